Background: an optimization exercise with open tools, aiming at small area, a short achievable clock period and few clock cycles. Do not read the settings as production practice.
Where RTL was checked, it was by simulation tests only, not by an equivalence proof against the original.
Order is by start time. A run may have started before the one above it ended, and the first run may already hold edits.
Not every run is shown, and edits may drop behaviour that the tests do not exercise.
No functional check of the RTL was part of runs 2 to 4, 8, 15 and 18.
Power figures rest on the tool's default switching activity, not on a simulated workload.

--- design/flow/run.sh ---
#!/bin/bash
# synth_recipe.tcl (not shown) runs the flow's synth.tcl, then flattens the netlist and writes it again
# the make line also repeats each setting of config.mk as NAME=value (left out here)
make -C /OpenROAD-flow-scripts/flow DESIGN_CONFIG=/design/flow/config.mk WORK_HOME=/design/flow/orfs CLKGATE_MAP_FILE= SYNTH_SCRIPT=/design/flow/synth_recipe.tcl finish
--- design/flow/config.mk ---
export PLATFORM = sky130hd
export DESIGN_NAME = tfacc_rd_burst
export DESIGN_NICKNAME = tfacc_rd_burst
export VERILOG_FILES = /design/flow/design.v
export SDC_FILE = /design/flow/constraint.sdc
export NUM_CORES = 4
export LEC_CHECK = 0
export CAP_MARGIN = 20
export CORE_MARGIN = 2
export CORE_UTILIZATION = 40
export SLEW_MARGIN = 20
--- design/flow/constraint.sdc ---
create_clock -name core_clock -period 7.0 [get_ports {clk}]
set_input_delay 1.4000 -clock core_clock [delete_from_list [all_inputs] [get_ports {clk}]]
set_output_delay 1.4000 -clock core_clock [all_outputs]
set_load 0.01 [all_outputs]
--- design/flow/design.v ---
package tfacc_pkg;
   typedef logic [127:0] u128_t;
   localparam logic [2:0] AXI_SIZE_16B   = 3'b100;
   localparam logic [1:0] AXI_BURST_INCR = 2'b01;
   localparam int BOUND_4K   = 4096;
   localparam int BEAT_BYTES = 16;
   typedef enum logic [1:0] {
      ST_IDLE  = 2'd0,
      ST_RUN   = 2'd1,
      ST_DRAIN = 2'd2
   } rd_state_t;
   function automatic logic [19:0] min_u20(input logic [19:0] a, input logic [19:0] b);
      min_u20 = (a < b) ? a : b;
   endfunction
endpackage
module tfacc_rfifo
#(
   parameter  int DEPTH = 32,
   localparam int CW    = $clog2(DEPTH + 1)
)(
   input  logic          clk,
   input  logic          xrst,
   input  logic          i_wr_vld,
   input  logic [127:0]  i_wr_dat,
   input  logic          i_rd_rdy,
   output logic [127:0]  o_rd_dat,
   output logic          o_empty,
   output logic [CW-1:0] o_count
);
   localparam int AW = (DEPTH > 1) ? $clog2(DEPTH) : 1;
   logic [127:0]  r_mem [0:DEPTH-1];
   logic [AW-1:0] r_wptr;
   logic [AW-1:0] r_rptr;
   logic [CW-1:0] r_cnt;
   logic          w_wr;
   logic          w_rd;
   function automatic logic [AW-1:0] bump(input logic [AW-1:0] p);
      bump = (p == AW'(DEPTH - 1)) ? '0 : p + AW'(1);
   endfunction
   assign w_wr     = i_wr_vld && (r_cnt != CW'(DEPTH));
   assign w_rd     = i_rd_rdy && (r_cnt != '0);
   assign o_rd_dat = r_mem[r_rptr];
   assign o_empty  = (r_cnt == '0);
   assign o_count  = r_cnt;
   always_ff @(posedge clk) begin
      if (!xrst) begin
         r_wptr <= '0;
         r_rptr <= '0;
         r_cnt  <= '0;
      end else begin
         if (w_wr) r_wptr <= bump(r_wptr);
         if (w_rd) r_rptr <= bump(r_rptr);
         case ({w_wr, w_rd})
            2'b10:   r_cnt <= r_cnt + CW'(1);
            2'b01:   r_cnt <= r_cnt - CW'(1);
            default: r_cnt <= r_cnt;
         endcase
      end
   end
   always_ff @(posedge clk) begin
      if (w_wr) r_mem[r_wptr] <= i_wr_dat;
   end
endmodule
module tfacc_rd_burst
#(
   parameter int MAXLEN = 16,
   parameter int FDEPTH = 2 * MAXLEN
)(
   input  logic         clk,
   input  logic         xrst,
   input  logic         cmd_valid,
   output logic         cmd_ready,
   input  logic [39:0]  cmd_adr,
   input  logic [19:0]  cmd_len,
   output logic         busy,
   output logic         done,
   output logic         err,
   output logic [3:0]   M00_AXI_ARID,
   output logic [39:0]  M00_AXI_ARADDR,
   output logic [7:0]   M00_AXI_ARLEN,
   output logic [2:0]   M00_AXI_ARSIZE,
   output logic [1:0]   M00_AXI_ARBURST,
   output logic         M00_AXI_ARVALID,
   input  logic         M00_AXI_ARREADY,
   input  logic [127:0] M00_AXI_RDATA,
   input  logic [1:0]   M00_AXI_RRESP,
   input  logic         M00_AXI_RLAST,
   input  logic         M00_AXI_RVALID,
   output logic         M00_AXI_RREADY,
   output logic [127:0] od,
   output logic         ovalid,
   input  logic         oready,
   output logic         olast
);
   localparam int CW = $clog2(FDEPTH + 1);
   tfacc_pkg::rd_state_t     r_state;
   tfacc_pkg::rd_state_t     w_state_nx;
   logic [39:0]   r_adr;
   logic [19:0]   r_rem;
   logic [19:0]   r_len;
   logic [19:0]   r_pop_cnt;
   logic [1:0]    r_outs;
   logic [CW-1:0] r_credit;
   logic          r_done;
   logic          r_err;
   logic [19:0]   w_bnd;
   logic [19:0]   w_blen;
   logic          w_accept;
   logic          w_ar_ok;
   logic          w_ar_hs;
   logic          w_r_acc;
   logic          w_pop;
   logic          w_empty;
   logic          w_full;
   logic          w_drained;
   logic [CW-1:0] w_cnt;
   logic [127:0]  w_fifo_dat;
   assign w_bnd  = 20'(tfacc_pkg::BOUND_4K / tfacc_pkg::BEAT_BYTES) - 20'(r_adr[11:4]);
   assign w_blen = tfacc_pkg::min_u20(tfacc_pkg::min_u20(r_rem, 20'(MAXLEN)), w_bnd);
   assign w_ar_ok   = (r_rem != '0) && (r_outs < 2'd2) && (20'(r_credit) >= w_blen);
   assign w_ar_hs   = M00_AXI_ARVALID && M00_AXI_ARREADY;
   assign w_accept  = (r_state == tfacc_pkg::ST_IDLE) && cmd_valid;
   assign w_r_acc   = M00_AXI_RVALID && (r_outs != 2'd0);
   assign w_pop     = ovalid && oready;
   assign w_full    = (w_cnt == CW'(FDEPTH));
   assign w_drained = (r_outs == 2'd0) && w_empty;
   assign M00_AXI_ARID    = 4'd0;
   assign M00_AXI_ARADDR  = r_adr;
   assign M00_AXI_ARLEN   = 8'(w_blen - 20'd1);
   assign M00_AXI_ARSIZE  = tfacc_pkg::AXI_SIZE_16B;
   assign M00_AXI_ARBURST = tfacc_pkg::AXI_BURST_INCR;
   assign M00_AXI_RREADY  = 1'b1;
   assign od     = w_fifo_dat;
   assign ovalid = !w_empty;
   assign olast  = ovalid && ((r_pop_cnt + 20'd1) == r_len);
   assign done   = r_done;
   assign err    = r_err;
   tfacc_rfifo #(
      .DEPTH(FDEPTH)
   ) u_rfifo (
      .clk      (clk),
      .xrst     (xrst),
      .i_wr_vld (w_r_acc),
      .i_wr_dat (M00_AXI_RDATA),
      .i_rd_rdy (w_pop),
      .o_rd_dat (w_fifo_dat),
      .o_empty  (w_empty),
      .o_count  (w_cnt)
   );
   always_ff @(posedge clk) begin
      if (!xrst) r_state <= tfacc_pkg::ST_IDLE;
      else       r_state <= w_state_nx;
   end
   always_comb begin
      w_state_nx = r_state;
      case (r_state)
         tfacc_pkg::ST_IDLE:  if (cmd_valid && (cmd_len != '0)) w_state_nx = tfacc_pkg::ST_RUN;
         tfacc_pkg::ST_RUN:   if (w_ar_hs && (r_rem == w_blen)) w_state_nx = tfacc_pkg::ST_DRAIN;
         tfacc_pkg::ST_DRAIN: if (w_drained) w_state_nx = tfacc_pkg::ST_IDLE;
         default:  w_state_nx = tfacc_pkg::ST_IDLE;
      endcase
   end
   always_comb begin
      cmd_ready       = 1'b0;
      busy            = 1'b0;
      M00_AXI_ARVALID = 1'b0;
      case (r_state)
         tfacc_pkg::ST_IDLE:  cmd_ready = 1'b1;
         tfacc_pkg::ST_RUN: begin
            busy            = 1'b1;
            M00_AXI_ARVALID = w_ar_ok;
         end
         tfacc_pkg::ST_DRAIN: busy = 1'b1;
         default:  cmd_ready = 1'b0;
      endcase
   end
   always_ff @(posedge clk) begin
      if (!xrst) begin
         r_adr     <= '0;
         r_rem     <= '0;
         r_len     <= '0;
         r_pop_cnt <= '0;
         r_err     <= 1'b0;
         r_done    <= 1'b0;
      end else begin
         r_done <= (w_accept && (cmd_len == '0)) || ((r_state == tfacc_pkg::ST_DRAIN) && w_drained);
         if (w_accept) begin
            r_adr     <= cmd_adr & ~40'hF;
            r_rem     <= cmd_len;
            r_len     <= cmd_len;
            r_pop_cnt <= '0;
            r_err     <= 1'b0;
         end else begin
            if (w_ar_hs) begin
               r_adr <= r_adr + {16'd0, w_blen, 4'd0};
               r_rem <= r_rem - w_blen;
            end
            if (w_r_acc && (M00_AXI_RRESP != 2'b00)) r_err <= 1'b1;
            if (w_pop) r_pop_cnt <= r_pop_cnt + 20'd1;
         end
      end
   end
   always_ff @(posedge clk) begin
      if (!xrst) begin
         r_outs <= '0;
      end else begin
         case ({w_ar_hs, w_r_acc && M00_AXI_RLAST})
            2'b10:   r_outs <= r_outs + 2'd1;
            2'b01:   r_outs <= r_outs - 2'd1;
            default: r_outs <= r_outs;
         endcase
      end
   end
   always_ff @(posedge clk) begin
      if (!xrst) begin
         r_credit <= CW'(FDEPTH);
      end else begin
         r_credit <= r_credit - (w_ar_hs ? CW'(w_blen) : '0) + (w_pop ? CW'(1) : '0);
      end
   end
endmodule
==> results of run 1 <==
## cell families after synthesis
kind of cell | after synthesis | share of synthesized area (%)
other | 2 | 0.004574
muxes | 1416 | 18.48
AOI/OAI and AO/OA | 341 | 1.318
xor gates and xnor gates | 98 | 0.5228
and+or+nand+nor | 495 | 1.446
buffers and inverters | 437 | 1.068
DFF | 4225 | 76.48
adders and majority gates | 86 | 0.6706
## final timing paths
path	end	slack, ps	startpoint
max	M00_AXI_ARLEN[7]	480	r_rem[14]$_SDFFE_PN0P_
min	r_len[18]$_SDFFE_PN0P_	470	r_len[18]$_SDFFE_PN0P_
max reg2reg	r_credit[5]$_SDFF_PN1_	1110	r_adr[7]$_SDFFE_PN0P_
min reg2reg	r_len[18]$_SDFFE_PN0P_	470	r_len[18]$_SDFFE_PN0P_
## cell usage after synthesis, types with 8 or more instances
cell type / instances
ha_1: 80
a21o_1: 22
a311oi_1: 12
o21ai_0: 75
nor2_1: 141
inv_1: 61
nand3_1: 56
clkbuf_1: 284
nand4_1: 19
or4_1: 14
mux2_2: 129
a21oi_1: 113
buf_4: 17
xnor2_1: 60
nor3_1: 14
mux4_2: 1280
xor2_1: 38
or3_1: 21
o21bai_1: 9
o211ai_1: 9
o31ai_1: 10
nor4_1: 19
buf_1: 60
dfxtp_1: 129
nand2_1: 146
edfxtp_1: 4096
nand3b_1: 8
and3_1: 16
a211oi_1: 10
a31oi_1: 25
## layout make-up
| class | count | share of cell area [%] |
|---|---|---|
| Sequential cell | 4225 | 66.19 |
| Multi-Input combinational cell | 2475 | 19.68 |
| Clock buffer | 521 | 5.831 |
| Timing Repair Buffer | 554 | 3.327 |
| Clock inverter | 257 | 1.230 |
| Antenna cell | 20 | 0.02637 |
| Tap cell | 5451 | 3.594 |
| Inverter | 64 | 0.1266 |
## layout by cell type, fill, tap and decap left out, drive strengths merged, types with 11 or more instances in the layout
cell | netlist | layout
diode | 0 | 20
mux2 | 129 | 129
nand4 | 19 | 19
a311oi | 12 | 12
xnor2 | 60 | 60
conb | 2 | 39
clkbuf | 286 | 523
clkinvlp | 0 | 13
or4 | 14 | 14
nand2 | 147 | 147
or3 | 21 | 21
a31oi | 26 | 26
xor2 | 38 | 38
and3 | 17 | 17
nor3 | 15 | 15
buf | 86 | 192
mux4 | 1280 | 1280
bufinv | 0 | 28
a21o | 22 | 22
dfxtp | 129 | 129
inv | 62 | 76
o21ai | 81 | 81
a21oi | 113 | 113
nor4 | 20 | 20
clkinv | 2 | 204
nor2 | 141 | 141
ha | 80 | 80
nand3 | 57 | 57
a211oi | 11 | 11
clkdlybuf4s50 | 0 | 359
edfxtp | 4096 | 4096
## timing repair
item                                    in CTS  in global routing
resized for setup                           14                 14
endpoints found under the hold margin        0                  0
endpoints found under the setup margin       1                  1
setup buffers                                1                  5
pin swaps                                    3                  4
## power by group through the flow
stage	combinational, mW	sequential (mW)	clock [mW]
after floorplan	4.83	28.6	0
after global placement	7.26	28.7	0
after detailed placement	7.33	28.7	0
after CTS	7.40	28.2	22.4
after global routing	7.98	28.2	23.4
final	7.34	28.2	22.0
## flip-flops by register name (all words and copies together), names as in the netlist, 6 cells and up, named ones only
name,flops
u_rfifo.r_mem,4096
r_len,20
r_adr,36
r_credit,6
r_rem,20
u_rfifo.r_cnt,6
r_pop_cnt,20
## routing by layer
layer / track usage (%) / vias up
met5: 0 / -
met4: 5.084 / 28
met3: 3.315 / 603
met2: 34.58 / 2853
met1: 27.08 / 43217
li1: - / 31653
## critical path: stages, from the launching register on
cell	delay, ps
dfxtp_1	340
nor4_2	380
and4_4	390
nand2_4	90
inv_1	80
ha_1	230
o21ai_0	150
a21oi_1	100
o21ai_2	280
buf_4	180
a31oi_4	150
or2_2	460
nor4_1	390
nand3_1	140
xnor2_1	200
clkdlybuf4s50_1	580
==> impl_metrics.yaml, run 1 <==
placement:
  gp_congestion: 0.7982
  io_buffers: 371
  dp_cells: 12763
  dpl.hpwl_um: 203000
  dp_slack_ps: 549.1
  dpl-instance-area_mm2: 0.1762
critical_path:
  r2r_cells: 29
  crit_path_start_kind: "register"
  required_ps: 5600
  worst-setup-path-type: "register to primary output"
  cp_max_fo: 9
  worstSetupEndpointType: "primary output"
  arrival_ps: 5120
finish:
  multiInputGateArea_mm2: 0.03734
  final_cells: 13567
  layout.nets: 8028
  drive_above_1_share_pct: 27.93
  finish.instance_area_mm2: 0.1898
  regArea_mm2: 0.1256
  final_core_util_pct: 46.36
  syn_to_final_growth_pct: 15.58
  n_fill_cell: 33394
pwr:
  combPwrFrac_pct: 12.8
  ir_drop_mv: 0.2364
  seq_power_share_pct: 49.0
  sw_frac_of_total_pct: 23.70
  p_int_mw: 43.86
  leakage_nw: 56.64
  cellPowerDensity_mw_per_mm2: 302.9
  p_switching_mw: 13.63
  totalPowerFinal_mw: 57.49
  p_clk_share_pct: 38.2
detailed_routing:
  drt_iter0_markers: 8682
  drt-met1-wl_um: 171800
  ant_nets: 0
  wl_met2_um: 215400
  drt_wl_total_um: 426600
  viasPerCell: 5.775
  num_vias: 78354
  wl_met3_um: 29080
  maxUsedRoutingLayer: "met5"
  dr.pass1.iters: 6
  post_drt_wl_per_cell_um: 31.44
  remaining_drc_errors: 0
grt:
  grt_pass1_wl_um: 601300
  grt_pass1_vias: 80247
  grt_max_degree: 123
  grtUsageTotal_pct: 20.22
  antenna_found_initial: 61
  overflow: 0
synthesis:
  post_synth_inst_count: 7100
  yosysTopAreaCell: "edfxtp_1"
  synth_cell_types: 87
  ys_warn_count: 2
  synth_edf_count: 4096
  async_flop_share_pct: 0
  synth_ff_type: "edfxtp_1"
  netlist.area_leader.share_pct: 74.91
  ys_top_cells_by_area: "edfxtp_1 (75%), mux4_2 (18%), dfxtp_1 (1.6%), mux2_2 (0.88%), clkbuf_1 (0.65%)"
  synth-seq-area-share_pct: 76.48
  syn_area_mm2: 0.1642
  synth_seq_cells: 4225
  syn-mean-instance-area_um2: 23.13
sta:
  slew_headroom_pct: 26.55
  fmax_mhz: 153.3
  worstMarginPinSlew_ps: 1098
  fin_crit_sh_pct: 93.21
  setup_slack_ps: 475.0
  finalHoldViolations: 0
  final.setup.tns_ps: 0
  whs_ps: 469.6
  fin_skew_ps: 58.70
  final-max-slew-violation-count: 0
  rsz0062_at_grt: "no"
  min_period_ps: 6525
  setup_viol: 0
hold_path:
  worstHoldPathType: "register to register"
  min_path_cells: 2
clock_network:
  clk_pin_slew_ps: 60
  numCtsBuffers: 427
  root_buffer: "clkbuf_16"
  cts_hold_buf: 0
  cts_buffer_depth: 4
  worstSkewPairLatency_ps: 1030
  cts.sinks: 4225
  cts_tree: "built"
  htreeDepth: 5
floorplanning:
  die_h_um: 644.7
  start_util_pct: 40.12
  io_pins: 390
  die_w_um: 644.7
  die_area_mm2: 0.4156
  coreArea_mm2: 0.4093
  fp-row-count: 235
run_status:
  status: "timing/DRC/antenna clean"
run:
  drv_cap: 0
Testbench counts, summed over its fixed seeds: cycles 164,413.
==> run 2, diff against run 1 <==
==> design/flow/design.v (replaced) <==
package tfacc_pkg;
   typedef logic [127:0] u128_t;
   localparam logic [2:0] AXI_SIZE_16B   = 3'b100;
   localparam logic [1:0] AXI_BURST_INCR = 2'b01;
endpackage
module tfacc_rfifo
#(
   parameter  int DEPTH = 32,
   localparam int CW    = $clog2(DEPTH + 1)
)(
   input  logic          clk,
   input  logic          xrst,
   input  logic          i_wr_vld,
   input  logic [128:0]  i_wr_dat,
   output logic          o_vld,
   output logic [128:0]  o_dat,
   input  logic          i_rdy
);
   logic [128:0]     r_mem [0:DEPTH-1];
   logic [DEPTH-1:0] r_wptr;
   logic [DEPTH-1:0] r_rptr;
   logic [CW-1:0]    r_cnt;
   logic             r_ne;
   logic             w_ld;
   logic             w_rd;
   logic [128:0]     w_head;
   assign w_ld = !o_vld || i_rdy;
   assign w_rd = r_ne && w_ld;
   always_comb begin
      w_head = '0;
      for (int i = 0; i < DEPTH; i++) w_head = w_head | (r_mem[i] & {129{r_rptr[i]}});
   end
   always_ff @(posedge clk) begin
      if (!xrst) begin
         r_wptr <= DEPTH'(1);
         r_rptr <= DEPTH'(1);
         r_cnt  <= '0;
         r_ne   <= 1'b0;
         o_vld  <= 1'b0;
      end else begin
         if (i_wr_vld) r_wptr <= {r_wptr[DEPTH-2:0], r_wptr[DEPTH-1]};
         if (w_rd)     r_rptr <= {r_rptr[DEPTH-2:0], r_rptr[DEPTH-1]};
         case ({i_wr_vld, w_rd})
            2'b10: begin
               r_cnt <= r_cnt + CW'(1);
               r_ne  <= 1'b1;
            end
            2'b01: begin
               r_cnt <= r_cnt - CW'(1);
               r_ne  <= (r_cnt != CW'(1));
            end
            default: ;
         endcase
         if (w_ld) o_vld <= r_ne;
      end
   end
   always_ff @(posedge clk) begin
      if (w_ld) o_dat <= w_head;
   end
   always_ff @(posedge clk) begin
      for (int i = 0; i < DEPTH; i++)
         if (i_wr_vld && r_wptr[i]) r_mem[i] <= i_wr_dat;
   end
endmodule
module tfacc_rd_burst
#(
   parameter int NENT = 15
)(
   input  logic         clk,
   input  logic         xrst,
   input  logic         cmd_valid,
   output logic         cmd_ready,
   input  logic [39:0]  cmd_adr,
   input  logic [19:0]  cmd_len,
   output logic         busy,
   output logic         done,
   output logic         err,
   output logic [3:0]   M00_AXI_ARID,
   output logic [39:0]  M00_AXI_ARADDR,
   output logic [7:0]   M00_AXI_ARLEN,
   output logic [2:0]   M00_AXI_ARSIZE,
   output logic [1:0]   M00_AXI_ARBURST,
   output logic         M00_AXI_ARVALID,
   input  logic         M00_AXI_ARREADY,
   input  logic [127:0] M00_AXI_RDATA,
   input  logic [1:0]   M00_AXI_RRESP,
   input  logic         M00_AXI_RLAST,
   input  logic         M00_AXI_RVALID,
   output logic         M00_AXI_RREADY,
   output logic [127:0] od,
   output logic         ovalid,
   input  logic         oready,
   output logic         olast
);
   localparam int CAP = NENT + 1;
   localparam int KW  = $clog2(CAP + 2);
   logic          s_idle, s_calc, s_wait, s_ar, s_drain;
   logic [39:4]   r_adr;        
   logic [19:0]   r_rem;        
   logic [4:0]    r_blen;       
   logic [3:0]    r_arlen;      
   logic          r_alliss;     
   logic [KW-1:0] r_credit;     
   logic [KW-1:0] r_bo;         
   logic          r_popq;       
   logic          r_done;
   logic          r_err;
   logic          w_hs;
   logic          w_pop;
   logic [KW-1:0] w_cred;
   logic          w_ok0;
   logic          w_ok1;
   logic          w_res;
   logic          w_wr;
   logic          w_tag;
   logic          w_islast;
   logic [128:0]  w_odat;
   function automatic logic [4:0] f_blen(input logic [11:4] a, input logic [19:0] r);
      logic [4:0] m;
      logic [4:0] b;
      m = (r[19:4] != '0) ? 5'd16 : {1'b0, r[3:0]};
      b = 5'd16 - {1'b0, a[7:4]};
      f_blen = ((a[11:8] == 4'hF) && (b < m)) ? b : m;
   endfunction
   function automatic logic [3:0] f_arlen(input logic [11:4] a, input logic [19:0] r);
      logic [3:0] m;
      logic [3:0] b;
      m = (r[19:4] != '0) ? 4'd15 : (r[3:0] - 4'd1);
      b = 4'd15 - a[7:4];
      f_arlen = ((a[11:8] == 4'hF) && (b < m)) ? b : m;
   endfunction
   assign w_hs     = s_ar && M00_AXI_ARREADY;
   assign w_pop    = ovalid && oready;
   assign w_cred   = r_credit + KW'(r_popq);
   assign w_ok0    = (w_cred >= KW'(r_blen));
   assign w_ok1    = ((w_cred + KW'(1)) >= KW'(r_blen));
   assign w_res    = s_wait && (w_ok0 || (w_pop && w_ok1));
   assign w_islast = (r_rem == 20'(r_blen));
   assign w_wr     = M00_AXI_RVALID && (r_bo != '0);
   assign w_tag    = M00_AXI_RLAST && r_alliss && (r_bo == KW'(1));
   assign cmd_ready       = s_idle;
   assign busy            = !s_idle;
   assign done            = r_done;
   assign err             = r_err;
   assign M00_AXI_ARID    = 4'd0;
   assign M00_AXI_ARADDR  = {r_adr, 4'd0};
   assign M00_AXI_ARLEN   = {4'd0, r_arlen};
   assign M00_AXI_ARSIZE  = tfacc_pkg::AXI_SIZE_16B;
   assign M00_AXI_ARBURST = tfacc_pkg::AXI_BURST_INCR;
   assign M00_AXI_ARVALID = s_ar;
   assign M00_AXI_RREADY  = 1'b1;
   assign od              = w_odat[127:0];
   assign olast           = w_odat[128];
   tfacc_rfifo #(
      .DEPTH(NENT)
   ) u_rfifo (
      .clk      (clk),
      .xrst     (xrst),
      .i_wr_vld (w_wr),
      .i_wr_dat ({w_tag, M00_AXI_RDATA}),
      .o_vld    (ovalid),
      .o_dat    (w_odat),
      .i_rdy    (oready)
   );
   always_ff @(posedge clk) begin
      if (!xrst) begin
         s_idle   <= 1'b1;
         s_calc   <= 1'b0;
         s_wait   <= 1'b0;
         s_ar     <= 1'b0;
         s_drain  <= 1'b0;
         r_alliss <= 1'b0;
         r_credit <= KW'(CAP);
         r_bo     <= '0;
         r_popq   <= 1'b0;
         r_done   <= 1'b0;
         r_err    <= 1'b0;
      end else begin
         r_done   <= 1'b0;
         r_popq   <= w_pop;
         r_credit <= w_res ? (w_cred - KW'(r_blen)) : w_cred;
         case ({w_hs, w_wr && M00_AXI_RLAST})
            2'b10:   r_bo <= r_bo + KW'(1);
            2'b01:   r_bo <= r_bo - KW'(1);
            default: ;
         endcase
         if (w_wr && (M00_AXI_RRESP != 2'b00)) r_err <= 1'b1;
         if (s_idle && cmd_valid) begin
            s_idle   <= 1'b0;
            s_calc   <= 1'b1;
            r_err    <= 1'b0;
            r_alliss <= 1'b0;
         end
         if (s_calc) begin
            s_calc <= 1'b0;
            if (r_rem == '0) begin
               r_done <= 1'b1;
               s_idle <= 1'b1;
            end else begin
               s_wait <= 1'b1;
            end
         end
         if (w_res) begin
            s_wait <= 1'b0;
            s_ar   <= 1'b1;
         end
         if (w_hs) begin
            s_ar     <= 1'b0;
            s_calc   <= !w_islast;
            s_drain  <= w_islast;
            r_alliss <= w_islast;
         end
         if (s_drain && w_pop && olast) begin
            s_drain <= 1'b0;
            s_idle  <= 1'b1;
            r_done  <= 1'b1;
         end
      end
   end
   always_ff @(posedge clk) begin
      if (s_idle) begin
         r_adr <= cmd_adr[39:4];
         r_rem <= cmd_len;
      end else if (w_hs) begin
         r_adr <= r_adr + 36'(r_blen);
         r_rem <= r_rem - 20'(r_blen);
      end
      if (s_calc) begin
         r_blen  <= f_blen(r_adr[11:4], r_rem);
         r_arlen <= f_arlen(r_adr[11:4], r_rem);
      end
   end
endmodule
==> run 2 against run 1 <==
Effect of this change: combinational power decreased by 72%; utilization increased by 0.62 points; register-to-register slack better by 2200 ps; critical path type is now primary input to register; critical endpoint is now u_rfifo.r_cnt[3]$_SDFFE_PN0P_; largest cell class unchanged; die area shrank 52%.
==> impl_metrics.yaml, run 2 <==
sta:
  fin_skew_ps: 27.16
  final.setup.tns_ps: 0
  rsz0062_at_grt: "no"
  worstMarginPinSlew_ps: 1126
  fin_crit_sh_pct: 55.72
  final-max-slew-violation-count: 0
  fmax_mhz: 256.4
  min_period_ps: 3900
  slew_headroom_pct: 24.95
  finalHoldViolations: 0
  setup_slack_ps: 3100
  setup_viol: 0
detailed_routing:
  remaining_drc_errors: 0
  drt_wl_total_um: 220600
  drt_iter0_markers: 5321
  viasPerCell: 5.939
  post_drt_wl_per_cell_um: 29.60
  ant_nets: 0
  dr.pass1.iters: 8
  num_vias: 44248
pwr:
  totalPowerFinal_mw: 28.09
  leakage_nw: 28.42
  ir_drop_mv: 0.2592
  cellPowerDensity_mw_per_mm2: 303.8
floorplanning:
  die_h_um: 448.6
  die_area_mm2: 0.2013
  io_pins: 390
  fp-row-count: 163
  start_util_pct: 40.18
  coreArea_mm2: 0.1968
  die_w_um: 448.6
synthesis:
  synth_mux_area_share_pct: 0.1867
  synth_cell_types: 66
  ys_top_cells_by_area: "edfxtp_1 (81%), a22oi_1 (4.9%), a222oi_1 (1.6%), a22o_1 (1.5%), a221oi_1 (1.4%)"
  ys_warn_count: 3
  synth_edf_count: 2129
  synth-simple-area-share_pct: 3.936
  yosysMostFrequentCell: "edfxtp_1"
  yosysTopAreaCell: "edfxtp_1"
  synth_seq_cells: 2184
  synthAdderAreaFrac_pct: 0.7404
  synth_comb_area_leader: "compound AO/OA/AOI/OAI gates"
  syn-mean-instance-area_um2: 18.64
  netlist.area_leader.share_pct: 80.84
  synth_ff_type: "edfxtp_1"
  synth-seq-area-share_pct: 82.23
  synthTopCellsByCount: "edfxtp_1 (2129), a22oi_1 (519), clkbuf_1 (223)"
  async_flop_share_pct: 0
  synth-compound-area-share_pct: 10.78
  syn_area_mm2: 0.07908
  post_synth_inst_count: 4242
  synth-xor-area-share_pct: 0.5205
run_status:
  status: "timing/DRC/antenna clean"
run:
  drv_cap: 0
finish:
  top_regs: "u_rfifo.r_mem: 1935 flops, u_rfifo.o_dat: 129 flops, r_adr: 36 flops"
  layout_common_cells: "edfxtp_1 (2129), a22oi_1 (519), clkdlybuf4s50_1 (367), clkbuf_16 (215), nand4_1 (140)"
  largest_reg_flops: 1935
  final_cells: 7451
  drive_above_1_share_pct: 8.128
  finish.instance_area_mm2: 0.09247
  syn_to_final_growth_pct: 16.93
  largest-register: "u_rfifo.r_mem"
  layout_commonest_cell: "edfxtp_1"
  layout.nets: 4862
clock_network:
  htreeDepth: 4
  root_buffer: "clkbuf_16"
  cts_tree: "built"
  cts_hold_buf: 0
  cts.sinks: 2184
  clk_pin_slew_ps: 60
  post_cts_buffers: 0
  worstSkewPairLatency_ps: 850
  cts_resized: 0
  numCtsBuffers: 212
  cts_buffer_depth: 3
critical_path:
  worstSetupEndpointType: "register"
  worst-setup-path-type: "primary input to register"
  required_ps: 7690
  arrival_ps: 4590
  r2r-start: "r_rem[6]$_DFFE_PP_"
  crit_start: "oready"
  cp_max_fo: 16
  r2r_cells: 11
  crit_path_start_kind: "primary input"
placement:
  dp_cells: 7046
  dpl-instance-area_mm2: 0.08578
  io_buffers: 367
  gp_congestion: 0.8028
  dpl.hpwl_um: 103600
  dp_slack_ps: 2274
hold_path:
  min_path_cells: 2
  hold_start: "u_rfifo.r_wptr[11]$_SDFFE_PN0P_"
  worstHoldPathType: "register to register"
grt:
  grt_pass1_wl_um: 314300
  grt_pass1_vias: 43578
  overflow: 0
  antenna_found_initial: 39
  grt_max_degree: 109
  grtUsageTotal_pct: 21.28
-- run 2: cell types whose count changed in the layout (fill, tap and decap cells not counted), sizes merged, moves of 74 or more --
| cell | delta |
|---|---|
| edfxtp | -1967 |
| mux4 | -1280 |
| a22oi | +518 |
| clkbuf | -244 |
| buf | -138 |
| a22o | +131 |
| a221oi | +129 |
| a222oi | +128 |
| mux2 | -126 |
| and3 | +122 |
| nand4 | +122 |
| clkinv | -118 |
| nor2 | -98 |
| dfxtp | -74 |
-- run 2: area by class of cell --
type | count | area, um2
antenna | 13 | 32.53
clock buffer | 279 | 5640
clock inverter | 113 | 1015
fill | 16391 | 104300
inverter | 40 | 255.2
multi-input combinational | 1761 | 12870
sequential | 2184 | 65090
tap | 2640 | 3303
timing repair buffer | 421 | 4267
-- run 2: power breakdown --
part           total, mW  internal [mW]  switching (mW)
Sequential          15.0           14.7           0.280
Clock               11.0           6.16            4.83
Combinational       2.08          0.921            1.16
Total               28.1           21.8            6.27
-- run 2: kinds of logic (layout without fill, tap and decap cells) --
| kind of cell | after synthesis | count (layout) |
|---|---|---|
| AO/OA/AOI/OAI | 1080 | 1080 |
| XOR/XNOR | 47 | 47 |
| adder cells (fa/ha/maj) | 45 | 45 |
| buffers and inverters | 313 | 853 |
| flip-flops | 2184 | 2184 |
| multiplexers | 14 | 14 |
| other | 2 | 31 |
| AND/OR/NAND/NOR | 557 | 557 |
-- run 2: final timing paths --
path                            slack, ps                              end
worst max-delay path                 3100    u_rfifo.r_cnt[3]$_SDFFE_PN0P_
worst min-delay path                  460  u_rfifo.r_wptr[11]$_SDFFE_PN0P_
worst max register to register       3270              r_blen[2]$_DFFE_PP_
worst min register to register        460  u_rfifo.r_wptr[11]$_SDFFE_PN0P_
-- run 2: per-layer routing --
metal	part of all wire (%)	track usage (%)	vias to the layer above	wire length (um)
li1	-	-	18658	-
met1	41	29.18	23192	91200
met2	48	35.00	2053	106700
met3	8.1	3.826	317	17810
met4	2.2	5.712	28	4750
met5	0.078	0	-	171
-- run 2: worst max-delay path, cell delays in order --
cell and delay (ps):
clkdlybuf4s50_1 500, nand2b_4 350, nand2_1 430, inv_1 560, ha_1 350, or4b_2 600, a21oi_1 190, xnor2_1 130
nor2_1 60
-- run 2: metrics by stage --
stage	util [%]	hold slack, ps
3_5_place_dp	43.59	448.7
6_report	46.99	459.3
5_1_grt	46.98	474.9
2_1_floorplan	-	431.9
3_3_place_gp	43.59	442.9
4_1_cts	46.97	457.1
==> run 3, diff against run 2 <==
--- a/design/flow/config.mk
+++ b/design/flow/config.mk
@@ -5,7 +5,9 @@
 export SDC_FILE = /design/flow/constraint.sdc
 export NUM_CORES = 4
 export LEC_CHECK = 0
+export ABC_CLOCK_PERIOD_IN_PS = 2000
 export CAP_MARGIN = 20
 export CORE_MARGIN = 2
-export CORE_UTILIZATION = 40
+export CORE_UTILIZATION = 55
+export SETUP_SLACK_MARGIN = 4.0
 export SLEW_MARGIN = 20
==> run 3 against run 2 <==
Effect of this change: hold slack got worse by 23 ps; sequential cell count unchanged; wire length decreased by 1.1%; via count increased by 0.88%; synthesized cell count unchanged; utilization increased by 18 points; count of clock-buffer cells in the layout increased by 2; critical path type unchanged.
==> impl_metrics.yaml, run 3 <==
detailed_routing:
  num_vias: 44639
  ant_nets: 0
  drt_iter0_markers: 5551
  post_drt_wl_per_cell_um: 32.04
  remaining_drc_errors: 0
  dr.pass1.iters: 8
  viasPerCell: 6.560
  drt_wl_total_um: 218100
clock_network:
  clk_pin_slew_ps: 60
  worstSkewPairLatency_ps: 850
  numCtsBuffers: 213
  cts_tree: "built"
  root_buffer: "clkbuf_16"
  cts_hold_buf: 0
  cts.sinks: 2184
  htreeDepth: 4
  cts_buffer_depth: 3
sta:
  min_period_ps: 3110
  fmax_mhz: 321.6
  whs_ps: 436.2
  fin_crit_sh_pct: 44.43
  final-max-slew-violation-count: 0
  finalHoldViolations: 0
  final.setup.tns_ps: 0
  setup_viol: 0
  worstMarginPinSlew_ps: 1192
  rsz0062_at_grt: "yes"
  fin_skew_ps: 28.19
  slew_headroom_pct: 20.54
critical_path:
  required_ps: 7460
  worstSetupEndpointType: "register"
  arrival_ps: 3570
  cp_max_fo: 43
  crit_path_start_kind: "primary input"
  worst-setup-path-type: "primary input to register"
synthesis:
  yosysMostFrequentCell: "edfxtp_1"
  post_synth_inst_count: 4242
  synth_seq_cells: 2184
  async_flop_share_pct: 0
  netlist.area_leader.share_pct: 80.84
  synth_edf_count: 2129
  synthTopCellsByCount: "edfxtp_1 (2129), a22oi_1 (519), clkbuf_1 (223)"
  synth_cell_types: 66
  yosysTopAreaCell: "edfxtp_1"
  syn_area_mm2: 0.07908
  synth-seq-area-share_pct: 82.23
  syn-mean-instance-area_um2: 18.64
  ys_top_cells_by_area: "edfxtp_1 (81%), a22oi_1 (4.9%), a222oi_1 (1.6%), a22o_1 (1.5%), a221oi_1 (1.4%)"
  synth_ff_type: "edfxtp_1"
  ys_warn_count: 3
finish:
  layout_common_cells: "edfxtp_1 (2129), a22oi_1 (518), clkbuf_16 (217), clkdlybuf4s50_1 (191), nand4_1 (140)"
  largest-register: "u_rfifo.r_mem"
  top_regs: "u_rfifo.r_mem: 1935 flops, u_rfifo.o_dat: 129 flops, r_adr: 36 flops"
  layout.nets: 4961
  drive_above_1_share_pct: 11.30
  layout_commonest_cell: "edfxtp_1"
  syn_to_final_growth_pct: 17.15
  n_fill_cell: 9898
  regArea_mm2: 0.06510
  largest_reg_flops: 1935
  multiInputGateArea_mm2: 0.01316
floorplanning:
  coreArea_mm2: 0.1431
  io_pins: 390
  start_util_pct: 55.25
  die_h_um: 383.2
  die_area_mm2: 0.1468
  die_w_um: 383.2
  fp-row-count: 139
grt:
  grt_max_degree: 131
  grt_pass1_vias: 43809
  grtUsageTotal_pct: 29.49
  antenna_found_initial: 30
  grt_pass1_wl_um: 309100
  overflow: 0
placement:
  gp_congestion: 0.7722
  io_buffers: 367
  dpl.hpwl_um: 97270
pwr:
  cellPowerDensity_mw_per_mm2: 302.0
  ir_drop_mv: 0.2279
  leakage_nw: 29.29
hold_path:
  worstHoldPathType: "register to register"
run:
  drv_cap: 0
run_status:
  status: "timing/DRC/antenna clean"
-- run 3: cell counts after synthesis --
No cell type changed its count.
-- run 3: power by group --
part,internal (mW),switching (mW)
logic,0.815,1.19
clock network,6.19,4.80
registers,14.7,0.238
-- run 3: layer usage --
metal / vias to the layer above / routed length [um] / track usage, %
met5: - / 212 / 0
met4: 34 / 5466 / 8.260
met3: 335 / 19150 / 5.527
met2: 2062 / 104400 / 47.17
met1: 23358 / 88780 / 41.90
li1: 18850 / - / -
-- run 3: path summary, 6_finish.rpt --
check / endpoint / cells past startpoint / slack (ps) / startpoint
max: u_rfifo.r_mem[14][97]$_DFFE_PP_ / 3 / 3890 / M00_AXI_RVALID
min: r_err$_SDFFE_PP0P_ / 2 / 440 / r_err$_SDFFE_PP0P_
max reg2reg: r_blen[4]$_DFFE_PP_ / 13 / 3990 / r_rem[7]$_DFFE_PP_
min reg2reg: r_err$_SDFFE_PP0P_ / 2 / 440 / r_err$_SDFFE_PP0P_
-- run 3: kinds of logic (layout without fill, tap and decap cells) --
group,after synthesis,count (layout),synth area share (%)
buffers and inverters,313,948,1.593
AOI/OAI and AO/OA,1080,1080,10.78
xor gates and xnor gates,47,47,0.5205
DFF,2184,2184,82.23
adders and majority gates,45,45,0.7404
other,2,25,0.009496
muxes,14,14,0.1867
and+or+nand+nor,557,559,3.936
-- run 3: per-stage QoR --
step                cells  instance area, um2  setup slack (ps)  power, mW  utilization, %
floorplan            4258               79390              2802      16.11               -
global placement     6320               85130              2455      17.31           59.47
detailed placement   6321               85150              2479      17.33           59.49
CTS                  6783               92340              3758      28.11           64.51
global route         6804               92650              3872      28.79           64.73
finish               6805               92650              3890      27.98           64.73
-- run 3: worst max-delay path, cell delays in order --
cell	delay, ps
clkdlybuf4s50_1	500
and3_4	900
buf_4	700
-- run 3: what timing repair did --
item | 4_1_cts | 5_1_grt
setup endpoints to repair | 1156 | 451
gates resized for setup | 283 | 41
cloned | 13 | 1
setup buffers | 58 | 14
pin swaps | 3 | 15
-- run 3: cell type report --
| type | instances | share of cell area [%] |
|---|---|---|
| clock buffer | 281 | 6.097 |
| sequential | 2184 | 70.26 |
| clock inverter | 110 | 1.083 |
| inverter | 40 | 0.2282 |
| timing repair inverter | 6 | 0.04051 |
| tap | 1903 | 2.570 |
| timing repair buffer | 511 | 5.498 |
| multi-input combinational | 1763 | 14.20 |
| antenna | 7 | 0.01891 |
==> run 4, diff against run 3 <==
==> design/flow/design.v (replaced) <==
package tfacc_pkg;
   typedef logic [127:0] u128_t;
   localparam logic [2:0] AXI_SIZE_16B   = 3'b100;
   localparam logic [1:0] AXI_BURST_INCR = 2'b01;
endpackage
module tfacc_rfifo
#(
   parameter int DEPTH = 15,
   parameter int W     = 129
)(
   input  logic          clk,
   input  logic          xrst,
   input  logic          i_wr_vld,
   input  logic [W-1:0]  i_wr_dat,
   output logic          o_vld,
   output logic [W-1:0]  o_dat,
   input  logic          i_rdy
);
   logic [W-1:0]     r_mem [0:DEPTH-1];
   logic [DEPTH-1:0] r_wptr;
   logic [DEPTH-1:0] r_rptr;
   logic             r_ne;       
   logic             r_full;     
   logic             w_ld;
   logic             w_rd;
   logic             w_one;      
   logic             w_almost;   
   logic [W-1:0]     w_head;
   assign w_ld     = !o_vld || i_rdy;
   assign w_rd     = r_ne && w_ld;
   assign w_one    = |({r_rptr[DEPTH-2:0], r_rptr[DEPTH-1]} & r_wptr);
   assign w_almost = |({r_wptr[DEPTH-2:0], r_wptr[DEPTH-1]} & r_rptr);
   always_comb begin
      w_head = '0;
      for (int i = 0; i < DEPTH; i++) w_head = w_head | (r_mem[i] & {W{r_rptr[i]}});
   end
   always_ff @(posedge clk) begin
      if (!xrst) begin
         r_wptr <= DEPTH'(1);
         r_rptr <= DEPTH'(1);
         r_ne   <= 1'b0;
         r_full <= 1'b0;
         o_vld  <= 1'b0;
      end else begin
         if (i_wr_vld) r_wptr <= {r_wptr[DEPTH-2:0], r_wptr[DEPTH-1]};
         if (w_rd)     r_rptr <= {r_rptr[DEPTH-2:0], r_rptr[DEPTH-1]};
         r_ne   <= i_wr_vld || (r_ne && !(w_rd && w_one));
         r_full <= (r_full && !(w_rd && !i_wr_vld)) || (i_wr_vld && !w_rd && w_almost);
         if (w_ld) o_vld <= r_ne;
      end
   end
   always_ff @(posedge clk) begin
      if (w_ld) o_dat <= w_head;
   end
   always_ff @(posedge clk) begin
      for (int i = 0; i < DEPTH; i++)
         if (r_wptr[i] && !r_full) r_mem[i] <= i_wr_dat;
   end
endmodule
module tfacc_rd_burst
#(
   parameter int NENT = 15
)(
   input  logic         clk,
   input  logic         xrst,
   input  logic         cmd_valid,
   output logic         cmd_ready,
   input  logic [39:0]  cmd_adr,
   input  logic [19:0]  cmd_len,
   output logic         busy,
   output logic         done,
   output logic         err,
   output logic [3:0]   M00_AXI_ARID,
   output logic [39:0]  M00_AXI_ARADDR,
   output logic [7:0]   M00_AXI_ARLEN,
   output logic [2:0]   M00_AXI_ARSIZE,
   output logic [1:0]   M00_AXI_ARBURST,
   output logic         M00_AXI_ARVALID,
   input  logic         M00_AXI_ARREADY,
   input  logic [127:0] M00_AXI_RDATA,
   input  logic [1:0]   M00_AXI_RRESP,
   input  logic         M00_AXI_RLAST,
   input  logic         M00_AXI_RVALID,
   output logic         M00_AXI_RREADY,
   output logic [127:0] od,
   output logic         ovalid,
   input  logic         oready,
   output logic         olast
);
   localparam int CAP = NENT + 1;
   localparam int KW  = $clog2(CAP + 2);
   logic          s_idle, s_c1, s_c2, s_wait, s_ar, s_drain;
   logic          r_busy;
   logic [39:4]   r_adr;        
   logic [19:0]   r_rem;        
   logic          r_ge16;       
   logic          r_le16;       
   logic          r_pg;         
   logic [4:0]    r_blen;       
   logic [3:0]    r_arlen;      
   logic          r_islast;     
   logic          r_cross;      
   logic          r_alliss;     
   logic [KW-1:0] r_credit;     
   logic [KW-1:0] r_bo;         
   logic          r_popq;       
   logic          r_done;
   logic          r_err;
   logic          w_hs;
   logic          w_pop;
   logic [KW-1:0] w_cred;
   logic          w_ok0;
   logic          w_ok1;
   logic          w_res;
   logic          w_wr;
   logic          w_tag;
   logic [4:0]    w_m5;
   logic [4:0]    w_b5;
   logic          w_useb;
   logic [128:0]  w_odat;
   assign w_hs   = s_ar && M00_AXI_ARREADY;
   assign w_pop  = ovalid && oready;
   assign w_cred = r_credit + KW'(r_popq);
   assign w_ok0  = (w_cred >= KW'(r_blen));
   assign w_ok1  = ((w_cred + KW'(1)) >= KW'(r_blen));
   assign w_res  = s_wait && (w_ok0 || (w_pop && w_ok1));
   assign w_wr   = M00_AXI_RVALID && (r_bo != '0);
   assign w_tag  = M00_AXI_RLAST && r_alliss && (r_bo == KW'(1));
   assign w_m5   = r_ge16 ? 5'd16 : {1'b0, r_rem[3:0]};
   assign w_b5   = 5'd16 - {1'b0, r_adr[7:4]};
   assign w_useb = r_pg && (w_b5 < w_m5);
   assign cmd_ready       = s_idle;
   assign busy            = r_busy;
   assign done            = r_done;
   assign err             = r_err;
   assign M00_AXI_ARID    = 4'd0;
   assign M00_AXI_ARADDR  = {r_adr, 4'd0};
   assign M00_AXI_ARLEN   = {4'd0, r_arlen};
   assign M00_AXI_ARSIZE  = tfacc_pkg::AXI_SIZE_16B;
   assign M00_AXI_ARBURST = tfacc_pkg::AXI_BURST_INCR;
   assign M00_AXI_ARVALID = s_ar;
   assign M00_AXI_RREADY  = 1'b1;
   assign od              = w_odat[127:0];
   assign olast           = w_odat[128];
   tfacc_rfifo #(
      .DEPTH(NENT),
      .W    (129)
   ) u_rfifo (
      .clk      (clk),
      .xrst     (xrst),
      .i_wr_vld (w_wr),
      .i_wr_dat ({w_tag, M00_AXI_RDATA}),
      .o_vld    (ovalid),
      .o_dat    (w_odat),
      .i_rdy    (oready)
   );
   always_ff @(posedge clk) begin
      if (!xrst) begin
         s_idle   <= 1'b1;
         s_c1     <= 1'b0;
         s_c2     <= 1'b0;
         s_wait   <= 1'b0;
         s_ar     <= 1'b0;
         s_drain  <= 1'b0;
         r_busy   <= 1'b0;
         r_alliss <= 1'b0;
         r_credit <= KW'(CAP);
         r_bo     <= '0;
         r_popq   <= 1'b0;
         r_done   <= 1'b0;
         r_err    <= 1'b0;
      end else begin
         r_done   <= 1'b0;
         r_popq   <= w_pop;
         r_credit <= w_res ? (w_cred - KW'(r_blen)) : w_cred;
         case ({w_hs, w_wr && M00_AXI_RLAST})
            2'b10:   r_bo <= r_bo + KW'(1);
            2'b01:   r_bo <= r_bo - KW'(1);
            default: ;
         endcase
         if (w_wr && (M00_AXI_RRESP != 2'b00)) r_err <= 1'b1;
         if (s_idle && cmd_valid) begin
            s_idle   <= 1'b0;
            r_busy   <= 1'b1;
            s_c1     <= 1'b1;
            r_err    <= 1'b0;
            r_alliss <= 1'b0;
         end
         if (s_c1) begin
            s_c1 <= 1'b0;
            if (r_rem == '0) begin
               r_done <= 1'b1;
               s_idle <= 1'b1;
               r_busy <= 1'b0;
            end else begin
               s_c2 <= 1'b1;
            end
         end
         if (s_c2) begin
            s_c2   <= 1'b0;
            s_wait <= 1'b1;
         end
         if (w_res) begin
            s_wait <= 1'b0;
            s_ar   <= 1'b1;
         end
         if (w_hs) begin
            s_ar     <= 1'b0;
            s_c1     <= !r_islast;
            s_drain  <= r_islast;
            r_alliss <= r_islast;
         end
         if (s_drain && w_pop && olast) begin
            s_drain <= 1'b0;
            s_idle  <= 1'b1;
            r_busy  <= 1'b0;
            r_done  <= 1'b1;
         end
      end
   end
   always_ff @(posedge clk) begin
      if (s_idle) begin
         r_adr <= cmd_adr[39:4];
         r_rem <= cmd_len;
      end else if (w_hs) begin
         r_adr[11:4]  <= r_adr[11:4] + 8'(r_blen);
         if (r_cross) r_adr[39:12] <= r_adr[39:12] + 28'd1;
         r_rem <= r_rem - 20'(r_blen);
      end
      if (s_c1) begin
         r_ge16 <= (r_rem[19:4] != '0);
         r_le16 <= !((r_rem[19:5] != '0) || (r_rem[4] && (r_rem[3:0] != '0)));
         r_pg   <= (r_adr[11:8] == 4'hF);
      end
      if (s_c2) begin
         r_blen   <= w_useb ? w_b5 : w_m5;
         r_arlen  <= w_useb ? (4'd15 - r_adr[7:4]) : (r_ge16 ? 4'd15 : (r_rem[3:0] - 4'd1));
         r_islast <= r_le16 && (!r_pg || (w_m5 <= w_b5));
         r_cross  <= r_pg && (w_b5 <= w_m5);
      end
   end
endmodule
--- a/design/flow/config.mk
+++ b/design/flow/config.mk
@@ -9,5 +9,5 @@
 export CAP_MARGIN = 20
 export CORE_MARGIN = 2
 export CORE_UTILIZATION = 55
-export SETUP_SLACK_MARGIN = 4.0
+export SETUP_SLACK_MARGIN = 4.5
 export SLEW_MARGIN = 20
==> run 4 against run 3 <==
Effect of this change: synthesized area hardly changed; final cell count down 0.19%; fmax rose by 4.7%; synthesized cell count is 0.42% lower.
==> impl_metrics.yaml, run 4 <==
synthesis:
  synth-seq-area-share_pct: 82.36
  async_flop_share_pct: 0
  syn_area_mm2: 0.07911
  ys_warn_count: 3
  synth_seq_cells: 2188
  yosysTopAreaCell: "edfxtp_1"
  ys_top_cells_by_area: "edfxtp_1 (81%), a22oi_1 (5.0%), a222oi_1 (1.7%), a221oi_1 (1.5%), a22o_1 (1.4%)"
  synthTopCellsByCount: "edfxtp_1 (2134), a22oi_1 (526), clkbuf_1 (220)"
  yosysMostFrequentCell: "edfxtp_1"
  syn-mean-instance-area_um2: 18.73
  synth_cell_types: 64
  post_synth_inst_count: 4224
  synth_ff_type: "edfxtp_1"
  synth_edf_count: 2134
  netlist.area_leader.share_pct: 81.00
grt:
  grtUsageTotal_pct: 29.61
  grt_busiest_layer: "met2"
  grt_pass1_vias: 43159
  grt_use_met1_pct: 42.65
  antenna_found_initial: 27
  use_met2_pct: 47.13
  overflow: 0
  met3_usage_pct: 5.465
  grt_pass1_wl_um: 311700
  grt_max_degree: 120
detailed_routing:
  dr.pass1.iters: 6
  remaining_drc_errors: 0
  drt_iter0_markers: 5620
  ant_nets: 0
  post_drt_wl_per_cell_um: 32.64
  drt_wl_total_um: 221700
  num_vias: 44847
  viasPerCell: 6.603
clock_network:
  clk_pin_slew_ps: 60
  cts_tree: "built"
  numCtsBuffers: 215
  cts_hold_buf: 0
  htreeDepth: 4
  cts.sinks: 2188
  root_buffer: "clkbuf_16"
  cts_buffer_depth: 3
  worstSkewPairLatency_ps: 840
pwr:
  p_switching_mw: 5.415
  sw_frac_of_total_pct: 20.26
  seq_power_share_pct: 54.7
  combPwrFrac_pct: 3.3
  cellPowerDensity_mw_per_mm2: 289.6
  p_clk_share_pct: 41.9
  leakage_nw: 29.34
  p_int_mw: 21.31
  ir_drop_mv: 0.2719
finish:
  top_regs: "u_rfifo.r_mem: 1935 flops, u_rfifo.o_dat: 129 flops, r_adr: 36 flops"
  largest_reg_flops: 1935
  layout_commonest_cell: "edfxtp_1"
  drive_above_1_share_pct: 14.61
  layout_common_cells: "edfxtp_1 (2134), a22oi_1 (526), clkbuf_16 (218), clkdlybuf4s50_1 (191), buf_2 (150)"
  final_core_util_pct: 64.47
  layout.nets: 4944
  largest-register: "u_rfifo.r_mem"
  syn_to_final_growth_pct: 16.64
floorplanning:
  fp-row-count: 139
  die_h_um: 383.3
  die_w_um: 383.3
  die_area_mm2: 0.1469
  coreArea_mm2: 0.1431
  start_util_pct: 55.27
  io_pins: 390
sta:
  finalHoldViolations: 0
  fin_skew_ps: 32.18
  final.setup.tns_ps: 0
  setup_viol: 0
  worstMarginPinSlew_ps: 1202
  slew_headroom_pct: 19.54
  min_period_ps: 2969
  fmax_mhz: 336.8
  setup_slack_ps: 4031
  fin_crit_sh_pct: 42.42
  final-max-slew-violation-count: 0
  rsz0062_at_grt: "yes"
critical_path:
  r2r-start: "r_credit[0]$_SDFF_PN0_"
  crit_start: "u_rfifo.o_dat[51]$_DFFE_PN_"
  arrival_ps: 1570
  cp_max_fo: 1
  required_ps: 5600
  cpMaxStageDelayCell: "edfxtp_1"
  crit_path_cell_trace: "buf_2"
  critPathBufInv: 1
  crit_path_start_kind: "register"
  worst-setup-path-type: "register to primary output"
  worstSetupEndpointType: "primary output"
  cpLargestDelayFamily: "flip-flops"
  max_stage_delay_ps: 520
hold_path:
  worstHoldPathType: "register to register"
  hold_start: "s_drain$_SDFFE_PP0P_"
placement:
  dp_slack_ps: 3458
  io_buffers: 367
  gp_congestion: 0.7947
  dpl.hpwl_um: 99310
run:
  drv_cap: 0
run_status:
  status: "timing/DRC/antenna clean"
## run 4: cell count changes in the layout (fill, tap and decap cells not counted), sizes merged, moves of 18 or more
| cell | delta |
|---|---|
| a21oi | -36 |
| nor2 | -21 |
| a21boi | +33 |
| clkinvlp | -19 |
| clkdlybuf4s15 | -26 |
| xnor2 | +24 |
| nand2 | +22 |
| dlygate4sd2 | -129 |
| nor2b | +18 |
| buf | +171 |
## run 4: what timing repair did
| item | in CTS | in global routing |
|---|---|---|
| cloned | 3 | 4 |
| pin swaps | 8 | 16 |
| gates resized for setup | 788 | 66 |
| setup buffers | 57 | 22 |
| setup endpoints to repair | 863 | 624 |
## run 4: path summary, 6_finish.rpt
path | endpoint | slack (ps) | cells after the start
setup reg to reg | r_credit[4]$_SDFF_PN1_ | 4450 | 13
hold / removal | s_drain$_SDFFE_PP0P_ | 480 | 2
hold reg to reg | s_drain$_SDFFE_PP0P_ | 480 | 2
setup / recovery | od[51] | 4030 | 1
## run 4: routing by layer
layer	up-vias	wire [um]
li1	18746	-
met1	23446	90500
met2	2273	105300
met3	358	21060
met4	24	4621
met5	-	154
## run 4: cells by family after synthesis
| family | after synthesis | synth area share [%] |
|---|---|---|
| other cells | 2 | 0.009493 |
| compound gates | 1064 | 10.71 |
| flops | 2188 | 82.36 |
| xor+xnor | 61 | 0.6753 |
| simple gates | 557 | 3.916 |
| fa+ha+maj | 39 | 0.6453 |
| mux | 13 | 0.1740 |
| buf+inv | 300 | 1.509 |
## run 4: through the flow
stage | hold WS [ps] | power [mW] | std cells | cell area (um2)
finish | 479.3 | 26.72 | 6792 | 92280
global route | 508.1 | 27.46 | 6789 | 92270
CTS | 475.9 | 26.80 | 6757 | 91770
detailed placement | 449.5 | 15.76 | 6308 | 85000
global placement | 439.8 | 15.74 | 6308 | 85000
floorplan | 434.6 | 15.23 | 4240 | 79360
## run 4: power by group through the flow
stage,Clock (mW),Combinational (mW),Sequential [mW]
2_1_floorplan,0,0.295,14.9
3_3_place_gp,0,0.813,14.9
3_5_place_dp,0,0.827,14.9
4_1_cts,11.3,0.836,14.6
5_1_grt,11.9,0.966,14.6
6_report,11.2,0.887,14.6
## run 4: area by class of cell
cell class                 count  area (um2)
antenna                        9       22.52
clock buffer                 273        5640
clock inverter               116        1145
fill                       10024       50850
inverter                      27       103.9
multi-input combinational   1757       13240
sequential                  2188       65250
tap                         1903        2381
timing repair buffer         519        4497
==> run 5, diff against run 4 <==
--- a/design/flow/design.v
+++ b/design/flow/design.v
@@ -12,8 +12,10 @@
    input  logic          xrst,
    input  logic          i_wr_vld,
    input  logic [W-1:0]  i_wr_dat,
+   input  logic          i_fin,      
    output logic          o_vld,
    output logic [W-1:0]  o_dat,
+   output logic          o_last,     
    input  logic          i_rdy
 );
    logic [W-1:0]     r_mem [0:DEPTH-1];
@@ -50,7 +52,10 @@
       end
    end
    always_ff @(posedge clk) begin
-      if (w_ld) o_dat <= w_head;
+      if (w_ld) begin
+         o_dat  <= w_head;
+         o_last <= w_one && i_fin;
+      end
    end
    always_ff @(posedge clk) begin
       for (int i = 0; i < DEPTH; i++)
@@ -113,11 +118,10 @@
    logic          w_ok1;
    logic          w_res;
    logic          w_wr;
-   logic          w_tag;
    logic [4:0]    w_m5;
    logic [4:0]    w_b5;
    logic          w_useb;
-   logic [128:0]  w_odat;
+   logic [127:0]  w_odat;
    assign w_hs   = s_ar && M00_AXI_ARREADY;
    assign w_pop  = ovalid && oready;
    assign w_cred = r_credit + KW'(r_popq);
@@ -125,7 +129,6 @@
    assign w_ok1  = ((w_cred + KW'(1)) >= KW'(r_blen));
    assign w_res  = s_wait && (w_ok0 || (w_pop && w_ok1));
    assign w_wr   = M00_AXI_RVALID && (r_bo != '0);
-   assign w_tag  = M00_AXI_RLAST && r_alliss && (r_bo == KW'(1));
    assign w_m5   = r_ge16 ? 5'd16 : {1'b0, r_rem[3:0]};
    assign w_b5   = 5'd16 - {1'b0, r_adr[7:4]};
    assign w_useb = r_pg && (w_b5 < w_m5);
@@ -140,18 +143,19 @@
    assign M00_AXI_ARBURST = tfacc_pkg::AXI_BURST_INCR;
    assign M00_AXI_ARVALID = s_ar;
    assign M00_AXI_RREADY  = 1'b1;
-   assign od              = w_odat[127:0];
-   assign olast           = w_odat[128];
+   assign od              = w_odat;
    tfacc_rfifo #(
       .DEPTH(NENT),
-      .W    (129)
+      .W    (128)
    ) u_rfifo (
       .clk      (clk),
       .xrst     (xrst),
       .i_wr_vld (w_wr),
-      .i_wr_dat ({w_tag, M00_AXI_RDATA}),
+      .i_wr_dat (M00_AXI_RDATA),
+      .i_fin    (r_alliss && (r_bo == '0)),
       .o_vld    (ovalid),
       .o_dat    (w_odat),
+      .o_last   (olast),
       .i_rdy    (oready)
    );
    always_ff @(posedge clk) begin
==> run 5 against run 4 <==
Effect of this change: non-clock buffer count is 21 higher; cell area is 0.51% lower; register-to-register slack worse by 80 ps; utilization is 0.37 points higher; critical path type unchanged; sequential cell count is 15 lower; count of clock-buffer cells in the layout is 7 lower; largest power group unchanged; sequential share of layout area is 0.12 points lower; fmax is 0.24% lower.
==> impl_metrics.yaml, run 5 <==
synthesis:
  ys_top_cells_by_area: "edfxtp_1 (81%), a22oi_1 (5.0%), a222oi_1 (1.7%), a221oi_1 (1.5%), a22o_1 (1.4%)"
  yosysTopAreaCell: "edfxtp_1"
  post_synth_inst_count: 4192
  ys_warn_count: 3
  netlist.area_leader.share_pct: 80.99
  synth_seq_cells: 2173
  syn_area_mm2: 0.07856
  synth_edf_count: 2119
  synthTopCellsByCount: "edfxtp_1 (2119), a22oi_1 (520), clkbuf_1 (224)"
  async_flop_share_pct: 0
  synth_cell_types: 61
  synth_ff_type: "edfxtp_1"
  synth-seq-area-share_pct: 82.37
  yosysMostFrequentCell: "edfxtp_1"
  syn-mean-instance-area_um2: 18.74
critical_path:
  cpLargestDelayFamily: "flip-flops"
  crit_path_cell_trace: "buf_2"
  worstSetupEndpointType: "primary output"
  worst-setup-path-type: "register to primary output"
  crit_start: "u_rfifo.o_dat[35]$_DFFE_PN_"
  cp_max_fo: 1
  max_stage_delay_ps: 540
  reg2reg_setup_slack_ps: 4370
  crit_path_start_kind: "register"
  required_ps: 5600
  r2r-start: "r_bo[3]$_SDFFE_PN0P_"
  critPathBufInv: 1
  arrival_ps: 1580
  cpMaxStageDelayCell: "edfxtp_1"
floorplanning:
  coreArea_mm2: 0.1416
  die_h_um: 381.9
  io_pins: 390
  die_area_mm2: 0.1459
  start_util_pct: 55.49
  die_w_um: 381.9
  fp-row-count: 138
detailed_routing:
  post_drt_wl_per_cell_um: 32.53
  ant_nets: 0
  drt_wl_total_um: 220200
  num_vias: 44426
  viasPerCell: 6.564
  drt_iter0_markers: 5736
  dr.pass1.iters: 9
  remaining_drc_errors: 0
sta:
  rsz0062_at_grt: "yes"
  slew_headroom_pct: 24.85
  worstMarginPinSlew_ps: 1122
  final-max-slew-violation-count: 0
  min_period_ps: 2977
  final.setup.tns_ps: 0
  setup_slack_ps: 4023
  fmax_mhz: 336.0
  setup_viol: 0
  fin_skew_ps: 19.27
  finalHoldViolations: 0
  fin_crit_sh_pct: 42.52
finish:
  top_regs: "u_rfifo.r_mem: 1920 flops, u_rfifo.o_dat: 128 flops, r_adr: 36 flops"
  layout.nets: 4932
  drive_above_1_share_pct: 15.47
  largest-register: "u_rfifo.r_mem"
  layout_commonest_cell: "edfxtp_1"
  final_cells: 6768
  syn_to_final_growth_pct: 16.86
  largest_reg_flops: 1920
  layout_common_cells: "edfxtp_1 (2119), a22oi_1 (520), clkbuf_16 (217), clkdlybuf4s50_1 (189), buf_2 (141)"
  final_core_util_pct: 64.84
grt:
  grt_max_degree: 106
  grt_pass1_vias: 43606
  overflow: 0
  antenna_found_initial: 24
  grt_pass1_wl_um: 312600
  grtUsageTotal_pct: 29.79
placement:
  dpl.hpwl_um: 99580
  dp_slack_ps: 3024
  io_buffers: 367
  dp_cells: 6271
  gp_congestion: 0.7735
hold_path:
  worstHoldPathType: "register to register"
  hold_start: "s_drain$_SDFFE_PP0P_"
pwr:
  ir_drop_mv: 0.2349
  totalPowerFinal_mw: 26.20
  leakage_nw: 29.41
  cellPowerDensity_mw_per_mm2: 285.4
clock_network:
  htreeDepth: 4
  cts_tree: "built"
  cts_hold_buf: 0
  root_buffer: "clkbuf_16"
  cts.sinks: 2173
  numCtsBuffers: 212
  worstSkewPairLatency_ps: 840
  clk_pin_slew_ps: 60
  cts_buffer_depth: 3
run_status:
  status: "timing/DRC/antenna clean"
run:
  drv_cap: 0
==> run 5: changes by cell type in the layout (fill, tap and decap cells not counted), moves of 9 or more <==
cell,delta
a21boi_0,-18
a21boi_1,-14
a21oi_1,+16
buf_2,-9
buf_4,+21
clkinv_2,+14
edfxtp_1,-15
mux2i_1,+15
nand2_1,-39
nor2_1,+29
==> run 5: cells by family after synthesis <==
kind of cell	Yosys count	share of synthesized area, %
mux	28	0.3663
simple gates	542	3.849
fa+ha+maj	40	0.6753
buf+inv	304	1.551
other cells	2	0.009559
flops	2173	82.37
xor+xnor	57	0.6355
compound gates	1046	10.54
==> run 5: timing repair <==
action | in CTS | in global routing
setup endpoints to repair | 961 | 543
gates cloned | 6 | 3
setup buffers | 49 | 42
gates resized for setup | 811 | 67
pin swaps | 8 | 17
==> run 5: area by class of cell <==
class | instances | area (um2)
clock inverters | 122 | 958.4
inverters | 30 | 121.4
repair buffers | 540 | 4748
clock buffers | 266 | 5603
diodes | 9 | 22.52
flip-flops and latches | 2173 | 64800
fillers | 9909 | 49780
multi-input cells | 1738 | 13190
well taps | 1890 | 2365
==> run 5: routing by layer <==
layer / vias to the layer above / GRT usage [%] / wire, um
met5: - / 0 / 158
met4: 24 / 6.926 / 4400
met3: 308 / 5.522 / 19810
met2: 2131 / 47.89 / 105800
met1: 23305 / 42.78 / 89970
li1: 18658 / - / -
==> run 5: worst paths after layout <==
path                          endpoint  depth (start not counted)
setup / recovery                od[35]                          1
hold / removal    s_drain$_SDFFE_PP0P_                          2
setup reg to reg  r_bo[4]$_SDFFE_PN0P_                         11
hold reg to reg   s_drain$_SDFFE_PP0P_                          2
==> run 5: per-stage QoR <==
| stage | instance area (um2) | hold slack, ps |
|---|---|---|
| 4_1_cts | 91120 | 460.9 |
| 3_5_place_dp | 84570 | 452.8 |
| 2_1_floorplan | 78870 | 434.3 |
| 3_3_place_gp | 84520 | 443.3 |
| 6_report | 91810 | 453.7 |
| 5_1_grt | 91800 | 493.7 |
==> run 5: power breakdown <==
group	internal [mW]	switching [mW]	total, mW
combinational	0.371	0.466	0.838
clock	6.12	4.73	10.9
sequential	14.4	0.0858	14.5
Testbench counts for the RTL of run 5, summed over its fixed seeds: cycles 303,354.
==> run 6, diff against run 5 <==
--- a/design/flow/design.v
+++ b/design/flow/design.v
@@ -93,45 +93,48 @@
    output logic         olast
 );
    localparam int CAP = NENT + 1;
-   localparam int KW  = $clog2(CAP + 2);
+   localparam int KW  = $clog2(CAP + 1);
    logic          s_idle, s_c1, s_c2, s_wait, s_ar, s_drain;
    logic          r_busy;
    logic [39:4]   r_adr;        
    logic [19:0]   r_rem;        
-   logic          r_ge16;       
+   logic [4:0]    r_m5;         
+   logic [3:0]    r_m4;         
    logic          r_le16;       
    logic          r_pg;         
+   logic [4:0]    r_b5;         
+   logic [3:0]    r_b4;         
    logic [4:0]    r_blen;       
    logic [3:0]    r_arlen;      
    logic          r_islast;     
    logic          r_cross;      
    logic          r_alliss;     
    logic [KW-1:0] r_credit;     
-   logic [KW-1:0] r_bo;         
-   logic          r_popq;       
+   logic [CAP-1:0] r_bo;        
    logic          r_done;
    logic          r_err;
    logic          w_hs;
    logic          w_pop;
-   logic [KW-1:0] w_cred;
    logic          w_ok0;
    logic          w_ok1;
    logic          w_res;
    logic          w_wr;
-   logic [4:0]    w_m5;
-   logic [4:0]    w_b5;
+   logic          w_rl;
    logic          w_useb;
-   logic [127:0]  w_odat;
+   logic [KW-1:0] w_cr_p;
+   logic [KW-1:0] w_cr_r;
+   logic [KW-1:0] w_cr_pr;
    assign w_hs   = s_ar && M00_AXI_ARREADY;
    assign w_pop  = ovalid && oready;
-   assign w_cred = r_credit + KW'(r_popq);
-   assign w_ok0  = (w_cred >= KW'(r_blen));
-   assign w_ok1  = ((w_cred + KW'(1)) >= KW'(r_blen));
+   assign w_ok0  = (r_credit >= KW'(r_blen));
+   assign w_ok1  = ((r_credit + KW'(1)) >= KW'(r_blen));
    assign w_res  = s_wait && (w_ok0 || (w_pop && w_ok1));
-   assign w_wr   = M00_AXI_RVALID && (r_bo != '0);
-   assign w_m5   = r_ge16 ? 5'd16 : {1'b0, r_rem[3:0]};
-   assign w_b5   = 5'd16 - {1'b0, r_adr[7:4]};
-   assign w_useb = r_pg && (w_b5 < w_m5);
+   assign w_cr_p  = r_credit + KW'(1);
+   assign w_cr_r  = r_credit - KW'(r_blen);
+   assign w_cr_pr = r_credit + KW'(1) - KW'(r_blen);
+   assign w_wr   = M00_AXI_RVALID && r_bo[0];
+   assign w_rl   = w_wr && M00_AXI_RLAST;
+   assign w_useb = r_pg && (r_b5 < r_m5);
    assign cmd_ready       = s_idle;
    assign busy            = r_busy;
    assign done            = r_done;
@@ -143,7 +146,6 @@
    assign M00_AXI_ARBURST = tfacc_pkg::AXI_BURST_INCR;
    assign M00_AXI_ARVALID = s_ar;
    assign M00_AXI_RREADY  = 1'b1;
-   assign od              = w_odat;
    tfacc_rfifo #(
       .DEPTH(NENT),
       .W    (128)
@@ -152,9 +154,9 @@
       .xrst     (xrst),
       .i_wr_vld (w_wr),
       .i_wr_dat (M00_AXI_RDATA),
-      .i_fin    (r_alliss && (r_bo == '0)),
+      .i_fin    (r_alliss && !r_bo[0]),
       .o_vld    (ovalid),
-      .o_dat    (w_odat),
+      .o_dat    (od),
       .o_last   (olast),
       .i_rdy    (oready)
    );
@@ -170,16 +172,19 @@
          r_alliss <= 1'b0;
          r_credit <= KW'(CAP);
          r_bo     <= '0;
-         r_popq   <= 1'b0;
          r_done   <= 1'b0;
          r_err    <= 1'b0;
       end else begin
-         r_done   <= 1'b0;
-         r_popq   <= w_pop;
-         r_credit <= w_res ? (w_cred - KW'(r_blen)) : w_cred;
-         case ({w_hs, w_wr && M00_AXI_RLAST})
-            2'b10:   r_bo <= r_bo + KW'(1);
-            2'b01:   r_bo <= r_bo - KW'(1);
+         r_done <= 1'b0;
+         case ({w_pop, w_res})
+            2'b10:   r_credit <= w_cr_p;
+            2'b01:   r_credit <= w_cr_r;
+            2'b11:   r_credit <= w_cr_pr;
+            default: ;
+         endcase
+         case ({w_hs, w_rl})
+            2'b10:   r_bo <= {r_bo[CAP-2:0], 1'b1};
+            2'b01:   r_bo <= {1'b0, r_bo[CAP-1:1]};
             default: ;
          endcase
          if (w_wr && (M00_AXI_RRESP != 2'b00)) r_err <= 1'b1;
@@ -232,15 +237,18 @@
          r_rem <= r_rem - 20'(r_blen);
       end
       if (s_c1) begin
-         r_ge16 <= (r_rem[19:4] != '0);
+         r_m5   <= (r_rem[19:4] != '0) ? 5'd16 : {1'b0, r_rem[3:0]};
+         r_m4   <= (r_rem[19:4] != '0) ? 4'd15 : (r_rem[3:0] - 4'd1);
          r_le16 <= !((r_rem[19:5] != '0) || (r_rem[4] && (r_rem[3:0] != '0)));
          r_pg   <= (r_adr[11:8] == 4'hF);
+         r_b5   <= 5'd16 - {1'b0, r_adr[7:4]};
+         r_b4   <= 4'd15 - r_adr[7:4];
       end
       if (s_c2) begin
-         r_blen   <= w_useb ? w_b5 : w_m5;
-         r_arlen  <= w_useb ? (4'd15 - r_adr[7:4]) : (r_ge16 ? 4'd15 : (r_rem[3:0] - 4'd1));
-         r_islast <= r_le16 && (!r_pg || (w_m5 <= w_b5));
-         r_cross  <= r_pg && (w_b5 <= w_m5);
+         r_blen   <= w_useb ? r_b5 : r_m5;
+         r_arlen  <= w_useb ? r_b4 : r_m4;
+         r_islast <= r_le16 && (!r_pg || (r_m5 <= r_b5));
+         r_cross  <= r_pg && (r_b5 <= r_m5);
       end
    end
 endmodule
--- a/design/flow/config.mk
+++ b/design/flow/config.mk
@@ -8,6 +8,8 @@
 export ABC_CLOCK_PERIOD_IN_PS = 2000
 export CAP_MARGIN = 20
 export CORE_MARGIN = 2
-export CORE_UTILIZATION = 55
+export CORE_UTILIZATION = 70
+export CTS_CLUSTER_DIAMETER = 100
+export CTS_CLUSTER_SIZE = 25
 export SETUP_SLACK_MARGIN = 4.5
 export SLEW_MARGIN = 20
==> run 6 against run 5 <==
Effect of this change: via count is 0.19% higher; register-to-register slack improved by 60 ps; hold slack improved by 20 ps; combinational power is 2% higher; synthesized cell count is 2.0% higher; synthesized area increased by 1.2%; setup slack improved by 91 ps; global-route usage rose by 5.0 points; utilization increased by 13 points; largest cell class unchanged; highest routed layer unchanged.
==> impl_metrics.yaml, run 6 <==
sta:
  finalHoldViolations: 0
  whs_ps: 474.2
  final.setup.tns_ps: 0
  worstMarginPinSlew_ps: 1125
  setup_viol: 0
  fin_skew_ps: 25.31
  fin_crit_sh_pct: 41.22
  slew_headroom_pct: 24.97
  fmax_mhz: 346.6
  final-max-slew-violation-count: 0
  min_period_ps: 2885
  rsz0062_at_grt: "yes"
detailed_routing:
  dr.pass1.iters: 9
  viasPerCell: 7.216
  num_vias: 44510
  drt_wl_total_um: 204600
  post_drt_wl_per_cell_um: 33.16
  ant_nets: 0
  drt_iter0_markers: 6802
  remaining_drc_errors: 0
grt:
  grt_pass1_vias: 42744
  grtUsageTotal_pct: 34.84
  antenna_found_initial: 32
  overflow: 0
  grt_pass1_wl_um: 290000
  grt_max_degree: 133
synthesis:
  ys_warn_count: 3
  async_flop_share_pct: 0
  synth-seq-area-share_pct: 82.32
  yosysMostFrequentCell: "edfxtp_1"
  yosysTopAreaCell: "edfxtp_1"
  netlist.area_leader.share_pct: 80.71
  synth_cell_types: 66
  synthTopCellsByCount: "edfxtp_1 (2136), a22oi_1 (522), clkbuf_1 (213)"
  ys_top_cells_by_area: "edfxtp_1 (81%), a22oi_1 (4.9%), a222oi_1 (1.6%), dfxtp_1 (1.6%), a221oi_1 (1.4%)"
  syn-mean-instance-area_um2: 18.58
  synth_edf_count: 2136
  syn_area_mm2: 0.07947
  synth_seq_cells: 2200
  synth_ff_type: "edfxtp_1"
  post_synth_inst_count: 4277
floorplanning:
  die_w_um: 341.0
  io_pins: 390
  start_util_pct: 70.64
  die_area_mm2: 0.1162
  die_h_um: 341.0
  coreArea_mm2: 0.1125
  fp-row-count: 123
finish:
  final_core_util_pct: 77.90
  largest_reg_flops: 1920
  layout_commonest_cell: "edfxtp_1"
  layout_common_cells: "edfxtp_1 (2136), a22oi_1 (522), clkdlybuf4s50_1 (191), nand2_1 (149), buf_2 (148)"
  top_regs: "u_rfifo.r_mem: 1920 flops, u_rfifo.o_dat: 128 flops, r_adr: 36 flops"
  layout.nets: 4855
  n_fill_cell: 6207
  syn_to_final_growth_pct: 10.27
  multiInputGateArea_mm2: 0.01314
  regArea_mm2: 0.06551
  largest-register: "u_rfifo.r_mem"
  drive_above_1_share_pct: 10.86
pwr:
  cellPowerDensity_mw_per_mm2: 248.7
  leakage_nw: 27.29
  ir_drop_mv: 0.2479
placement:
  io_buffers: 367
  gp_congestion: 0.8408
  dpl.hpwl_um: 93060
hold_path:
  worstHoldPathType: "register to register"
critical_path:
  r2r_cells: 4
  max_stage_delay_ps: 560
  cp_max_fo: 1
  r2r_end: "u_rfifo.o_dat[28]$_DFFE_PN_"
  crit_path_start_kind: "register"
  cpLargestDelayFamily: "flip-flops"
  crit_end: "od[24]"
  critPathBufInv: 1
  arrival_ps: 1490
  worst-setup-path-type: "register to primary output"
  crit_path_cell_trace: "buf_2"
  cpMaxStageDelayCell: "edfxtp_1"
  r2r-start: "u_rfifo.r_rptr[6]$_SDFFE_PN0P_"
  reg2reg_setup_slack_ps: 4430
  cp.depth: 1
  crit_start: "u_rfifo.o_dat[24]$_DFFE_PN_"
  required_ps: 5600
  worstSetupEndpointType: "primary output"
clock_network:
  worstSkewPairLatency_ps: 720
  cts_buffer_depth: 3
  cts.sinks: 2200
  clk_pin_slew_ps: 100
  htreeDepth: 3
  cts_tree: "built"
  root_buffer: "clkbuf_16"
  numCtsBuffers: 97
  cts_hold_buf: 0
run_status:
  status: "timing/DRC/antenna clean"
run:
  drv_cap: 0
==> run 6: cell type report <==
type / instances / area share [%]
tap: 1500 / 2.142
multi-input combinational: 1793 / 15.00
sequential: 2200 / 74.75
clock buffer: 124 / 2.910
antenna: 18 / 0.05140
timing repair inverter: 1 / 0.009994
timing repair buffer: 501 / 4.955
inverter: 29 / 0.1471
clock inverter: 2 / 0.04140
==> run 6: kinds of logic after synthesis <==
group / count (synthesis) / synth area share (%)
muxes: 26 / 0.3432
adders and majority gates: 35 / 0.5888
and+or+nand+nor: 572 / 3.919
buffers and inverters: 305 / 1.535
AOI/OAI and AO/OA: 1076 / 10.61
DFF: 2200 / 82.32
xor gates and xnor gates: 61 / 0.6722
other: 2 / 0.009450
==> run 6: where the power goes <==
group	total, mW	switching (mW)	internal [mW]
logic	0.856	0.476	0.380
clock network	6.25	3.68	2.57
registers	14.7	0.0949	14.6
==> run 6: how the worst min path moves through the flow <==
stage                          from              endpoint  slack, ps  depth (start not counted)
5_1_grt        s_drain$_SDFFE_PP0P_  s_drain$_SDFFE_PP0P_        500                          2
3_5_place_dp     r_err$_SDFFE_PP0P_    r_err$_SDFFE_PP0P_        440                          2
3_3_place_gp     r_err$_SDFFE_PP0P_    r_err$_SDFFE_PP0P_        430                          2
2_1_floorplan  s_drain$_SDFFE_PP0P_  s_drain$_SDFFE_PP0P_        430                          2
6_report       s_drain$_SDFFE_PP0P_  s_drain$_SDFFE_PP0P_        470                          2
4_1_cts        s_drain$_SDFFE_PP0P_  s_drain$_SDFFE_PP0P_        470                          2
==> run 6: repair_timing <==
item / 4_1_cts / 5_1_grt
pin swaps: 1 / 1
resized for setup: 769 / 29
cloned: 7 / 1
endpoints found under the setup margin: 678 / 421
setup buffers: 43 / 24
==> run 6: through the flow <==
stage	instance area (um2)	std cells	worst slack (ps)	total power, mW
global placement	84840	5949	3334	15.80
finish	87640	6168	4115	21.80
detailed placement	84840	5949	3293	15.83
global route	87640	6167	4074	22.33
CTS	87260	6125	4115	21.78
floorplan	79780	4293	4074	15.31
==> run 6: per-layer routing <==
metal	GRT usage (%)	part of all wire, %	vias to the layer above
met4	12.24	3.6	28
met2	56.00	48	3186
met5	0	0.084	-
li1	-	-	18442
met1	48.38	35	22451
met3	7.420	13	403
Testbench counts for the RTL of run 6, summed over its fixed seeds: cycles 303,354.
==> run 7, diff against run 6 <==
--- a/design/flow/config.mk
+++ b/design/flow/config.mk
@@ -8,8 +8,8 @@
 export ABC_CLOCK_PERIOD_IN_PS = 2000
 export CAP_MARGIN = 20
 export CORE_MARGIN = 2
-export CORE_UTILIZATION = 70
+export CORE_UTILIZATION = 80
 export CTS_CLUSTER_DIAMETER = 100
 export CTS_CLUSTER_SIZE = 25
-export SETUP_SLACK_MARGIN = 4.5
+export SETUP_SLACK_MARGIN = 4.3
 export SLEW_MARGIN = 20
==> run 7 against run 6 <==
Effect of this change: still clean on timing, DRC and antenna; setup slack worse by 28 ps; fmax is 0.96% lower; final cell count is 3.6% lower; utilization is 11 points higher; total power is 0.43% higher.
==> impl_metrics.yaml, run 7 <==
synthesis:
  syn_area_mm2: 0.07947
  synthTopCellsByCount: "edfxtp_1 (2136), a22oi_1 (522), clkbuf_1 (213)"
  netlist.area_leader.share_pct: 80.71
  yosysTopAreaCell: "edfxtp_1"
  yosysMostFrequentCell: "edfxtp_1"
  async_flop_share_pct: 0
  synth_seq_cells: 2200
  synth_edf_count: 2136
  ys_top_cells_by_area: "edfxtp_1 (81%), a22oi_1 (4.9%), a222oi_1 (1.6%), dfxtp_1 (1.6%), a221oi_1 (1.4%)"
  synth_cell_types: 66
  ys_warn_count: 3
  synth_ff_type: "edfxtp_1"
  syn-mean-instance-area_um2: 18.58
  synth-seq-area-share_pct: 82.32
  post_synth_inst_count: 4277
clock_network:
  root_buffer: "clkbuf_16"
  numCtsBuffers: 97
  worstSkewPairLatency_ps: 740
  cts_tree: "built"
  clk_pin_slew_ps: 100
  cts.sinks: 2200
  cts_hold_buf: 0
  cts_buffer_depth: 3
  htreeDepth: 3
critical_path:
  reg2reg_setup_slack_ps: 4200
  critPathBufInv: 1
  cpLargestDelayFamily: "flip-flops"
  crit_start: "u_rfifo.o_dat[65]$_DFFE_PN_"
  arrival_ps: 1510
  r2r_cells: 3
  crit_path_cell_trace: "buf_2"
  r2r-start: "u_rfifo.r_full$_SDFF_PN0_"
  cp_max_fo: 1
  required_ps: 5600
  cp.depth: 1
  max_stage_delay_ps: 560
  worstSetupEndpointType: "primary output"
  crit_path_start_kind: "register"
  r2r_end: "u_rfifo.r_mem[9][77]$_DFFE_PP_"
  cpMaxStageDelayCell: "edfxtp_1"
  crit_end: "od[65]"
  worst-setup-path-type: "register to primary output"
detailed_routing:
  drt_wl_total_um: 214200
  num_vias: 47213
  drt_iter0_markers: 9456
  ant_nets: 0
  remaining_drc_errors: 0
  dr.pass1.iters: 9
  post_drt_wl_per_cell_um: 36.04
  viasPerCell: 7.942
finish:
  largest_reg_flops: 1920
  layout_commonest_cell: "edfxtp_1"
  final_core_util_pct: 88.56
  layout.nets: 4848
  n_fill_cell: 3642
  multiInputGateArea_mm2: 0.01305
  largest-register: "u_rfifo.r_mem"
  drive_above_1_share_pct: 10.46
  layout_common_cells: "edfxtp_1 (2136), a22oi_1 (522), clkdlybuf4s50_1 (192), nand2_1 (151), buf_2 (149)"
  top_regs: "u_rfifo.r_mem: 1920 flops, u_rfifo.o_dat: 128 flops, r_adr: 36 flops"
  syn_to_final_growth_pct: 9.671
  regArea_mm2: 0.06550
pwr:
  ir_drop_mv: 0.2691
  cellPowerDensity_mw_per_mm2: 251.1
  leakage_nw: 27.22
run_status:
  status: "timing/DRC/antenna clean"
placement:
  io_buffers: 367
  dpl.hpwl_um: 100100
  gp_congestion: 0.8634
sta:
  fin_skew_ps: 35.87
  setup_viol: 0
  rsz0062_at_grt: "yes"
  final-max-slew-violation-count: 0
  finalHoldViolations: 0
  fin_crit_sh_pct: 41.61
  slew_headroom_pct: 6.175
  worstMarginPinSlew_ps: 1407
  fmax_mhz: 343.3
  min_period_ps: 2913
  final.setup.tns_ps: 0
floorplanning:
  io_pins: 390
  die_h_um: 319.2
  coreArea_mm2: 0.09842
  fp-row-count: 115
  start_util_pct: 80.75
  die_w_um: 319.2
  die_area_mm2: 0.1019
grt:
  grt_max_degree: 121
  grt_pass1_wl_um: 303000
  grtUsageTotal_pct: 41.39
  antenna_found_initial: 32
  overflow: 0
  grt_pass1_vias: 46611
run:
  drv_cap: 0
hold_path:
  worstHoldPathType: "register to register"
## run 7: worst min path at each step
stage	from	depth (start not counted)	slack (ps)	end
floorplan	s_drain$_SDFFE_PP0P_	2	430	s_drain$_SDFFE_PP0P_
global placement	r_err$_SDFFE_PP0P_	2	430	r_err$_SDFFE_PP0P_
detailed placement	r_err$_SDFFE_PP0P_	2	440	r_err$_SDFFE_PP0P_
CTS	r_err$_SDFFE_PP0P_	2	450	r_err$_SDFFE_PP0P_
global route	r_err$_SDFFE_PP0P_	2	490	r_err$_SDFFE_PP0P_
finish	r_err$_SDFFE_PP0P_	2	460	r_err$_SDFFE_PP0P_
## run 7: layout make-up
type | count | share of cell area (%)
Antenna cell | 22 | 0.06316
Clock buffer | 114 | 2.882
Clock inverter | 5 | 0.09187
Inverter | 29 | 0.1593
Multi-Input combinational cell | 1788 | 14.97
Sequential cell | 2200 | 75.15
Tap cell | 1287 | 1.847
Timing Repair Buffer | 498 | 4.816
Timing Repair inverter | 2 | 0.02010
## run 7: timing repair
item | in CTS | in global routing
gates cloned | 3 | 1
gates resized for setup | 745 | 20
setup buffers | 42 | 18
hold endpoints to repair | 0 | 0
endpoints found under the setup margin | 307 | 176
## run 7: logic make-up after synthesis
| kind of cell | count (synthesis) | share of synthesized area [%] |
|---|---|---|
| multiplexers | 26 | 0.3432 |
| AO/OA/AOI/OAI | 1076 | 10.61 |
| adder cells (fa/ha/maj) | 35 | 0.5888 |
| flip-flops | 2200 | 82.32 |
| XOR/XNOR | 61 | 0.6722 |
| AND/OR/NAND/NOR | 572 | 3.919 |
| other | 2 | 0.009450 |
| buffers and inverters | 305 | 1.535 |
## run 7: per-layer routing
| metal | wire length, um | track usage, % |
|---|---|---|
| met5 | 164 | 0 |
| met4 | 9979 | 20.40 |
| met3 | 34010 | 9.913 |
| met2 | 103400 | 65.82 |
| met1 | 66670 | 55.03 |
## run 7: through the flow
stage	setup slack, ps	area (um2)	hold slack (ps)	cells	power, mW
after floorplan	4074	79720	433.6	4293	15.31
after global placement	3148	84500	429.3	5738	15.79
after detailed placement	3079	84520	439.9	5739	15.84
after CTS	4063	86800	452.1	5903	21.79
after global routing	4096	87150	492.9	5940	22.28
final	4087	87160	457.7	5945	21.89
## run 7: report_power, final
group | leakage (nW) | total [mW] | switching (mW) | internal [mW]
Sequential | 20.2 | 14.7 | 0.110 | 14.6
Combinational | 5.76 | 0.874 | 0.496 | 0.378
Clock | 1.26 | 6.31 | 3.75 | 2.56
Total | 27.2 | 21.9 | 4.36 | 17.5
## run 7: tightest hold or removal path, delay by kind of cell (launching register included)
family	cells	cell delay, ps
AOI/OAI and AO/OA	1	50
buffers and inverters	1	50
DFF	1	320
==> run 8, diff against run 7 <==
--- a/design/flow/design.v
+++ b/design/flow/design.v
@@ -6,12 +6,13 @@
 module tfacc_rfifo
 #(
    parameter int DEPTH = 15,
-   parameter int W     = 129
+   parameter int W     = 128
 )(
    input  logic          clk,
    input  logic          xrst,
    input  logic          i_wr_vld,
    input  logic [W-1:0]  i_wr_dat,
+   input  logic          i_wr_last,  
    input  logic          i_fin,      
    output logic          o_vld,
    output logic [W-1:0]  o_dat,
@@ -25,16 +26,18 @@
    logic             r_full;     
    logic             w_ld;
    logic             w_rd;
+   logic             w_wr;       
    logic             w_one;      
    logic             w_almost;   
    logic [W-1:0]     w_head;
    assign w_ld     = !o_vld || i_rdy;
    assign w_rd     = r_ne && w_ld;
+   assign w_wr     = i_wr_vld && (r_ne || !w_ld);
    assign w_one    = |({r_rptr[DEPTH-2:0], r_rptr[DEPTH-1]} & r_wptr);
    assign w_almost = |({r_wptr[DEPTH-2:0], r_wptr[DEPTH-1]} & r_rptr);
    always_comb begin
-      w_head = '0;
-      for (int i = 0; i < DEPTH; i++) w_head = w_head | (r_mem[i] & {W{r_rptr[i]}});
+      w_head = i_wr_dat & {W{!r_ne}};
+      for (int i = 0; i < DEPTH; i++) w_head = w_head | (r_mem[i] & {W{r_rptr[i] && r_ne}});
    end
    always_ff @(posedge clk) begin
       if (!xrst) begin
@@ -44,17 +47,17 @@
          r_full <= 1'b0;
          o_vld  <= 1'b0;
       end else begin
-         if (i_wr_vld) r_wptr <= {r_wptr[DEPTH-2:0], r_wptr[DEPTH-1]};
-         if (w_rd)     r_rptr <= {r_rptr[DEPTH-2:0], r_rptr[DEPTH-1]};
-         r_ne   <= i_wr_vld || (r_ne && !(w_rd && w_one));
-         r_full <= (r_full && !(w_rd && !i_wr_vld)) || (i_wr_vld && !w_rd && w_almost);
-         if (w_ld) o_vld <= r_ne;
+         if (w_wr) r_wptr <= {r_wptr[DEPTH-2:0], r_wptr[DEPTH-1]};
+         if (w_rd) r_rptr <= {r_rptr[DEPTH-2:0], r_rptr[DEPTH-1]};
+         r_ne   <= w_wr || (r_ne && !(w_rd && w_one));
+         r_full <= (r_full && !(w_rd && !w_wr)) || (w_wr && !w_rd && w_almost);
+         if (w_ld) o_vld <= r_ne || i_wr_vld;
       end
    end
    always_ff @(posedge clk) begin
       if (w_ld) begin
          o_dat  <= w_head;
-         o_last <= w_one && i_fin;
+         o_last <= r_ne ? (w_one && i_fin) : i_wr_last;
       end
    end
    always_ff @(posedge clk) begin
@@ -154,6 +157,7 @@
       .xrst     (xrst),
       .i_wr_vld (w_wr),
       .i_wr_dat (M00_AXI_RDATA),
+      .i_wr_last(M00_AXI_RLAST && r_alliss && !r_bo[1]),
       .i_fin    (r_alliss && !r_bo[0]),
       .o_vld    (ovalid),
       .o_dat    (od),
--- a/design/flow/config.mk
+++ b/design/flow/config.mk
@@ -8,8 +8,8 @@
 export ABC_CLOCK_PERIOD_IN_PS = 2000
 export CAP_MARGIN = 20
 export CORE_MARGIN = 2
-export CORE_UTILIZATION = 80
+export CORE_UTILIZATION = 70
 export CTS_CLUSTER_DIAMETER = 100
 export CTS_CLUSTER_SIZE = 25
-export SETUP_SLACK_MARGIN = 4.3
+export SETUP_SLACK_MARGIN = 4.5
 export SLEW_MARGIN = 20
==> run 8 against run 7 <==
Effect of this change: wire length up 1.9%; synthesized area rose by 1.9%; clock power up 0.6%; critical endpoint is now od[7]; setup slack improved by 47 ps; critical path depth is the same; critical path type unchanged.
==> impl_metrics.yaml, run 8 <==
synthesis:
  yosysTopAreaCell: "edfxtp_1"
  async_flop_share_pct: 0
  netlist.area_leader.share_pct: 79.17
  synth_comb_area_leader: "compound AO/OA/AOI/OAI gates"
  syn-mean-instance-area_um2: 17.51
  synth-xor-area-share_pct: 0.4540
  synth-compound-area-share_pct: 11.27
  syn_area_mm2: 0.08102
  synth-seq-area-share_pct: 80.75
  synth_edf_count: 2136
  synthTopCellsByCount: "edfxtp_1 (2136), a22oi_1 (556), nand2_1 (263)"
  yosysMostFrequentCell: "edfxtp_1"
  synthAdderAreaFrac_pct: 0.5776
  synth_seq_cells: 2200
  ys_warn_count: 3
  post_synth_inst_count: 4626
  synth_mux_area_share_pct: 0.5498
  ys_top_cells_by_area: "edfxtp_1 (79%), a22oi_1 (5.2%), dfxtp_1 (1.6%), a221oi_1 (1.4%), a22o_1 (1.4%)"
  synth_cell_types: 63
  synth-simple-area-share_pct: 4.706
  synth_ff_type: "edfxtp_1"
finish:
  drive_above_1_share_pct: 11.84
  final_core_util_pct: 78.41
  layout_commonest_cell: "edfxtp_1"
  n_fill_cell: 6265
  syn_to_final_growth_pct: 10.82
  layout_common_cells: "edfxtp_1 (2136), a22oi_1 (556), nand2_1 (259), clkdlybuf4s50_1 (192), buf_2 (150)"
  top_regs: "u_rfifo.r_mem: 1920 flops, u_rfifo.o_dat: 128 flops, r_adr: 36 flops"
  largest_reg_flops: 1920
  layout.nets: 5251
  largest-register: "u_rfifo.r_mem"
sta:
  fin_skew_ps: 31.18
  slew_headroom_pct: 31.27
  min_period_ps: 2866
  final-max-slew-violation-count: 0
  setup_viol: 0
  fmax_mhz: 348.9
  fin_crit_sh_pct: 40.94
  worstMarginPinSlew_ps: 1026
  final.setup.tns_ps: 0
  rsz0062_at_grt: "yes"
  finalHoldViolations: 0
floorplanning:
  die_area_mm2: 0.1185
  io_pins: 390
  die_h_um: 344.2
  fp-row-count: 124
  die_w_um: 344.2
  start_util_pct: 70.76
  coreArea_mm2: 0.1145
critical_path:
  cpLargestDelayFamily: "flip-flops"
  cpMaxStageDelayCell: "edfxtp_1"
  crit_path_start_kind: "register"
  critPathBufInv: 1
  worst-setup-path-type: "register to primary output"
  cp_max_fo: 1
  max_stage_delay_ps: 530
  crit_path_cell_trace: "buf_2"
  arrival_ps: 1470
  worstSetupEndpointType: "primary output"
  required_ps: 5600
hold_path:
  worstHoldPathType: "register to register"
clock_network:
  root_buffer: "clkbuf_16"
  cts.sinks: 2200
  htreeDepth: 3
  worstSkewPairLatency_ps: 730
  numCtsBuffers: 97
  cts_tree: "built"
  cts_buffer_depth: 3
  clk_pin_slew_ps: 110
detailed_routing:
  num_vias: 47812
  post_drt_wl_per_cell_um: 33.18
  drt_iter0_markers: 7256
  dr.pass1.iters: 9
  ant_nets: 0
  drt_wl_total_um: 218200
  remaining_drc_errors: 0
  viasPerCell: 7.270
pwr:
  ir_drop_mv: 0.1873
  cellPowerDensity_mw_per_mm2: 242.2
  leakage_nw: 27.86
run:
  drv_cap: 0
placement:
  dpl.hpwl_um: 103000
  io_buffers: 367
  gp_congestion: 0.8387
grt:
  grt_max_degree: 88
  grt_pass1_vias: 45215
  grt_pass1_wl_um: 308600
  grtUsageTotal_pct: 36.67
  antenna_found_initial: 26
  overflow: 0
run_status:
  status: "timing/DRC/antenna clean"
run 8: changes by cell type in the layout (fill, tap and decap cells not counted), sizes merged, moves of 16 or more:
| cell | delta |
|---|---|
| a222oi | -33 |
| and2 | +35 |
| a22oi | +34 |
| clkbuf | +16 |
| nand2 | +110 |
| nor2 | +24 |
| xor2 | -16 |
| and3 | -27 |
| o21ai | +78 |
| buf | +63 |
| nand3 | +36 |
| o22ai | +32 |
run 8: what timing repair did:
action | in CTS | in global routing
gates cloned | 28 | 0
endpoints found under the setup margin | 1192 | 489
pin swaps | 10 | 6
hold buffers | 0 | 0
resized for setup | 796 | 47
setup buffers | 75 | 28
run 8: cell families after synthesis:
| group | after synthesis |
|---|---|
| multiplexers | 43 |
| flip-flops | 2200 |
| AND/OR/NAND/NOR | 754 |
| XOR/XNOR | 42 |
| AO/OA/AOI/OAI | 1208 |
| adder cells (fa/ha/maj) | 35 |
| other | 2 |
| buffers and inverters | 342 |
run 8: cell type report:
type | count | area, um2 | share of cell area (%)
Sequential cell | 2200 | 65480 | 72.93
Multi-Input combinational cell | 2125 | 14770 | 16.45
Timing Repair Buffer | 562 | 4842 | 5.393
Clock buffer | 130 | 2615 | 2.913
Tap cell | 1512 | 1892 | 2.107
Inverter | 33 | 126.4 | 0.1408
Antenna cell | 13 | 32.53 | 0.03623
Clock inverter | 2 | 25.02 | 0.02787
run 8: worst paths after layout:
path,slack (ps),to,from,cells past startpoint
setup / recovery,4130,od[7],u_rfifo.o_dat[7]$_DFFE_PN_,1
hold / removal,470,s_drain$_SDFFE_PP0P_,s_drain$_SDFFE_PP0P_,2
setup reg to reg,4490,r_rem[18]$_DFFE_PP_,r_rem[7]$_DFFE_PP_,5
hold reg to reg,470,s_drain$_SDFFE_PP0P_,s_drain$_SDFFE_PP0P_,2
run 8: worst min-delay path, stage by stage, from the launching register on:
cell and delay, ps:
dfxtp_1 330, nand2_1 50, a21oi_1 50
run 8: stage by stage:
stage	worst slack, ps	total power [mW]	area, um2	hold WS, ps	std cells
2_1_floorplan	4077	15.20	81340	433.6	4642
3_3_place_gp	2960	15.64	86330	445.8	6300
3_5_place_dp	3364	15.67	86350	454.1	6301
4_1_cts	4117	21.72	89360	470.0	6536
5_1_grt	4094	22.27	89780	499.7	6575
6_report	4134	21.74	89780	470.4	6577
run 8: routing by layer:
layer / share of wire, % / global-route usage (%) / routed length, um / vias to the layer above
li1: - / - / - / 19751
met1: 35 / 51.78 / 77330 / 23992
met2: 47 / 57.92 / 103000 / 3527
met4: 4.2 / 14.37 / 9079 / 26
met5: 0.071 / 0 / 154 / -
met3: 13 / 6.966 / 28680 / 516
run 8: power breakdown:
| group | internal, mW | switching [mW] |
|---|---|---|
| combinational | 0.327 | 0.433 |
| sequential | 14.6 | 0.0751 |
| clock | 2.62 | 3.73 |
| total | 17.5 | 4.24 |
==> run 9, diff against run 8 <==
==> design/flow/design.v: back to that of run 5 <==
==> run 9 against run 8 <==
Effect of this change: still clean; hold slack improved by 3.2 ps; sequential cell count down 27; final cell count is 7.1% lower; sequential power about the same; register-to-register slack lost 140 ps; critical endpoint is now od[90]; highest routed layer unchanged.
==> impl_metrics.yaml, run 9 <==
grt:
  grt_max_degree: 133
  grtUsageTotal_pct: 35.32
  grt_pass1_wl_um: 293800
  overflow: 0
  antenna_found_initial: 20
  grt_pass1_vias: 43305
clock_network:
  cts_tree: "built"
  htreeDepth: 3
  worstSkewPairLatency_ps: 740
  root_buffer: "clkbuf_16"
  numCtsBuffers: 97
  cts_hold_buf: 0
  cts_buffer_depth: 3
  clk_pin_slew_ps: 100
  cts.sinks: 2173
synthesis:
  synth_cell_types: 61
  yosysTopAreaCell: "edfxtp_1"
  ys_top_cells_by_area: "edfxtp_1 (81%), a22oi_1 (5.0%), a222oi_1 (1.7%), a221oi_1 (1.5%), a22o_1 (1.4%)"
  netlist.area_leader.share_pct: 80.99
  post_synth_inst_count: 4192
  yosysMostFrequentCell: "edfxtp_1"
  synth_edf_count: 2119
  synthTopCellsByCount: "edfxtp_1 (2119), a22oi_1 (520), clkbuf_1 (224)"
  synth-seq-area-share_pct: 82.37
  async_flop_share_pct: 0
  synth_seq_cells: 2173
  syn-mean-instance-area_um2: 18.74
  ys_warn_count: 3
  synth_ff_type: "edfxtp_1"
  syn_area_mm2: 0.07856
critical_path:
  cpMaxStageDelayCell: "edfxtp_1"
  worst-setup-path-type: "register to primary output"
  arrival_ps: 1440
  worstSetupEndpointType: "primary output"
  required_ps: 5600
  cpLargestDelayFamily: "flip-flops"
  crit_path_cell_trace: "buf_2"
  max_stage_delay_ps: 520
  critPathBufInv: 1
  crit_path_start_kind: "register"
  cp_max_fo: 1
finish:
  finish.instance_area_mm2: 0.08732
  layout.nets: 4815
  layout_common_cells: "edfxtp_1 (2119), a22oi_1 (520), clkdlybuf4s50_1 (188), and3_1 (136)"
  drive_above_1_share_pct: 12.45
  largest_reg_flops: 1920
  multiInputGateArea_mm2: 0.01317
  layout_commonest_cell: "edfxtp_1"
  syn_to_final_growth_pct: 11.14
  regArea_mm2: 0.06480
  final_cells: 6108
  n_fill_cell: 5987
  largest-register: "u_rfifo.r_mem"
  top_regs: "u_rfifo.r_mem: 1920 flops, u_rfifo.o_dat: 128 flops, r_adr: 36 flops"
sta:
  fin_crit_sh_pct: 40.52
  setup_slack_ps: 4164
  final-max-slew-violation-count: 0
  slew_headroom_pct: 24.98
  rsz0062_at_grt: "yes"
  fmax_mhz: 352.6
  worstMarginPinSlew_ps: 1125
  min_period_ps: 2836
  final.setup.tns_ps: 0
  setup_viol: 0
  fin_skew_ps: 30.51
  finalHoldViolations: 0
floorplanning:
  die_w_um: 339.0
  die_h_um: 339.0
  start_util_pct: 70.79
  die_area_mm2: 0.1149
  coreArea_mm2: 0.1110
  io_pins: 390
  fp-row-count: 122
detailed_routing:
  viasPerCell: 7.250
  post_drt_wl_per_cell_um: 33.47
  drt_iter0_markers: 7362
  num_vias: 44280
  remaining_drc_errors: 0
  drt_wl_total_um: 204400
  dr.pass1.iters: 7
  ant_nets: 0
placement:
  dp_cells: 5865
  gp_congestion: 0.8182
  io_buffers: 367
  dpl.hpwl_um: 94800
  dpl-instance-area_mm2: 0.08399
  dp_slack_ps: 2847
run:
  drv_cap: 0
pwr:
  ir_drop_mv: 0.2501
  cellPowerDensity_mw_per_mm2: 248.3
  leakage_nw: 27.44
  totalPowerFinal_mw: 21.68
run_status:
  status: "timing/DRC/antenna clean"
hold_path:
  worstHoldPathType: "register to register"
-- run 9: per-stage QoR --
stage / util (%) / hold WS (ps)
floorplan: - / 434.3
global placement: 75.69 / 446.8
detailed placement: 75.69 / 457.6
CTS: 78.16 / 472.1
global route: 78.68 / 485.3
finish: 78.68 / 473.6
-- run 9: final timing paths --
kind                            slack, ps                         from  cells after the start              endpoint
worst min-delay path                  470         s_drain$_SDFFE_PP0P_                      2  s_drain$_SDFFE_PP0P_
worst max register to register       4350         r_bo[0]$_SDFFE_PN0P_                     11  r_bo[4]$_SDFFE_PN0P_
worst max-delay path                 4160  u_rfifo.o_dat[90]$_DFFE_PN_                      1                od[90]
worst min register to register        470         s_drain$_SDFFE_PP0P_                      2  s_drain$_SDFFE_PP0P_
-- run 9: logic make-up (layout without fill, tap and decap cells) --
family,after synthesis,after routing,synth area share [%]
DFF,2173,2173,82.37
and+or+nand+nor,542,546,3.849
muxes,28,28,0.3663
AOI/OAI and AO/OA,1046,1046,10.54
adders and majority gates,40,40,0.6753
other,2,27,0.009559
buffers and inverters,304,703,1.551
xor gates and xnor gates,57,57,0.6355
-- run 9: layout make-up --
type	instances	area share [%]
sequential	2173	74.22
timing repair buffer	541	5.311
antenna	9	0.02579
inverter	30	0.1361
multi-input combinational	1735	15.08
clock buffer	125	2.973
tap	1488	2.132
clock inverter	7	0.1232
-- run 9: power by group --
part	total (mW)	switching, mW	internal, mW
Sequential	14.5	0.0820	14.4
Combinational	0.835	0.464	0.371
Clock	6.36	3.73	2.63
Total	21.7	4.28	17.4
-- run 9: routing by layer --
metal	global-route usage (%)	vias to the layer above	wire [um]
li1	-	18245	-
met3	5.765	322	24710
met1	50.36	22526	74020
met5	0	-	107
met4	9.667	18	4910
met2	57.91	3169	100700
-- run 9: timing repair --
item,in CTS,in global routing
pin swaps,22,21
endpoints found under the setup margin,721,394
endpoints found under the hold margin,0,0
resized for setup,800,70
cloned,3,1
setup buffers,63,35
Testbench counts for the RTL of run 9, summed over its fixed seeds: cycles 303,354.
==> run 10, diff against run 9 <==
==> design/flow/design.v: back to that of run 6 <==
==> design/flow/flow/run.sh (new file) <==
#!/bin/bash
# Standard layout with two changes:
#  - port buffers are buf_1 cells (the standard flow's pick, clkdlybuf4s50_1, is larger);
#  - after placement, each output port's buffer is moved next to the register driving it, so
#    the register drives a short wire and the buffer drives the wire to the pin.
# Each tool's output goes to a log file of its own in this folder.
set -euo pipefail
W=$(pwd)
R=$W/orfs/results/${FLOW_PLATFORM}/tfacc_rd_burst/base
PB="BUFFER_PORTS_ARGS=-buffer_cell sky130_fd_sc_hd__buf_1"
bash standard.sh place "$PB" > flow_1_place.log 2>&1
MOVE_ODB=$R/3_place.odb openroad -no_init -exit flow/move_obuf.tcl > flow_2_move_obuf.log 2>&1
bash standard.sh finish "$PB" > flow_3_finish.log 2>&1
==> design/flow/flow/move_obuf.tcl (new file) <==
# Move each output port's buffer next to the register that drives it, so the register
# drives a short wire and the (stronger) buffer drives the long wire to the pin.
set odb $::env(MOVE_ODB)
read_db $odb
set block [ord::get_db_block]
set n 0
foreach bterm [$block getBTerms] {
  if {[$bterm getIoType] ne "OUTPUT"} { continue }
  set net [$bterm getNet]
  if {$net eq "NULL" || $net eq ""} { continue }
  set buf ""
  foreach it [$net getITerms] { if {[$it isOutputSignal]} { set buf [$it getInst] } }
  if {$buf eq ""} { continue }
  if {![string match "*buf*" [[$buf getMaster] getName]]} { continue }
  set a [$buf findITerm A]
  if {$a eq "NULL" || $a eq ""} { continue }
  set innet [$a getNet]
  set drv ""
  foreach it [$innet getITerms] { if {[$it isOutputSignal]} { set drv [$it getInst] } }
  if {$drv eq ""} { continue }
  if {![string match "*df*" [[$drv getMaster] getName]]} { continue }
  set loc [$drv getLocation]
  $buf setLocation [lindex $loc 0] [lindex $loc 1]
  incr n
}
puts "moved $n output buffers"
detailed_placement
check_placement
write_db $odb
==> design/flow/standard.sh (new file) <==
#!/bin/bash
# synth_recipe.tcl (not shown) runs the flow's synth.tcl, then flattens the netlist and writes it again
# the make line also repeats each setting of config.mk as NAME=value (left out here)
make -C /OpenROAD-flow-scripts/flow DESIGN_CONFIG=/design/flow/config.mk WORK_HOME=/design/flow/orfs CLKGATE_MAP_FILE= SYNTH_SCRIPT=/design/flow/synth_recipe.tcl "${@:-finish}"
removed: design/flow/run.sh
==> run 10 against run 9 <==
Effect of this change: still clean; count of clock-buffer cells in the layout shrank 9; die area rose by 1.1%; synthesized cell count grew 2.0%; hold slack got worse by 1.7 ps; largest power group unchanged.
==> impl_metrics.yaml, run 10 <==
run_status:
  status: "timing/DRC/antenna clean"
clock_network:
  cts.sinks: 2200
  cts_tree: "built"
  numCtsBuffers: 98
  clk_pin_slew_ps: 100
  cts_buffer_depth: 3
  worstSkewPairLatency_ps: 730
  cts_hold_buf: 0
  htreeDepth: 3
  root_buffer: "clkbuf_16"
synthesis:
  ys_warn_count: 3
  synthTopCellsByCount: "edfxtp_1 (2136), a22oi_1 (522), clkbuf_1 (213)"
  synth-seq-area-share_pct: 82.32
  yosysMostFrequentCell: "edfxtp_1"
  post_synth_inst_count: 4277
  synth_edf_count: 2136
  syn-mean-instance-area_um2: 18.58
  synth_ff_type: "edfxtp_1"
  yosysTopAreaCell: "edfxtp_1"
  syn_area_mm2: 0.07947
  ys_top_cells_by_area: "edfxtp_1 (81%), a22oi_1 (4.9%), a222oi_1 (1.6%), dfxtp_1 (1.6%), a221oi_1 (1.4%)"
  synth_seq_cells: 2200
  netlist.area_leader.share_pct: 80.71
  synth_cell_types: 66
  async_flop_share_pct: 0
finish:
  regArea_mm2: 0.06550
  top_regs: "u_rfifo.r_mem: 1920 flops, u_rfifo.o_dat: 128 flops, r_adr: 36 flops"
  layout.nets: 4854
  largest_reg_flops: 1920
  final_cells: 6159
  multiInputGateArea_mm2: 0.01314
  finish.instance_area_mm2: 0.08682
  layout_common_cells: "edfxtp_1 (2136), a22oi_1 (522), buf_1 (195), nand2_1 (149), and3_1 (137)"
  n_fill_cell: 6176
  layout_commonest_cell: "edfxtp_1"
  syn_to_final_growth_pct: 9.237
  final_core_util_pct: 77.17
  drive_above_1_share_pct: 10.90
  largest-register: "u_rfifo.r_mem"
grt:
  antenna_found_initial: 26
  overflow: 0
  grt_max_degree: 129
  grtUsageTotal_pct: 35.12
  grt_pass1_vias: 43184
  grt_pass1_wl_um: 295100
floorplanning:
  io_pins: 390
  coreArea_mm2: 0.1125
  start_util_pct: 70.64
  fp-row-count: 123
  die_h_um: 341.0
  die_w_um: 341.0
  die_area_mm2: 0.1162
placement:
  dpl-instance-area_mm2: 0.08257
  io_buffers: 367
  dp_cells: 5947
  dpl.hpwl_um: 93720
  dp_slack_ps: 3487
  gp_congestion: 0.8289
run:
  drv_cap: 0
detailed_routing:
  drt_iter0_markers: 6998
  viasPerCell: 7.260
  post_drt_wl_per_cell_um: 33.44
  dr.pass1.iters: 9
  num_vias: 44717
  remaining_drc_errors: 0
  drt_wl_total_um: 206000
  ant_nets: 0
sta:
  rsz0062_at_grt: "yes"
  final-max-slew-violation-count: 0
  final.setup.tns_ps: 0
  fmax_mhz: 367.1
  slew_headroom_pct: 24.19
  fin_skew_ps: 23.56
  fin_crit_sh_pct: 38.91
  min_period_ps: 2724
  finalHoldViolations: 0
  worstMarginPinSlew_ps: 1137
  setup_viol: 0
  setup_slack_ps: 4276
  whs_ps: 471.9
critical_path:
  crit_path_start_kind: "register"
  worst-setup-path-type: "register to primary output"
  crit_path_cell_trace: "buf_1"
  arrival_ps: 1320
  critPathBufInv: 1
  max_stage_delay_ps: 440
  cp_max_fo: 3
  required_ps: 5600
  worstSetupEndpointType: "primary output"
  cpLargestDelayFamily: "flip-flops"
  cpMaxStageDelayCell: "edfxtp_1"
pwr:
  ir_drop_mv: 0.2933
  leakage_nw: 26.90
  cellPowerDensity_mw_per_mm2: 252.5
  totalPowerFinal_mw: 21.92
hold_path:
  worstHoldPathType: "register to register"
==> run 10: changes by cell type after synthesis, moves of 6 or more <==
cell      change
a21oi_1      +28
buf_1        +15
clkbuf_1     -11
dfxtp_1      +10
edfxtp_1     +17
mux2i_1       -6
nand2_1      +42
nor2_1        +8
nor4_1        -9
o21ai_0      -30
o21ai_1      +34
or4_1         -6
xor2_1        +8
==> run 10: final cells by class <==
cell class                 instances  area share [%]
antenna                           15         0.04324
clock buffer                     116           2.976
clock inverter                     6         0.09944
inverter                          29          0.1484
multi-input combinational       1793           15.13
sequential                      2200           75.45
tap                             1500           2.162
timing repair buffer             500           3.988
==> run 10: cell families after synthesis <==
group | count (synthesis) | share of synthesized area, %
compound gates | 1076 | 10.61
xor+xnor | 61 | 0.6722
fa+ha+maj | 35 | 0.5888
buf+inv | 305 | 1.535
flops | 2200 | 82.32
mux | 26 | 0.3432
other cells | 2 | 0.009450
simple gates | 572 | 3.919
==> run 10: worst paths after layout <==
kind                            slack [ps]  depth (start not counted)                           start                          end
worst max-delay path                  4280                          1             r_adr[25]$_DFFE_PP_           M00_AXI_ARADDR[25]
worst min-delay path                   470                          2              r_err$_SDFFE_PP0P_           r_err$_SDFFE_PP0P_
worst max register to register        4510                          4  u_rfifo.r_rptr[5]$_SDFFE_PN0P_  u_rfifo.o_dat[10]$_DFFE_PN_
worst min register to register         470                          2              r_err$_SDFFE_PP0P_           r_err$_SDFFE_PP0P_
==> run 10: what timing repair did <==
item,in CTS,in global routing
pin swaps,1,3
setup endpoints to repair,1059,335
gates cloned,7,0
setup buffers,45,23
gates resized for setup,253,114
==> run 10: worst register-to-register path: cells and delay by family, from the launching register on <==
| kind | cells | cell delay, ps |
|---|---|---|
| buf+inv | 1 | 880 |
| flops | 1 | 830 |
| simple gates | 2 | 390 |
| compound gates | 1 | 220 |
==> run 10: where the power goes <==
group	internal, mW	switching, mW
registers	14.6	0.0920
logic	0.339	0.507
clock network	2.64	3.76
total	17.6	4.36
==> run 10: routing by layer <==
metal	global-route usage, %	up-vias	wire length, um
met5	0	-	147
met4	9.627	24	5679
met3	6.568	377	24730
met2	56.42	2961	99290
met1	50.71	22914	76120
li1	-	18441	-
Testbench counts for the RTL of run 10, summed over its fixed seeds: cycles 303,354.
==> run 11, diff against run 10 <==
--- a/design/flow/config.mk
+++ b/design/flow/config.mk
@@ -11,5 +11,5 @@
 export CORE_UTILIZATION = 70
 export CTS_CLUSTER_DIAMETER = 100
 export CTS_CLUSTER_SIZE = 25
-export SETUP_SLACK_MARGIN = 4.5
+export SETUP_SLACK_MARGIN = 4.2
 export SLEW_MARGIN = 20
==> run 11 against run 10 <==
Effect of this change: fmax shrank 2.3%; sequential power is essentially flat; final cell count shrank 1.0%; setup slack lost 63 ps; synthesized area is the same; die area is the same; utilization shrank 1.3 points; critical path depth is the same; count of clock-buffer cells in the layout shrank 1; synthesized cell count is the same; wire length shrank 1.2%; register-to-register slack lost 260 ps.
==> impl_metrics.yaml, run 11 <==
run_status:
  status: "timing/DRC/antenna clean"
placement:
  dpl-instance-area_mm2: 0.08250
  dp_cells: 5947
  dpl.hpwl_um: 92280
  io_buffers: 367
  gp_congestion: 0.8153
pwr:
  cellPowerDensity_mw_per_mm2: 253.9
  totalPowerFinal_mw: 21.67
  leakage_nw: 25.94
  sw_frac_of_total_pct: 19.72
  p_clk_share_pct: 28.9
  seq_power_share_pct: 67.7
  ir_drop_mv: 0.2059
  p_switching_mw: 4.275
  p_int_mw: 17.40
  combPwrFrac_pct: 3.3
floorplanning:
  die_w_um: 341.0
  start_util_pct: 70.64
  coreArea_mm2: 0.1125
  fp-row-count: 123
  io_pins: 390
  die_h_um: 341.0
  die_area_mm2: 0.1162
clock_network:
  cts.sinks: 2200
  htreeDepth: 3
  cts_buffer_depth: 3
  cts_tree: "built"
  clk_pin_slew_ps: 100
  cts_hold_buf: 0
  root_buffer: "clkbuf_16"
  worstSkewPairLatency_ps: 730
  numCtsBuffers: 97
synthesis:
  syn-mean-instance-area_um2: 18.58
  yosysTopAreaCell: "edfxtp_1"
  netlist.area_leader.share_pct: 80.71
  syn_area_mm2: 0.07947
  synthTopCellsByCount: "edfxtp_1 (2136), a22oi_1 (522), clkbuf_1 (213)"
  synth_cell_types: 66
  synth_edf_count: 2136
  ys_top_cells_by_area: "edfxtp_1 (81%), a22oi_1 (4.9%), a222oi_1 (1.6%), dfxtp_1 (1.6%), a221oi_1 (1.4%)"
  post_synth_inst_count: 4277
  ys_warn_count: 3
  synth_ff_type: "edfxtp_1"
  yosysMostFrequentCell: "edfxtp_1"
  synth_seq_cells: 2200
  async_flop_share_pct: 0
  synth-seq-area-share_pct: 82.32
critical_path:
  r2r_cells: 4
  required_ps: 5600
  reg2reg_setup_slack_ps: 4250
  worstSetupEndpointType: "primary output"
  cpMaxStageDelayCell: "edfxtp_1"
  cp_max_fo: 1
  arrival_ps: 1390
  r2r-start: "u_rfifo.r_rptr[14]$_SDFFE_PN0P_"
  cpLargestDelayFamily: "flip-flops"
  crit_path_start_kind: "register"
  worst-setup-path-type: "register to primary output"
  max_stage_delay_ps: 340
  crit_path_cell_trace: "buf_1"
  critPathBufInv: 1
  r2r_end: "u_rfifo.o_dat[24]$_DFFE_PN_"
finish:
  largest-register: "u_rfifo.r_mem"
  drive_above_1_share_pct: 5.975
  final_core_util_pct: 75.88
  layout_common_cells: "edfxtp_1 (2136), a22oi_1 (522), buf_1 (339), nand2_1 (152), and3_1 (137)"
  layout.nets: 4800
  syn_to_final_growth_pct: 7.409
  top_regs: "u_rfifo.r_mem: 1920 flops, u_rfifo.o_dat: 128 flops, r_adr: 36 flops"
  largest_reg_flops: 1920
  layout_commonest_cell: "edfxtp_1"
  n_fill_cell: 6389
  final_cells: 6096
  finish.instance_area_mm2: 0.08536
detailed_routing:
  num_vias: 44536
  viasPerCell: 7.306
  dr.pass1.iters: 6
  post_drt_wl_per_cell_um: 33.37
  drt_iter0_markers: 6674
  remaining_drc_errors: 0
  ant_nets: 0
  drt_wl_total_um: 203400
sta:
  rsz0062_at_grt: "no"
  fin_skew_ps: 23.48
  fmax_mhz: 358.8
  min_period_ps: 2787
  fin_crit_sh_pct: 39.82
  final.setup.tns_ps: 0
  slew_headroom_pct: 22.83
  setup_viol: 0
  worstMarginPinSlew_ps: 1158
  final-max-slew-violation-count: 0
  finalHoldViolations: 0
grt:
  overflow: 0
  grt_pass1_vias: 42723
  antenna_found_initial: 27
  grt_max_degree: 131
  grtUsageTotal_pct: 34.70
  grt_pass1_wl_um: 291600
run:
  drv_cap: 0
hold_path:
  hold_start: "r_err$_SDFFE_PP0P_"
  min_to: "r_err$_SDFFE_PP0P_"
  worstHoldPathType: "register to register"
  min_path_cells: 2
run 11: changes by cell type in the layout (fill, tap and decap cells not counted), moves of 12 or more:
cell,delta
buf_6,-86
buf_4,-32
clkbuf_2,-48
buf_2,-18
dfxtp_1,+12
buf_1,+144
run 11: logic make-up after synthesis:
family	after synthesis	synth area share [%]
fa+ha+maj	35	0.5888
flops	2200	82.32
buf+inv	305	1.535
simple gates	572	3.919
mux	26	0.3432
other cells	2	0.009450
xor+xnor	61	0.6722
compound gates	1076	10.61
run 11: worst max-delay path by stage:
stage | from | endpoint | slack [ps] | depth (start not counted)
2_1_floorplan | u_rfifo.r_wptr[11]$_SDFFE_PN0P_ | u_rfifo.r_mem[11][0]$_DFFE_PP_ | 2830 | 1
3_3_place_gp | oready | u_rfifo.r_full$_SDFF_PN0_ | 3310 | 6
3_5_place_dp | oready | u_rfifo.r_full$_SDFF_PN0_ | 3270 | 6
4_1_cts | u_rfifo.o_dat[48]$_DFFE_PN_ | od[48] | 4200 | 1
5_1_grt | oready | u_rfifo.r_rptr[5]$_SDFFE_PN0P_ | 4200 | 6
6_report | u_rfifo.o_dat[48]$_DFFE_PN_ | od[48] | 4210 | 1
run 11: routing by layer:
metal | part of all wire, % | vias to the layer above | GRT usage [%]
li1 | - | 18292 | -
met1 | 37 | 22753 | 50.39
met2 | 48 | 3140 | 55.64
met3 | 13 | 321 | 6.473
met4 | 2.2 | 30 | 9.141
met5 | 0.089 | - | 0
run 11: worst register-to-register path, stage by stage (launching register included):
cell	delay (ps)
dfxtp_4	870
buf_4	980
a22oi_1	150
and3_1	230
nand4_1	300
run 11: layout make-up:
cell class / instances / area (um2) / share of cell area (%)
Sequential cell: 2200 / 65480 / 76.71
Multi-Input combinational cell: 1789 / 13020 / 15.26
Clock buffer: 115 / 2537 / 2.973
Timing Repair Buffer: 450 / 2246 / 2.631
Tap cell: 1500 / 1877 / 2.199
Inverter: 29 / 135.1 / 0.1583
Clock inverter: 2 / 28.78 / 0.03371
Antenna cell: 10 / 25.02 / 0.02931
Timing Repair inverter: 1 / 8.758 / 0.01026
run 11: power groups by stage:
| stage | clock network [mW] | logic [mW] | registers, mW |
|---|---|---|---|
| floorplan | 0 | 0.291 | 15.0 |
| global placement | 0 | 0.628 | 15.0 |
| detailed placement | 0 | 0.649 | 15.0 |
| CTS | 6.29 | 0.708 | 14.7 |
| global route | 6.72 | 0.784 | 14.7 |
| finish | 6.27 | 0.718 | 14.7 |
run 11: metrics by stage:
step | setup WS [ps] | hold slack (ps)
after floorplan | 2827 | 433.6
after global placement | 3309 | 433.8
after detailed placement | 3272 | 437.7
after CTS | 4202 | 459.0
after global routing | 4200 | 481.0
final | 4213 | 457.0
run 11: timing repair:
| action | CTS | global route |
|---|---|---|
| setup endpoints to repair | 130 | 149 |
| gates resized for setup | 23 | 14 |
| gates cloned | 1 | 1 |
| setup buffers | 13 | 5 |
| pin swaps | 0 | 0 |
| endpoints found under the hold margin | 0 | 0 |
==> run 12, diff against run 11 <==
--- a/design/flow/config.mk
+++ b/design/flow/config.mk
@@ -11,5 +11,5 @@
 export CORE_UTILIZATION = 70
 export CTS_CLUSTER_DIAMETER = 100
 export CTS_CLUSTER_SIZE = 25
-export SETUP_SLACK_MARGIN = 4.2
+export SETUP_SLACK_MARGIN = 3.8
 export SLEW_MARGIN = 20
==> run 12 against run 11 <==
Effect of this change: sequential power hardly changed; setup slack worse by 330 ps; sequential share of layout area is 0.20 points higher; first-iteration DRC count is 0.67% lower; global-route usage hardly changed; critical path depth is 1 higher; still clean on timing, DRC and antenna; critical endpoint is now cmd_ready; hold slack better by 4.4 ps; wire length is 0.48% lower.
==> impl_metrics.yaml, run 12 <==
detailed_routing:
  viasPerCell: 7.278
  drt_wl_total_um: 202400
  dr.pass1.iters: 9
  num_vias: 44309
  drt_iter0_markers: 6629
  post_drt_wl_per_cell_um: 33.25
  ant_nets: 0
  remaining_drc_errors: 0
synthesis:
  ys_top_cells_by_area: "edfxtp_1 (81%), a22oi_1 (4.9%), a222oi_1 (1.6%), dfxtp_1 (1.6%), a221oi_1 (1.4%)"
  syn_area_mm2: 0.07947
  async_flop_share_pct: 0
  syn-mean-instance-area_um2: 18.58
  synth_seq_cells: 2200
  ys_warn_count: 3
  synth_edf_count: 2136
  synth_comb_area_leader: "compound AO/OA/AOI/OAI gates"
  synth_cell_types: 66
  synth-simple-area-share_pct: 3.919
  synth-xor-area-share_pct: 0.6722
  synthTopCellsByCount: "edfxtp_1 (2136), a22oi_1 (522), clkbuf_1 (213)"
  synth-seq-area-share_pct: 82.32
  synth_ff_type: "edfxtp_1"
  post_synth_inst_count: 4277
  synth-compound-area-share_pct: 10.61
  netlist.area_leader.share_pct: 80.71
  yosysMostFrequentCell: "edfxtp_1"
  synthAdderAreaFrac_pct: 0.5888
  yosysTopAreaCell: "edfxtp_1"
  synth_mux_area_share_pct: 0.3432
clock_network:
  clk_pin_slew_ps: 100
  htreeDepth: 3
  cts_buffer_depth: 3
  cts.sinks: 2200
  root_buffer: "clkbuf_16"
  numCtsBuffers: 97
  worstSkewPairLatency_ps: 720
  cts_hold_buf: 0
  cts_tree: "built"
pwr:
  cellPowerDensity_mw_per_mm2: 253.9
  sw_frac_of_total_pct: 19.61
  p_switching_mw: 4.238
  combPwrFrac_pct: 3.2
  ir_drop_mv: 0.2665
  p_int_mw: 17.38
  leakage_nw: 25.79
  p_clk_share_pct: 28.9
  seq_power_share_pct: 68.0
run_status:
  status: "timing/DRC/antenna clean"
grt:
  overflow: 0
  antenna_found_initial: 34
  grtUsageTotal_pct: 34.68
  grt_pass1_wl_um: 291100
  grt_max_degree: 120
  grt_pass1_vias: 42647
placement:
  dpl.hpwl_um: 92890
  io_buffers: 367
  dpl-instance-area_mm2: 0.08252
  gp_congestion: 0.8311
  dp_slack_ps: 3418
floorplanning:
  die_w_um: 341.0
  fp-row-count: 123
  io_pins: 390
  coreArea_mm2: 0.1125
  start_util_pct: 70.64
  die_h_um: 341.0
  die_area_mm2: 0.1162
sta:
  setup_viol: 0
  fmax_mhz: 321.2
  setup_slack_ps: 3887
  finalHoldViolations: 0
  min_period_ps: 3113
  fin_crit_sh_pct: 44.47
  final-max-slew-violation-count: 0
  worstMarginPinSlew_ps: 1248
  final.setup.tns_ps: 0
  fin_skew_ps: 23.20
  slew_headroom_pct: 16.82
  rsz0062_at_grt: "no"
hold_path:
  worstHoldPathType: "register to register"
finish:
  finish.instance_area_mm2: 0.08515
  top_regs: "u_rfifo.r_mem: 1920 flops, u_rfifo.o_dat: 128 flops, r_adr: 36 flops"
  drive_above_1_share_pct: 5.050
  layout_commonest_cell: "edfxtp_1"
  layout.nets: 4789
  syn_to_final_growth_pct: 7.138
  largest-register: "u_rfifo.r_mem"
  layout_common_cells: "edfxtp_1 (2136), a22oi_1 (522), buf_1 (367), nand2_1 (153), and3_1 (137)"
  largest_reg_flops: 1920
critical_path:
  max_stage_delay_ps: 520
  arrival_ps: 1710
  crit_path_cell_trace: "buf_16 > buf_1"
  cpMaxStageDelayCell: "dfxtp_4"
  cp_max_fo: 66
  required_ps: 5600
  worst-setup-path-type: "register to primary output"
  crit_path_start_kind: "register"
  worstSetupEndpointType: "primary output"
run:
  drv_cap: 0
==> run 12: worst max-delay path, delay by kind of cell, from the launching register on <==
kind	cells	cell delay (ps)
buf+inv	2	470
flops	1	520
==> run 12: kinds of logic (layout without fill, tap and decap cells) <==
family	count (synthesis)	after routing
DFF	2200	2200
other	2	32
AOI/OAI and AO/OA	1076	1076
muxes	26	26
adders and majority gates	35	35
buffers and inverters	305	586
xor gates and xnor gates	61	61
and+or+nand+nor	572	572
==> run 12: worst paths after layout <==
check             cells after the start                        endpoint  slack, ps                 startpoint
setup reg to reg                      4  u_rfifo.r_mem[4][73]$_DFFE_PP_       4070  u_rfifo.r_full$_SDFF_PN0_
setup / recovery                      2                       cmd_ready       3890          s_idle$_SDFF_PP1_
hold reg to reg                       2            s_drain$_SDFFE_PP0P_        460       s_drain$_SDFFE_PP0P_
hold / removal                        2            s_drain$_SDFFE_PP0P_        460       s_drain$_SDFFE_PP0P_
==> run 12: what timing repair did <==
item	CTS	global route
gates resized for setup	4	1
setup buffers	1	0
endpoints found under the setup margin	1	1
==> run 12: metrics by stage <==
step	std cells	power [mW]	hold slack (ps)	utilization, %
6_report	6088	21.62	461.4	75.69
3_3_place_gp	5957	15.62	433.7	73.35
5_1_grt	6086	22.16	484.2	75.68
2_1_floorplan	4293	15.31	433.6	-
4_1_cts	6074	21.66	461.1	75.65
3_5_place_dp	5957	15.65	445.9	73.35
==> run 12: layout make-up <==
cell class	count	area [um2]
clock buffers	114	2534
clock inverters	2	28.78
diodes	14	35.03
multi-input cells	1788	13010
flip-flops and latches	2200	65480
well taps	1500	1877
fillers	6396	27350
inverters	29	116.4
repair buffers	441	2069
==> run 12: per-layer routing <==
| layer | GRT usage (%) | vias to the layer above | wire (um) |
|---|---|---|---|
| met5 | 0 | - | 244 |
| met4 | 9.398 | 38 | 5641 |
| met3 | 6.629 | 357 | 25770 |
| met2 | 55.12 | 3072 | 96680 |
| met1 | 50.59 | 22553 | 74110 |
| li1 | - | 18289 | - |
==> run 12: power groups by stage <==
| stage | registers (mW) | logic [mW] | clock network [mW] |
|---|---|---|---|
| floorplan | 15.0 | 0.290 | 0 |
| global placement | 15.0 | 0.621 | 0 |
| detailed placement | 15.0 | 0.639 | 0 |
| CTS | 14.7 | 0.679 | 6.29 |
| global route | 14.7 | 0.747 | 6.70 |
| finish | 14.7 | 0.682 | 6.24 |
==> run 13, diff against run 12 <==
--- a/design/flow/config.mk
+++ b/design/flow/config.mk
@@ -11,5 +11,5 @@
 export CORE_UTILIZATION = 70
 export CTS_CLUSTER_DIAMETER = 100
 export CTS_CLUSTER_SIZE = 25
-export SETUP_SLACK_MARGIN = 3.8
+export SETUP_SLACK_MARGIN = 5.0
 export SLEW_MARGIN = 20
==> run 13 against run 12 <==
Effect of this change: register-to-register slack better by 550 ps; die area is the same; non-clock buffer count increased by 203; still clean; via count grew 6.8%.
==> impl_metrics.yaml, run 13 <==
pwr:
  seq_power_share_pct: 66.7
  p_clk_share_pct: 28.9
  leakage_nw: 28.25
  ir_drop_mv: 0.3204
  cellPowerDensity_mw_per_mm2: 245.0
  p_int_mw: 17.58
  p_switching_mw: 4.446
  sw_frac_of_total_pct: 20.19
  combPwrFrac_pct: 4.5
placement:
  dpl.hpwl_um: 92210
  dp_cells: 5946
  gp_congestion: 0.8459
  io_buffers: 367
detailed_routing:
  post_drt_wl_per_cell_um: 37.00
  drt_wl_total_um: 233300
  num_vias: 47316
  remaining_drc_errors: 0
  dr.pass1.iters: 11
  viasPerCell: 7.506
  ant_nets: 0
  drt_iter0_markers: 8623
clock_network:
  cts_hold_buf: 0
  clk_pin_slew_ps: 110
  cts_buffer_depth: 3
  root_buffer: "clkbuf_16"
  numCtsBuffers: 97
  htreeDepth: 3
  worstSkewPairLatency_ps: 740
  cts.sinks: 2200
  cts_tree: "built"
synthesis:
  synth_seq_cells: 2200
  synth_cell_types: 66
  synthTopCellsByCount: "edfxtp_1 (2136), a22oi_1 (522), clkbuf_1 (213)"
  netlist.area_leader.share_pct: 80.71
  synth_ff_type: "edfxtp_1"
  syn_area_mm2: 0.07947
  synth-seq-area-share_pct: 82.32
  yosysTopAreaCell: "edfxtp_1"
  syn-mean-instance-area_um2: 18.58
  post_synth_inst_count: 4277
  ys_warn_count: 3
  synth_edf_count: 2136
  async_flop_share_pct: 0
  ys_top_cells_by_area: "edfxtp_1 (81%), a22oi_1 (4.9%), a222oi_1 (1.6%), dfxtp_1 (1.6%), a221oi_1 (1.4%)"
  yosysMostFrequentCell: "edfxtp_1"
critical_path:
  max_stage_delay_ps: 470
  crit_start: "r_adr[11]$_DFFE_PP_"
  crit_path_cell_trace: "buf_6"
  cpLargestDelayFamily: "flip-flops"
  reg2reg_setup_slack_ps: 4620
  r2r_end: "r_credit[4]$_SDFFE_PN1P_"
  cp_max_fo: 4
  critPathBufInv: 1
  r2r_cells: 9
  arrival_ps: 1360
  cpMaxStageDelayCell: "edfxtp_1"
  cp.depth: 1
  required_ps: 5600
  crit_path_start_kind: "register"
  worstSetupEndpointType: "primary output"
  worst-setup-path-type: "register to primary output"
  r2r-start: "r_blen[0]$_DFFE_PP_"
  crit_end: "M00_AXI_ARADDR[11]"
sta:
  final.setup.tns_ps: 0
  min_period_ps: 2756
  setup_viol: 0
  rsz0062_at_grt: "yes"
  final-max-slew-violation-count: 0
  slew_headroom_pct: 22.31
  fin_crit_sh_pct: 39.36
  fmax_mhz: 362.9
  fin_skew_ps: 29.27
  worstMarginPinSlew_ps: 1160
  finalHoldViolations: 0
floorplanning:
  io_pins: 390
  die_area_mm2: 0.1162
  die_h_um: 341.0
  die_w_um: 341.0
  start_util_pct: 70.64
  coreArea_mm2: 0.1125
  fp-row-count: 123
grt:
  use_met2_pct: 59.72
  grtUsageTotal_pct: 38.59
  grt_busiest_layer: "met2"
  grt_max_degree: 133
  grt_use_met1_pct: 55.67
  met3_usage_pct: 8.411
  overflow: 0
  grt_pass1_vias: 44286
  grt_pass1_wl_um: 317700
  antenna_found_initial: 29
finish:
  multiInputGateArea_mm2: 0.01389
  largest-register: "u_rfifo.r_mem"
  syn_to_final_growth_pct: 13.12
  n_fill_cell: 5685
  final_core_util_pct: 79.92
  final_cells: 6304
  layout.nets: 4998
  layout_common_cells: "edfxtp_1 (2136), a22oi_1 (521), buf_1 (193), buf_4 (143), nand2_1 (139)"
  largest_reg_flops: 1920
  regArea_mm2: 0.06551
  layout_commonest_cell: "edfxtp_1"
  drive_above_1_share_pct: 15.73
  top_regs: "u_rfifo.r_mem: 1920 flops, u_rfifo.o_dat: 128 flops, r_adr: 36 flops"
hold_path:
  worstHoldPathType: "register to register"
run_status:
  status: "timing/DRC/antenna clean"
run:
  drv_cap: 0
## run 13: changes by cell type in the layout (fill, tap and decap cells not counted), moves of 12 or more
cell	change
clkbuf_2	+68
dfxtp_2	+12
ha_1	-12
dfxtp_1	-16
buf_6	+112
buf_2	+27
buf_4	+80
buf_1	-174
nand2_1	-14
buf_12	+38
bufbuf_16	+12
buf_16	+18
## run 13: timing repair
| action | in CTS | in global routing |
|---|---|---|
| setup buffers | 133 | 61 |
| pin swaps | 44 | 55 |
| gates resized for setup | 384 | 205 |
| gates cloned | 18 | 9 |
| hold endpoints to repair | 0 | 0 |
| endpoints found under the setup margin | 1456 | 623 |
## run 13: per-stage QoR
step | hold WS, ps | worst slack, ps | total power, mW | area [um2]
after detailed placement | 446.5 | 3585 | 15.67 | 82820
after CTS | 471.5 | 4224 | 21.87 | 88430
after global placement | 430.5 | 3578 | 15.64 | 82800
after floorplan | 443.1 | 4074 | 15.33 | 80090
final | 474.9 | 4244 | 22.03 | 89900
after global routing | 513.9 | 4202 | 22.49 | 89890
## run 13: area by class of cell
type | instances | area share (%)
repair buffers | 644 | 6.471
clock inverters | 5 | 0.08072
repair inverters | 2 | 0.02227
well taps | 1500 | 2.088
clock buffers | 115 | 2.822
inverters | 29 | 0.1517
multi-input cells | 1792 | 15.45
flip-flops and latches | 2200 | 72.87
diodes | 17 | 0.04732
## run 13: worst min path at each step
stage | startpoint | end | slack (ps) | cells past startpoint
after floorplan | r_alliss$_SDFFE_PN0P_ | r_alliss$_SDFFE_PN0P_ | 440 | 2
after global placement | r_err$_SDFFE_PP0P_ | r_err$_SDFFE_PP0P_ | 430 | 2
after detailed placement | r_err$_SDFFE_PP0P_ | r_err$_SDFFE_PP0P_ | 450 | 2
after CTS | r_err$_SDFFE_PP0P_ | r_err$_SDFFE_PP0P_ | 470 | 2
after global routing | s_drain$_SDFFE_PP0P_ | s_drain$_SDFFE_PP0P_ | 510 | 2
final | s_drain$_SDFFE_PP0P_ | s_drain$_SDFFE_PP0P_ | 470 | 2
## run 13: power groups by stage
| stage | Sequential (mW) | Combinational (mW) | Clock, mW |
|---|---|---|---|
| final | 14.7 | 0.986 | 6.36 |
| after global routing | 14.7 | 1.05 | 6.74 |
| after CTS | 14.7 | 0.873 | 6.33 |
| after floorplan | 15.0 | 0.306 | 0 |
| after detailed placement | 15.0 | 0.656 | 0 |
| after global placement | 15.0 | 0.637 | 0 |
## run 13: logic make-up after synthesis
family | count (synthesis) | share of synthesized area, %
adders and majority gates | 35 | 0.5888
muxes | 26 | 0.3432
DFF | 2200 | 82.32
other | 2 | 0.009450
AOI/OAI and AO/OA | 1076 | 10.61
and+or+nand+nor | 572 | 3.919
xor gates and xnor gates | 61 | 0.6722
buffers and inverters | 305 | 1.535
## run 13: per-layer routing
metal / routed length (um) / up-vias
li1: - / 18745
met1: 80120 / 23985
met2: 107900 / 4016
met3: 34890 / 546
met4: 10260 / 24
met5: 146 / -
==> run 14, diff against run 13 <==
--- a/design/flow/config.mk
+++ b/design/flow/config.mk
@@ -8,8 +8,8 @@
 export ABC_CLOCK_PERIOD_IN_PS = 2000
 export CAP_MARGIN = 20
 export CORE_MARGIN = 2
-export CORE_UTILIZATION = 70
+export CORE_UTILIZATION = 80
 export CTS_CLUSTER_DIAMETER = 100
 export CTS_CLUSTER_SIZE = 25
-export SETUP_SLACK_MARGIN = 5.0
+export SETUP_SLACK_MARGIN = 4.5
 export SLEW_MARGIN = 20
==> run 14 against run 13 <==
Effect of this change: still clean; synthesized area unchanged; sequential cell count unchanged; clock skew increased by 17 ps; clock power decreased by 1%; non-clock buffer count decreased by 130; combinational power decreased by 13%; wire length decreased by 9.4%; die area decreased by 12%; cell area decreased by 3.8%; register-to-register slack got worse by 180 ps; critical endpoint is now M00_AXI_ARADDR[31]; largest cell class unchanged; largest power group unchanged.
==> impl_metrics.yaml, run 14 <==
grt:
  grt_pass1_wl_um: 302200
  grt_busiest_layer: "met2"
  grt_pass1_vias: 46059
  overflow: 0
  antenna_found_initial: 32
  grt_max_degree: 133
  grtUsageTotal_pct: 41.22
  grt_use_met1_pct: 56.41
  use_met2_pct: 64.92
  met3_usage_pct: 9.576
floorplanning:
  coreArea_mm2: 0.09842
  die_area_mm2: 0.1019
  die_w_um: 319.2
  start_util_pct: 80.75
  die_h_um: 319.2
  io_pins: 390
  fp-row-count: 115
clock_network:
  numCtsBuffers: 97
  htreeDepth: 3
  cts_hold_buf: 0
  cts_buffer_depth: 3
  clk_pin_slew_ps: 110
  root_buffer: "clkbuf_16"
  cts.sinks: 2200
  worstSkewPairLatency_ps: 750
  cts_tree: "built"
detailed_routing:
  num_vias: 46940
  drt_iter0_markers: 9279
  drt_wl_total_um: 211200
  remaining_drc_errors: 0
  post_drt_wl_per_cell_um: 35.42
  viasPerCell: 7.871
  dr.pass1.iters: 7
  ant_nets: 0
synthesis:
  yosysTopAreaCell: "edfxtp_1"
  syn-mean-instance-area_um2: 18.58
  syn_area_mm2: 0.07947
  synth-xor-area-share_pct: 0.6722
  synth_cell_types: 66
  post_synth_inst_count: 4277
  netlist.area_leader.share_pct: 80.71
  synth-simple-area-share_pct: 3.919
  synth_ff_type: "edfxtp_1"
  ys_top_cells_by_area: "edfxtp_1 (81%), a22oi_1 (4.9%), a222oi_1 (1.6%), dfxtp_1 (1.6%), a221oi_1 (1.4%)"
  synth_mux_area_share_pct: 0.3432
  synthAdderAreaFrac_pct: 0.5888
  synth_seq_cells: 2200
  yosysMostFrequentCell: "edfxtp_1"
  async_flop_share_pct: 0
  synth_comb_area_leader: "compound AO/OA/AOI/OAI gates"
  synth_edf_count: 2136
  synthTopCellsByCount: "edfxtp_1 (2136), a22oi_1 (522), clkbuf_1 (213)"
  synth-seq-area-share_pct: 82.32
  ys_warn_count: 3
  synth-compound-area-share_pct: 10.61
finish:
  largest_reg_flops: 1920
  top_regs: "u_rfifo.r_mem: 1920 flops, u_rfifo.o_dat: 128 flops, r_adr: 36 flops"
  finish.instance_area_mm2: 0.08645
  syn_to_final_growth_pct: 8.782
  layout_common_cells: "edfxtp_1 (2136), a22oi_1 (522), buf_1 (198), nand2_1 (149), and3_1 (137)"
  drive_above_1_share_pct: 11.06
  layout.nets: 4865
  layout_commonest_cell: "edfxtp_1"
  largest-register: "u_rfifo.r_mem"
sta:
  whs_ps: 468.7
  fin_crit_sh_pct: 39.41
  fmax_mhz: 362.5
  min_period_ps: 2759
  slew_headroom_pct: 10.94
  rsz0062_at_grt: "yes"
  finalHoldViolations: 0
  setup_slack_ps: 4241
  fin_skew_ps: 46.76
  setup_viol: 0
  worstMarginPinSlew_ps: 1336
  final.setup.tns_ps: 0
  final-max-slew-violation-count: 0
placement:
  dpl.hpwl_um: 97040
  dpl-instance-area_mm2: 0.08226
  io_buffers: 367
  gp_congestion: 0.8622
  dp_slack_ps: 3608
critical_path:
  required_ps: 5600
  worstSetupEndpointType: "primary output"
  crit_path_start_kind: "register"
  cp_max_fo: 2
  max_stage_delay_ps: 460
  worst-setup-path-type: "register to primary output"
  critPathBufInv: 1
  arrival_ps: 1360
  cpLargestDelayFamily: "flip-flops"
  crit_path_cell_trace: "buf_6"
  cpMaxStageDelayCell: "edfxtp_1"
pwr:
  leakage_nw: 26.87
  ir_drop_mv: 0.2972
  cellPowerDensity_mw_per_mm2: 252.6
hold_path:
  worstHoldPathType: "register to register"
run:
  drv_cap: 0
run_status:
  status: "timing/DRC/antenna clean"
-- run 14: routing by layer --
layer,part of all wire [%],up-vias
met2,48,4733
met5,0.054,-
li1,-,18443
met1,32,23089
met4,4.2,18
met3,15,657
-- run 14: kinds of logic after synthesis --
family	Yosys count
buf+inv	305
fa+ha+maj	35
compound gates	1076
xor+xnor	61
simple gates	572
other cells	2
mux	26
flops	2200
-- run 14: final timing paths --
kind / startpoint / to / slack, ps / cells after the start
min reg2reg: s_drain$_SDFFE_PP0P_ / s_drain$_SDFFE_PP0P_ / 470 / 2
max reg2reg: r_adr[22]$_DFFE_PP_ / r_adr[33]$_DFFE_PP_ / 4440 / 8
min: s_drain$_SDFFE_PP0P_ / s_drain$_SDFFE_PP0P_ / 470 / 2
max: r_adr[31]$_DFFE_PP_ / M00_AXI_ARADDR[31] / 4240 / 1
-- run 14: repair_timing --
item	in CTS	in global routing
pin swaps	1	4
gates cloned	5	0
setup buffers	50	27
resized for setup	226	119
setup endpoints to repair	548	568
-- run 14: report_power, final --
part	leakage, nW	internal, mW	switching, mW
sequential	20.2	14.6	0.0971
clock	1.27	2.56	3.73
combinational	5.39	0.331	0.530
total	26.9	17.5	4.36
-- run 14: layout make-up --
class                      count  area (um2)
tap                         1287        1610
multi-input combinational   1791       13140
antenna                       21       52.55
sequential                  2200       65510
fill                        3713       11970
clock buffer                 115        2495
timing repair buffer         514        3395
inverter                      29       128.9
clock inverter                 7       123.9
-- run 14: per-stage QoR --
stage / total power, mW / instances / util [%]
CTS: 21.70 / 5916 / 87.28
global placement: 15.61 / 5739 / 83.59
floorplan: 15.31 / 4293 / -
finish: 21.84 / 5964 / 87.84
detailed placement: 15.65 / 5739 / 83.59
global route: 22.25 / 5961 / 87.84
-- run 14: tightest hold or removal path, stage by stage, from the launching register on --
cell and delay (ps):
dfxtp_1 320, nand2_1 50, a21oi_1 60
==> run 15, diff against run 14 <==
--- a/design/flow/design.v
+++ b/design/flow/design.v
@@ -33,8 +33,8 @@
    assign w_one    = |({r_rptr[DEPTH-2:0], r_rptr[DEPTH-1]} & r_wptr);
    assign w_almost = |({r_wptr[DEPTH-2:0], r_wptr[DEPTH-1]} & r_rptr);
    always_comb begin
-      w_head = '0;
-      for (int i = 0; i < DEPTH; i++) w_head = w_head | (r_mem[i] & {W{r_rptr[i]}});
+      w_head = o_dat & {W{!w_ld}};
+      for (int i = 0; i < DEPTH; i++) w_head = w_head | (r_mem[i] & {W{r_rptr[i] && w_ld}});
    end
    always_ff @(posedge clk) begin
       if (!xrst) begin
@@ -52,10 +52,8 @@
       end
    end
    always_ff @(posedge clk) begin
-      if (w_ld) begin
-         o_dat  <= w_head;
-         o_last <= w_one && i_fin;
-      end
+      o_dat <= w_head;
+      if (w_ld) o_last <= w_one && i_fin;
    end
    always_ff @(posedge clk) begin
       for (int i = 0; i < DEPTH; i++)
--- a/design/flow/config.mk
+++ b/design/flow/config.mk
@@ -8,7 +8,7 @@
 export ABC_CLOCK_PERIOD_IN_PS = 2000
 export CAP_MARGIN = 20
 export CORE_MARGIN = 2
-export CORE_UTILIZATION = 80
+export CORE_UTILIZATION = 70
 export CTS_CLUSTER_DIAMETER = 100
 export CTS_CLUSTER_SIZE = 25
 export SETUP_SLACK_MARGIN = 4.5
==> run 15 against run 14 <==
Effect of this change: clock skew down 26 ps; utilization down 9.0 points; synthesized cell count up 6.6%; sequential share of layout area down 3.2 points; die area up 14%; synthesized area down 0.17%; sequential power about the same; largest cell class unchanged; still clean on timing, DRC and antenna.
==> impl_metrics.yaml, run 15 <==
hold_path:
  hold_start: "r_err$_SDFFE_PP0P_"
  min_path_cells: 2
  min_to: "r_err$_SDFFE_PP0P_"
  worstHoldPathType: "register to register"
sta:
  whs_ps: 469.1
  worstMarginPinSlew_ps: 1163
  setup_slack_ps: 4262
  fin_skew_ps: 21.17
  slew_headroom_pct: 22.44
  fmax_mhz: 365.2
  final.setup.tns_ps: 0
  setup_viol: 0
  min_period_ps: 2738
  finalHoldViolations: 0
  rsz0062_at_grt: "yes"
  final-max-slew-violation-count: 0
  fin_crit_sh_pct: 39.11
critical_path:
  cp_max_fo: 2
  worstSetupEndpointType: "primary output"
  max_stage_delay_ps: 440
  required_ps: 5600
  r2r_cells: 6
  r2r-start: "u_rfifo.r_rptr[9]$_SDFFE_PN0P_"
  cpMaxStageDelayCell: "edfxtp_1"
  crit_path_cell_trace: "buf_2"
  reg2reg_setup_slack_ps: 4490
  r2r_end: "u_rfifo.o_dat[51]$_DFF_P_"
  arrival_ps: 1340
  cpLargestDelayFamily: "flip-flops"
  worst-setup-path-type: "register to primary output"
  critPathBufInv: 1
  crit_path_start_kind: "register"
synthesis:
  post_synth_inst_count: 4558
  ys_warn_count: 3
  synth_ff_type: "edfxtp_1"
  synthTopCellsByCount: "edfxtp_1 (2008), a22oi_1 (470), clkbuf_1 (230)"
  async_flop_share_pct: 0
  ys_top_cells_by_area: "edfxtp_1 (76%), dfxtp_1 (4.8%), a22oi_1 (4.4%), a222oi_1 (1.6%), a221oi_1 (1.6%)"
  syn-mean-instance-area_um2: 17.41
  netlist.area_leader.share_pct: 76.00
  synth_edf_count: 2008
  synth_seq_cells: 2200
  yosysMostFrequentCell: "edfxtp_1"
  synth_cell_types: 61
  synth-seq-area-share_pct: 80.84
  syn_area_mm2: 0.07934
  yosysTopAreaCell: "edfxtp_1"
clock_network:
  cts_tree: "built"
  root_buffer: "clkbuf_16"
  cts_hold_buf: 0
  clk_pin_slew_ps: 110
  htreeDepth: 3
  worstSkewPairLatency_ps: 730
  cts.sinks: 2200
  numCtsBuffers: 97
  cts_buffer_depth: 3
finish:
  layout_commonest_cell: "edfxtp_1"
  layout_common_cells: "edfxtp_1 (2008), a22oi_1 (381), nand2_1 (214), buf_1 (193), buf_6 (170)"
  top_regs: "u_rfifo.r_mem: 1920 flops, u_rfifo.o_dat: 128 flops, r_adr: 36 flops"
  layout.nets: 5185
  largest-register: "u_rfifo.r_mem"
  largest_reg_flops: 1920
  syn_to_final_growth_pct: 11.75
  final_core_util_pct: 78.81
  final_cells: 6536
  finish.instance_area_mm2: 0.08866
  drive_above_1_share_pct: 16.52
detailed_routing:
  remaining_drc_errors: 0
  dr.pass1.iters: 9
  num_vias: 47569
  post_drt_wl_per_cell_um: 34.56
  drt_iter0_markers: 7465
  drt_wl_total_um: 225900
  viasPerCell: 7.278
  ant_nets: 0
run:
  drv_cap: 0
pwr:
  cellPowerDensity_mw_per_mm2: 248.5
  ir_drop_mv: 0.2821
  leakage_nw: 28.24
  totalPowerFinal_mw: 22.03
grt:
  overflow: 0
  antenna_found_initial: 27
  grt_pass1_vias: 45828
  grt_pass1_wl_um: 320100
  grt_max_degree: 115
  grtUsageTotal_pct: 38.65
placement:
  io_buffers: 367
  dp_slack_ps: 2488
  dp_cells: 6219
  dpl.hpwl_um: 105700
  dpl-instance-area_mm2: 0.08294
  gp_congestion: 0.8353
floorplanning:
  start_util_pct: 70.53
  die_w_um: 340.7
  coreArea_mm2: 0.1125
  io_pins: 390
  die_h_um: 340.7
  die_area_mm2: 0.1161
  fp-row-count: 123
run_status:
  status: "timing/DRC/antenna clean"
-- run 15: cell count changes in the layout (fill, tap and decap cells not counted), sizes merged, moves of 81 or more --
cell and change:
and3 -129, buf +101, dfxtp +128, edfxtp -128, nor2 +103, o21ai +81
-- run 15: per-layer routing --
metal | global-route usage [%] | up-vias | share of wire [%]
li1 | - | 19439 | -
met1 | 53.45 | 24011 | 35
met2 | 60.59 | 3561 | 47
met3 | 9.648 | 534 | 14
met4 | 14.80 | 24 | 4.2
met5 | 0 | - | 0.067
-- run 15: cell type report --
type / instances / area (um2)
Timing Repair inverter: 1 / 8.758
Antenna cell: 12 / 30.03
Clock inverter: 2 / 32.53
Fill cell: 6112 / 23840
Timing Repair Buffer: 575 / 4568
Clock buffer: 167 / 2733
Tap cell: 1500 / 1877
Inverter: 32 / 147.6
Sequential cell: 2200 / 64380
Multi-Input combinational cell: 2047 / 14880
-- run 15: what timing repair did --
| action | in CTS | in global routing |
|---|---|---|
| setup buffers | 96 | 24 |
| pin swaps | 1 | 3 |
| resized for setup | 584 | 61 |
| setup endpoints to repair | 1055 | 295 |
| hold endpoints to repair | 0 | 0 |
| cloned | 16 | 0 |
-- run 15: worst reg2reg max path, cell delays in order (launching register included) --
cell,delay [ps]
dfxtp_4,870
buf_4,850
a22o_1,300
a221oi_1,50
nand4_1,140
nor2_1,50
o21ai_1,170
-- run 15: how the worst max path moves through the flow --
stage | startpoint | endpoint | slack, ps | cells after the start
3_3_place_gp | oready | u_rfifo.o_dat[63]$_DFF_P_ | 2560 | 8
6_report | r_adr[25]$_DFFE_PP_ | M00_AXI_ARADDR[25] | 4260 | 1
2_1_floorplan | u_rfifo.r_full$_SDFF_PN0_ | u_rfifo.r_mem[0][0]$_DFFE_PP_ | 4070 | 2
4_1_cts | r_adr[12]$_DFFE_PP_ | M00_AXI_ARADDR[12] | 4240 | 1
5_1_grt | r_adr[6]$_DFFE_PP_ | M00_AXI_ARADDR[6] | 4230 | 1
3_5_place_dp | oready | u_rfifo.o_dat[63]$_DFF_P_ | 2490 | 8
-- run 15: cells by family (layout without fill, tap and decap cells) --
family                   after synthesis  after routing  share of synthesized area (%)
AO/OA/AOI/OAI                       1201           1201                          11.67
XOR/XNOR                              59             59                         0.6513
adder cells (fa/ha/maj)               34             34                         0.5740
buffers and inverters                338            777                          1.692
flip-flops                          2200           2200                          80.84
multiplexers                          27             27                         0.3580
other                                  2             30                       0.009465
AND/OR/NAND/NOR                      697            708                          4.204
-- run 15: report_power, final --
| group | internal [mW] | switching (mW) |
|---|---|---|
| Clock | 2.68 | 3.80 |
| Combinational | 0.399 | 0.543 |
| Sequential | 14.5 | 0.111 |
| Total | 17.6 | 4.46 |
==> run 16, diff against run 15 <==
--- a/design/flow/design.v
+++ b/design/flow/design.v
@@ -48,12 +48,12 @@
          if (w_rd)     r_rptr <= {r_rptr[DEPTH-2:0], r_rptr[DEPTH-1]};
          r_ne   <= i_wr_vld || (r_ne && !(w_rd && w_one));
          r_full <= (r_full && !(w_rd && !i_wr_vld)) || (i_wr_vld && !w_rd && w_almost);
-         if (w_ld) o_vld <= r_ne;
-      end
-   end
-   always_ff @(posedge clk) begin
-      o_dat <= w_head;
-      if (w_ld) o_last <= w_one && i_fin;
+         o_vld  <= (w_ld && r_ne) || (!w_ld && o_vld);
+      end
+   end
+   always_ff @(posedge clk) begin
+      o_dat  <= w_head;
+      o_last <= (w_ld && w_one && i_fin) || (!w_ld && o_last);
    end
    always_ff @(posedge clk) begin
       for (int i = 0; i < DEPTH; i++)
@@ -119,6 +119,13 @@
    logic          w_wr;
    logic          w_rl;
    logic          w_useb;
+   logic          w_acc;
+   logic          w_zero;
+   logic          w_fin;
+   logic          w_idle_nx;
+   logic          w_ar_nx;
+   logic          w_err_nx;
+   logic [39:4]   w_adr_nx;
    logic [KW-1:0] w_cr_p;
    logic [KW-1:0] w_cr_r;
    logic [KW-1:0] w_cr_pr;
@@ -158,22 +165,29 @@
       .o_last   (olast),
       .i_rdy    (oready)
    );
+   assign w_acc  = s_idle && cmd_valid;
+   assign w_zero = s_c1 && (r_rem == '0);
+   assign w_fin  = s_drain && w_pop && olast;
+   assign w_idle_nx = (s_idle && !cmd_valid) || w_zero || w_fin;
+   assign w_ar_nx   = (s_ar && !M00_AXI_ARREADY) || w_res;
+   assign w_err_nx  = !w_acc && (r_err || (w_wr && (M00_AXI_RRESP != 2'b00)));
+   always_ff @(posedge clk) begin
+      s_idle <= !xrst || w_idle_nx;
+      r_busy <= xrst && !w_idle_nx;
+      s_ar   <= xrst && w_ar_nx;
+      r_done <= xrst && (w_zero || w_fin);
+      r_err  <= xrst && w_err_nx;
+   end
    always_ff @(posedge clk) begin
       if (!xrst) begin
-         s_idle   <= 1'b1;
          s_c1     <= 1'b0;
          s_c2     <= 1'b0;
          s_wait   <= 1'b0;
-         s_ar     <= 1'b0;
          s_drain  <= 1'b0;
-         r_busy   <= 1'b0;
          r_alliss <= 1'b0;
          r_credit <= KW'(CAP);
          r_bo     <= '0;
-         r_done   <= 1'b0;
-         r_err    <= 1'b0;
       end else begin
-         r_done <= 1'b0;
          case ({w_pop, w_res})
             2'b10:   r_credit <= w_cr_p;
             2'b01:   r_credit <= w_cr_r;
@@ -185,55 +199,37 @@
             2'b01:   r_bo <= {1'b0, r_bo[CAP-1:1]};
             default: ;
          endcase
-         if (w_wr && (M00_AXI_RRESP != 2'b00)) r_err <= 1'b1;
-         if (s_idle && cmd_valid) begin
-            s_idle   <= 1'b0;
-            r_busy   <= 1'b1;
+         if (w_acc) begin
             s_c1     <= 1'b1;
-            r_err    <= 1'b0;
             r_alliss <= 1'b0;
          end
          if (s_c1) begin
             s_c1 <= 1'b0;
-            if (r_rem == '0) begin
-               r_done <= 1'b1;
-               s_idle <= 1'b1;
-               r_busy <= 1'b0;
-            end else begin
-               s_c2 <= 1'b1;
-            end
+            s_c2 <= !w_zero;
          end
          if (s_c2) begin
             s_c2   <= 1'b0;
             s_wait <= 1'b1;
          end
-         if (w_res) begin
-            s_wait <= 1'b0;
-            s_ar   <= 1'b1;
-         end
+         if (w_res) s_wait <= 1'b0;
          if (w_hs) begin
-            s_ar     <= 1'b0;
             s_c1     <= !r_islast;
             s_drain  <= r_islast;
             r_alliss <= r_islast;
          end
-         if (s_drain && w_pop && olast) begin
-            s_drain <= 1'b0;
-            s_idle  <= 1'b1;
-            r_busy  <= 1'b0;
-            r_done  <= 1'b1;
-         end
-      end
-   end
-   always_ff @(posedge clk) begin
-      if (s_idle) begin
-         r_adr <= cmd_adr[39:4];
-         r_rem <= cmd_len;
-      end else if (w_hs) begin
-         r_adr[11:4]  <= r_adr[11:4] + 8'(r_blen);
-         if (r_cross) r_adr[39:12] <= r_adr[39:12] + 28'd1;
-         r_rem <= r_rem - 20'(r_blen);
-      end
+         if (w_fin) s_drain <= 1'b0;
+      end
+   end
+   assign w_adr_nx = {r_adr[39:12] + 28'(r_cross), r_adr[11:4] + 8'(r_blen)};
+   always_ff @(posedge clk) begin
+      r_adr   <= (cmd_adr[39:4] & {36{s_idle}}) | (w_adr_nx & {36{w_hs}})
+               | (r_adr & {36{!s_idle && !w_hs}});
+      r_arlen <= (r_b4 & {4{s_c2 && w_useb}}) | (r_m4 & {4{s_c2 && !w_useb}})
+               | (r_arlen & {4{!s_c2}});
+   end
+   always_ff @(posedge clk) begin
+      if (s_idle)    r_rem <= cmd_len;
+      else if (w_hs) r_rem <= r_rem - 20'(r_blen);
       if (s_c1) begin
          r_m5   <= (r_rem[19:4] != '0) ? 5'd16 : {1'b0, r_rem[3:0]};
          r_m4   <= (r_rem[19:4] != '0) ? 4'd15 : (r_rem[3:0] - 4'd1);
@@ -244,7 +240,6 @@
       end
       if (s_c2) begin
          r_blen   <= w_useb ? r_b5 : r_m5;
-         r_arlen  <= w_useb ? r_b4 : r_m4;
          r_islast <= r_le16 && (!r_pg || (r_m5 <= r_b5));
          r_cross  <= r_pg && (r_b5 <= r_m5);
       end
==> run 16 against run 15 <==
Effect of this change: still clean; combinational power down about 10%; utilization down 0.15 points; die area down 0.12%; hold slack worse by 8.7 ps; sequential cell count unchanged; final cell count up 0.15%; fmax up 4.0%; via count about the same; wire length down 2.4%; synthesized area down 0.12%; synthesized cell count up 0.90%; count of clock-buffer cells in the layout up 6; largest cell class unchanged.
==> impl_metrics.yaml, run 16 <==
placement:
  dp_slack_ps: 2628
  dp_cells: 6238
  dpl-instance-area_mm2: 0.08264
  io_buffers: 367
  dpl.hpwl_um: 101400
  gp_congestion: 0.8369
finish:
  syn_to_final_growth_pct: 11.51
  finish.instance_area_mm2: 0.08837
  final_cells: 6546
  regArea_mm2: 0.06406
  n_fill_cell: 6115
  layout_commonest_cell: "edfxtp_1"
  top_regs: "u_rfifo.r_mem: 1920 flops, u_rfifo.o_dat: 128 flops, r_adr: 36 flops"
  drive_above_1_share_pct: 16.30
  largest-register: "u_rfifo.r_mem"
  multiInputGateArea_mm2: 0.01503
  largest_reg_flops: 1920
  final_core_util_pct: 78.66
  layout.nets: 5186
  layout_common_cells: "edfxtp_1 (1967), a22oi_1 (314), a22o_1 (206), buf_6 (197), a221oi_1 (193)"
sta:
  min_period_ps: 2632
  worstMarginPinSlew_ps: 1231
  whs_ps: 460.4
  setup_slack_ps: 4368
  fin_crit_sh_pct: 37.60
  setup_viol: 0
  fin_skew_ps: 23.17
  fmax_mhz: 380.0
  slew_headroom_pct: 17.96
  final-max-slew-violation-count: 0
  finalHoldViolations: 0
  rsz0062_at_grt: "yes"
  final.setup.tns_ps: 0
detailed_routing:
  drt_iter0_markers: 7367
  post_drt_wl_per_cell_um: 33.68
  dr.pass1.iters: 6
  ant_nets: 0
  remaining_drc_errors: 0
  drt_wl_total_um: 220500
  viasPerCell: 7.272
  num_vias: 47600
critical_path:
  crit_path_cell_trace: "buf_6"
  critPathBufInv: 1
  cpLargestDelayFamily: "flip-flops"
  cp.depth: 1
  r2r_cells: 5
  max_stage_delay_ps: 360
  r2r-start: "u_rfifo.r_rptr[5]$_SDFFE_PN0P_"
  crit_path_start_kind: "register"
  cpMaxStageDelayCell: "dfxtp_2"
  arrival_ps: 1230
  crit_start: "u_rfifo.o_dat[19]$_DFF_P_"
  worstSetupEndpointType: "primary output"
  required_ps: 5600
  cp_max_fo: 2
  worst-setup-path-type: "register to primary output"
pwr:
  cellPowerDensity_mw_per_mm2: 247.6
  leakage_nw: 28.02
  totalPowerFinal_mw: 21.88
  ir_drop_mv: 0.2743
synthesis:
  yosysMostFrequentCell: "edfxtp_1"
  syn_area_mm2: 0.07925
  synthTopCellsByCount: "edfxtp_1 (1967), a22oi_1 (395), clkbuf_1 (237)"
  synth_cell_types: 74
  synth_edf_count: 1967
  synth-seq-area-share_pct: 80.42
  ys_warn_count: 3
  syn-mean-instance-area_um2: 17.23
  ys_top_cells_by_area: "edfxtp_1 (75%), dfxtp_1 (5.9%), a22oi_1 (3.7%), a221oi_1 (2.3%), a22o_1 (2.3%)"
  synth_seq_cells: 2200
  synth_ff_type: "edfxtp_1"
  async_flop_share_pct: 0
  post_synth_inst_count: 4599
  netlist.area_leader.share_pct: 74.53
  yosysTopAreaCell: "edfxtp_1"
clock_network:
  htreeDepth: 3
  numCtsBuffers: 97
  clk_pin_slew_ps: 100
  cts_buffer_depth: 3
  cts.sinks: 2200
  cts_tree: "built"
  root_buffer: "clkbuf_16"
  worstSkewPairLatency_ps: 730
  cts_hold_buf: 0
floorplanning:
  coreArea_mm2: 0.1123
  die_w_um: 340.5
  start_util_pct: 70.54
  die_h_um: 340.5
  fp-row-count: 123
  die_area_mm2: 0.1159
  io_pins: 390
run_status:
  status: "timing/DRC/antenna clean"
grt:
  overflow: 0
  grt_max_degree: 124
  grtUsageTotal_pct: 37.54
  grt_pass1_vias: 45479
  grt_pass1_wl_um: 312400
  antenna_found_initial: 29
hold_path:
  min_path_cells: 2
  hold_start: "r_err$_DFF_P_"
  worstHoldPathType: "register to register"
run:
  drv_cap: 0
-- run 16: cell count changes after synthesis, sizes merged, moves of 13 or more --
| cell | previous run | this run |
|---|---|---|
| nand3 | 91 | 105 |
| a22o | 147 | 206 |
| a22oi | 470 | 395 |
| xnor2 | 33 | 18 |
| a21oi | 30 | 101 |
| o22ai | 57 | 24 |
| o311ai | 0 | 13 |
| a222oi | 130 | 105 |
| o211a | 15 | 0 |
| edfxtp | 2008 | 1967 |
| dfxtp | 192 | 233 |
| a221oi | 147 | 208 |
| nand2 | 216 | 171 |
| a21boi | 24 | 1 |
-- run 16: path summary, 6_finish.rpt --
kind | to | slack, ps
worst max-delay path | od[19] | 4370
worst min-delay path | r_err$_DFF_P_ | 460
worst max register to register | u_rfifo.o_dat[27]$_DFF_P_ | 4500
worst min register to register | r_err$_DFF_P_ | 460
-- run 16: cell families (layout without fill, tap and decap cells) --
logic type	Yosys count	after routing	share of synthesized area (%)
compound gates	1266	1266	12.20
fa+ha+maj	35	35	0.5905
mux	29	29	0.3805
flops	2200	2200	80.42
xor+xnor	33	33	0.3647
simple gates	688	702	4.274
other cells	2	34	0.009477
buf+inv	346	747	1.756
-- run 16: what timing repair did --
action / 4_1_cts / 5_1_grt
pin swaps: 0 / 2
setup buffers: 73 / 28
gates resized for setup: 675 / 26
cloned: 14 / 2
endpoints found under the setup margin: 707 / 547
-- run 16: power by group --
group          internal (mW)  leakage [nW]  switching, mW
clock                   2.70          1.32           3.80
combinational          0.367          6.83          0.482
sequential              14.4          19.9          0.103
-- run 16: metal layers --
layer	GRT usage (%)	share of wire (%)
met5	0	0.077
met4	13.80	3.8
met3	7.523	13
met2	59.90	48
met1	52.46	35
-- run 16: layout make-up --
| type | count | area share (%) |
|---|---|---|
| multi-input cells | 2083 | 17.01 |
| repair buffers | 539 | 5.035 |
| flip-flops and latches | 2200 | 72.49 |
| inverters | 33 | 0.1458 |
| well taps | 1500 | 2.124 |
| clock buffers | 173 | 3.118 |
| clock inverters | 2 | 0.03257 |
| diodes | 16 | 0.04531 |
-- run 16: worst min-delay path: stages, from the launching register on --
cell,delay [ps]
dfxtp_2,340
inv_1,50
a21oi_1,50
Testbench counts for the RTL of run 16, summed over its fixed seeds: cycles 303,354.
==> run 17, diff against run 16 <==
--- a/design/flow/config.mk
+++ b/design/flow/config.mk
@@ -11,5 +11,5 @@
 export CORE_UTILIZATION = 70
 export CTS_CLUSTER_DIAMETER = 100
 export CTS_CLUSTER_SIZE = 25
-export SETUP_SLACK_MARGIN = 4.5
+export SETUP_SLACK_MARGIN = 4.35
 export SLEW_MARGIN = 20
==> run 17 against run 16 <==
Effect of this change: still clean on timing, DRC and antenna; via count shrank 0.61%; count of clock-buffer cells in the layout shrank 1; critical path type unchanged; clock skew grew 6.0 ps; sequential share of layout area grew 1.0 points; largest power group unchanged.
==> impl_metrics.yaml, run 17 <==
synthesis:
  yosysMostFrequentCell: "edfxtp_1"
  ys_warn_count: 3
  post_synth_inst_count: 4599
  synthTopCellsByCount: "edfxtp_1 (1967), a22oi_1 (395), clkbuf_1 (237)"
  synth_ff_type: "edfxtp_1"
  synth_seq_cells: 2200
  netlist.area_leader.share_pct: 74.53
  synth-seq-area-share_pct: 80.42
  syn-mean-instance-area_um2: 17.23
  async_flop_share_pct: 0
  synth_edf_count: 1967
  synth_cell_types: 74
  syn_area_mm2: 0.07925
  ys_top_cells_by_area: "edfxtp_1 (75%), dfxtp_1 (5.9%), a22oi_1 (3.7%), a221oi_1 (2.3%), a22o_1 (2.3%)"
  yosysTopAreaCell: "edfxtp_1"
sta:
  finalHoldViolations: 0
  min_period_ps: 2715
  setup_slack_ps: 4285
  setup_viol: 0
  worstMarginPinSlew_ps: 1143
  rsz0062_at_grt: "yes"
  slew_headroom_pct: 23.77
  fmax_mhz: 368.4
  final-max-slew-violation-count: 0
  final.setup.tns_ps: 0
  fin_skew_ps: 29.17
  fin_crit_sh_pct: 38.78
clock_network:
  numCtsBuffers: 97
  cts_hold_buf: 0
  cts_tree: "built"
  cts_buffer_depth: 3
  htreeDepth: 3
  root_buffer: "clkbuf_16"
  cts.sinks: 2200
  worstSkewPairLatency_ps: 750
  clk_pin_slew_ps: 100
critical_path:
  crit_path_start_kind: "register"
  required_ps: 5600
  cp_max_fo: 2
  worstSetupEndpointType: "primary output"
  worst-setup-path-type: "register to primary output"
  arrival_ps: 1310
grt:
  overflow: 0
  grt_use_met1_pct: 51.95
  grt_pass1_vias: 44918
  use_met2_pct: 60.51
  grt_max_degree: 115
  grt_pass1_wl_um: 311900
  antenna_found_initial: 25
  grtUsageTotal_pct: 37.53
  grt_busiest_layer: "met2"
  met3_usage_pct: 7.507
placement:
  dp_slack_ps: 2537
  gp_congestion: 0.8359
  dpl.hpwl_um: 104600
  io_buffers: 367
detailed_routing:
  ant_nets: 0
  drt_wl_total_um: 219600
  num_vias: 47311
  remaining_drc_errors: 0
  post_drt_wl_per_cell_um: 33.67
  drt_iter0_markers: 7511
  viasPerCell: 7.254
  dr.pass1.iters: 7
floorplanning:
  die_h_um: 340.5
  die_area_mm2: 0.1159
  start_util_pct: 70.54
  fp-row-count: 123
  io_pins: 390
  die_w_um: 340.5
  coreArea_mm2: 0.1123
run:
  drv_cap: 0
finish:
  syn_to_final_growth_pct: 9.863
  largest-register: "u_rfifo.r_mem"
  top_regs: "u_rfifo.r_mem: 1920 flops, u_rfifo.o_dat: 128 flops, r_adr: 36 flops"
  layout.nets: 5167
  layout_common_cells: "edfxtp_1 (1967), a22oi_1 (395), a22o_1 (206), a221oi_1 (205), buf_1 (190)"
  drive_above_1_share_pct: 13.23
  largest_reg_flops: 1920
  layout_commonest_cell: "edfxtp_1"
pwr:
  leakage_nw: 27.71
  cellPowerDensity_mw_per_mm2: 250.7
  ir_drop_mv: 0.3047
hold_path:
  worstHoldPathType: "register to register"
run_status:
  status: "timing/DRC/antenna clean"
## run 17: cell counts after synthesis
Identical to the previous run, type by type.
## run 17: power breakdown
group	switching [mW]	leakage, nW	internal, mW	total (mW)
Sequential	0.0931	19.9	14.4	14.5
Clock	3.81	1.34	2.71	6.52
Combinational	0.487	6.51	0.309	0.796
Total	4.39	27.7	17.4	21.8
## run 17: cell type report
cell class / count / area (um2)
Clock inverter: 5 / 72.57
Sequential cell: 2200 / 64010
Timing Repair Buffer: 522 / 3706
Antenna cell: 9 / 22.52
Fill cell: 6322 / 25280
Multi-Input combinational cell: 2081 / 14500
Clock buffer: 172 / 2751
Inverter: 33 / 132.6
Tap cell: 1500 / 1877
## run 17: logic make-up (layout without fill, tap and decap cells)
kind of cell,Yosys count,in the layout,share of synthesized area [%]
xor gates and xnor gates,33,33,0.3647
DFF,2200,2200,80.42
other,2,27,0.009477
AOI/OAI and AO/OA,1266,1266,12.20
muxes,29,29,0.3805
buffers and inverters,346,732,1.756
adders and majority gates,35,35,0.5905
and+or+nand+nor,688,700,4.274
## run 17: path summary, 6_finish.rpt
kind / startpoint / to / slack, ps / cells past startpoint
max: s_idle$_DFF_P_ / cmd_ready / 4290 / 2
min: r_err$_DFF_P_ / r_err$_DFF_P_ / 460 / 2
max reg2reg: u_rfifo.r_full$_SDFF_PN0_ / u_rfifo.r_mem[6][1]$_DFFE_PP_ / 4350 / 3
min reg2reg: r_err$_DFF_P_ / r_err$_DFF_P_ / 460 / 2
## run 17: what timing repair did
action | CTS | global route
setup buffers | 52 | 19
pin swaps | 0 | 1
endpoints found under the setup margin | 486 | 193
gates resized for setup | 494 | 51
gates cloned | 13 | 2
## run 17: routing by layer
metal | wire [um] | share of wire (%)
met1 | 78140 | 36
met2 | 105700 | 48
met3 | 27730 | 13
met4 | 7904 | 3.6
met5 | 174 | 0.079
## run 17: critical path, cell delays in order (launching register included)
cell and delay [ps]:
dfxtp_4 370, buf_12 120, buf_6 110
## run 17: per-stage QoR
stage	instances	total power [mW]	hold WS (ps)	util, %	cell area [um2]
after detailed placement	6250	15.45	447.3	73.18	82210
after CTS	6492	21.82	462.2	77.12	86650
final	6522	21.83	465.0	77.50	87060
after global routing	6520	22.37	485.7	77.49	87060
after floorplan	4615	15.12	429.6	-	79610
after global placement	6250	15.42	428.0	73.18	82210
==> run 18, diff against run 17 <==
--- a/design/flow/design.v
+++ b/design/flow/design.v
@@ -12,6 +12,7 @@
    input  logic          xrst,
    input  logic          i_wr_vld,
    input  logic [W-1:0]  i_wr_dat,
+   input  logic          i_wr_last,  
    input  logic          i_fin,      
    output logic          o_vld,
    output logic [W-1:0]  o_dat,
@@ -25,16 +26,18 @@
    logic             r_full;     
    logic             w_ld;
    logic             w_rd;
+   logic             w_wr;       
    logic             w_one;      
    logic             w_almost;   
    logic [W-1:0]     w_head;
    assign w_ld     = !o_vld || i_rdy;
    assign w_rd     = r_ne && w_ld;
+   assign w_wr     = i_wr_vld && (r_ne || !w_ld);
    assign w_one    = |({r_rptr[DEPTH-2:0], r_rptr[DEPTH-1]} & r_wptr);
    assign w_almost = |({r_wptr[DEPTH-2:0], r_wptr[DEPTH-1]} & r_rptr);
    always_comb begin
-      w_head = o_dat & {W{!w_ld}};
-      for (int i = 0; i < DEPTH; i++) w_head = w_head | (r_mem[i] & {W{r_rptr[i] && w_ld}});
+      w_head = (o_dat & {W{!w_ld}}) | (i_wr_dat & {W{!r_ne && w_ld}});
+      for (int i = 0; i < DEPTH; i++) w_head = w_head | (r_mem[i] & {W{r_rptr[i] && r_ne && w_ld}});
    end
    always_ff @(posedge clk) begin
       if (!xrst) begin
@@ -44,16 +47,17 @@
          r_full <= 1'b0;
          o_vld  <= 1'b0;
       end else begin
-         if (i_wr_vld) r_wptr <= {r_wptr[DEPTH-2:0], r_wptr[DEPTH-1]};
+         if (w_wr)     r_wptr <= {r_wptr[DEPTH-2:0], r_wptr[DEPTH-1]};
          if (w_rd)     r_rptr <= {r_rptr[DEPTH-2:0], r_rptr[DEPTH-1]};
-         r_ne   <= i_wr_vld || (r_ne && !(w_rd && w_one));
-         r_full <= (r_full && !(w_rd && !i_wr_vld)) || (i_wr_vld && !w_rd && w_almost);
-         o_vld  <= (w_ld && r_ne) || (!w_ld && o_vld);
+         r_ne   <= w_wr || (r_ne && !(w_rd && w_one));
+         r_full <= (r_full && !(w_rd && !w_wr)) || (w_wr && !w_rd && w_almost);
+         o_vld  <= (w_ld && (r_ne || i_wr_vld)) || (!w_ld && o_vld);
       end
    end
    always_ff @(posedge clk) begin
       o_dat  <= w_head;
-      o_last <= (w_ld && w_one && i_fin) || (!w_ld && o_last);
+      o_last <= (w_ld && r_ne && w_one && i_fin) || (w_ld && !r_ne && i_wr_last)
+              || (!w_ld && o_last);
    end
    always_ff @(posedge clk) begin
       for (int i = 0; i < DEPTH; i++)
@@ -159,6 +163,7 @@
       .xrst     (xrst),
       .i_wr_vld (w_wr),
       .i_wr_dat (M00_AXI_RDATA),
+      .i_wr_last(M00_AXI_RLAST && r_alliss && !r_bo[1]),
       .i_fin    (r_alliss && !r_bo[0]),
       .o_vld    (ovalid),
       .o_dat    (od),
--- a/design/flow/config.mk
+++ b/design/flow/config.mk
@@ -11,5 +11,5 @@
 export CORE_UTILIZATION = 70
 export CTS_CLUSTER_DIAMETER = 100
 export CTS_CLUSTER_SIZE = 25
-export SETUP_SLACK_MARGIN = 4.35
+export SETUP_SLACK_MARGIN = 4.5
 export SLEW_MARGIN = 20
==> run 18 against run 17 <==
Effect of this change: total power is 0.82% higher; still clean on timing, DRC and antenna; sequential cell count stayed put; register-to-register slack worse by 50 ps; global-route usage is 7.6 points higher; utilization is 6.1 points higher; wire length is 25% higher.
==> impl_metrics.yaml, run 18 <==
detailed_routing:
  post_drt_wl_per_cell_um: 39.23
  viasPerCell: 7.651
  drt_iter0_markers: 10676
  remaining_drc_errors: 0
  drt_wl_total_um: 275500
  num_vias: 53736
  dr.pass1.iters: 9
  ant_nets: 0
critical_path:
  worstSetupEndpointType: "register"
  required_ps: 7600
  arrival_ps: 3550
  worst-setup-path-type: "primary input to register"
  cp_max_fo: 7
  crit_path_start_kind: "primary input"
floorplanning:
  die_area_mm2: 0.1177
  start_util_pct: 70.51
  fp-row-count: 124
  coreArea_mm2: 0.1142
  io_pins: 390
  die_w_um: 343.1
  die_h_um: 343.1
synthesis:
  yosysTopAreaCell: "edfxtp_1"
  synth_cell_types: 70
  post_synth_inst_count: 4749
  yosysMostFrequentCell: "edfxtp_1"
  ys_top_cells_by_area: "edfxtp_1 (73%), dfxtp_1 (5.8%), a22oi_1 (4.9%), a222oi_1 (2.0%), nand3_1 (1.7%)"
  synth_edf_count: 1967
  netlist.area_leader.share_pct: 73.36
  synthTopCellsByCount: "edfxtp_1 (1967), a22oi_1 (524), nor2_1 (288)"
  ys_warn_count: 3
  syn_area_mm2: 0.08051
  synth-seq-area-share_pct: 79.15
  synth_ff_type: "edfxtp_1"
  async_flop_share_pct: 0
  syn-mean-instance-area_um2: 16.95
  synth_seq_cells: 2200
grt:
  met3_usage_pct: 13.64
  grt_use_met1_pct: 59.35
  grt_busiest_layer: "met2"
  antenna_found_initial: 37
  grt_pass1_vias: 49619
  overflow: 0
  grt_max_degree: 119
  grtUsageTotal_pct: 45.13
  use_met2_pct: 67.00
  grt_pass1_wl_um: 367600
finish:
  layout_commonest_cell: "edfxtp_1"
  largest_reg_flops: 1920
  layout_common_cells: "edfxtp_1 (1967), a22oi_1 (450), nor2_1 (281), nand3_1 (258), buf_4 (241)"
  final_core_util_pct: 83.56
  layout.nets: 5641
  regArea_mm2: 0.06402
  largest-register: "u_rfifo.r_mem"
  syn_to_final_growth_pct: 18.50
  final_cells: 7023
  multiInputGateArea_mm2: 0.01732
  top_regs: "u_rfifo.r_mem: 1920 flops, u_rfifo.o_dat: 128 flops, r_adr: 36 flops"
  n_fill_cell: 5383
  drive_above_1_share_pct: 22.52
placement:
  io_buffers: 367
  dp_cells: 6408
  gp_congestion: 0.8428
  dpl.hpwl_um: 104800
sta:
  slew_headroom_pct: 24.51
  setup_viol: 0
  worstMarginPinSlew_ps: 1132
  final.setup.tns_ps: 0
  fin_crit_sh_pct: 42.07
  final-max-slew-violation-count: 0
  fin_skew_ps: 42.76
  min_period_ps: 2945
  fmax_mhz: 339.6
  rsz0062_at_grt: "yes"
  finalHoldViolations: 0
clock_network:
  root_buffer: "clkbuf_16"
  htreeDepth: 3
  cts.sinks: 2200
  numCtsBuffers: 97
  clk_pin_slew_ps: 90
  cts_buffer_depth: 3
  worstSkewPairLatency_ps: 750
  cts_hold_buf: 0
  cts_tree: "built"
run:
  drv_cap: 0
pwr:
  ir_drop_mv: 0.3164
  leakage_nw: 31.48
  cellPowerDensity_mw_per_mm2: 230.7
run_status:
  status: "timing/DRC/antenna clean"
hold_path:
  worstHoldPathType: "register to register"
-- run 18: cell types whose count changed after synthesis, moves of 83 or more --
| cell | change |
|---|---|
| nand3_1 | +176 |
| a22oi_1 | +129 |
| nand4_1 | -121 |
| nor2_1 | +117 |
| a22o_1 | -106 |
| a221oi_1 | -83 |
-- run 18: path summary, 6_finish.rpt --
kind / slack, ps / from / to / depth (start not counted)
min reg2reg: 460 / u_rfifo.r_mem[5][49]$_DFFE_PP_ / u_rfifo.o_dat[49]$_DFF_P_ / 1
max reg2reg: 4300 / u_rfifo.r_ne$_SDFF_PN0_ / u_rfifo.o_dat[82]$_DFF_P_ / 6
min: 460 / u_rfifo.r_mem[5][49]$_DFFE_PP_ / u_rfifo.o_dat[49]$_DFF_P_ / 1
max: 4060 / oready / u_rfifo.o_dat[12]$_DFF_P_ / 13
-- run 18: cell type report --
class | count | share of cell area (%)
sequential | 2200 | 67.09
multi-input combinational | 2243 | 18.15
timing repair buffer | 833 | 9.636
clock buffer | 172 | 2.884
tap | 1512 | 1.983
inverter | 34 | 0.1495
antenna | 27 | 0.07081
clock inverter | 2 | 0.03016
-- run 18: per-layer routing --
layer / part of all wire (%) / vias to the layer above
met5: 0.12 / -
met4: 7.3 / 38
met3: 17 / 1112
met2: 44 / 5389
met1: 31 / 26366
li1: - / 20831
-- run 18: cell families (layout without fill, tap and decap cells) --
kind of cell / count (synthesis) / after routing / share of synthesized area (%)
buf+inv: 357 / 1041 / 2.047
xor+xnor: 33 / 33 / 0.3590
flops: 2200 / 2200 / 79.15
fa+ha+maj: 35 / 35 / 0.5812
compound gates: 1255 / 1255 / 12.67
other cells: 2 / 45 / 0.009327
mux: 26 / 26 / 0.3325
simple gates: 841 / 876 / 4.842
-- run 18: what timing repair did --
item,CTS,global route
gates resized for setup,955,131
cloned,91,13
setup endpoints to repair,696,469
pin swaps,232,198
setup buffers,244,66
-- run 18: metrics by stage --
stage	worst slack [ps]	cell area [um2]	hold slack, ps	total power, mW
after floorplan	4070	81590	418.2	15.10
after global placement	2034	83760	425.8	15.39
after detailed placement	2075	83830	440.1	15.42
after CTS	4169	93680	459.8	21.85
after global routing	4005	95370	472.7	22.48
final	4055	95410	460.8	22.01
-- run 18: report_power, final --
part           internal, mW  switching (mW)  leakage (nW)
logic                 0.393           0.494          10.3
registers              14.4          0.0992          19.9
clock network          2.70            3.91          1.32
-- run 18: critical path: stages --
cell and delay [ps]:
buf_12 100, nand2b_4 160, buf_16 180, buf_16 170, and2_4 230, buf_6 140
buf_8 110, buf_12 140, buf_12 150, a222oi_1 330, nand3_1 160, nor2_2 120
nand3_1 120
==> run 19, diff against run 18 <==
==> design/flow/design.v: back to that of run 16 <==
--- a/design/flow/config.mk
+++ b/design/flow/config.mk
@@ -11,5 +11,5 @@
 export CORE_UTILIZATION = 70
 export CTS_CLUSTER_DIAMETER = 100
 export CTS_CLUSTER_SIZE = 25
-export SETUP_SLACK_MARGIN = 4.5
+export SETUP_SLACK_MARGIN = 4.6
 export SLEW_MARGIN = 20
==> run 19 against run 18 <==
Effect of this change: still clean; synthesized area decreased by 1.6%; combinational power decreased by 2.4%; clock power decreased by 2%; final cell count decreased by 6.5%; register-to-register slack improved by 290 ps; wire length decreased by 18%; hold slack got worse by 3.1 ps; fmax increased by 12%; non-clock buffer count decreased by 269; first-iteration DRC count decreased by 28%; global-route usage decreased by 6.9 points; cell area decreased by 6.6%; critical path type is now register to primary output; critical endpoint is now od[72]; largest power group unchanged.
==> impl_metrics.yaml, run 19 <==
synthesis:
  ys_warn_count: 3
  synth_cell_types: 74
  syn_area_mm2: 0.07925
  synth_ff_type: "edfxtp_1"
  ys_top_cells_by_area: "edfxtp_1 (75%), dfxtp_1 (5.9%), a22oi_1 (3.7%), a221oi_1 (2.3%), a22o_1 (2.3%)"
  synthTopCellsByCount: "edfxtp_1 (1967), a22oi_1 (395), clkbuf_1 (237)"
  synth_edf_count: 1967
  async_flop_share_pct: 0
  syn-mean-instance-area_um2: 17.23
  yosysMostFrequentCell: "edfxtp_1"
  post_synth_inst_count: 4599
  synth_seq_cells: 2200
  synth-seq-area-share_pct: 80.42
  netlist.area_leader.share_pct: 74.53
  yosysTopAreaCell: "edfxtp_1"
sta:
  fin_crit_sh_pct: 37.52
  worstMarginPinSlew_ps: 1087
  rsz0062_at_grt: "yes"
  fmax_mhz: 380.8
  min_period_ps: 2626
  fin_skew_ps: 17.10
  final.setup.tns_ps: 0
  slew_headroom_pct: 27.18
  finalHoldViolations: 0
  final-max-slew-violation-count: 0
  whs_ps: 457.7
  setup_viol: 0
floorplanning:
  coreArea_mm2: 0.1123
  start_util_pct: 70.54
  fp-row-count: 123
  die_w_um: 340.5
  die_h_um: 340.5
  io_pins: 390
  die_area_mm2: 0.1159
hold_path:
  worstHoldPathType: "register to register"
  min_path_cells: 2
run:
  drv_cap: 0
grt:
  grt_pass1_wl_um: 317000
  overflow: 0
  grt_max_degree: 133
  grt_pass1_vias: 45694
  grtUsageTotal_pct: 38.25
  antenna_found_initial: 24
critical_path:
  max_stage_delay_ps: 370
  cp_max_fo: 2
  worst-setup-path-type: "register to primary output"
  critPathBufInv: 1
  required_ps: 5600
  crit_path_cell_trace: "buf_8"
  crit_path_start_kind: "register"
  cpLargestDelayFamily: "flip-flops"
  cp.depth: 1
  worstSetupEndpointType: "primary output"
  cpMaxStageDelayCell: "dfxtp_2"
  r2r_cells: 2
  arrival_ps: 1230
clock_network:
  htreeDepth: 3
  worstSkewPairLatency_ps: 730
  cts_buffer_depth: 3
  cts_tree: "built"
  clk_pin_slew_ps: 100
  root_buffer: "clkbuf_16"
  cts.sinks: 2200
  numCtsBuffers: 97
placement:
  dp_cells: 6240
  io_buffers: 367
  dpl.hpwl_um: 101700
  gp_congestion: 0.8391
pwr:
  totalPowerFinal_mw: 21.86
  leakage_nw: 28.30
  cellPowerDensity_mw_per_mm2: 245.3
  ir_drop_mv: 0.2264
detailed_routing:
  drt_wl_total_um: 224900
  drt_iter0_markers: 7728
  dr.pass1.iters: 9
  viasPerCell: 7.337
  post_drt_wl_per_cell_um: 34.26
  remaining_drc_errors: 0
  num_vias: 48154
  ant_nets: 0
finish:
  largest_reg_flops: 1920
  final_core_util_pct: 79.33
  layout_common_cells: "edfxtp_1 (1967), a22oi_1 (295), a22o_1 (206), buf_6 (193), buf_1 (191)"
  syn_to_final_growth_pct: 12.46
  drive_above_1_share_pct: 17.57
  top_regs: "u_rfifo.r_mem: 1920 flops, u_rfifo.o_dat: 128 flops, r_adr: 36 flops"
  final_cells: 6563
  largest-register: "u_rfifo.r_mem"
  layout.nets: 5213
  n_fill_cell: 5967
  layout_commonest_cell: "edfxtp_1"
run_status:
  status: "timing/DRC/antenna clean"
-- run 19: stage by stage --
stage	instance area [um2]	setup slack [ps]
floorplan	80750	4074
global placement	82780	2646
detailed placement	82780	2540
CTS	88370	4352
global route	89120	4342
finish	89120	4374
-- run 19: metal layers --
metal | GRT usage, % | up-vias | part of all wire (%)
li1 | - | 19603 | -
met1 | 53.01 | 24379 | 35
met2 | 61.02 | 3613 | 48
met3 | 8.183 | 533 | 13
met4 | 14.27 | 26 | 4.2
met5 | 0 | - | 0.064
-- run 19: cell families (layout without fill, tap and decap cells) --
kind of cell             count (synthesis)  count (layout)  synth area share, %
buffers and inverters                  346             764                1.756
flip-flops                            2200            2200                80.42
XOR/XNOR                                33              33               0.3647
multiplexers                            29              29               0.3805
AO/OA/AOI/OAI                         1266            1266                12.20
adder cells (fa/ha/maj)                 35              35               0.5905
AND/OR/NAND/NOR                        688             704                4.274
other                                    2              32             0.009477
-- run 19: report_power, final --
group	switching (mW)	total [mW]	internal, mW	leakage, nW
Sequential	0.104	14.5	14.4	19.9
Combinational	0.496	0.867	0.372	7.13
Clock	3.78	6.46	2.68	1.31
Total	4.38	21.9	17.5	28.3
-- run 19: what timing repair did --
action | in CTS | in global routing
pin swaps | 6 | 3
hold buffers | 0 | 0
endpoints found under the setup margin | 1003 | 872
gates cloned | 18 | 4
resized for setup | 710 | 60
setup buffers | 89 | 31
-- run 19: final timing paths --
path | start | endpoint | slack, ps
setup reg to reg | u_rfifo.r_wptr[3]$_SDFFE_PN0P_ | u_rfifo.r_mem[3][25]$_DFFE_PP_ | 4590
setup / recovery | u_rfifo.o_dat[72]$_DFF_P_ | od[72] | 4370
hold reg to reg | r_err$_DFF_P_ | r_err$_DFF_P_ | 460
hold / removal | r_err$_DFF_P_ | r_err$_DFF_P_ | 460
-- run 19: tightest hold or removal path, stage by stage, from the launching register on --
cell,delay [ps]
dfxtp_2,330
inv_1,50
a21oi_1,50
-- run 19: cell type report --
cell class,count,area (um2),area share (%)
tap,1500,1877,2.106
inverter,33,135.1,0.1516
clock inverter,2,28.78,0.03229
antenna,14,35.03,0.03931
multi-input combinational,2085,15280,17.15
clock buffer,165,2725,3.058
sequential,2200,64060,71.88
timing repair buffer,564,4979,5.586
Testbench counts for the RTL of run 19, summed over its fixed seeds: cycles 303,354.
==> run 20, diff against run 19 <==
==> design/flow/flow/run.sh (replaced) <==
#!/bin/bash
# Standard layout, except that port buffers are buf_1 cells (the standard flow's pick,
# clkdlybuf4s50_1, is larger); timing repair resizes them where needed.
# Each tool's output goes to a log file of its own in this folder.
set -euo pipefail
W=$(pwd)
R=$W/orfs/results/${FLOW_PLATFORM}/tfacc_rd_burst/base
PB="BUFFER_PORTS_ARGS=-buffer_cell sky130_fd_sc_hd__buf_1"
bash standard.sh finish "$PB" > flow_standard.log 2>&1
--- a/design/flow/config.mk
+++ b/design/flow/config.mk
@@ -11,5 +11,5 @@
 export CORE_UTILIZATION = 70
 export CTS_CLUSTER_DIAMETER = 100
 export CTS_CLUSTER_SIZE = 25
-export SETUP_SLACK_MARGIN = 4.6
+export SETUP_SLACK_MARGIN = 4.5
 export SLEW_MARGIN = 20
removed: design/flow/flow/move_obuf.tcl
==> run 20 against run 19 <==
Effect of this change: still clean on timing, DRC and antenna; combinational power decreased by 5.8%; non-clock buffer count decreased by 25; global-route usage decreased by 0.57 points; synthesized cell count unchanged; fmax decreased by 2.4%; die area unchanged; highest routed layer unchanged; first-iteration DRC count decreased by 10%; clock power increased by 1%; synthesized area unchanged.
==> impl_metrics.yaml, run 20 <==
pwr:
  ir_drop_mv: 0.2715
  totalPowerFinal_mw: 21.91
  cellPowerDensity_mw_per_mm2: 247.3
  leakage_nw: 28.08
synthesis:
  synth_ff_type: "edfxtp_1"
  synth-simple-area-share_pct: 4.274
  yosysMostFrequentCell: "edfxtp_1"
  synth-xor-area-share_pct: 0.3647
  syn_area_mm2: 0.07925
  synth-compound-area-share_pct: 12.20
  syn-mean-instance-area_um2: 17.23
  post_synth_inst_count: 4599
  async_flop_share_pct: 0
  synth_comb_area_leader: "compound AO/OA/AOI/OAI gates"
  synthTopCellsByCount: "edfxtp_1 (1967), a22oi_1 (395), clkbuf_1 (237)"
  ys_warn_count: 3
  synth_mux_area_share_pct: 0.3805
  yosysTopAreaCell: "edfxtp_1"
  netlist.area_leader.share_pct: 74.53
  synth_edf_count: 1967
  synth-seq-area-share_pct: 80.42
  synth_cell_types: 74
  synthAdderAreaFrac_pct: 0.5905
  ys_top_cells_by_area: "edfxtp_1 (75%), dfxtp_1 (5.9%), a22oi_1 (3.7%), a221oi_1 (2.3%), a22o_1 (2.3%)"
  synth_seq_cells: 2200
grt:
  grt_pass1_vias: 45443
  overflow: 0
  grtUsageTotal_pct: 37.67
  antenna_found_initial: 27
  grt_max_degree: 124
  grt_pass1_wl_um: 312600
floorplanning:
  start_util_pct: 70.54
  coreArea_mm2: 0.1123
  die_h_um: 340.5
  io_pins: 390
  die_w_um: 340.5
  fp-row-count: 123
  die_area_mm2: 0.1159
finish:
  largest_reg_flops: 1920
  layout_common_cells: "edfxtp_1 (1967), a22oi_1 (314), a22o_1 (206), buf_6 (198), a221oi_1 (196)"
  multiInputGateArea_mm2: 0.01503
  regArea_mm2: 0.06413
  layout_commonest_cell: "edfxtp_1"
  layout.nets: 5187
  syn_to_final_growth_pct: 11.80
  largest-register: "u_rfifo.r_mem"
  top_regs: "u_rfifo.r_mem: 1920 flops, u_rfifo.o_dat: 128 flops, r_adr: 36 flops"
  drive_above_1_share_pct: 16.31
  final_core_util_pct: 78.86
  n_fill_cell: 6058
critical_path:
  crit_start: "u_rfifo.o_dat[124]$_DFF_P_"
  cp.depth: 1
  r2r-start: "u_rfifo.r_full$_SDFF_PN0_"
  critPathBufInv: 1
  cpMaxStageDelayCell: "dfxtp_4"
  crit_path_cell_trace: "buf_6"
  reg2reg_setup_slack_ps: 4490
  cpLargestDelayFamily: "flip-flops"
  r2r_cells: 2
  crit_path_start_kind: "register"
  max_stage_delay_ps: 430
  required_ps: 5600
  arrival_ps: 1290
  cp_max_fo: 2
  r2r_end: "u_rfifo.r_mem[0][110]$_DFFE_PP_"
  worst-setup-path-type: "register to primary output"
  worstSetupEndpointType: "primary output"
sta:
  rsz0062_at_grt: "yes"
  setup_viol: 0
  slew_headroom_pct: 16.60
  final.setup.tns_ps: 0
  finalHoldViolations: 0
  whs_ps: 454.0
  min_period_ps: 2691
  worstMarginPinSlew_ps: 1251
  fmax_mhz: 371.5
  final-max-slew-violation-count: 0
  fin_crit_sh_pct: 38.45
  fin_skew_ps: 41.69
hold_path:
  min_path_cells: 2
  worstHoldPathType: "register to register"
  hold_start: "r_err$_DFF_P_"
  min_to: "r_err$_DFF_P_"
detailed_routing:
  remaining_drc_errors: 0
  num_vias: 47312
  dr.pass1.iters: 8
  post_drt_wl_per_cell_um: 33.60
  ant_nets: 0
  drt_iter0_markers: 6936
  drt_wl_total_um: 220000
  viasPerCell: 7.224
placement:
  dpl.hpwl_um: 101400
  io_buffers: 367
  gp_congestion: 0.8369
clock_network:
  cts.sinks: 2200
  root_buffer: "clkbuf_16"
  cts_buffer_depth: 3
  numCtsBuffers: 97
  clk_pin_slew_ps: 100
  cts_hold_buf: 0
  worstSkewPairLatency_ps: 760
  cts_tree: "built"
  htreeDepth: 3
run:
  drv_cap: 0
run_status:
  status: "timing/DRC/antenna clean"
## run 20: cell counts after synthesis
No cell type changed its count.
## run 20: worst max-delay path by stage
| stage | to | slack [ps] |
|---|---|---|
| finish | od[124] | 4310 |
| floorplan | u_rfifo.r_mem[0][0]$_DFFE_PP_ | 4070 |
| CTS | od[124] | 4290 |
| global route | od[124] | 4270 |
| global placement | u_rfifo.o_dat[103]$_DFF_P_ | 2720 |
| detailed placement | u_rfifo.o_dat[50]$_DFF_P_ | 2630 |
## run 20: what timing repair did
item	in CTS	in global routing
pin swaps	0	2
resized for setup	647	29
setup buffers	70	31
cloned	15	2
setup endpoints to repair	705	520
## run 20: logic make-up after synthesis
| kind of cell | count (synthesis) |
|---|---|
| buf+inv | 346 |
| xor+xnor | 33 |
| fa+ha+maj | 35 |
| other cells | 2 |
| compound gates | 1266 |
| mux | 29 |
| flops | 2200 |
| simple gates | 688 |
## run 20: layout make-up
class | count | area share, %
antenna | 14 | 0.03954
clock buffer | 174 | 3.114
clock inverter | 5 | 0.08332
inverter | 33 | 0.1455
multi-input combinational | 2084 | 16.96
sequential | 2200 | 72.38
tap | 1500 | 2.118
timing repair buffer | 539 | 5.153
## run 20: report_power, final
| group | switching [mW] | internal, mW |
|---|---|---|
| sequential | 0.117 | 14.4 |
| clock | 3.84 | 2.71 |
| combinational | 0.458 | 0.359 |
## run 20: metrics by stage
step                cell area [um2]  cells  setup WS, ps
floorplan                     80480   4615          4074
global placement              82640   6238          2722
detailed placement            82640   6238          2628
CTS                           88080   6502          4290
global route                  88590   6544          4273
finish                        88600   6549          4309
## run 20: per-layer routing
metal | GRT usage, % | up-vias | share of wire (%)
li1 | - | 19553 | -
met1 | 52.21 | 23820 | 35
met2 | 60.08 | 3400 | 47
met3 | 7.954 | 519 | 13
met4 | 14.23 | 20 | 4.0
met5 | 0 | - | 0.060
==> run 21, diff against run 20 <==
==> design/flow/run.sh (new file) <==
#!/bin/bash
# synth_recipe.tcl (not shown) runs the flow's synth.tcl, then flattens the netlist and writes it again
# the make line also repeats each setting of config.mk as NAME=value (left out here)
make -C /OpenROAD-flow-scripts/flow DESIGN_CONFIG=/design/flow/config.mk WORK_HOME=/design/flow/orfs CLKGATE_MAP_FILE= SYNTH_SCRIPT=/design/flow/synth_recipe.tcl finish
removed: design/flow/flow/run.sh
removed: design/flow/standard.sh
==> run 21 against run 20 <==
Effect of this change: sequential share of layout area shrank 0.99 points; setup slack better by 22 ps; sequential cell count did not move; critical endpoint is now od[4]; first-iteration DRC count increased by 16%; utilization rose by 1.2 points; die area stayed put; global-route usage up 0.19 points; fmax rose by 0.81%; clock skew decreased by 11 ps; synthesized area stayed put; still clean on timing, DRC and antenna; cell area increased by 1.5%.
==> impl_metrics.yaml, run 21 <==
critical_path:
  r2r_end: "u_rfifo.r_mem[9][114]$_DFFE_PP_"
  crit_path_cell_trace: "buf_6"
  cp_max_fo: 2
  required_ps: 5600
  cpMaxStageDelayCell: "dfxtp_4"
  arrival_ps: 1270
  crit_path_start_kind: "register"
  worstSetupEndpointType: "primary output"
  r2r_cells: 3
  max_stage_delay_ps: 420
  critPathBufInv: 1
  r2r-start: "u_rfifo.r_full$_SDFF_PN0_"
  cpLargestDelayFamily: "flip-flops"
  reg2reg_setup_slack_ps: 4440
  worst-setup-path-type: "register to primary output"
clock_network:
  cts_tree: "built"
  worstSkewPairLatency_ps: 750
  numCtsBuffers: 97
  cts_hold_buf: 0
  cts_buffer_depth: 3
  root_buffer: "clkbuf_16"
  htreeDepth: 3
  cts.sinks: 2200
  clk_pin_slew_ps: 100
grt:
  grt_max_degree: 100
  antenna_found_initial: 34
  met3_usage_pct: 8.238
  grtUsageTotal_pct: 37.86
  use_met2_pct: 59.61
  grt_pass1_vias: 45949
  grt_busiest_layer: "met2"
  grt_pass1_wl_um: 314800
  grt_use_met1_pct: 52.43
  overflow: 0
finish:
  layout.nets: 5209
  top_regs: "u_rfifo.r_mem: 1920 flops, u_rfifo.o_dat: 128 flops, r_adr: 36 flops"
  multiInputGateArea_mm2: 0.01506
  n_fill_cell: 5785
  finish.instance_area_mm2: 0.08993
  largest_reg_flops: 1920
  largest-register: "u_rfifo.r_mem"
  syn_to_final_growth_pct: 13.48
  final_cells: 6576
  regArea_mm2: 0.06420
  final_core_util_pct: 80.05
  layout_common_cells: "edfxtp_1 (1967), a22oi_1 (314), a22o_1 (206), buf_6 (205), a221oi_1 (197)"
  drive_above_1_share_pct: 16.63
  layout_commonest_cell: "edfxtp_1"
hold_path:
  min_to: "r_err$_DFF_P_"
  worstHoldPathType: "register to register"
  min_path_cells: 2
  hold_start: "r_err$_DFF_P_"
synthesis:
  ys_top_cells_by_area: "edfxtp_1 (75%), dfxtp_1 (5.9%), a22oi_1 (3.7%), a221oi_1 (2.3%), a22o_1 (2.3%)"
  synth_cell_types: 74
  synth-seq-area-share_pct: 80.42
  synthTopCellsByCount: "edfxtp_1 (1967), a22oi_1 (395), clkbuf_1 (237)"
  yosysTopAreaCell: "edfxtp_1"
  syn-mean-instance-area_um2: 17.23
  yosysMostFrequentCell: "edfxtp_1"
  synth_edf_count: 1967
  post_synth_inst_count: 4599
  syn_area_mm2: 0.07925
  async_flop_share_pct: 0
  ys_warn_count: 3
  synth_seq_cells: 2200
  synth_ff_type: "edfxtp_1"
  netlist.area_leader.share_pct: 74.53
floorplanning:
  fp-row-count: 123
  coreArea_mm2: 0.1123
  die_area_mm2: 0.1159
  io_pins: 390
  start_util_pct: 70.54
  die_w_um: 340.5
  die_h_um: 340.5
sta:
  final.setup.tns_ps: 0
  min_period_ps: 2670
  fin_skew_ps: 30.71
  fin_crit_sh_pct: 38.14
  slew_headroom_pct: 26.67
  fmax_mhz: 374.6
  final-max-slew-violation-count: 0
  setup_viol: 0
  whs_ps: 457.5
  rsz0062_at_grt: "yes"
  worstMarginPinSlew_ps: 1100
  setup_slack_ps: 4330
  finalHoldViolations: 0
pwr:
  cellPowerDensity_mw_per_mm2: 244.5
  totalPowerFinal_mw: 21.99
  ir_drop_mv: 0.2619
  leakage_nw: 28.69
detailed_routing:
  drt_iter0_markers: 8019
  post_drt_wl_per_cell_um: 33.81
  remaining_drc_errors: 0
  drt_wl_total_um: 222300
  ant_nets: 0
  dr.pass1.iters: 9
  viasPerCell: 7.292
  num_vias: 47955
placement:
  io_buffers: 367
  gp_congestion: 0.8162
  dpl.hpwl_um: 103300
  dp_cells: 6250
  dp_slack_ps: 2253
  dpl-instance-area_mm2: 0.08497
run_status:
  status: "timing/DRC/antenna clean"
run:
  drv_cap: 0
==> run 21: cell count changes in the layout (fill, tap and decap cells not counted), moves of 3 or more <==
cell,previous run,this run
and2_4,21,24
buf_1,191,0
buf_12,28,22
buf_16,5,2
buf_4,113,130
buf_6,198,205
clkdlybuf4s50_1,0,189
clkinv_8,4,1
dfxtp_2,139,111
dfxtp_4,60,88
diode_2,14,18
==> run 21: worst max path at each step <==
stage	from	endpoint	slack, ps	depth (start not counted)
2_1_floorplan	u_rfifo.r_full$_SDFF_PN0_	u_rfifo.r_mem[0][0]$_DFFE_PP_	4070	2
3_3_place_gp	oready	u_rfifo.o_dat[52]$_DFF_P_	2300	7
3_5_place_dp	oready	u_rfifo.o_dat[82]$_DFF_P_	2250	7
4_1_cts	u_rfifo.o_dat[76]$_DFF_P_	od[76]	4310	1
5_1_grt	u_rfifo.o_dat[4]$_DFF_P_	od[4]	4310	1
6_report	u_rfifo.o_dat[4]$_DFF_P_	od[4]	4330	1
==> run 21: report_power, final <==
part / internal [mW] / switching, mW / leakage (nW) / total (mW)
clock: 2.71 / 3.84 / 1.34 / 6.56
combinational: 0.432 / 0.450 / 7.47 / 0.882
sequential: 14.4 / 0.127 / 19.9 / 14.5
total: 17.6 / 4.42 / 28.7 / 22.0
==> run 21: area by class of cell <==
cell class | count | share of cell area [%]
multi-input cells | 2089 | 16.75
well taps | 1500 | 2.087
clock inverters | 5 | 0.08070
inverters | 33 | 0.1433
repair buffers | 556 | 6.428
clock buffers | 175 | 3.072
diodes | 18 | 0.05009
flip-flops and latches | 2200 | 71.39
==> run 21: logic make-up (layout without fill, tap and decap cells) <==
family | Yosys count | in the layout | share of synthesized area, %
flops | 2200 | 2200 | 80.42
compound gates | 1266 | 1266 | 12.20
simple gates | 688 | 708 | 4.274
buf+inv | 346 | 769 | 1.756
fa+ha+maj | 35 | 35 | 0.5905
xor+xnor | 33 | 33 | 0.3647
mux | 29 | 29 | 0.3805
other cells | 2 | 36 | 0.009477
==> run 21: timing repair <==
item | 4_1_cts | 5_1_grt
resized for setup | 1191 | 34
setup buffers | 78 | 29
cloned | 19 | 2
endpoints found under the hold margin | 0 | 0
endpoints found under the setup margin | 839 | 392
pin swaps | 4 | 4
==> run 21: per-layer routing <==
| layer | share of wire, % | vias to the layer above |
|---|---|---|
| met5 | 0.080 | - |
| met4 | 4.2 | 28 |
| met2 | 47 | 3767 |
| met3 | 14 | 548 |
| li1 | - | 19626 |
| met1 | 35 | 23986 |

## port drivers added, routing unchanged
How much do the figures lean on ideal ports? The routed layouts below were timed once more, with nothing changed but the port constraints. Step 1 (the two cells are an assumption about what drives the block):
set clk [get_ports {clk}]
set_driving_cell -lib_cell sky130_fd_sc_hd__clkbuf_16 $clk
set_driving_cell -lib_cell sky130_fd_sc_hd__buf_2 [delete_from_list [all_inputs] $clk]
Step 2 times the ports against the registers' clock, not the clock port: input delays grow and output delays shrink by t, the midpoint of the rising clock arrivals with the driver on. Slacks: ideal ports / drivers / drivers and shift; pairs: ideal ports / drivers.
run	shift t [ns]	setup slack, ns	hold slack, ns	worst setup path after step 2	worst data-port slew with drivers (ns)
run 1	1.101	0.475 / 0.354 / 1.115	0.470 / 0.470 / 0.470	register to register	0.26
run 2	0.934	3.100 / 3.061 / 2.127	0.459 / 0.459 / 0.459	input to register	0.20
run 3	0.919	3.890 / 3.895 / 3.018	0.436 / 0.436 / 0.436	input to register	0.16
run 4	0.903	4.031 / 3.954 / 3.632	0.479 / 0.479 / 0.479	input to register	0.16
run 5	0.909	4.023 / 3.942 / 3.440	0.454 / 0.454 / 0.454	input to register	0.23
run 6	0.781	4.115 / 4.038 / 3.707	0.474 / 0.474 / 0.474	input to register	0.20
run 7	0.806	4.087 / 4.003 / 3.588	0.458 / 0.458 / 0.458	input to register	0.15
run 8	0.803	4.134 / 4.050 / 3.744	0.470 / 0.470 / 0.470	input to register	0.17
run 9	0.801	4.164 / 4.084 / 3.555	0.474 / 0.474 / 0.474	input to register	0.18
run 10	0.802	4.276 / 4.194 / 3.783	0.472 / 0.472 / 0.472	input to register	0.16
run 11	0.795	4.213 / 4.134 / 3.631	0.457 / 0.457 / 0.457	input to register	0.16
run 12	0.786	3.887 / 3.810 / 3.312	0.461 / 0.461 / 0.461	input to register	0.18
run 13	0.806	4.244 / 4.165 / 4.189	0.475 / 0.475 / 0.475	input to register	0.15
run 14	0.806	4.241 / 4.158 / 3.852	0.469 / 0.469 / 0.469	input to register	0.16
run 15	0.804	4.262 / 4.179 / 3.700	0.469 / 0.469 / 0.469	input to register	0.16
run 16	0.796	4.368 / 4.286 / 3.676	0.460 / 0.460 / 0.460	input to register	0.16
run 17	0.815	4.285 / 4.202 / 3.575	0.465 / 0.465 / 0.465	input to register	0.16
run 18	0.808	4.055 / 4.073 / 3.265	0.461 / 0.461 / 0.461	input to register	0.19
run 19	0.794	4.374 / 4.293 / 3.825	0.458 / 0.458 / 0.458	input to register	0.18
run 20	0.816	4.309 / 4.228 / 3.713	0.454 / 0.454 / 0.454	input to register	0.16
run 21	0.818	4.330 / 4.248 / 3.708	0.457 / 0.457 / 0.457	input to register	0.18
After both steps setup and hold are still met in every run listed. The setup slack of run 2, which loses most, moves by -0.039 ns with the drivers and by -0.973 ns with both steps.
